This design comes from an exercise in tuning for small area, a short achievable clock period and few clock cycles per item on the open sky130 flow, not from production work. RTL that was checked went through simulation tests only; none was proved equivalent to the original. Runs are listed by start time; runs that overlapped did not see each other's results, and the first one shown may already differ from the original design. Not every run is shown, and edits may drop behaviour that the tests do not exercise. The RTL of runs 2 to 9, 11, 12, 14, 17 and 18 was laid out without a check of its function. Power figures rest on the tool's default switching activity, not on a simulated workload.

### design/flow/run.sh
#!/bin/bash
# synth_recipe.tcl (not shown) runs the flow's synth.tcl, then flattens the netlist and writes it again
# the make line also repeats each setting of config.mk as NAME=value (left out here)
make -C /OpenROAD-flow-scripts/flow DESIGN_CONFIG=/design/flow/config.mk WORK_HOME=/design/flow/orfs CLKGATE_MAP_FILE= SYNTH_SCRIPT=/design/flow/synth_recipe.tcl finish
### design/flow/config.mk
export PLATFORM = sky130hd
export DESIGN_NAME = boreal_ledger
export DESIGN_NICKNAME = boreal_ledger
export VERILOG_FILES = /design/flow/design.v
export SDC_FILE = /design/flow/constraint.sdc
export NUM_CORES = 4
export LEC_CHECK = 0
export CAP_MARGIN = 20
export CORE_MARGIN = 2
export CORE_UTILIZATION = 40
export SLEW_MARGIN = 20
### design/flow/constraint.sdc
create_clock -name core_clock -period 5.0 [get_ports {clk}]
set_input_delay 1.0000 -clock core_clock [delete_from_list [all_inputs] [get_ports {clk}]]
set_output_delay 1.0000 -clock core_clock [all_outputs]
set_load 0.01 [all_outputs]
### design/flow/design.v
package boreal_ledger_pkg;
  localparam logic [31:0] LEDGER_CHAIN_SEED = 32'hB0EA_1000;
  typedef logic [0:0] rd_state_t;
  localparam rd_state_t R_IDLE    = 1'b0;
  localparam rd_state_t R_PRESENT = 1'b1;
  localparam int CHAIN_LSB     = 0;
  localparam int COMMITTED_BIT = 32;
  localparam int POLICY_LSB    = 33;
  localparam int NONCE_LSB     = 65;
  localparam int OPCODE_LSB    = 97;
  localparam int SEQ_LSB       = 129;
  localparam int ENTRY_W       = 161;
  function automatic logic [31:0] ledger_chain_mix(
    input logic [31:0] chain,
    input logic [31:0] seq,
    input logic [31:0] opcode,
    input logic [31:0] nonce,
    input logic [31:0] policy_hash,
    input logic        committed
  );
    ledger_chain_mix = {chain[26:0], chain[31:27]} ^ seq ^ opcode ^ nonce ^ policy_hash
           ^ {31'b0, committed};
  endfunction
endpackage
import boreal_ledger_pkg::*;
module boreal_ledger_mem
#(
  parameter int DEPTH = 16,
  parameter int AW    = $clog2(DEPTH)
) (
  input  logic               clk,
  input  logic               rst,
  input  logic               wr_en,
  input  logic [AW-1:0]      wr_addr,
  input  logic [ENTRY_W-1:0] wr_data,
  input  logic               rd_en,
  input  logic [AW-1:0]      rd_addr,
  output logic [ENTRY_W-1:0] rd_data
);
  logic [ENTRY_W-1:0] mem [DEPTH];
  always_ff @(posedge clk) begin
    if (wr_en) begin
      mem[wr_addr] <= wr_data;
    end
  end
  always_ff @(posedge clk) begin
    if (rst) begin
      rd_data <= '0;
    end else if (rd_en) begin
      rd_data <= mem[rd_addr];
    end
  end
endmodule
import boreal_ledger_pkg::*;
module boreal_ledger
#(
  parameter int DEPTH = 16,
  parameter int AW    = $clog2(DEPTH)
) (
  input  logic          clk,
  input  logic          rst,
  input  logic          ledger_wr_en,
  input  logic [31:0]   wr_opcode,
  input  logic [31:0]   wr_nonce,
  input  logic          wr_committed,
  input  logic [31:0]   wr_policy_hash,
  input  logic          rd_ready,
  output logic          rd_valid,
  output logic [31:0]   rd_seq,
  output logic [31:0]   rd_opcode,
  output logic [31:0]   rd_nonce,
  output logic [31:0]   rd_policy_hash,
  output logic          rd_committed,
  output logic [31:0]   rd_chain,
  output logic [AW:0]   ledger_count,
  output logic          ledger_full,
  output logic          overflow,
  output logic [15:0]   drop_count,
  output logic [31:0]   chain_head
);
  localparam logic [AW:0] DEPTH_C = {1'b1, {AW{1'b0}}};
  logic [0:0]         rd_state;
  logic [AW-1:0]      wr_ptr;
  logic [AW-1:0]      rd_ptr;
  logic [31:0]        seq_ctr;
  logic               pop;
  logic               wr_accept;
  logic               rd_en;
  logic [31:0]        chain_next;
  logic [AW:0]        count_next;
  logic [ENTRY_W-1:0] wr_data;
  logic [ENTRY_W-1:0] rd_data;
  assign pop = (rd_state == R_PRESENT) && rd_ready;
  assign wr_accept = ledger_wr_en && ((ledger_count < DEPTH_C) || pop);
  assign rd_en = (rd_state == R_IDLE) && (ledger_count != '0);
  assign chain_next = boreal_ledger_pkg::ledger_chain_mix(chain_head, seq_ctr, wr_opcode,
                                       wr_nonce, wr_policy_hash,
                                       wr_committed);
  assign wr_data = {seq_ctr, wr_opcode, wr_nonce, wr_policy_hash,
                    wr_committed, chain_next};
  always_comb begin
    count_next = ledger_count;
    case ({wr_accept, pop})
      2'b10:   count_next = ledger_count + 1'b1;
      2'b01:   count_next = ledger_count - 1'b1;
      default: count_next = ledger_count;
    endcase
  end
  always_ff @(posedge clk) begin
    if (rst) begin
      wr_ptr       <= '0;
      seq_ctr      <= '0;
      chain_head   <= LEDGER_CHAIN_SEED;
      ledger_count <= '0;
      ledger_full  <= 1'b0;
      overflow     <= 1'b0;
      drop_count   <= '0;
    end else begin
      if (wr_accept) begin
        wr_ptr     <= wr_ptr + 1'b1;
        seq_ctr    <= seq_ctr + 32'd1;
        chain_head <= chain_next;
      end else if (ledger_wr_en) begin
        overflow <= 1'b1;
        if (drop_count != 16'hFFFF) begin
          drop_count <= drop_count + 16'd1;
        end
      end
      ledger_count <= count_next;
      ledger_full  <= (count_next == DEPTH_C);
    end
  end
  always_ff @(posedge clk) begin
    if (rst) begin
      rd_state <= R_IDLE;
      rd_ptr   <= '0;
    end else if (rd_state == R_IDLE) begin
      if (rd_en) begin
        rd_state <= R_PRESENT;
      end
    end else if (rd_ready) begin
      rd_ptr   <= rd_ptr + 1'b1;
      rd_state <= R_IDLE;
    end
  end
  boreal_ledger_mem #(
    .DEPTH (DEPTH),
    .AW    (AW)
  ) u_mem (
    .clk     (clk),
    .rst     (rst),
    .wr_en   (wr_accept),
    .wr_addr (wr_ptr),
    .wr_data (wr_data),
    .rd_en   (rd_en),
    .rd_addr (rd_ptr),
    .rd_data (rd_data)
  );
  assign rd_valid       = (rd_state == R_PRESENT);
  assign rd_seq         = rd_data[SEQ_LSB +: 32];
  assign rd_opcode      = rd_data[OPCODE_LSB +: 32];
  assign rd_nonce       = rd_data[NONCE_LSB +: 32];
  assign rd_policy_hash = rd_data[POLICY_LSB +: 32];
  assign rd_committed   = rd_data[COMMITTED_BIT];
  assign rd_chain       = rd_data[CHAIN_LSB +: 32];
endmodule
==> impl_metrics.env, run 1 <==
export IMPL_postCtsSetupBuffers=0
export IMPL_cts_clk_slew_worst_paths_ns=0.06
export IMPL_critPathArrivalTime_ns=4.13
export IMPL_drt_wl_total_um=288000
export IMPL_setup_viol=0
export IMPL_post_route_period_util_pct=66.6
export IMPL_cp_required_ns=5.80
export IMPL_ios=318
export IMPL_critPathKind="register to register"
export IMPL_outcome="complete, no violations"
export IMPL_maxCapViolCount=0
export IMPL_rows=190
export IMPL_p_leak_nw=37.5
export IMPL_drive_gt1_share_pct=16.1
export IMPL_fin_cells=9784
export IMPL_regToRegSetupSlack_ns=1.67
export IMPL_synth_edf_count=2576
export IMPL_cts_buffer_depth=4
export IMPL_ys_async_sr_fraction_pct=0
export IMPL_pre_cts_ws_ns=0.676
export IMPL_hold_path_class="register to register"
export IMPL_final_cell_mix="edfxtp_1, mux2i_1, mux4_2"
export IMPL_grt_max_degree=151
export IMPL_cp_max_fo=52
export IMPL_cts_tree="built"
export IMPL_mostFrequentLayoutCell="edfxtp_1"
export IMPL_overflow=0
export IMPL_netlist_area_um2=107000
export IMPL_worst_pin_slew_ns=1.31
export IMPL_rr_worst_depth=7
export IMPL_cts_hold_buffers=0
export IMPL_r2r_start="ledger_count[1]"
export IMPL_min_path_cells=2
export IMPL_hold_start="u_mem.rd_data[88]"
export IMPL_vias_per_cell=5.65
export IMPL_ant_nets=0
export IMPL_end_kind="register"
export IMPL_cts_sinks=2833
export IMPL_setup_tns_ns=0
export IMPL_dp_cells=9246
export IMPL_port_buffers=317
export IMPL_cp_start_kind="register"
export IMPL_ir_drop_uv=407
export IMPL_initial_core_util_pct=40.1
export IMPL_antenna_found_initial=15
export IMPL_dp_hpwl_um=163000
export IMPL_ys_warn_count=2
export IMPL_timing_rr_end="u_mem.rd_data[137]"
export IMPL_gp_congestion=0.792
export IMPL_whs_endpoint="u_mem.rd_data[88]"
export IMPL_grt_pass1_vias=55800
export IMPL_drt_pass1_iterations=5
export IMPL_synth_fp_nets=5583
export IMPL_hold_viol=0
export IMPL_drt_initial_drc_count=5666
export IMPL_avgSynthCellArea_um2=19.6
export IMPL_cts_root_buf="clkbuf_16"
export IMPL_slew_violations=0
export IMPL_synth_cell_types=52
export IMPL_ys_seq_elements=2833
export IMPL_clock_fmax_mhz=300
export IMPL_yosysSeqAreaShare_pct=76.9
export IMPL_dieArea_um2=272000
export IMPL_netlist_instances=5472
export IMPL_die_w_um=522
export IMPL_fin_skew_ns=0.0665
export IMPL_vias=55200
export IMPL_post_cts_resize_count=0
export IMPL_fp_dieH_um=522
export IMPL_setup_ws_ns=1.67
export IMPL_syn2layout_area_growth_pct=17.6
export IMPL_core_area_um2=267000
export IMPL_ys_flop_type="edfxtp_1"
export IMPL_wire_per_inst_um=29.4
export IMPL_grt_pass1_wl_um=410000
export IMPL_rsz0062_at_grt="false"
export IMPL_maxSlewHeadroom_pct=12.5
export IMPL_fin_nets=6114
export IMPL_numCtsBuffers=306
export IMPL_min_period_ns=3.33
export IMPL_power_density_nw_per_um2=452
export IMPL_clock_latency_ns=0.95
export IMPL_grt_usage_pct=20.8
export IMPL_drc=0
export IMPL_htreeDepth=5
power breakdown:
group | switching [mW] | internal [mW]
sequential | 1.18 | 27.2
clock | 8.91 | 13.2
combinational | 3.97 | 2.62
total | 14.1 | 43.0
critical path: stages, from the launching register on:
cell     delay, ns
dfxtp_1       0.53
nor3_2        0.12
a21oi_2       0.35
buf_4         0.40
and2_4        0.95
buf_4         0.55
a32oi_1       0.16
o21ai_0       0.14
metrics by stage:
stage / util, % / hold slack (ns) / power, mW / area [um2]
global route: 47.2 / 0.506 / 58.8 / 126000
floorplan: - / 0.482 / 31.2 / 107000
finish: 47.2 / 0.472 / 57.0 / 126000
global placement: 43.5 / 0.455 / 35.4 / 116000
detailed placement: 43.5 / 0.455 / 35.5 / 116000
CTS: 47.2 / 0.471 / 57.4 / 126000
worst max-delay path by stage:
stage / start / to / cells past startpoint
3_3_place_gp: wr_policy_hash[30] / chain_head[30] / 6
4_1_cts: wr_policy_hash[30] / u_mem.mem[7][30] / 4
2_1_floorplan: rd_ready / u_mem.mem[13][0] / 6
6_report: ledger_count[1] / u_mem.rd_data[137] / 7
3_5_place_dp: wr_policy_hash[30] / u_mem.mem[6][30] / 4
5_1_grt: ledger_count[1] / u_mem.rd_data[135] / 7
final cells by class:
| type | count | area (um2) |
|---|---|---|
| diodes | 4 | 10.0 |
| clock inverters | 110 | 1240 |
| multi-input cells | 2311 | 23600 |
| well taps | 3552 | 4440 |
| inverters | 9 | 33.8 |
| clock buffers | 423 | 8470 |
| flip-flops and latches | 2833 | 82500 |
| fillers | 22200 | 141000 |
| repair buffers | 542 | 5820 |
synthesized netlist by cell type, drive strengths merged (4+ instances only):
| cell | number | area [um2] |
|---|---|---|
| mux4 | 322 | 7250 |
| dfxtp | 257 | 5140 |
| xnor2 | 135 | 1180 |
| a22oi | 311 | 2330 |
| nand4 | 21 | 144 |
| and4 | 7 | 62.6 |
| buf | 153 | 741 |
| inv | 8 | 30.0 |
| a21oi | 56 | 284 |
| and2 | 9 | 56.3 |
| ha | 10 | 125 |
| nor2b | 8 | 50.1 |
| o22ai | 22 | 138 |
| xor2 | 30 | 263 |
| mux2i | 798 | 7990 |
| or3 | 8 | 50.1 |
| nand2 | 91 | 342 |
| nand3 | 14 | 70.1 |
| and3 | 4 | 25.0 |
| a32oi | 150 | 1310 |
| clkbuf | 166 | 623 |
| o21ai | 159 | 796 |
| edfxtp | 2576 | 77400 |
| nor3 | 8 | 45.0 |
| or4 | 6 | 45.0 |
| a311oi | 14 | 123 |
| nor2 | 96 | 360 |
| o31ai | 7 | 52.6 |
state kept, by name (all words and copies together) (netlist names):
| register | cells |
|---|---|
| chain_head | 32 |
| drop_count | 16 |
| ledger_count | 5 |
| ledger_full | 1 |
| overflow | 1 |
| rd_ptr | 4 |
| rd_state | 1 |
| seq_ctr | 32 |
| u_mem.mem | 2576 |
| u_mem.rd_data | 161 |
| wr_ptr | 4 |
routing by layer:
metal  GRT usage [%]  vias up  wire [um]  part of all wire [%]
li1                -    23500          -                     -
met1            28.9    29200     122000                    42
met2            33.3     2054     137000                    47
met3            3.57      440      19300                   6.7
met4            7.03       10       9460                   3.3
met5               0        -         68                 0.024
cell families (layout without fill, tap and decap cells):
| group | count (synthesis) | count (layout) | share of synthesized area (%) |
|---|---|---|---|
| compound gates | 728 | 728 | 4.77 |
| xor+xnor | 165 | 165 | 1.35 |
| fa+ha+maj | 10 | 10 | 0.117 |
| buf+inv | 328 | 1084 | 1.30 |
| flops | 2833 | 2833 | 76.9 |
| mux | 1122 | 1122 | 14.2 |
| other cells | 0 | 4 | 0 |
| simple gates | 286 | 286 | 1.28 |
Testbench counts, summed over its fixed seeds: cycles 25,327, items 12,000.
==> run 2, diff against run 1 <==
==> design/flow/design.v (replaced) <==
package boreal_ledger_pkg;
  localparam logic [31:0] LEDGER_CHAIN_SEED = 32'hB0EA_1000;
  typedef logic [0:0] rd_state_t;
  localparam rd_state_t R_IDLE    = 1'b0;
  localparam rd_state_t R_PRESENT = 1'b1;
  localparam int CHAIN_LSB     = 0;
  localparam int COMMITTED_BIT = 32;
  localparam int POLICY_LSB    = 33;
  localparam int NONCE_LSB     = 65;
  localparam int OPCODE_LSB    = 97;
  localparam int SEQ_LSB       = 129;
  localparam int ENTRY_W       = 161;
  function automatic logic [31:0] ledger_chain_mix(
    input logic [31:0] chain,
    input logic [31:0] seq,
    input logic [31:0] opcode,
    input logic [31:0] nonce,
    input logic [31:0] policy_hash,
    input logic        committed
  );
    ledger_chain_mix = {chain[26:0], chain[31:27]} ^ seq ^ opcode ^ nonce ^ policy_hash
           ^ {31'b0, committed};
  endfunction
endpackage
import boreal_ledger_pkg::*;
module boreal_ledger_mem
#(
  parameter int NS = 15,
  parameter int FW = 97
) (
  input  logic          clk,
  input  logic [NS-1:0] we,
  input  logic [FW-1:0] wr_data,
  input  logic [NS-1:0] rd_sel,
  output logic [FW-1:0] rd_data
);
  logic [FW-1:0] mem [NS];
  always_ff @(posedge clk) begin
    for (int i = 0; i < NS; i++) begin
      if (we[i]) begin
        mem[i] <= wr_data;
      end
    end
  end
  always_comb begin
    rd_data = '0;
    for (int i = 0; i < NS; i++) begin
      rd_data = rd_data | (mem[i] & {FW{rd_sel[i]}});
    end
  end
endmodule
import boreal_ledger_pkg::*;
module boreal_ledger
#(
  parameter int DEPTH = 16,
  parameter int AW    = $clog2(DEPTH)
) (
  input  logic          clk,
  input  logic          rst,
  input  logic          ledger_wr_en,
  input  logic [31:0]   wr_opcode,
  input  logic [31:0]   wr_nonce,
  input  logic          wr_committed,
  input  logic [31:0]   wr_policy_hash,
  input  logic          rd_ready,
  output logic          rd_valid,
  output logic [31:0]   rd_seq,
  output logic [31:0]   rd_opcode,
  output logic [31:0]   rd_nonce,
  output logic [31:0]   rd_policy_hash,
  output logic          rd_committed,
  output logic [31:0]   rd_chain,
  output logic [AW:0]   ledger_count,
  output logic          ledger_full,
  output logic          overflow,
  output logic [15:0]   drop_count,
  output logic [31:0]   chain_head
);
  localparam int NS = DEPTH - 1;    
  localparam int FW = 97;           
  logic [31:0]   seq_ctr;
  logic          cnt_ge2;           
  logic [NS-1:0] wr_oh;             
  logic [NS-1:0] rd_oh;             
  logic          pop;
  logic          wr_accept;
  logic          in_to_head;
  logic          ring_to_head;
  logic [31:0]   chain_next;
  logic [31:0]   seq_inc;
  logic [31:0]   ring_chain;
  logic [AW:0]   count_next;
  logic [NS-1:0] ring_we;
  logic [FW-1:0] wr_fields;
  logic [FW-1:0] rg_fields;
  assign pop = rd_valid && rd_ready;
  assign wr_accept = ledger_wr_en && (!ledger_full || rd_ready);
  assign ring_to_head = rd_ready && cnt_ge2;
  assign in_to_head   = !rd_valid || (rd_ready && !cnt_ge2);
  assign chain_next = boreal_ledger_pkg::ledger_chain_mix(chain_head, seq_ctr, wr_opcode,
                                       wr_nonce, wr_policy_hash,
                                       wr_committed);
  assign wr_fields = {wr_opcode, wr_nonce, wr_policy_hash, wr_committed};
  assign ring_we = wr_oh & {NS{!ledger_full || rd_ready}};
  boreal_ledger_mem #(
    .NS (NS),
    .FW (FW)
  ) u_mem (
    .clk     (clk),
    .we      (ring_we),
    .wr_data (wr_fields),
    .rd_sel  (rd_oh),
    .rd_data (rg_fields)
  );
  assign seq_inc    = rd_seq + 32'd1;
  assign ring_chain = boreal_ledger_pkg::ledger_chain_mix(rd_chain, seq_inc, rg_fields[96:65],
                                       rg_fields[64:33], rg_fields[32:1],
                                       rg_fields[0]);
  always_comb begin
    case ({wr_accept, pop})
      2'b10:   count_next = ledger_count + 1'b1;
      2'b01:   count_next = ledger_count - 1'b1;
      default: count_next = ledger_count;
    endcase
  end
  always_ff @(posedge clk) begin
    if (rst) begin
      seq_ctr      <= '0;
      chain_head   <= LEDGER_CHAIN_SEED;
      ledger_count <= '0;
      ledger_full  <= 1'b0;
      rd_valid     <= 1'b0;
      cnt_ge2      <= 1'b0;
      overflow     <= 1'b0;
      drop_count   <= '0;
      rd_seq       <= '0;
      wr_oh        <= NS'(1);
      rd_oh        <= NS'(1);
    end else begin
      if (wr_accept) begin
        seq_ctr    <= seq_ctr + 32'd1;
        chain_head <= chain_next;
      end else if (ledger_wr_en) begin
        overflow <= 1'b1;
        if (drop_count != 16'hFFFF) begin
          drop_count <= drop_count + 16'd1;
        end
      end
      if (wr_accept && !in_to_head) begin
        wr_oh <= {wr_oh[NS-2:0], wr_oh[NS-1]};
      end
      if (ring_to_head) begin
        rd_oh <= {rd_oh[NS-2:0], rd_oh[NS-1]};
      end
      if (pop) begin
        rd_seq <= seq_inc;
      end
      ledger_count <= count_next;
      ledger_full  <= (count_next == 5'd16);
      rd_valid     <= (count_next != '0);
      cnt_ge2      <= (count_next[AW:1] != '0);
    end
  end
  always_ff @(posedge clk) begin
    if (ring_to_head) begin
      {rd_opcode, rd_nonce, rd_policy_hash, rd_committed} <= rg_fields;
      rd_chain <= ring_chain;
    end else if (in_to_head) begin
      {rd_opcode, rd_nonce, rd_policy_hash, rd_committed} <= wr_fields;
      rd_chain <= chain_next;
    end
  end
endmodule
==> impl_metrics.env, run 2 <==
export IMPL_outcome="complete, no violations"
export IMPL_final_cell_mix="edfxtp_1, a22oi_1, nand2_1"
export IMPL_cp_required_ns=5.53
export IMPL_postCtsSetupBuffers=0
export IMPL_synth_cell_types=54
export IMPL_synth_edf_count=1584
export IMPL_numCtsBuffers=173
export IMPL_setup_viol=0
export IMPL_setup_tns_ns=0
export IMPL_cp_start_kind="register"
export IMPL_critPathKind="register to register"
export IMPL_synthTopCellsByCount="edfxtp_1, a22oi_1, nand2_1"
export IMPL_clock_latency_ns=0.81
export IMPL_cts_clk_slew_worst_paths_ns=0.06
export IMPL_ant_nets=0
export IMPL_yosys_area_share_adder_pct=0.164
export IMPL_startpoint="rd_oh[8]"
export IMPL_maxSlewHeadroom_pct=29.7
export IMPL_synth_top_area_share_pct=72.7
export IMPL_synth_top_cell_by_area="edfxtp_1"
export IMPL_placed_area_um2=71800
export IMPL_ys_async_sr_fraction_pct=0
export IMPL_yosys_area_share_simple_pct=6.02
export IMPL_synth_comb_area_leader="compound AO/OA/AOI/OAI gates"
export IMPL_ys_flop_type="edfxtp_1"
export IMPL_ff_latch_area_um2=50600
export IMPL_dieArea_um2=167000
export IMPL_r2r_start="rd_oh[8]"
export IMPL_slew_violations=0
export IMPL_grt_max_degree=98
export IMPL_drt_pass1_iterations=6
export IMPL_hold_viol=0
export IMPL_min_period_ns=3.40
export IMPL_cts_root_buf="clkbuf_16"
export IMPL_p_leak_nw=25.2
export IMPL_largest_reg_flops=1455
export IMPL_grt_usage_pct=24.6
export IMPL_rsz0062_at_grt="false"
export IMPL_critPathArrivalTime_ns=3.93
export IMPL_ys_warn_count=3
export IMPL_synthTopCellsByArea="edfxtp_1, a22oi_1, dfxtp_1, xnor2_1, nand2_1"
export IMPL_final_area_um2=77300
export IMPL_cts_tree="built"
export IMPL_gp_congestion=0.827
export IMPL_ys_seq_elements=1735
export IMPL_drive_gt1_share_pct=9.55
export IMPL_netlist_area_um2=65500
export IMPL_hold_ws_ns=0.471
export IMPL_cts_buffer_depth=3
export IMPL_die_w_um=409
export IMPL_hold_path_class="register to register"
export IMPL_drc=0
export IMPL_cp_endpoint="rd_chain[23]"
export IMPL_ios=318
export IMPL_worst_pin_slew_ns=1.05
export IMPL_post_cts_resize_count=0
export IMPL_fin_nets=4592
export IMPL_rows=148
export IMPL_drt_initial_drc_count=5186
export IMPL_fin_skew_ns=0.0337
export IMPL_overflow=0
export IMPL_vias=39900
export IMPL_clock_fmax_mhz=294
export IMPL_setup_ws_ns=1.60
export IMPL_timing_rr_end="rd_chain[23]"
export IMPL_ir_drop_uv=372
export IMPL_post_route_period_util_pct=68.0
export IMPL_maxCapViolCount=0
export IMPL_muxShareOfSynthArea_pct=0.323
export IMPL_vias_per_cell=5.86
export IMPL_grt_pass1_vias=38700
export IMPL_syn2layout_area_growth_pct=18.0
export IMPL_avgSynthCellArea_um2=16.0
export IMPL_port_buffers=317
export IMPL_htreeDepth=4
export IMPL_fillCellCount=14100
export IMPL_wire_per_inst_um=30.8
export IMPL_synth_fp_nets=4196
export IMPL_core_area_um2=163000
export IMPL_mostFrequentLayoutCell="edfxtp_1"
export IMPL_cts_sinks=1735
export IMPL_fp_dieH_um=409
export IMPL_initial_core_util_pct=40.3
export IMPL_rr_worst_depth=8
export IMPL_multi_input_area_um2=13900
export IMPL_synth_compound_area_share_pct=9.81
export IMPL_power_density_nw_per_um2=455
export IMPL_end_kind="register"
export IMPL_drt_wl_total_um=210000
export IMPL_dp_hpwl_um=121000
export IMPL_regToRegSetupSlack_ns=1.60
export IMPL_cp_max_fo=41
export IMPL_pre_cts_ws_ns=0.852
export IMPL_hold_start="overflow"
export IMPL_yosysSeqAreaShare_pct=77.3
export IMPL_synth_most_common_cell="edfxtp_1"
export IMPL_grt_pass1_wl_um=294000
export IMPL_cts_hold_buffers=0
export IMPL_max_flop_register="u_mem.mem"
export IMPL_netlist_instances=4087
export IMPL_antenna_found_initial=20
export IMPL_synth_xor_area_share_pct=4.80
## run 2: worst max-delay path, cell delays in order (launching register included)
cell	delay [ns]
dfxtp_4	0.59
buf_4	0.35
a222oi_1	0.34
nand3_1	0.12
nor3_1	0.44
xor2_1	0.77
xnor2_1	0.22
xnor2_1	0.18
o21ai_0	0.08
## run 2: how the worst min path moves through the flow
stage | endpoint | cells after the start | slack, ns
after floorplan | wr_oh[0] | 1 | 0.45
after global placement | overflow | 2 | 0.45
after detailed placement | overflow | 2 | 0.46
after CTS | overflow | 2 | 0.47
after global routing | overflow | 2 | 0.50
final | overflow | 2 | 0.47
## run 2: power breakdown
group	switching, mW	leakage (nW)	internal (mW)
sequential	0.585	15.8	16.7
clock	5.50	2.68	7.15
combinational	3.16	6.70	2.06
## run 2: logic make-up (layout without fill, tap and decap cells)
kind of cell	count (synthesis)	count (layout)
other	0	4
adders and majority gates	8	8
xor gates and xnor gates	359	359
and+or+nand+nor	852	852
muxes	21	21
AOI/OAI and AO/OA	871	871
DFF	1735	1735
buffers and inverters	241	781
## run 2: area by class of cell
class | count | share of cell area (%)
diodes | 4 | 0.0130
clock inverters | 110 | 1.13
repair buffers | 454 | 5.89
flip-flops and latches | 1735 | 65.5
multi-input cells | 2111 | 18.0
clock buffers | 209 | 5.90
well taps | 2175 | 3.52
inverters | 8 | 0.0389
## run 2: routing by layer
layer,vias to the layer above,track usage [%],wire length (um)
li1,16800,-,-
met4,16,8.63,7420
met3,328,4.68,19200
met1,20600,33.1,82800
met2,2143,40.0,100000
met5,-,0,95
## run 2: through the flow
step	power, mW	utilization [%]	instances
2_1_floorplan	19.9	-	4087
3_3_place_gp	22.8	44.2	6483
3_5_place_dp	22.8	44.2	6483
4_1_cts	35.3	47.5	6802
5_1_grt	36.2	47.5	6803
6_report	35.1	47.5	6806
==> run 3, diff against run 2 <==
--- a/design/flow/design.v
+++ b/design/flow/design.v
@@ -79,24 +79,31 @@
   localparam int NS = DEPTH - 1;    
   localparam int FW = 97;           
   logic [31:0]   seq_ctr;
-  logic          cnt_ge2;           
+  logic          ring_any;          
   logic [NS-1:0] wr_oh;             
   logic [NS-1:0] rd_oh;             
   logic          pop;
   logic          wr_accept;
-  logic          in_to_head;
-  logic          ring_to_head;
+  logic          head_load;
   logic [31:0]   chain_next;
   logic [31:0]   seq_inc;
   logic [31:0]   ring_chain;
   logic [AW:0]   count_next;
+  logic          ring_any_next;
+  logic          valid_next;
+  logic          full_next;
+  logic          cnt_up;
+  logic          cnt_dn;
+  logic          ring_up;
+  logic          ring_dn;
+  logic [AW-1:0] ring_cnt;          
+  logic [AW-1:0] ring_cnt_next;
   logic [NS-1:0] ring_we;
   logic [FW-1:0] wr_fields;
   logic [FW-1:0] rg_fields;
   assign pop = rd_valid && rd_ready;
   assign wr_accept = ledger_wr_en && (!ledger_full || rd_ready);
-  assign ring_to_head = rd_ready && cnt_ge2;
-  assign in_to_head   = !rd_valid || (rd_ready && !cnt_ge2);
+  assign head_load = ring_any && (!rd_valid || rd_ready);
   assign chain_next = boreal_ledger_pkg::ledger_chain_mix(chain_head, seq_ctr, wr_opcode,
                                        wr_nonce, wr_policy_hash,
                                        wr_committed);
@@ -116,13 +123,18 @@
   assign ring_chain = boreal_ledger_pkg::ledger_chain_mix(rd_chain, seq_inc, rg_fields[96:65],
                                        rg_fields[64:33], rg_fields[32:1],
                                        rg_fields[0]);
-  always_comb begin
-    case ({wr_accept, pop})
-      2'b10:   count_next = ledger_count + 1'b1;
-      2'b01:   count_next = ledger_count - 1'b1;
-      default: count_next = ledger_count;
-    endcase
-  end
+  assign cnt_up  = wr_accept && !pop;
+  assign cnt_dn  = pop && !wr_accept;
+  assign count_next = cnt_up ? ledger_count + 1'b1 :
+                      cnt_dn ? ledger_count - 1'b1 : ledger_count;
+  assign full_next  = cnt_up ? (ledger_count == 5'd15) :
+                      cnt_dn ? 1'b0 : ledger_full;
+  assign valid_next = head_load || (rd_valid && !rd_ready);
+  assign ring_up  = wr_accept && !head_load;
+  assign ring_dn  = head_load && !wr_accept;
+  assign ring_cnt_next = ring_up ? ring_cnt + 1'b1 :
+                         ring_dn ? ring_cnt - 1'b1 : ring_cnt;
+  assign ring_any_next = wr_accept || ring_cnt[AW-1:1] != '0 || (ring_cnt[0] && !head_load);
   always_ff @(posedge clk) begin
     if (rst) begin
       seq_ctr      <= '0;
@@ -130,44 +142,40 @@
       ledger_count <= '0;
       ledger_full  <= 1'b0;
       rd_valid     <= 1'b0;
-      cnt_ge2      <= 1'b0;
+      ring_any     <= 1'b0;
+      ring_cnt     <= '0;
       overflow     <= 1'b0;
       drop_count   <= '0;
-      rd_seq       <= '0;
+      rd_seq       <= '1;
+      rd_chain     <= LEDGER_CHAIN_SEED;
       wr_oh        <= NS'(1);
       rd_oh        <= NS'(1);
     end else begin
       if (wr_accept) begin
         seq_ctr    <= seq_ctr + 32'd1;
         chain_head <= chain_next;
+        wr_oh      <= {wr_oh[NS-2:0], wr_oh[NS-1]};
       end else if (ledger_wr_en) begin
         overflow <= 1'b1;
         if (drop_count != 16'hFFFF) begin
           drop_count <= drop_count + 16'd1;
         end
       end
-      if (wr_accept && !in_to_head) begin
-        wr_oh <= {wr_oh[NS-2:0], wr_oh[NS-1]};
-      end
-      if (ring_to_head) begin
-        rd_oh <= {rd_oh[NS-2:0], rd_oh[NS-1]};
-      end
-      if (pop) begin
-        rd_seq <= seq_inc;
+      if (head_load) begin
+        rd_oh    <= {rd_oh[NS-2:0], rd_oh[NS-1]};
+        rd_seq   <= seq_inc;
+        rd_chain <= ring_chain;
       end
       ledger_count <= count_next;
-      ledger_full  <= (count_next == 5'd16);
-      rd_valid     <= (count_next != '0);
-      cnt_ge2      <= (count_next[AW:1] != '0);
+      ledger_full  <= full_next;
+      rd_valid     <= valid_next;
+      ring_any     <= ring_any_next;
+      ring_cnt     <= ring_cnt_next;
     end
   end
   always_ff @(posedge clk) begin
-    if (ring_to_head) begin
+    if (head_load) begin
       {rd_opcode, rd_nonce, rd_policy_hash, rd_committed} <= rg_fields;
-      rd_chain <= ring_chain;
-    end else if (in_to_head) begin
-      {rd_opcode, rd_nonce, rd_policy_hash, rd_committed} <= wr_fields;
-      rd_chain <= chain_next;
     end
   end
 endmodule
--- a/design/flow/config.mk
+++ b/design/flow/config.mk
@@ -7,5 +7,6 @@
 export LEC_CHECK = 0
 export CAP_MARGIN = 20
 export CORE_MARGIN = 2
-export CORE_UTILIZATION = 40
+export CORE_UTILIZATION = 60
+export SETUP_SLACK_MARGIN = 2.8
 export SLEW_MARGIN = 20
==> impl_metrics.env, run 3 <==
export IMPL_netlist_area_um2=64900
export IMPL_p_leak_nw=27.9
export IMPL_synthTopCellsByCount="edfxtp_1, a22oi_1, xnor2_1"
export IMPL_ys_async_sr_fraction_pct=0
export IMPL_synth_most_common_cell="edfxtp_1"
export IMPL_r2r_start="rd_oh[4]"
export IMPL_whs_endpoint="wr_oh[12]"
export IMPL_drive_gt1_share_pct=30.2
export IMPL_wire_per_inst_um=35.9
export IMPL_synth_comb_area_leader="compound AO/OA/AOI/OAI gates"
export IMPL_grt_max_degree=102
export IMPL_syn2layout_area_growth_pct=26.9
export IMPL_vias=42700
export IMPL_antenna_found_initial=18
export IMPL_clock_fmax_mhz=385
export IMPL_cts_sinks=1739
export IMPL_fp_dieH_um=333
export IMPL_end_kind="register"
export IMPL_yosys_area_share_adder_pct=0.254
export IMPL_maxCapViolCount=0
export IMPL_timing_rr_end="rd_chain[18]"
export IMPL_hold_path_class="register to register"
export IMPL_setup_ws_ns=2.40
export IMPL_synth_top_area_share_pct=71.8
export IMPL_numCtsBuffers=170
export IMPL_max_flop_register="u_mem.mem"
export IMPL_cp_start_kind="register"
export IMPL_overflow=0
export IMPL_setup_viol=0
export IMPL_maxSlewHeadroom_pct=25.2
export IMPL_initial_core_util_pct=60.6
export IMPL_setup_tns_ns=0
export IMPL_min_path_cells=2
export IMPL_synthTopCellsByArea="edfxtp_1, dfxtp_1, a22oi_1, xnor2_1, a222oi_1"
export IMPL_core_area_um2=107000
export IMPL_crit_path_max_incr_delay_ns=0.43
export IMPL_cp_required_ns=5.68
export IMPL_ys_flop_type="edfxtp_1"
export IMPL_cts_root_buf="clkbuf_16"
export IMPL_ir_drop_uv=291
export IMPL_min_period_ns=2.60
export IMPL_fin_nets=4799
export IMPL_yosysSeqAreaShare_pct=77.5
export IMPL_synth_compound_area_share_pct=10.1
export IMPL_cts_hold_buffers=0
export IMPL_drt_pass1_iterations=9
export IMPL_vias_per_cell=6.84
export IMPL_dp_hpwl_um=114000
export IMPL_htreeDepth=4
export IMPL_worst_pin_slew_ns=1.11
export IMPL_fin_skew_ns=0.0285
export IMPL_hold_viol=0
export IMPL_drc=0
export IMPL_critPathKind="register to register"
export IMPL_cts_clk_slew_worst_paths_ns=0.07
export IMPL_grt_pass1_vias=40600
export IMPL_gp_congestion=0.866
export IMPL_dieArea_um2=111000
export IMPL_rsz0062_at_grt="true"
export IMPL_synth_edf_count=1552
export IMPL_rows=120
export IMPL_ant_nets=0
export IMPL_synth_cell_types=63
export IMPL_multi_input_area_um2=14800
export IMPL_ff_latch_area_um2=50800
export IMPL_dp_cells=5408
export IMPL_largest_reg_flops=1455
export IMPL_slew_violations=0
export IMPL_outcome="complete, no violations"
export IMPL_drt_wl_total_um=224000
export IMPL_ys_seq_elements=1739
export IMPL_slowest_stage="dfxtp_4"
export IMPL_cts_buffer_depth=3
export IMPL_synth_top_cell_by_area="edfxtp_1"
export IMPL_fillCellCount=6159
export IMPL_netlist_instances=3779
export IMPL_grt_pass1_wl_um=308000
export IMPL_p_total_mw=39.4
export IMPL_die_w_um=333
export IMPL_drt_initial_drc_count=7101
export IMPL_ios=318
export IMPL_rr_worst_depth=9
export IMPL_cp_max_fo=10
export IMPL_fin_cells=6243
export IMPL_muxShareOfSynthArea_pct=0.0462
export IMPL_cts_tree="built"
export IMPL_pre_cts_ws_ns=1.09
export IMPL_ys_warn_count=3
export IMPL_hold_start="wr_oh[11]"
export IMPL_critPathArrivalTime_ns=3.29
export IMPL_final_cell_mix="edfxtp_1, buf_4, a22oi_1"
export IMPL_power_density_nw_per_um2=478
export IMPL_synth_fp_nets=3892
export IMPL_post_route_period_util_pct=52.0
export IMPL_path_cells="buf_16 -> buf_4 -> a222oi_1 -> and3_1 -> nand4_1 -> xor2_2 -> xnor2_2 -> xor2_1 -> a22o_1"
export IMPL_crit_buf_inv=2
export IMPL_mostFrequentLayoutCell="edfxtp_1"
export IMPL_grt_usage_pct=39.7
export IMPL_yosys_area_share_simple_pct=5.33
export IMPL_synth_xor_area_share_pct=4.65
export IMPL_clock_latency_ns=0.80
export IMPL_regToRegSetupSlack_ns=2.40
export IMPL_avgSynthCellArea_um2=17.2
export IMPL_cp_top_family="XOR/XNOR gates"
export IMPL_port_buffers=317
-- run 3: changes by cell type after synthesis, sizes merged, moves of 57 or more --
cell	previous run	this run
nand2	339	160
a22oi	516	390
nand3	166	52
o21ai	131	28
nor2	182	88
and3	20	110
clkbuf	120	41
nand4	37	113
a22o	33	108
a221oi	33	96
buf	112	175
xnor2	279	222
-- run 3: power breakdown --
group | total (mW) | internal, mW | switching, mW
clock | 12.6 | 7.15 | 5.45
combinational | 9.70 | 4.29 | 5.42
sequential | 17.1 | 16.7 | 0.476
total | 39.4 | 28.1 | 11.3
-- run 3: worst register-to-register path: cells and delay by family, from the launching register on --
family | cells | cell delay, ns
buf+inv | 2 | 0.37
compound gates | 2 | 0.56
flops | 1 | 0.43
xor+xnor | 3 | 0.71
simple gates | 2 | 0.42
-- run 3: per-stage QoR --
step / util, % / hold WS (ns) / cell area [um2]
final: 76.9 / 0.491 / 82400
after global routing: 76.9 / 0.518 / 82400
after CTS: 75.4 / 0.483 / 80900
after detailed placement: 65.4 / 0.464 / 70100
after global placement: 65.4 / 0.454 / 70100
after floorplan: - / 0.440 / 65200
-- run 3: layout make-up --
class / instances / share of cell area, %
inverter: 13 / 0.0911
sequential: 1739 / 61.6
multi-input combinational: 1827 / 18.0
timing repair buffer: 933 / 11.5
antenna: 10 / 0.0304
timing repair inverter: 2 / 0.0212
tap: 1403 / 2.13
clock buffer: 219 / 5.40
clock inverter: 97 / 1.20
-- run 3: cell families after synthesis --
| family | Yosys count |
|---|---|
| AO/OA/AOI/OAI | 830 |
| XOR/XNOR | 335 |
| adder cells (fa/ha/maj) | 12 |
| buffers and inverters | 229 |
| flip-flops | 1739 |
| multiplexers | 3 |
| AND/OR/NAND/NOR | 631 |
-- run 3: worst max-delay path by stage --
stage             start               to  slack (ns)  depth (start not counted)
3_5_place_dp   rd_ready  ledger_count[4]        1.09                         12
5_1_grt        rd_oh[4]     rd_chain[18]        2.40                          9
4_1_cts        rd_oh[4]     rd_chain[14]        2.44                          9
3_3_place_gp   rd_ready  ledger_count[4]        1.07                         12
2_1_floorplan  rd_ready  ledger_count[4]        2.20                         12
6_report       rd_oh[4]     rd_chain[18]        2.40                          9
-- run 3: routing by layer --
| layer | part of all wire (%) | GRT usage (%) | wire length [um] |
|---|---|---|---|
| met5 | 0.027 | 0 | 61 |
| met4 | 6.7 | 22.2 | 15100 |
| met3 | 13 | 9.59 | 28100 |
| met2 | 45 | 60.1 | 101000 |
| met1 | 35 | 53.4 | 79600 |
-- run 3: what timing repair did --
action | 4_1_cts | 5_1_grt
endpoints found under the setup margin | 1550 | 308
resized for setup | 1427 | 163
pin swaps | 182 | 151
hold endpoints to repair | 0 | 0
setup buffers | 385 | 88
cloned | 30 | 6
==> run 4, diff against run 3 <==
--- a/design/flow/config.mk
+++ b/design/flow/config.mk
@@ -7,6 +7,6 @@
 export LEC_CHECK = 0
 export CAP_MARGIN = 20
 export CORE_MARGIN = 2
-export CORE_UTILIZATION = 60
-export SETUP_SLACK_MARGIN = 2.8
+export CORE_UTILIZATION = 40
+export SETUP_SLACK_MARGIN = 2.5
 export SLEW_MARGIN = 20
==> impl_metrics.env, run 4 <==
export IMPL_setup_ws_ns=2.44
export IMPL_hold_path_class="register to register"
export IMPL_grt_pass1_vias=37800
export IMPL_final_cell_mix="edfxtp_1, a22oi_1, buf_4"
export IMPL_critPathKind="register to register"
export IMPL_wire_per_inst_um=33.2
export IMPL_maxCapViolCount=0
export IMPL_slew_violations=0
export IMPL_dp_hpwl_um=119000
export IMPL_rsz0062_at_grt="true"
export IMPL_cts_hold_buffers=0
export IMPL_drt_initial_drc_count=6124
export IMPL_netlist_area_um2=64900
export IMPL_setup_viol=0
export IMPL_clock_fmax_mhz=390
export IMPL_ys_flop_type="edfxtp_1"
export IMPL_gp_congestion=0.824
export IMPL_maxSlewHeadroom_pct=30.8
export IMPL_antenna_found_initial=28
export IMPL_rows=147
export IMPL_htreeDepth=4
export IMPL_cts_sinks=1739
export IMPL_crit_path_max_incr_delay_ns=0.43
export IMPL_largest_reg_flops=1455
export IMPL_slowest_stage="dfxtp_4"
export IMPL_synth_fp_nets=3892
export IMPL_ir_drop_uv=431
export IMPL_initial_core_util_pct=40.4
export IMPL_synthTopCellsByCount="edfxtp_1, a22oi_1, xnor2_1"
export IMPL_core_area_um2=161000
export IMPL_cp_required_ns=5.71
export IMPL_cts_tree="built"
export IMPL_ys_warn_count=3
export IMPL_vias=40400
export IMPL_power_density_nw_per_um2=476
export IMPL_multi_input_area_um2=14200
export IMPL_drt_wl_total_um=223000
export IMPL_p_leak_nw=25.7
export IMPL_cp_start_kind="register"
export IMPL_die_w_um=407
export IMPL_ios=318
export IMPL_pre_cts_ws_ns=1.10
export IMPL_setup_tns_ns=0
export IMPL_port_buffers=317
export IMPL_cts_clk_slew_worst_paths_ns=0.07
export IMPL_grt_max_degree=115
export IMPL_fin_nets=4527
export IMPL_mostFrequentLayoutCell="edfxtp_1"
export IMPL_avgSynthCellArea_um2=17.2
export IMPL_ys_async_sr_fraction_pct=0
export IMPL_grt_pass1_wl_um=302000
export IMPL_numCtsBuffers=173
export IMPL_max_flop_register="u_mem.mem"
export IMPL_hold_viol=0
export IMPL_fp_dieH_um=407
export IMPL_cts_root_buf="clkbuf_16"
export IMPL_drive_gt1_share_pct=21.8
export IMPL_dieArea_um2=166000
export IMPL_yosysSeqAreaShare_pct=77.5
export IMPL_path_cells="buf_12 -> a222oi_1 -> and3_1 -> nand4_1 -> xor2_2 -> xnor2_2 -> xor2_1 -> a22o_1"
export IMPL_syn2layout_area_growth_pct=22.7
export IMPL_synth_cell_types=63
export IMPL_min_period_ns=2.56
export IMPL_clock_latency_ns=0.83
export IMPL_ys_seq_elements=1739
export IMPL_synthTopCellsByArea="edfxtp_1, dfxtp_1, a22oi_1, xnor2_1, a222oi_1"
export IMPL_netlist_instances=3779
export IMPL_critPathArrivalTime_ns=3.28
export IMPL_ff_latch_area_um2=50700
export IMPL_drt_pass1_iterations=9
export IMPL_synth_top_cell_by_area="edfxtp_1"
export IMPL_outcome="complete, no violations"
export IMPL_fillCellCount=13400
export IMPL_vias_per_cell=6.01
export IMPL_fin_skew_ns=0.0343
export IMPL_end_kind="register"
export IMPL_drc=0
export IMPL_ant_nets=0
export IMPL_post_route_period_util_pct=51.3
export IMPL_synth_edf_count=1552
export IMPL_cp_max_fo=11
export IMPL_grt_usage_pct=26.2
export IMPL_cts_buffer_depth=3
export IMPL_worst_pin_slew_ns=1.04
export IMPL_synth_top_area_share_pct=71.8
export IMPL_synth_most_common_cell="edfxtp_1"
export IMPL_overflow=0
## run 4: cell count changes in the layout (fill, tap and decap cells not counted), moves of 14 or more
cell and change:
xnor2_1 +15, clkdlybuf4s15_1 +67, clkinv_1 +16, dfxtp_1 +20, clkdlybuf4s15_2 +67, a221oi_1 +18, buf_4 -180, a221oi_2 -18
and2_2 -14, buf_2 -32, buf_6 -154
## run 4: cells by family (layout without fill, tap and decap cells)
kind of cell | Yosys count | count (layout) | synth area share (%)
buf+inv | 229 | 1001 | 2.09
compound gates | 830 | 830 | 10.1
simple gates | 631 | 631 | 5.33
fa+ha+maj | 12 | 12 | 0.254
xor+xnor | 335 | 335 | 4.65
other cells | 0 | 14 | 0
flops | 1739 | 1739 | 77.5
mux | 3 | 3 | 0.0462
## run 4: final timing paths
kind	from	end	slack, ns	depth (start not counted)
worst max register to register	rd_oh[10]	rd_chain[24]	2.44	8
worst max-delay path	rd_oh[10]	rd_chain[24]	2.44	8
worst min-delay path	wr_oh[6]	wr_oh[7]	0.47	2
worst min register to register	wr_oh[6]	wr_oh[7]	0.47	2
## run 4: through the flow
stage	hold WS, ns	instance area (um2)	util (%)	power (mW)	std cells
after floorplan	0.440	65100	-	21.3	3779
after detailed placement	0.461	70800	44.0	24.7	6139
after CTS	0.472	78800	49.0	37.6	6656
final	0.474	79700	49.5	37.9	6725
after global placement	0.453	70800	44.0	24.6	6139
after global routing	0.489	79700	49.5	39.0	6717
## run 4: layout make-up
| class | count | share of cell area, % |
|---|---|---|
| clock buffer | 230 | 5.81 |
| sequential | 1739 | 63.7 |
| inverter | 13 | 0.100 |
| timing repair inverter | 2 | 0.0220 |
| clock inverter | 82 | 0.694 |
| multi-input combinational | 1811 | 17.8 |
| antenna | 14 | 0.0440 |
| timing repair buffer | 674 | 8.48 |
| tap | 2160 | 3.39 |
## run 4: metal layers
metal	global-route usage, %	vias up	wire (um)	part of all wire [%]
li1	-	16500	-	-
met1	35.8	21000	86400	39
met2	40.4	2445	103000	46
met3	6.59	375	26100	12
met4	9.97	24	7770	3.5
met5	0	-	144	0.064
## run 4: report_power, final
part / internal [mW] / switching (mW)
clock network: 6.67 / 5.55
logic: 3.48 / 4.86
registers: 16.7 / 0.670
total: 26.8 / 11.1
## run 4: timing repair
action                                  in CTS  in global routing
setup buffers                              203                 51
endpoints found under the setup margin     432                 52
resized for setup                          913                 77
pin swaps                                   67                107
gates cloned                                 2                  4
## run 4: worst max-delay path, delay by kind of cell, from the launching register on
| family | cells | cell delay [ns] |
|---|---|---|
| buf+inv | 1 | 0.19 |
| xor+xnor | 3 | 0.78 |
| compound gates | 2 | 0.57 |
| flops | 1 | 0.43 |
| simple gates | 2 | 0.46 |
==> run 5, diff against run 4 <==
--- a/design/flow/design.v
+++ b/design/flow/design.v
@@ -76,34 +76,37 @@
   output logic [15:0]   drop_count,
   output logic [31:0]   chain_head
 );
-  localparam int NS = DEPTH - 1;    
+  localparam int NS = DEPTH - 2;    
   localparam int FW = 97;           
   logic [31:0]   seq_ctr;
-  logic          ring_any;          
   logic [NS-1:0] wr_oh;             
   logic [NS-1:0] rd_oh;             
+  logic [AW-1:0] ring_cnt;          
+  logic          ring_any;          
+  logic          nx_valid;          
+  logic [FW-1:0] nx_fields;
   logic          pop;
   logic          wr_accept;
   logic          head_load;
+  logic          nx_load;
   logic [31:0]   chain_next;
   logic [31:0]   seq_inc;
-  logic [31:0]   ring_chain;
+  logic [31:0]   head_chain;
   logic [AW:0]   count_next;
-  logic          ring_any_next;
-  logic          valid_next;
   logic          full_next;
   logic          cnt_up;
   logic          cnt_dn;
   logic          ring_up;
   logic          ring_dn;
-  logic [AW-1:0] ring_cnt;          
   logic [AW-1:0] ring_cnt_next;
+  logic          ring_any_next;
   logic [NS-1:0] ring_we;
   logic [FW-1:0] wr_fields;
   logic [FW-1:0] rg_fields;
   assign pop = rd_valid && rd_ready;
   assign wr_accept = ledger_wr_en && (!ledger_full || rd_ready);
-  assign head_load = ring_any && (!rd_valid || rd_ready);
+  assign head_load = nx_valid && (!rd_valid || rd_ready);
+  assign nx_load   = ring_any && (!nx_valid || head_load);
   assign chain_next = boreal_ledger_pkg::ledger_chain_mix(chain_head, seq_ctr, wr_opcode,
                                        wr_nonce, wr_policy_hash,
                                        wr_committed);
@@ -120,21 +123,20 @@
     .rd_data (rg_fields)
   );
   assign seq_inc    = rd_seq + 32'd1;
-  assign ring_chain = boreal_ledger_pkg::ledger_chain_mix(rd_chain, seq_inc, rg_fields[96:65],
-                                       rg_fields[64:33], rg_fields[32:1],
-                                       rg_fields[0]);
+  assign head_chain = boreal_ledger_pkg::ledger_chain_mix(rd_chain, seq_inc, nx_fields[96:65],
+                                       nx_fields[64:33], nx_fields[32:1],
+                                       nx_fields[0]);
   assign cnt_up  = wr_accept && !pop;
   assign cnt_dn  = pop && !wr_accept;
   assign count_next = cnt_up ? ledger_count + 1'b1 :
                       cnt_dn ? ledger_count - 1'b1 : ledger_count;
   assign full_next  = cnt_up ? (ledger_count == 5'd15) :
                       cnt_dn ? 1'b0 : ledger_full;
-  assign valid_next = head_load || (rd_valid && !rd_ready);
-  assign ring_up  = wr_accept && !head_load;
-  assign ring_dn  = head_load && !wr_accept;
+  assign ring_up  = wr_accept && !nx_load;
+  assign ring_dn  = nx_load && !wr_accept;
   assign ring_cnt_next = ring_up ? ring_cnt + 1'b1 :
                          ring_dn ? ring_cnt - 1'b1 : ring_cnt;
-  assign ring_any_next = wr_accept || ring_cnt[AW-1:1] != '0 || (ring_cnt[0] && !head_load);
+  assign ring_any_next = wr_accept || ring_cnt[AW-1:1] != '0 || (ring_cnt[0] && !nx_load);
   always_ff @(posedge clk) begin
     if (rst) begin
       seq_ctr      <= '0;
@@ -142,6 +144,7 @@
       ledger_count <= '0;
       ledger_full  <= 1'b0;
       rd_valid     <= 1'b0;
+      nx_valid     <= 1'b0;
       ring_any     <= 1'b0;
       ring_cnt     <= '0;
       overflow     <= 1'b0;
@@ -161,21 +164,27 @@
           drop_count <= drop_count + 16'd1;
         end
       end
+      if (nx_load) begin
+        rd_oh <= {rd_oh[NS-2:0], rd_oh[NS-1]};
+      end
       if (head_load) begin
-        rd_oh    <= {rd_oh[NS-2:0], rd_oh[NS-1]};
         rd_seq   <= seq_inc;
-        rd_chain <= ring_chain;
+        rd_chain <= head_chain;
       end
       ledger_count <= count_next;
       ledger_full  <= full_next;
-      rd_valid     <= valid_next;
+      rd_valid     <= head_load || (rd_valid && !rd_ready);
+      nx_valid     <= nx_load || (nx_valid && !head_load);
       ring_any     <= ring_any_next;
       ring_cnt     <= ring_cnt_next;
     end
   end
   always_ff @(posedge clk) begin
+    if (nx_load) begin
+      nx_fields <= rg_fields;
+    end
     if (head_load) begin
-      {rd_opcode, rd_nonce, rd_policy_hash, rd_committed} <= rg_fields;
+      {rd_opcode, rd_nonce, rd_policy_hash, rd_committed} <= nx_fields;
     end
   end
 endmodule
--- a/design/flow/config.mk
+++ b/design/flow/config.mk
@@ -8,5 +8,5 @@
 export CAP_MARGIN = 20
 export CORE_MARGIN = 2
 export CORE_UTILIZATION = 40
-export SETUP_SLACK_MARGIN = 2.5
+export SETUP_SLACK_MARGIN = 2.7
 export SLEW_MARGIN = 20
==> impl_metrics.env, run 5 <==
export IMPL_outcome="complete, no violations"
export IMPL_maxSlewHeadroom_pct=32.1
export IMPL_ys_seq_elements=1738
export IMPL_yosysSeqAreaShare_pct=78.5
export IMPL_numCtsBuffers=172
export IMPL_crit_path_max_incr_delay_ns=0.47
export IMPL_max_flop_register="u_mem.mem"
export IMPL_yosys_area_share_adder_pct=0.258
export IMPL_final_cell_mix="edfxtp_1, a22oi_1, nand2_1"
export IMPL_min_period_ns=2.43
export IMPL_critPathKind="register to primary output"
export IMPL_setup_viol=0
export IMPL_path_depth=1
export IMPL_post_route_period_util_pct=48.7
export IMPL_min_path_cells=2
export IMPL_synth_fp_nets=3944
export IMPL_ys_flop_type="edfxtp_1"
export IMPL_hold_viol=0
export IMPL_grt_max_degree=109
export IMPL_reg_top3="u_mem.mem x1358, nx_fields x97"
export IMPL_clock_latency_ns=0.82
export IMPL_rr_worst_depth=6
export IMPL_htreeDepth=4
export IMPL_worst_pin_slew_ns=1.02
export IMPL_drt_pass1_iterations=6
export IMPL_gp_congestion=0.853
export IMPL_synth_edf_count=1552
export IMPL_drt_wl_total_um=211000
export IMPL_overflow=0
export IMPL_netlist_area_um2=64100
export IMPL_vias_per_cell=5.98
export IMPL_synth_cell_types=55
export IMPL_path_cells="buf_2"
export IMPL_synthTopCellsByCount="edfxtp_1, a22oi_1, nand2_1"
export IMPL_synth_comb_area_leader="compound AO/OA/AOI/OAI gates"
export IMPL_synth_xor_area_share_pct=4.47
export IMPL_drive_gt1_share_pct=20.3
export IMPL_ant_nets=0
export IMPL_cts_buffer_depth=3
export IMPL_grt_pass1_vias=37100
export IMPL_largest_reg_flops=1358
export IMPL_power_density_nw_per_um2=466
export IMPL_grt_pass1_wl_um=287000
export IMPL_rsz0062_at_grt="true"
export IMPL_dp_cells=6087
export IMPL_die_w_um=404
export IMPL_mostFrequentLayoutCell="edfxtp_1"
export IMPL_ir_drop_uv=323
export IMPL_dp_hpwl_um=118000
export IMPL_cts_sinks=1738
export IMPL_hold_path_class="register to register"
export IMPL_slowest_stage="edfxtp_1"
export IMPL_fp_dieH_um=404
export IMPL_syn2layout_area_growth_pct=21.2
export IMPL_synth_top_cell_by_area="edfxtp_1"
export IMPL_cp_required_ns=4.00
export IMPL_cp_max_fo=1
export IMPL_dieArea_um2=163000
export IMPL_fin_nets=4460
export IMPL_netlist_instances=3831
export IMPL_synth_top_area_share_pct=72.7
export IMPL_port_buffers=317
export IMPL_cts_hold_buffers=0
export IMPL_synth_most_common_cell="edfxtp_1"
export IMPL_fin_skew_ns=0.0425
export IMPL_cp_top_family="flip-flops"
export IMPL_avgSynthCellArea_um2=16.7
export IMPL_rows=146
export IMPL_core_area_um2=159000
export IMPL_end_kind="primary output"
export IMPL_critPathArrivalTime_ns=1.43
export IMPL_yosys_area_share_simple_pct=5.52
export IMPL_fin_cells=6566
export IMPL_p_leak_nw=25.2
export IMPL_ys_async_sr_fraction_pct=0
export IMPL_slew_violations=0
export IMPL_cp_start_kind="register"
export IMPL_vias=39200
export IMPL_cts_root_buf="clkbuf_16"
export IMPL_setup_tns_ns=0
export IMPL_muxShareOfSynthArea_pct=0.0781
export IMPL_synth_compound_area_share_pct=9.74
export IMPL_initial_core_util_pct=40.4
export IMPL_cts_tree="built"
export IMPL_drt_initial_drc_count=4931
export IMPL_maxCapViolCount=0
export IMPL_clock_fmax_mhz=411
export IMPL_crit_buf_inv=1
export IMPL_antenna_found_initial=30
export IMPL_synthTopCellsByArea="edfxtp_1, dfxtp_1, a22oi_1, xnor2_1, a221oi_1"
export IMPL_cts_clk_slew_worst_paths_ns=0.06
export IMPL_grt_usage_pct=24.9
export IMPL_hold_ws_ns=0.444
export IMPL_wire_per_inst_um=32.2
export IMPL_ys_warn_count=3
export IMPL_drc=0
export IMPL_ios=318
[run 5: cell types whose count changed after synthesis, sizes merged, moves of 37 or more]
| cell | change |
|---|---|
| a221oi | +98 |
| and3 | -93 |
| buf | -142 |
| xnor2 | +37 |
| clkbuf | +141 |
| nand2 | +117 |
| xor2 | -40 |
| a222oi | -97 |
[run 5: report_power, final]
group	leakage, nW	internal [mW]	switching (mW)
Combinational	6.77	2.39	3.44
Clock	2.71	7.31	5.53
Sequential	15.8	16.8	0.750
Total	25.2	26.5	9.72
[run 5: final cells by class]
class / instances / area, um2
inverters: 18 / 87.6
flip-flops and latches: 1738 / 50700
multi-input cells: 1861 / 13200
well taps: 2072 / 2590
fillers: 13200 / 81100
clock inverters: 94 / 941
repair buffers: 556 / 5470
clock buffers: 220 / 4610
diodes: 7 / 17.5
[run 5: metrics by stage]
step	setup slack [ns]	utilization (%)	area (um2)	total power, mW
floorplan	2.10	-	64300	20.5
global placement	1.32	44.2	70200	23.1
detailed placement	1.31	44.2	70200	23.1
CTS	2.44	48.6	77100	36.1
global route	2.52	48.9	77600	37.3
finish	2.57	48.9	77700	36.2
[run 5: cell families after synthesis]
kind of cell | after synthesis
flops | 1738
simple gates | 699
fa+ha+maj | 12
xor+xnor | 327
mux | 5
compound gates | 817
buf+inv | 233
[run 5: what timing repair did]
action | CTS | global route
setup buffers | 131 | 21
endpoints found under the setup margin | 1505 | 227
cloned | 1 | 5
resized for setup | 1220 | 32
hold endpoints to repair | 0 | 0
pin swaps | 3 | 14
[run 5: worst paths after layout]
check / from / endpoint / slack, ns
worst max-delay path: rd_opcode[4] / rd_opcode[4] / 2.57
worst min register to register: overflow / overflow / 0.44
worst min-delay path: overflow / overflow / 0.44
worst max register to register: ledger_full / u_mem.mem[7][71] / 2.64
[run 5: metal layers]
layer | GRT usage, % | up-vias | wire length (um)
met3 | 5.72 | 371 | 20900
met2 | 38.8 | 2102 | 97300
met5 | 0 | - | 190
li1 | - | 16300 | -
met1 | 33.7 | 20400 | 83500
met4 | 10.3 | 32 | 9180
==> run 6, diff against run 5 <==
--- a/design/flow/design.v
+++ b/design/flow/design.v
@@ -93,6 +93,11 @@
   logic [31:0]   seq_inc;
   logic [31:0]   head_chain;
   logic [AW:0]   count_next;
+  logic [AW:0]   count_inc;
+  logic [AW:0]   count_dec;
+  logic [AW-1:0] ring_inc;
+  logic [AW-1:0] ring_dec;
+  logic          c_all1, c_all0, r_all1, r_all0;
   logic          full_next;
   logic          cnt_up;
   logic          cnt_dn;
@@ -126,16 +131,32 @@
   assign head_chain = boreal_ledger_pkg::ledger_chain_mix(rd_chain, seq_inc, nx_fields[96:65],
                                        nx_fields[64:33], nx_fields[32:1],
                                        nx_fields[0]);
+  always_comb begin
+    c_all1 = 1'b1;
+    c_all0 = 1'b1;
+    for (int i = 0; i <= AW; i++) begin
+      count_inc[i] = ledger_count[i] ^ c_all1;
+      count_dec[i] = ledger_count[i] ^ c_all0;
+      c_all1 = c_all1 & ledger_count[i];
+      c_all0 = c_all0 & !ledger_count[i];
+    end
+    r_all1 = 1'b1;
+    r_all0 = 1'b1;
+    for (int i = 0; i < AW; i++) begin
+      ring_inc[i] = ring_cnt[i] ^ r_all1;
+      ring_dec[i] = ring_cnt[i] ^ r_all0;
+      r_all1 = r_all1 & ring_cnt[i];
+      r_all0 = r_all0 & !ring_cnt[i];
+    end
+  end
   assign cnt_up  = wr_accept && !pop;
   assign cnt_dn  = pop && !wr_accept;
-  assign count_next = cnt_up ? ledger_count + 1'b1 :
-                      cnt_dn ? ledger_count - 1'b1 : ledger_count;
+  assign count_next = cnt_up ? count_inc : cnt_dn ? count_dec : ledger_count;
   assign full_next  = cnt_up ? (ledger_count == 5'd15) :
                       cnt_dn ? 1'b0 : ledger_full;
   assign ring_up  = wr_accept && !nx_load;
   assign ring_dn  = nx_load && !wr_accept;
-  assign ring_cnt_next = ring_up ? ring_cnt + 1'b1 :
-                         ring_dn ? ring_cnt - 1'b1 : ring_cnt;
+  assign ring_cnt_next = ring_up ? ring_inc : ring_dn ? ring_dec : ring_cnt;
   assign ring_any_next = wr_accept || ring_cnt[AW-1:1] != '0 || (ring_cnt[0] && !nx_load);
   always_ff @(posedge clk) begin
     if (rst) begin
@@ -183,7 +204,11 @@
     if (nx_load) begin
       nx_fields <= rg_fields;
     end
-    if (head_load) begin
+  end
+  always_ff @(posedge clk) begin
+    if (rst) begin
+      {rd_opcode, rd_nonce, rd_policy_hash, rd_committed} <= '0;
+    end else if (head_load) begin
       {rd_opcode, rd_nonce, rd_policy_hash, rd_committed} <= nx_fields;
     end
   end
==> design/flow/flow/run.sh (new file) <==
#!/bin/bash
# The standard layout, with plain buffers (buf_2) instead of the default
# delay-type cell on the ports. Full tool output goes to standard.log here and
# to the ORFS logs under orfs/logs/.
set -euo pipefail
bash standard.sh "BUFFER_PORTS_ARGS=-buffer_cell sky130_fd_sc_hd__buf_2" finish > standard.log 2>&1
==> design/flow/standard.sh (new file) <==
#!/bin/bash
# synth_recipe.tcl (not shown) runs the flow's synth.tcl, then flattens the netlist and writes it again
# the make line also repeats each setting of config.mk as NAME=value (left out here)
make -C /OpenROAD-flow-scripts/flow DESIGN_CONFIG=/design/flow/config.mk WORK_HOME=/design/flow/orfs CLKGATE_MAP_FILE= SYNTH_SCRIPT=/design/flow/synth_recipe.tcl "${@:-finish}"
--- a/design/flow/config.mk
+++ b/design/flow/config.mk
@@ -8,5 +8,7 @@
 export CAP_MARGIN = 20
 export CORE_MARGIN = 2
 export CORE_UTILIZATION = 40
-export SETUP_SLACK_MARGIN = 2.7
+export CTS_CLUSTER_DIAMETER = 100
+export CTS_CLUSTER_SIZE = 25
+export SETUP_SLACK_MARGIN = 2.8
 export SLEW_MARGIN = 20
removed: design/flow/run.sh
==> impl_metrics.env, run 6 <==
export IMPL_outcome="complete, no violations"
export IMPL_cts_root_buf="clkbuf_16"
export IMPL_max_flop_register="u_mem.mem"
export IMPL_worst_pin_slew_ns=1.27
export IMPL_ir_drop_uv=263
export IMPL_drive_gt1_share_pct=22.1
export IMPL_final_cell_mix="edfxtp_1, nand2_1, a22oi_1"
export IMPL_synth_edf_count=1455
export IMPL_drt_wl_total_um=224000
export IMPL_mostFrequentLayoutCell="edfxtp_1"
export IMPL_fillCellCount=13600
export IMPL_muxShareOfSynthArea_pct=0.0311
export IMPL_synthTopCellsByCount="edfxtp_1, nand2_1, a22oi_1"
export IMPL_synth_most_common_cell="edfxtp_1"
export IMPL_post_route_period_util_pct=46.9
export IMPL_maxCapViolCount=0
export IMPL_hold_viol=0
export IMPL_core_area_um2=160000
export IMPL_gp_congestion=0.853
export IMPL_reg_top3="u_mem.mem x1358, nx_fields x97"
export IMPL_pre_cts_ws_ns=1.55
export IMPL_grt_pass1_vias=37500
export IMPL_yosys_area_share_adder_pct=0.0972
export IMPL_cp_required_ns=5.38
export IMPL_fin_skew_ns=0.0531
export IMPL_rsz0062_at_grt="true"
export IMPL_port_buffers=317
export IMPL_die_w_um=405
export IMPL_yosysSeqAreaShare_pct=76.7
export IMPL_ys_seq_elements=1738
export IMPL_cts_hold_buffers=0
export IMPL_synth_compound_area_share_pct=10.5
export IMPL_grt_max_degree=122
export IMPL_cp_start_kind="register"
export IMPL_end_kind="register"
export IMPL_dieArea_um2=164000
export IMPL_hold_path_class="register to register"
export IMPL_p_total_mw=30.6
export IMPL_overflow=0
export IMPL_drt_pass1_iterations=10
export IMPL_syn2layout_area_growth_pct=17.6
export IMPL_cts_buffer_depth=3
export IMPL_synth_cell_types=51
export IMPL_ys_async_sr_fraction_pct=0
export IMPL_cts_tree="built"
export IMPL_maxSlewHeadroom_pct=14.8
export IMPL_critPathKind="register to register"
export IMPL_ys_flop_type="edfxtp_1"
export IMPL_netlist_area_um2=64300
export IMPL_grt_usage_pct=26.2
export IMPL_slew_violations=0
export IMPL_netlist_instances=4156
export IMPL_wire_per_inst_um=32.7
export IMPL_grt_pass1_wl_um=301000
export IMPL_setup_ws_ns=2.65
export IMPL_drt_initial_drc_count=5960
export IMPL_yosys_area_share_simple_pct=6.66
export IMPL_power_density_nw_per_um2=404
export IMPL_dp_hpwl_um=124000
export IMPL_initial_core_util_pct=40.2
export IMPL_fp_dieH_um=405
export IMPL_fin_nets=4739
export IMPL_htreeDepth=3
export IMPL_antenna_found_initial=63
export IMPL_cts_clk_slew_worst_paths_ns=0.09
export IMPL_vias_per_cell=6.02
export IMPL_setup_tns_ns=0
export IMPL_ant_nets=0
export IMPL_synth_top_cell_by_area="edfxtp_1"
export IMPL_ys_warn_count=3
export IMPL_avgSynthCellArea_um2=15.5
export IMPL_clock_latency_ns=0.74
export IMPL_cp_max_fo=39
export IMPL_numCtsBuffers=80
export IMPL_p_leak_nw=24.7
export IMPL_drc=0
export IMPL_clock_fmax_mhz=426
export IMPL_synthTopCellsByArea="edfxtp_1, dfxtp_1, a22oi_1, xnor2_1, nand2_1"
export IMPL_synth_top_area_share_pct=67.9
export IMPL_synth_comb_area_leader="compound AO/OA/AOI/OAI gates"
export IMPL_min_period_ns=2.35
export IMPL_critPathArrivalTime_ns=2.73
export IMPL_ios=318
export IMPL_vias=41100
export IMPL_setup_viol=0
export IMPL_synth_xor_area_share_pct=4.36
export IMPL_synth_fp_nets=4262
export IMPL_cts_sinks=1738
export IMPL_largest_reg_flops=1358
export IMPL_rows=147
run 6: changes by cell type in the layout (fill, tap and decap cells not counted), sizes merged, moves of 11 or more:
cell,previous run,this run
clkinv,68,4
edfxtp,1552,1455
dfxtp,186,283
bufinv,15,0
a211oi,11,23
a21oi,81,178
and2,21,32
inv,26,15
buf,453,620
clkbuf,224,113
clkdlybuf4s50,95,0
nand2,277,469
run 6: kinds of logic after synthesis:
group           after synthesis
xor+xnor                    319
compound gates              922
simple gates                907
fa+ha+maj                     5
mux                           2
buf+inv                     263
flops                      1738
run 6: repair_timing:
item	4_1_cts	5_1_grt
setup buffers	174	50
resized for setup	568	45
gates cloned	18	6
endpoints found under the setup margin	738	918
hold endpoints to repair	0	0
pin swaps	26	26
run 6: cell type report:
type                       instances  area [um2]  area share, %
inverter                          13        68.8         0.0909
tap                             2160        2700           3.57
timing repair buffer             627        6380           8.43
antenna                            9        22.5         0.0298
clock buffer                     110        2180           2.88
clock inverter                     7        78.8          0.104
sequential                      1738       49900           65.9
multi-input combinational       2173       14400           19.0
run 6: power breakdown:
| part | internal [mW] | leakage, nW | switching [mW] |
|---|---|---|---|
| clock network | 3.09 | 1.09 | 4.47 |
| registers | 16.5 | 15.7 | 0.654 |
| logic | 2.38 | 7.90 | 3.50 |
| total | 21.9 | 24.7 | 8.63 |
run 6: per-layer routing:
metal  routed length [um]  global-route usage, %  part of all wire, %
met2               104000                   41.2                   46
met5                  325                      0                 0.15
met1                85200                   35.7                   38
met4                 9640                   10.4                  4.3
met3                25100                   5.31                   11
run 6: path summary, 6_finish.rpt:
path / start / endpoint / slack [ns] / cells after the start
max: ledger_full / u_mem.mem[2][21] / 2.65 / 4
min: rd_nonce[16] / rd_nonce[16] / 0.46 / 2
max reg2reg: ledger_full / u_mem.mem[2][21] / 2.65 / 4
min reg2reg: rd_nonce[16] / rd_nonce[16] / 0.46 / 2
run 6: through the flow:
step / hold WS, ns / util (%) / std cells / area (um2)
3_5_place_dp: 0.444 / 42.9 / 6463 / 68700
5_1_grt: 0.478 / 47.2 / 6831 / 75700
3_3_place_gp: 0.440 / 42.9 / 6463 / 68700
2_1_floorplan: 0.443 / - / 4156 / 64500
4_1_cts: 0.456 / 46.8 / 6772 / 74900
6_report: 0.460 / 47.3 / 6837 / 75700
run 6: worst max-delay path, cell delays in order (launching register included):
cell and delay (ns):
dfxtp_4 0.37, buf_12 0.14, nand2b_4 0.13, and2_4 0.80
buf_4 0.46
==> run 7, diff against run 6 <==
==> design/flow/run.sh (new file) <==
#!/bin/bash
# synth_recipe.tcl (not shown) runs the flow's synth.tcl, then flattens the netlist and writes it again
# the make line also repeats each setting of config.mk as NAME=value (left out here)
make -C /OpenROAD-flow-scripts/flow DESIGN_CONFIG=/design/flow/config.mk WORK_HOME=/design/flow/orfs CLKGATE_MAP_FILE= SYNTH_SCRIPT=/design/flow/synth_recipe.tcl finish
removed: design/flow/flow/run.sh
removed: design/flow/standard.sh
==> impl_metrics.env, run 7 <==
export IMPL_outcome="complete, no violations"
export IMPL_drc=0
export IMPL_cp_max_fo=23
export IMPL_startpoint="rd_oh[2]"
export IMPL_end_kind="register"
export IMPL_critPathArrivalTime_ns=2.59
export IMPL_power_density_nw_per_um2=400
export IMPL_dp_hpwl_um=129000
export IMPL_cts_hold_buffers=0
export IMPL_hold_ws_ns=0.466
export IMPL_slowest_stage="nand4_1"
export IMPL_setup_ws_ns=2.67
export IMPL_drt_pass1_iterations=6
export IMPL_post_route_period_util_pct=46.5
export IMPL_rsz0062_at_grt="true"
export IMPL_synth_top_cell_by_area="edfxtp_1"
export IMPL_setup_tns_ns=0
export IMPL_synth_edf_count=1455
export IMPL_maxSlewHeadroom_pct=31.5
export IMPL_drt_wl_total_um=221000
export IMPL_hold_viol=0
export IMPL_ir_drop_uv=289
export IMPL_core_area_um2=160000
export IMPL_cts_buffer_depth=3
export IMPL_cp_top_family="simple AND/OR/NAND/NOR gates"
export IMPL_numCtsBuffers=80
export IMPL_synth_fp_nets=4262
export IMPL_vias_per_cell=5.96
export IMPL_cp_required_ns=5.26
export IMPL_reg_top3="u_mem.mem x1358, nx_fields x97"
export IMPL_overflow=0
export IMPL_antenna_found_initial=23
export IMPL_cts_clk_slew_worst_paths_ns=0.10
export IMPL_crit_path_max_incr_delay_ns=0.52
export IMPL_hold_path_class="register to register"
export IMPL_min_period_ns=2.33
export IMPL_final_cell_mix="edfxtp_1, nand2_1, a22oi_1"
export IMPL_synth_top_area_share_pct=67.9
export IMPL_grt_max_degree=159
export IMPL_synth_cell_types=51
export IMPL_fin_nets=4757
export IMPL_avgSynthCellArea_um2=15.5
export IMPL_ys_seq_elements=1738
export IMPL_cts_tree="built"
export IMPL_max_flop_register="u_mem.mem"
export IMPL_regToRegSetupSlack_ns=2.67
export IMPL_cts_sinks=1738
export IMPL_gp_congestion=0.859
export IMPL_synthTopCellsByArea="edfxtp_1, dfxtp_1, a22oi_1, xnor2_1, nand2_1"
export IMPL_ios=318
export IMPL_fp_dieH_um=405
export IMPL_pre_cts_ws_ns=1.33
export IMPL_final_area_um2=77000
export IMPL_synth_most_common_cell="edfxtp_1"
export IMPL_initial_core_util_pct=40.2
export IMPL_hold_start="rd_opcode[29]"
export IMPL_worst_pin_slew_ns=1.03
export IMPL_placed_area_um2=70600
export IMPL_setup_viol=0
export IMPL_htreeDepth=3
export IMPL_cp_start_kind="register"
export IMPL_netlist_instances=4156
export IMPL_critPathKind="register to register"
export IMPL_grt_pass1_vias=37700
export IMPL_netlist_area_um2=64300
export IMPL_vias=40900
export IMPL_dieArea_um2=164000
export IMPL_synthTopCellsByCount="edfxtp_1, nand2_1, a22oi_1"
export IMPL_ys_async_sr_fraction_pct=0
export IMPL_fillCellCount=13600
export IMPL_r2r_start="rd_oh[2]"
export IMPL_clock_fmax_mhz=430
export IMPL_cts_root_buf="clkbuf_16"
export IMPL_port_buffers=317
export IMPL_p_leak_nw=25.1
export IMPL_ys_flop_type="edfxtp_1"
export IMPL_path_cells="buf_12 -> a22oi_1 -> nand2_1 -> a221oi_1 -> nand4_1"
export IMPL_wire_per_inst_um=32.3
export IMPL_fin_skew_ns=0.0363
export IMPL_ant_nets=0
export IMPL_rows=147
export IMPL_clock_latency_ns=0.73
export IMPL_slew_violations=0
export IMPL_mostFrequentLayoutCell="edfxtp_1"
export IMPL_yosysSeqAreaShare_pct=76.7
export IMPL_die_w_um=405
export IMPL_grt_usage_pct=25.9
export IMPL_maxCapViolCount=0
export IMPL_largest_reg_flops=1358
export IMPL_drt_initial_drc_count=6066
export IMPL_grt_pass1_wl_um=300000
export IMPL_crit_buf_inv=1
export IMPL_drive_gt1_share_pct=22.1
export IMPL_syn2layout_area_growth_pct=19.6
export IMPL_ys_warn_count=3
==> run 7: cell count changes in the layout (fill, tap and decap cells not counted), sizes merged, moves of 2 or more <==
cell	change
dlymetal6s2s	+12
clkdlybuf4s50	+82
buf	-71
and2	-4
bufbuf	-4
diode	-4
clkbuf	+13
dlygate4sd2	+3
nor2	-2
==> run 7: logic make-up (layout without fill, tap and decap cells) <==
group	Yosys count	in the layout	share of synthesized area (%)
DFF	1738	1738	76.7
AOI/OAI and AO/OA	922	922	10.5
and+or+nand+nor	907	917	6.66
xor gates and xnor gates	319	319	4.36
buffers and inverters	263	792	1.61
adders and majority gates	5	5	0.0972
muxes	2	2	0.0311
other	0	5	0
==> run 7: layer usage <==
metal / global-route usage (%) / routed length [um] / vias up
met5: 0 / 138 / -
met4: 7.31 / 6860 / 20
met3: 6.27 / 26300 / 260
met2: 40.2 / 101000 / 2396
met1: 36.5 / 87400 / 21100
li1: - / - / 17200
==> run 7: cell type report <==
cell class              count  area, um2  share of cell area [%]
multi-input cells        2165      15000                    19.5
inverters                  13       77.6                   0.101
clock inverters             6       62.6                  0.0813
repair buffers            652       6960                    9.04
well taps                2160       2700                    3.51
repair inverters            1       16.3                  0.0211
diodes                      5       12.5                  0.0163
clock buffers             120       2270                    2.95
flip-flops and latches   1738      49900                    64.8
==> run 7: report_power, final <==
group | switching, mW | internal (mW)
clock | 4.48 | 3.19
sequential | 0.636 | 16.5
combinational | 3.57 | 2.44
==> run 7: worst reg2reg max path, cell delays in order, from the launching register on <==
cell and delay, ns:
dfxtp_4 0.45, buf_12 0.20, a22oi_1 0.24, nand2_1 0.10
a221oi_1 0.36, nand4_1 0.52
==> run 7: repair_timing <==
action / 4_1_cts / 5_1_grt
endpoints found under the setup margin: 1727 / 468
cloned: 7 / 9
setup buffers: 192 / 34
hold endpoints to repair: 0 / 0
gates resized for setup: 1494 / 120
pin swaps: 31 / 40
==> run 7: worst paths after layout <==
kind                    to  depth (start not counted)
max          nx_fields[42]                          5
min          rd_opcode[29]                          2
max reg2reg  nx_fields[42]                          5
min reg2reg  rd_opcode[29]                          2
==> run 7: metrics by stage <==
stage          power [mW]  std cells  utilization, %
2_1_floorplan        20.1       4156               -
3_3_place_gp         22.6       6487            44.0
3_5_place_dp         22.6       6487            44.0
4_1_cts              30.6       6812            47.4
5_1_grt              31.7       6857            48.0
6_report             30.8       6860            48.0
==> run 8, diff against run 7 <==
--- a/design/flow/design.v
+++ b/design/flow/design.v
@@ -78,7 +78,8 @@
 );
   localparam int NS = DEPTH - 2;    
   localparam int FW = 97;           
-  logic [31:0]   seq_ctr;
+  logic [31:0]   seq_ctr;           
+  logic [AW:0]   queued;            
   logic [NS-1:0] wr_oh;             
   logic [NS-1:0] rd_oh;             
   logic [AW-1:0] ring_cnt;          
@@ -112,6 +113,8 @@
   assign wr_accept = ledger_wr_en && (!ledger_full || rd_ready);
   assign head_load = nx_valid && (!rd_valid || rd_ready);
   assign nx_load   = ring_any && (!nx_valid || head_load);
+  assign queued  = {1'b0, ring_cnt} + {{AW{1'b0}}, nx_valid} + 1'b1;
+  assign seq_ctr = rd_seq + {{(31-AW){1'b0}}, queued};
   assign chain_next = boreal_ledger_pkg::ledger_chain_mix(chain_head, seq_ctr, wr_opcode,
                                        wr_nonce, wr_policy_hash,
                                        wr_committed);
@@ -160,7 +163,6 @@
   assign ring_any_next = wr_accept || ring_cnt[AW-1:1] != '0 || (ring_cnt[0] && !nx_load);
   always_ff @(posedge clk) begin
     if (rst) begin
-      seq_ctr      <= '0;
       chain_head   <= LEDGER_CHAIN_SEED;
       ledger_count <= '0;
       ledger_full  <= 1'b0;
@@ -176,7 +178,6 @@
       rd_oh        <= NS'(1);
     end else begin
       if (wr_accept) begin
-        seq_ctr    <= seq_ctr + 32'd1;
         chain_head <= chain_next;
         wr_oh      <= {wr_oh[NS-2:0], wr_oh[NS-1]};
       end else if (ledger_wr_en) begin
--- a/design/flow/config.mk
+++ b/design/flow/config.mk
@@ -8,7 +8,7 @@
 export CAP_MARGIN = 20
 export CORE_MARGIN = 2
 export CORE_UTILIZATION = 40
-export CTS_CLUSTER_DIAMETER = 100
-export CTS_CLUSTER_SIZE = 25
-export SETUP_SLACK_MARGIN = 2.8
+export CTS_CLUSTER_DIAMETER = 80
+export CTS_CLUSTER_SIZE = 30
+export SETUP_SLACK_MARGIN = 2.7
 export SLEW_MARGIN = 20
==> impl_metrics.env, run 8 <==
export IMPL_setup_ws_ns=2.43
export IMPL_fp_dieH_um=403
export IMPL_ys_warn_count=3
export IMPL_cts_clk_slew_worst_paths_ns=0.11
export IMPL_dp_hpwl_um=128000
export IMPL_rows=146
export IMPL_post_route_period_util_pct=51.4
export IMPL_ios=318
export IMPL_initial_core_util_pct=40.3
export IMPL_hold_start="rd_policy_hash[10]"
export IMPL_hold_path_class="register to register"
export IMPL_cts_root_buf="clkbuf_16"
export IMPL_clock_fmax_mhz=389
export IMPL_startpoint="nx_valid"
export IMPL_critPathKind="register to register"
export IMPL_wire_per_inst_um=33.6
export IMPL_synth_fp_nets=4165
export IMPL_grt_usage_pct=26.2
export IMPL_path_cells="inv_6 -> ha_4 -> inv_4 -> ha_4 -> inv_2 -> fa_2 -> nor2b_4 -> buf_4 -> o2111ai_4 -> buf_12 -> a2111oi_4 -> xnor2_1 -> a21oi_1"
export IMPL_cp_endpoint="chain_head[22]"
export IMPL_regToRegSetupSlack_ns=2.43
export IMPL_ys_flop_type="edfxtp_1"
export IMPL_dp_cells=6269
export IMPL_setup_viol=0
export IMPL_avgSynthCellArea_um2=15.7
export IMPL_pre_cts_ws_ns=1.05
export IMPL_largest_reg_flops=1358
export IMPL_hold_viol=0
export IMPL_final_util_pct=47.3
export IMPL_drc=0
export IMPL_end_kind="register"
export IMPL_mostFrequentLayoutCell="edfxtp_1"
export IMPL_rsz0062_at_grt="true"
export IMPL_synth_top_area_share_pct=68.6
export IMPL_drt_wl_total_um=223000
export IMPL_cts_tree="built"
export IMPL_clock_latency_ns=0.74
export IMPL_cp_start_kind="register"
export IMPL_vias_per_cell=6.08
export IMPL_crit_path_max_incr_delay_ns=0.38
export IMPL_ir_drop_uv=280
export IMPL_ant_nets=0
export IMPL_grt_max_degree=121
export IMPL_synth_cell_types=63
export IMPL_maxCapViolCount=0
export IMPL_ys_async_sr_fraction_pct=0
export IMPL_dieArea_um2=162000
export IMPL_ff_latch_area_um2=49300
export IMPL_multi_input_area_um2=14800
export IMPL_worst_pin_slew_ns=1.01
export IMPL_fillCellCount=13600
export IMPL_min_period_ns=2.57
export IMPL_synth_top_cell_by_area="edfxtp_1"
export IMPL_r2r_start="nx_valid"
export IMPL_final_cell_mix="edfxtp_1, nand2_1, a22oi_1"
export IMPL_reg_top3="u_mem.mem x1358, nx_fields x97"
export IMPL_fin_nets=4587
export IMPL_netlist_area_um2=63700
export IMPL_fin_skew_ns=0.0386
export IMPL_core_area_um2=158000
export IMPL_power_density_nw_per_um2=467
export IMPL_cp_required_ns=5.60
export IMPL_port_buffers=317
export IMPL_synth_most_common_cell="edfxtp_1"
export IMPL_slowest_stage="dfxtp_4"
export IMPL_setup_tns_ns=0
export IMPL_antenna_found_initial=33
export IMPL_yosysSeqAreaShare_pct=76.5
export IMPL_drt_initial_drc_count=5808
export IMPL_maxSlewHeadroom_pct=32.9
export IMPL_vias=40300
export IMPL_timing_rr_end="chain_head[22]"
export IMPL_overflow=0
export IMPL_cts_sinks=1706
export IMPL_htreeDepth=3
export IMPL_synthTopCellsByArea="edfxtp_1, dfxtp_1, a22oi_1, xnor2_1, a221oi_1"
export IMPL_rr_worst_depth=13
export IMPL_synth_edf_count=1455
export IMPL_outcome="complete, no violations"
export IMPL_max_flop_register="u_mem.mem"
export IMPL_numCtsBuffers=84
export IMPL_cp_max_fo=4
export IMPL_critPathArrivalTime_ns=3.17
export IMPL_gp_congestion=0.913
export IMPL_ys_seq_elements=1706
export IMPL_syn2layout_area_growth_pct=17.4
export IMPL_crit_top_cell="ha_4"
export IMPL_cts_buffer_depth=3
export IMPL_grt_pass1_vias=37600
export IMPL_p_leak_nw=24.4
export IMPL_drt_pass1_iterations=5
export IMPL_drive_gt1_share_pct=21.7
export IMPL_synthTopCellsByCount="edfxtp_1, nand2_1, a22oi_1"
export IMPL_fin_cells=6621
export IMPL_netlist_instances=4050
export IMPL_slew_violations=0
export IMPL_grt_pass1_wl_um=299000
export IMPL_cts_hold_buffers=0
export IMPL_die_w_um=403
[run 8: kinds of logic after synthesis]
logic type | share of synthesized area [%]
DFF | 76.5
and+or+nand+nor | 5.89
AOI/OAI and AO/OA | 10.8
buffers and inverters | 1.67
muxes | 0.0471
adders and majority gates | 0.287
xor gates and xnor gates | 4.84
[run 8: layout make-up]
| cell class | count | area share [%] |
|---|---|---|
| Sequential cell | 1706 | 65.9 |
| Inverter | 10 | 0.0770 |
| Clock buffer | 97 | 3.00 |
| Timing Repair Buffer | 590 | 6.74 |
| Tap cell | 2072 | 3.47 |
| Antenna cell | 12 | 0.0401 |
| Multi-Input combinational cell | 2080 | 19.8 |
| Clock inverter | 54 | 1.00 |
[run 8: report_power, final]
group / leakage (nW) / internal, mW / total (mW) / switching (mW)
Combinational: 7.54 / 3.82 / 8.81 / 4.99
Clock: 1.46 / 3.75 / 8.70 / 4.95
Sequential: 15.4 / 16.4 / 17.4 / 1.07
[run 8: worst max-delay path, delay by kind of cell (launching register included)]
family / cells / cell delay (ns)
fa+ha+maj: 3 / 0.70
compound gates: 3 / 0.58
buf+inv: 5 / 0.44
flops: 1 / 0.38
xor+xnor: 1 / 0.16
simple gates: 1 / 0.14
[run 8: how the worst min path moves through the flow]
stage | to | slack, ns | cells past startpoint
6_report | rd_policy_hash[10] | 0.46 | 2
2_1_floorplan | wr_oh[1] | 0.45 | 2
3_3_place_gp | rd_policy_hash[3] | 0.44 | 2
4_1_cts | rd_opcode[27] | 0.46 | 2
3_5_place_dp | rd_opcode[29] | 0.45 | 2
5_1_grt | rd_opcode[30] | 0.47 | 2
[run 8: per-layer routing]
layer / share of wire (%) / track usage [%]
met5: 0.089 / 0
met2: 44 / 40.0
met3: 13 / 8.87
met1: 39 / 35.5
met4: 3.4 / 7.76
[run 8: timing repair]
item,CTS,global route
hold endpoints to repair,0,0
setup buffers,152,26
gates cloned,8,2
resized for setup,1276,92
pin swaps,32,33
setup endpoints to repair,1296,118
[run 8: metrics by stage]
stage,power [mW],hold slack [ns],instance area [um2]
after floorplan,21.7,0.445,64000
after global placement,24.9,0.443,69800
after detailed placement,25.0,0.448,69800
after CTS,34.3,0.457,74100
after global routing,36.0,0.470,74800
final,34.9,0.456,74800
==> run 9, diff against run 8 <==
--- a/design/flow/config.mk
+++ b/design/flow/config.mk
@@ -10,5 +10,5 @@
 export CORE_UTILIZATION = 40
 export CTS_CLUSTER_DIAMETER = 80
 export CTS_CLUSTER_SIZE = 30
-export SETUP_SLACK_MARGIN = 2.7
+export SETUP_SLACK_MARGIN = 2.6
 export SLEW_MARGIN = 20
==> impl_metrics.env, run 9 <==
export IMPL_outcome="complete, no violations"
export IMPL_grt_pass1_wl_um=299000
export IMPL_setup_tns_ns=0
export IMPL_synth_edf_count=1455
export IMPL_dieArea_um2=162000
export IMPL_startpoint="rd_seq[0]"
export IMPL_max_flop_register="u_mem.mem"
export IMPL_overflow=0
export IMPL_hold_viol=0
export IMPL_ys_seq_elements=1706
export IMPL_end_kind="register"
export IMPL_clock_fmax_mhz=399
export IMPL_final_cell_mix="edfxtp_1, nand2_1, a22oi_1"
export IMPL_worst_pin_slew_ns=1.23
export IMPL_die_w_um=403
export IMPL_ant_nets=0
export IMPL_drc=0
export IMPL_grt_max_degree=93
export IMPL_synthTopCellsByArea="edfxtp_1, dfxtp_1, a22oi_1, xnor2_1, a221oi_1"
export IMPL_cts_buffer_depth=3
export IMPL_crit_path_max_incr_delay_ns=0.39
export IMPL_grt_pass1_vias=37400
export IMPL_maxCapViolCount=0
export IMPL_crit_top_cell="inv_2"
export IMPL_gp_congestion=0.926
export IMPL_path_cells="inv_2 -> ha_4 -> inv_2 -> ha_4 -> inv_2 -> fa_2 -> nor2b_4 -> o211ai_1 -> buf_4 -> buf_12 -> a21oi_4 -> nand3_1 -> a311oi_1"
export IMPL_dp_hpwl_um=130000
export IMPL_timing_rr_end="chain_head[20]"
export IMPL_initial_core_util_pct=40.3
export IMPL_ios=318
export IMPL_cts_root_buf="clkbuf_16"
export IMPL_cp_required_ns=5.68
export IMPL_min_period_ns=2.51
export IMPL_rr_worst_depth=13
export IMPL_maxSlewHeadroom_pct=17.7
export IMPL_cp_endpoint="chain_head[20]"
export IMPL_core_area_um2=158000
export IMPL_avgSynthCellArea_um2=15.7
export IMPL_cts_clk_slew_worst_paths_ns=0.11
export IMPL_drt_initial_drc_count=6026
export IMPL_ys_flop_type="edfxtp_1"
export IMPL_drt_pass1_iterations=5
export IMPL_cp_max_fo=4
export IMPL_regToRegSetupSlack_ns=2.49
export IMPL_grt_usage_pct=26.2
export IMPL_mostFrequentLayoutCell="edfxtp_1"
export IMPL_syn2layout_area_growth_pct=17.3
export IMPL_hold_start="rd_policy_hash[19]"
export IMPL_synth_top_area_share_pct=68.6
export IMPL_rsz0062_at_grt="true"
export IMPL_p_leak_nw=24.0
export IMPL_port_buffers=317
export IMPL_hold_path_class="register to register"
export IMPL_slew_violations=0
export IMPL_cts_sinks=1706
export IMPL_vias=39900
export IMPL_clock_latency_ns=0.78
export IMPL_pre_cts_ws_ns=1.39
export IMPL_synth_cell_types=63
export IMPL_setup_viol=0
export IMPL_setup_ws_ns=2.49
export IMPL_r2r_start="rd_seq[0]"
export IMPL_synth_most_common_cell="edfxtp_1"
export IMPL_reg_top3="u_mem.mem x1358, nx_fields x97"
export IMPL_cts_tree="built"
export IMPL_fillCellCount=13600
export IMPL_numCtsBuffers=84
export IMPL_cp_start_kind="register"
export IMPL_ys_warn_count=3
export IMPL_wire_per_inst_um=33.3
export IMPL_final_util_pct=47.2
export IMPL_yosysSeqAreaShare_pct=76.5
export IMPL_critPathArrivalTime_ns=3.18
export IMPL_drt_wl_total_um=219000
export IMPL_ys_async_sr_fraction_pct=0
export IMPL_synth_top_cell_by_area="edfxtp_1"
export IMPL_synth_fp_nets=4165
export IMPL_rows=146
export IMPL_fin_nets=4556
export IMPL_antenna_found_initial=31
export IMPL_cts_hold_buffers=0
export IMPL_slowest_stage="dfxtp_4"
export IMPL_fp_dieH_um=403
export IMPL_vias_per_cell=6.06
export IMPL_netlist_area_um2=63700
export IMPL_critPathKind="register to register"
export IMPL_fin_skew_ns=0.0621
export IMPL_ir_drop_uv=335
export IMPL_netlist_instances=4050
export IMPL_post_route_period_util_pct=50.1
export IMPL_htreeDepth=3
export IMPL_power_density_nw_per_um2=459
export IMPL_synthTopCellsByCount="edfxtp_1, nand2_1, a22oi_1"
export IMPL_drive_gt1_share_pct=17.1
export IMPL_largest_reg_flops=1358
run 9: cell counts after synthesis:
Identical to the previous run, type by type.
run 9: cell families after synthesis:
logic type               count (synthesis)  synth area share, %
flip-flops                            1706                 76.5
AND/OR/NAND/NOR                        784                 5.89
buffers and inverters                  270                 1.67
AO/OA/AOI/OAI                          921                 10.8
multiplexers                             3               0.0471
adder cells (fa/ha/maj)                 14                0.287
XOR/XNOR                               352                 4.84
run 9: layout make-up:
cell class | count | area, um2 | share of cell area [%]
flip-flops and latches | 1706 | 49200 | 65.8
multi-input cells | 2086 | 14700 | 19.6
repair buffers | 553 | 5280 | 7.06
well taps | 2072 | 2590 | 3.47
clock buffers | 102 | 2210 | 2.96
clock inverters | 53 | 741 | 0.991
inverters | 10 | 50.0 | 0.0670
diodes | 9 | 22.5 | 0.0301
run 9: worst max-delay path: cells and delay by family (launching register included):
family,cells,cell delay [ns]
buf+inv,5,0.48
flops,1,0.39
compound gates,3,0.57
fa+ha+maj,3,0.69
simple gates,2,0.29
run 9: through the flow:
stage | cells | total power, mW | instance area, um2 | hold WS (ns)
6_report | 6591 | 34.3 | 74700 | 0.456
5_1_grt | 6587 | 35.3 | 74700 | 0.470
4_1_cts | 6573 | 34.0 | 74400 | 0.459
3_5_place_dp | 6283 | 25.0 | 69900 | 0.447
3_3_place_gp | 6283 | 25.0 | 69900 | 0.444
2_1_floorplan | 4050 | 21.6 | 64000 | 0.436
run 9: layer usage:
layer / vias up / global-route usage (%) / wire length, um
met4: 32 / 7.52 / 6270
met5: - / 0 / 194
met2: 2295 / 40.4 / 99200
li1: 16600 / - / -
met1: 20700 / 36.4 / 87700
met3: 300 / 7.37 / 25900
run 9: worst min-delay path by stage:
stage,slack [ns],to,depth (start not counted)
floorplan,0.44,nx_valid,2
global placement,0.44,rd_opcode[31],2
detailed placement,0.45,rd_policy_hash[10],2
CTS,0.46,rd_policy_hash[19],2
global route,0.47,rd_policy_hash[11],2
finish,0.46,rd_policy_hash[19],2
run 9: where the power goes:
part / internal [mW] / switching, mW / total [mW] / leakage (nW)
Sequential: 16.4 / 1.09 / 17.4 / 15.4
Clock: 3.55 / 4.97 / 8.53 / 1.41
Combinational: 3.49 / 4.82 / 8.31 / 7.18
Total: 23.4 / 10.9 / 34.3 / 24.0
run 9: what timing repair did:
action,4_1_cts,5_1_grt
gates resized for setup,847,56
pin swaps,24,13
gates cloned,12,0
setup buffers,123,9
endpoints found under the setup margin,1345,77
==> run 10, diff against run 9 <==
--- a/design/flow/design.v
+++ b/design/flow/design.v
@@ -78,8 +78,7 @@
 );
   localparam int NS = DEPTH - 2;    
   localparam int FW = 97;           
-  logic [31:0]   seq_ctr;           
-  logic [AW:0]   queued;            
+  logic [31:0]   seq_ctr;
   logic [NS-1:0] wr_oh;             
   logic [NS-1:0] rd_oh;             
   logic [AW-1:0] ring_cnt;          
@@ -113,8 +112,6 @@
   assign wr_accept = ledger_wr_en && (!ledger_full || rd_ready);
   assign head_load = nx_valid && (!rd_valid || rd_ready);
   assign nx_load   = ring_any && (!nx_valid || head_load);
-  assign queued  = {1'b0, ring_cnt} + {{AW{1'b0}}, nx_valid} + 1'b1;
-  assign seq_ctr = rd_seq + {{(31-AW){1'b0}}, queued};
   assign chain_next = boreal_ledger_pkg::ledger_chain_mix(chain_head, seq_ctr, wr_opcode,
                                        wr_nonce, wr_policy_hash,
                                        wr_committed);
@@ -163,6 +160,7 @@
   assign ring_any_next = wr_accept || ring_cnt[AW-1:1] != '0 || (ring_cnt[0] && !nx_load);
   always_ff @(posedge clk) begin
     if (rst) begin
+      seq_ctr      <= '0;
       chain_head   <= LEDGER_CHAIN_SEED;
       ledger_count <= '0;
       ledger_full  <= 1'b0;
@@ -178,6 +176,7 @@
       rd_oh        <= NS'(1);
     end else begin
       if (wr_accept) begin
+        seq_ctr    <= seq_ctr + 32'd1;
         chain_head <= chain_next;
         wr_oh      <= {wr_oh[NS-2:0], wr_oh[NS-1]};
       end else if (ledger_wr_en) begin
@@ -205,11 +204,7 @@
     if (nx_load) begin
       nx_fields <= rg_fields;
     end
-  end
-  always_ff @(posedge clk) begin
-    if (rst) begin
-      {rd_opcode, rd_nonce, rd_policy_hash, rd_committed} <= '0;
-    end else if (head_load) begin
+    if (head_load) begin
       {rd_opcode, rd_nonce, rd_policy_hash, rd_committed} <= nx_fields;
     end
   end
--- a/design/flow/config.mk
+++ b/design/flow/config.mk
@@ -8,7 +8,7 @@
 export CAP_MARGIN = 20
 export CORE_MARGIN = 2
 export CORE_UTILIZATION = 40
-export CTS_CLUSTER_DIAMETER = 80
+export CTS_CLUSTER_DIAMETER = 100
 export CTS_CLUSTER_SIZE = 30
-export SETUP_SLACK_MARGIN = 2.6
+export SETUP_SLACK_MARGIN = 2.7
 export SLEW_MARGIN = 20
==> impl_metrics.env, run 10 <==
export IMPL_outcome="complete, no violations"
export IMPL_ir_drop_uv=289
export IMPL_final_util_pct=46.2
export IMPL_yosys_area_share_adder_pct=0.0976
export IMPL_drc=0
export IMPL_min_period_ns=2.43
export IMPL_grt_pass1_wl_um=285000
export IMPL_min_path_cells=2
export IMPL_core_area_um2=159000
export IMPL_hold_start="overflow"
export IMPL_maxSlewHeadroom_pct=20.4
export IMPL_ys_seq_elements=1738
export IMPL_cp_top_family="flip-flops"
export IMPL_antenna_found_initial=25
export IMPL_rows=146
export IMPL_cts_buffer_depth=3
export IMPL_mostFrequentLayoutCell="edfxtp_1"
export IMPL_setup_ws_ns=2.57
export IMPL_rsz0062_at_grt="true"
export IMPL_slew_violations=0
export IMPL_p_leak_nw=23.5
export IMPL_synth_xor_area_share_pct=4.53
export IMPL_netlist_area_um2=64100
export IMPL_max_flop_register="u_mem.mem"
export IMPL_vias_per_cell=6.04
export IMPL_drt_wl_total_um=209000
export IMPL_gp_congestion=0.827
export IMPL_dieArea_um2=163000
export IMPL_yosys_area_share_simple_pct=5.81
export IMPL_synth_comb_area_leader="compound AO/OA/AOI/OAI gates"
export IMPL_ff_latch_area_um2=50700
export IMPL_largest_reg_flops=1358
export IMPL_cts_sinks=1738
export IMPL_synth_cell_types=62
export IMPL_hold_ws_ns=0.472
export IMPL_avgSynthCellArea_um2=16.8
export IMPL_slowest_stage="edfxtp_1"
export IMPL_ys_warn_count=3
export IMPL_ys_async_sr_fraction_pct=0
export IMPL_cp_max_fo=1
export IMPL_fp_dieH_um=404
export IMPL_reg_top3="u_mem.mem x1358, nx_fields x97"
export IMPL_timing_rr_end="rd_chain[18]"
export IMPL_ant_nets=0
export IMPL_power_density_nw_per_um2=411
export IMPL_dp_hpwl_um=119000
export IMPL_grt_usage_pct=24.7
export IMPL_final_area_um2=73400
export IMPL_syn2layout_area_growth_pct=14.5
export IMPL_fin_nets=4349
export IMPL_cp_required_ns=4.00
export IMPL_muxShareOfSynthArea_pct=0.0625
export IMPL_cts_root_buf="clkbuf_16"
export IMPL_yosysSeqAreaShare_pct=78.5
export IMPL_maxCapViolCount=0
export IMPL_final_cell_mix="edfxtp_1, a22oi_1, nand2_1"
export IMPL_multi_input_area_um2=13400
export IMPL_htreeDepth=3
export IMPL_fillCellCount=13600
export IMPL_synthTopCellsByArea="edfxtp_1, dfxtp_1, a22oi_1, xnor2_1, a221oi_1"
export IMPL_fin_skew_ns=0.0389
export IMPL_hold_viol=0
export IMPL_clock_fmax_mhz=411
export IMPL_fin_cells=6357
export IMPL_path_cells="buf_2"
export IMPL_grt_max_degree=113
export IMPL_regToRegSetupSlack_ns=2.69
export IMPL_numCtsBuffers=69
export IMPL_drt_pass1_iterations=6
export IMPL_post_route_period_util_pct=48.7
export IMPL_synth_top_area_share_pct=72.7
export IMPL_synth_most_common_cell="edfxtp_1"
export IMPL_placed_area_um2=70200
export IMPL_critPathArrivalTime_ns=1.43
export IMPL_netlist_instances=3818
export IMPL_setup_tns_ns=0
export IMPL_cts_clk_slew_worst_paths_ns=0.11
export IMPL_cp_start_kind="register"
export IMPL_dp_cells=6081
export IMPL_ios=318
export IMPL_synth_fp_nets=3924
export IMPL_setup_viol=0
export IMPL_overflow=0
export IMPL_whs_endpoint="overflow"
export IMPL_cts_tree="built"
export IMPL_port_buffers=317
export IMPL_critPathKind="register to primary output"
export IMPL_clock_latency_ns=0.74
export IMPL_synthTopCellsByCount="edfxtp_1, a22oi_1, xnor2_1"
export IMPL_ys_flop_type="edfxtp_1"
export IMPL_hold_path_class="register to register"
export IMPL_drt_initial_drc_count=5130
export IMPL_crit_buf_inv=1
export IMPL_drive_gt1_share_pct=17.9
export IMPL_die_w_um=404
export IMPL_pre_cts_ws_ns=1.49
export IMPL_synth_edf_count=1552
export IMPL_synth_top_cell_by_area="edfxtp_1"
export IMPL_end_kind="primary output"
export IMPL_synth_compound_area_share_pct=9.62
export IMPL_worst_pin_slew_ns=1.19
export IMPL_rr_worst_depth=5
export IMPL_wire_per_inst_um=32.9
export IMPL_p_total_mw=30.1
export IMPL_r2r_start="nx_fields[19]"
export IMPL_grt_pass1_vias=35900
export IMPL_initial_core_util_pct=40.4
export IMPL_vias=38400
export IMPL_crit_path_max_incr_delay_ns=0.50
[run 10: cell count changes after synthesis, sizes merged, moves of 9 or more]
cell	delta
nand2	-154
a211oi	-21
xor2	+30
nand4	+13
xnor2	-53
a21oi	-86
and3	+16
a211o	+9
o21ai	-10
edfxtp	+97
clkbuf	-42
dfxtp	-65
nor2	+42
nand3b	+18
[run 10: repair_timing]
item | 4_1_cts | 5_1_grt
gates cloned | 16 | 0
resized for setup | 1137 | 36
pin swaps | 19 | 6
setup buffers | 133 | 14
setup endpoints to repair | 1538 | 110
hold buffers | 0 | 0
[run 10: final cells by class]
type / count / share of cell area [%]
repair buffers: 554 / 6.28
multi-input cells: 1871 / 18.2
flip-flops and latches: 1738 / 69.1
inverters: 9 / 0.0869
diodes: 4 / 0.0136
clock inverters: 11 / 0.160
well taps: 2072 / 3.53
clock buffers: 98 / 2.62
[run 10: worst max-delay path by stage]
stage,from,endpoint,slack (ns),depth (start not counted)
6_report,rd_opcode[8],rd_opcode[8],2.57,1
5_1_grt,rd_opcode[8],rd_opcode[8],2.52,1
4_1_cts,rd_opcode[8],rd_opcode[8],2.51,1
3_5_place_dp,rd_ready,nx_fields[56],1.49,6
3_3_place_gp,rd_ready,u_mem.mem[9][93],1.55,4
2_1_floorplan,rd_ready,ledger_count[4],2.43,10
[run 10: power by group]
group	total [mW]	internal (mW)	leakage, nW	switching, mW
Sequential	17.4	16.7	15.8	0.659
Clock	7.18	2.77	0.985	4.41
Combinational	5.61	2.20	6.77	3.40
Total	30.1	21.7	23.5	8.48
[run 10: layer usage]
metal  GRT usage (%)  vias to the layer above  share of wire (%)
met5               0                        -              0.057
met4            8.61                       16                3.7
met3            4.80                      281                 10
met2            38.3                     2193                 46
met1            34.8                    19900                 40
li1                -                    16000                  -
[run 10: kinds of logic (layout without fill, tap and decap cells)]
logic type               count (synthesis)  count (layout)
other                                    0               4
buffers and inverters                  225             672
AND/OR/NAND/NOR                        718             734
XOR/XNOR                               330             330
adder cells (fa/ha/maj)                  5               5
multiplexers                             4               4
AO/OA/AOI/OAI                          798             798
flip-flops                            1738            1738
Testbench counts for the RTL of run 10, summed over its fixed seeds: cycles 13,362, items 12,000.
==> run 11, diff against run 10 <==
--- a/design/flow/design.v
+++ b/design/flow/design.v
@@ -204,7 +204,11 @@
     if (nx_load) begin
       nx_fields <= rg_fields;
     end
-    if (head_load) begin
+  end
+  always_ff @(posedge clk) begin
+    if (rst) begin
+      {rd_opcode, rd_nonce, rd_policy_hash, rd_committed} <= '0;
+    end else if (head_load) begin
       {rd_opcode, rd_nonce, rd_policy_hash, rd_committed} <= nx_fields;
     end
   end
--- a/design/flow/config.mk
+++ b/design/flow/config.mk
@@ -8,7 +8,7 @@
 export CAP_MARGIN = 20
 export CORE_MARGIN = 2
 export CORE_UTILIZATION = 40
-export CTS_CLUSTER_DIAMETER = 100
+export CTS_CLUSTER_DIAMETER = 80
 export CTS_CLUSTER_SIZE = 30
 export SETUP_SLACK_MARGIN = 2.7
 export SLEW_MARGIN = 20
==> impl_metrics.env, run 11 <==
export IMPL_core_area_um2=160000
export IMPL_post_route_period_util_pct=46.8
export IMPL_grt_usage_pct=25.5
export IMPL_cts_root_buf="clkbuf_16"
export IMPL_power_density_nw_per_um2=412
export IMPL_drt_pass1_iterations=5
export IMPL_ir_drop_uv=288
export IMPL_slew_violations=0
export IMPL_overflow=0
export IMPL_netlist_area_um2=64300
export IMPL_gp_congestion=0.854
export IMPL_final_cell_mix="edfxtp_1, nand2_1, a22oi_1"
export IMPL_drt_wl_total_um=217000
export IMPL_synthTopCellsByCount="edfxtp_1, nand2_1, a22oi_1"
export IMPL_synth_fp_nets=4262
export IMPL_worst_pin_slew_ns=0.913
export IMPL_maxSlewHeadroom_pct=39.1
export IMPL_clock_latency_ns=0.76
export IMPL_initial_core_util_pct=40.2
export IMPL_ant_nets=0
export IMPL_critPathArrivalTime_ns=2.72
export IMPL_synth_most_common_cell="edfxtp_1"
export IMPL_dp_hpwl_um=124000
export IMPL_rr_worst_depth=4
export IMPL_ys_warn_count=3
export IMPL_synth_xor_area_share_pct=4.36
export IMPL_synth_top_area_share_pct=67.9
export IMPL_port_buffers=317
export IMPL_fin_nets=4701
export IMPL_muxShareOfSynthArea_pct=0.0311
export IMPL_avgSynthCellArea_um2=15.5
export IMPL_vias=40500
export IMPL_setup_tns_ns=0
export IMPL_yosys_area_share_simple_pct=6.66
export IMPL_cts_buffer_depth=3
export IMPL_fin_skew_ns=0.0515
export IMPL_whs_endpoint="rd_nonce[31]"
export IMPL_r2r_start="rd_oh[6]"
export IMPL_cts_clk_slew_worst_paths_ns=0.12
export IMPL_htreeDepth=3
export IMPL_netlist_instances=4156
export IMPL_ios=318
export IMPL_synth_compound_area_share_pct=10.5
export IMPL_grt_max_degree=136
export IMPL_ys_flop_type="edfxtp_1"
export IMPL_mostFrequentLayoutCell="edfxtp_1"
export IMPL_timing_rr_end="nx_fields[12]"
export IMPL_hold_viol=0
export IMPL_vias_per_cell=5.95
export IMPL_end_kind="register"
export IMPL_clock_fmax_mhz=428
export IMPL_dieArea_um2=164000
export IMPL_cp_start_kind="register"
export IMPL_synth_cell_types=51
export IMPL_drt_initial_drc_count=5921
export IMPL_reg_top3="u_mem.mem x1358, nx_fields x97"
export IMPL_synth_comb_area_leader="compound AO/OA/AOI/OAI gates"
export IMPL_numCtsBuffers=82
export IMPL_regToRegSetupSlack_ns=2.66
export IMPL_yosysSeqAreaShare_pct=76.7
export IMPL_rsz0062_at_grt="true"
export IMPL_yosys_area_share_adder_pct=0.0972
export IMPL_p_total_mw=31.0
export IMPL_fp_dieH_um=405
export IMPL_hold_path_class="register to register"
export IMPL_min_period_ns=2.34
export IMPL_critPathKind="register to register"
export IMPL_cp_required_ns=5.38
export IMPL_synthTopCellsByArea="edfxtp_1, dfxtp_1, a22oi_1, xnor2_1, nand2_1"
export IMPL_grt_pass1_wl_um=294000
export IMPL_hold_start="rd_nonce[31]"
export IMPL_synth_top_cell_by_area="edfxtp_1"
export IMPL_hold_ws_ns=0.454
export IMPL_ys_seq_elements=1738
export IMPL_synth_edf_count=1455
export IMPL_ys_async_sr_fraction_pct=0
export IMPL_cts_sinks=1738
export IMPL_p_leak_nw=24.4
export IMPL_maxCapViolCount=0
export IMPL_wire_per_inst_um=31.8
export IMPL_min_path_cells=2
export IMPL_setup_viol=0
export IMPL_die_w_um=405
export IMPL_syn2layout_area_growth_pct=16.7
export IMPL_outcome="complete, no violations"
export IMPL_grt_pass1_vias=36900
export IMPL_cp_max_fo=45
export IMPL_antenna_found_initial=38
export IMPL_max_flop_register="u_mem.mem"
export IMPL_largest_reg_flops=1358
export IMPL_drc=0
export IMPL_drive_gt1_share_pct=20.2
export IMPL_rows=147
export IMPL_cts_tree="built"
run 11: cell count changes in the layout (fill, tap and decap cells not counted), sizes merged, moves of 22 or more:
cell / delta
inv: +25
nand2: +228
buf: +38
nand2b: -24
dfxtp: +97
edfxtp: -97
xor2: -22
a21oi: +107
run 11: per-stage QoR:
step | cell area [um2] | worst slack, ns | utilization (%) | cells
3_5_place_dp | 70500 | 1.12 | 44.0 | 6470
5_1_grt | 75100 | 2.57 | 46.9 | 6810
6_report | 75100 | 2.66 | 46.9 | 6812
4_1_cts | 74500 | 2.65 | 46.5 | 6779
3_3_place_gp | 70500 | 1.09 | 44.0 | 6470
2_1_floorplan | 64500 | 2.43 | - | 4156
run 11: power breakdown:
| part | switching (mW) | leakage (nW) | internal, mW |
|---|---|---|---|
| registers | 0.575 | 15.7 | 16.5 |
| clock network | 4.93 | 1.34 | 3.41 |
| logic | 3.49 | 7.43 | 2.09 |
| total | 8.99 | 24.4 | 22.0 |
run 11: what timing repair did:
item                        CTS  global route
resized for setup          1226            42
cloned                       10             5
setup buffers               162            24
pin swaps                    18            13
setup endpoints to repair  1526            48
hold buffers                  0             0
run 11: how the worst max path moves through the flow:
stage | startpoint | endpoint | slack (ns) | cells after the start
3_5_place_dp | rd_ready | ledger_count[4] | 1.12 | 10
5_1_grt | rd_oh[6] | nx_fields[49] | 2.57 | 3
4_1_cts | chain_head[0] | chain_head[0] | 2.65 | 1
6_report | rd_oh[6] | nx_fields[12] | 2.66 | 4
2_1_floorplan | rd_ready | ledger_count[4] | 2.43 | 10
3_3_place_gp | rd_ready | ledger_count[4] | 1.09 | 10
run 11: cell type report:
type / count / area (um2)
Fill cell: 13800 / 85100
Sequential cell: 1738 / 49900
Multi-Input combinational cell: 2162 / 14400
Timing Repair Buffer: 598 / 5270
Tap cell: 2160 / 2700
Clock buffer: 91 / 2120
Clock inverter: 46 / 656
Inverter: 13 / 56.3
Antenna cell: 4 / 10.0
run 11: critical path, stage by stage, from the launching register on:
cell      delay, ns
dfxtp_4        0.50
buf_12         0.27
a22o_1         0.26
a221oi_1       0.49
nand4_1        0.39
run 11: logic make-up after synthesis:
logic type	Yosys count
compound gates	922
mux	2
buf+inv	263
flops	1738
xor+xnor	319
fa+ha+maj	5
simple gates	907
run 11: per-layer routing:
layer	global-route usage, %	wire (um)	vias to the layer above
met5	0	193	-
met4	6.87	7050	28
met3	4.82	24200	274
met2	40.3	100000	2292
met1	36.1	85500	20900
li1	-	-	17100
==> run 12, diff against run 11 <==
==> design/flow/flow/run.sh (new file) <==
#!/bin/bash
# The standard layout, with plain buffers (buf_2) instead of the default
# delay-type cell on the ports. Full tool output goes to standard.log here and
# to the ORFS logs under orfs/logs/.
set -euo pipefail
bash standard.sh "BUFFER_PORTS_ARGS=-buffer_cell sky130_fd_sc_hd__buf_2" finish > standard.log 2>&1
==> design/flow/standard.sh (new file) <==
#!/bin/bash
# synth_recipe.tcl (not shown) runs the flow's synth.tcl, then flattens the netlist and writes it again
# the make line also repeats each setting of config.mk as NAME=value (left out here)
make -C /OpenROAD-flow-scripts/flow DESIGN_CONFIG=/design/flow/config.mk WORK_HOME=/design/flow/orfs CLKGATE_MAP_FILE= SYNTH_SCRIPT=/design/flow/synth_recipe.tcl "${@:-finish}"
removed: design/flow/run.sh
==> impl_metrics.env, run 12 <==
export IMPL_port_buffers=317
export IMPL_cp_required_ns=5.37
export IMPL_synth_compound_area_share_pct=10.5
export IMPL_maxCapViolCount=0
export IMPL_initial_core_util_pct=40.2
export IMPL_avgSynthCellArea_um2=15.5
export IMPL_setup_viol=0
export IMPL_fp_dieH_um=405
export IMPL_yosysSeqAreaShare_pct=76.7
export IMPL_synth_cell_types=51
export IMPL_worst_pin_slew_ns=1.20
export IMPL_critPathKind="input port to register"
export IMPL_drc=0
export IMPL_grt_usage_pct=25.1
export IMPL_cts_buffer_depth=3
export IMPL_htreeDepth=3
export IMPL_vias_per_cell=5.99
export IMPL_cts_sinks=1738
export IMPL_ys_async_sr_fraction_pct=0
export IMPL_fin_skew_ns=0.0425
export IMPL_r2r_start="rd_oh[10]"
export IMPL_synth_top_area_share_pct=67.9
export IMPL_core_area_um2=160000
export IMPL_muxShareOfSynthArea_pct=0.0311
export IMPL_gp_congestion=0.826
export IMPL_synth_most_common_cell="edfxtp_1"
export IMPL_synth_xor_area_share_pct=4.36
export IMPL_fin_nets=4558
export IMPL_cp_start_kind="input port"
export IMPL_cts_tree="built"
export IMPL_min_period_ns=2.42
export IMPL_max_flop_register="u_mem.mem"
export IMPL_grt_pass1_vias=36800
export IMPL_p_leak_nw=23.4
export IMPL_mostFrequentLayoutCell="edfxtp_1"
export IMPL_netlist_instances=4156
export IMPL_ios=318
export IMPL_yosys_area_share_adder_pct=0.0972
export IMPL_drt_wl_total_um=213000
export IMPL_vias=39900
export IMPL_drt_pass1_iterations=6
export IMPL_outcome="complete, no violations"
export IMPL_post_route_period_util_pct=48.3
export IMPL_rr_worst_depth=5
export IMPL_dieArea_um2=164000
export IMPL_clock_fmax_mhz=414
export IMPL_end_kind="register"
export IMPL_synthTopCellsByArea="edfxtp_1, dfxtp_1, a22oi_1, xnor2_1, nand2_1"
export IMPL_netlist_area_um2=64300
export IMPL_dp_hpwl_um=126000
export IMPL_ys_warn_count=3
export IMPL_final_util_pct=45.3
export IMPL_grt_pass1_wl_um=290000
export IMPL_hold_path_class="register to register"
export IMPL_drt_initial_drc_count=5570
export IMPL_slew_violations=0
export IMPL_grt_max_degree=124
export IMPL_synthTopCellsByCount="edfxtp_1, nand2_1, a22oi_1"
export IMPL_numCtsBuffers=75
export IMPL_power_density_nw_per_um2=413
export IMPL_setup_tns_ns=0
export IMPL_cp_max_fo=49
export IMPL_timing_rr_end="nx_fields[73]"
export IMPL_ant_nets=0
export IMPL_cts_clk_slew_worst_paths_ns=0.11
export IMPL_largest_reg_flops=1358
export IMPL_rows=147
export IMPL_cp_endpoint="u_mem.mem[11][49]"
export IMPL_ys_flop_type="edfxtp_1"
export IMPL_cts_root_buf="clkbuf_16"
export IMPL_wire_per_inst_um=31.9
export IMPL_reg_top3="u_mem.mem x1358, nx_fields x97"
export IMPL_startpoint="rd_ready"
export IMPL_regToRegSetupSlack_ns=2.71
export IMPL_antenna_found_initial=46
export IMPL_synth_fp_nets=4262
export IMPL_rsz0062_at_grt="true"
export IMPL_syn2layout_area_growth_pct=12.7
export IMPL_synth_comb_area_leader="compound AO/OA/AOI/OAI gates"
export IMPL_cts_hold_buffers=0
export IMPL_critPathArrivalTime_ns=2.79
export IMPL_clock_latency_ns=0.72
export IMPL_maxSlewHeadroom_pct=19.6
export IMPL_p_total_mw=30.0
export IMPL_yosys_area_share_simple_pct=6.66
export IMPL_drive_gt1_share_pct=16.9
export IMPL_ys_seq_elements=1738
export IMPL_synth_top_cell_by_area="edfxtp_1"
export IMPL_final_cell_mix="edfxtp_1, nand2_1, a22oi_1"
export IMPL_ir_drop_uv=266
export IMPL_synth_edf_count=1455
export IMPL_hold_viol=0
export IMPL_overflow=0
export IMPL_die_w_um=405
export IMPL_min_path_cells=2
## run 12: cell types whose count changed in the layout (fill, tap and decap cells not counted), sizes merged
| cell | previous run | this run |
|---|---|---|
| clkinv | 18 | 16 |
| clkinvlp | 2 | 3 |
| dlymetal6s2s | 1 | 0 |
| inv | 37 | 26 |
| clkdlybuf4s15 | 1 | 0 |
| clkdlybuf4s50 | 95 | 0 |
| buf | 492 | 463 |
| clkbuf | 96 | 90 |
| nand2 | 468 | 466 |
| and2 | 25 | 21 |
| nand2b | 3 | 2 |
| dlygate4sd2 | 1 | 0 |
| diode | 4 | 7 |
## run 12: timing repair
item | CTS | global route
setup buffers | 44 | 30
hold endpoints to repair | 0 | 0
pin swaps | 19 | 15
resized for setup | 191 | 23
setup endpoints to repair | 298 | 339
cloned | 3 | 2
## run 12: through the flow
| stage | setup WS (ns) | instances | cell area (um2) | hold WS (ns) |
|---|---|---|---|---|
| final | 2.58 | 6663 | 72500 | 0.459 |
| after global routing | 2.58 | 6656 | 72500 | 0.478 |
| after CTS | 2.65 | 6624 | 72100 | 0.460 |
| after detailed placement | 1.90 | 6456 | 68700 | 0.444 |
| after global placement | 1.90 | 6456 | 68700 | 0.442 |
| after floorplan | 2.43 | 4156 | 64500 | 0.443 |
## run 12: layout make-up
class | count | area, um2
fillers | 14000 | 87700
flip-flops and latches | 1738 | 49700
multi-input cells | 2155 | 14200
repair buffers | 469 | 3580
well taps | 2160 | 2700
clock buffers | 87 | 1960
clock inverters | 34 | 380
inverters | 13 | 58.8
diodes | 7 | 17.5
## run 12: metal layers
| layer | vias to the layer above | GRT usage, % | part of all wire [%] |
|---|---|---|---|
| met4 | 42 | 8.20 | 3.4 |
| met5 | - | 0 | 0.12 |
| met1 | 20600 | 34.5 | 40 |
| met2 | 2221 | 39.7 | 46 |
| met3 | 290 | 5.53 | 11 |
| li1 | 16800 | - | - |
## run 12: how the worst min path moves through the flow
| stage | endpoint | startpoint | slack [ns] |
|---|---|---|---|
| finish | rd_nonce[20] | rd_nonce[20] | 0.46 |
| global route | rd_policy_hash[12] | rd_policy_hash[12] | 0.48 |
| CTS | rd_nonce[20] | rd_nonce[20] | 0.46 |
| detailed placement | rd_nonce[20] | rd_nonce[20] | 0.44 |
| global placement | rd_opcode[12] | rd_opcode[12] | 0.44 |
| floorplan | wr_oh[13] | wr_oh[12] | 0.44 |
## run 12: report_power, final
part / total, mW / switching (mW) / internal, mW
logic: 5.15 / 3.27 / 1.88
clock network: 7.66 / 4.60 / 3.06
registers: 17.2 / 0.713 / 16.5
## run 12: kinds of logic (layout without fill, tap and decap cells)
kind of cell,count (synthesis),count (layout)
flops,1738,1738
buf+inv,263,603
xor+xnor,319,319
compound gates,922,922
other cells,0,7
mux,2,2
fa+ha+maj,5,5
simple gates,907,907
## run 12: worst max-delay path, cell delays in order
cell and delay, ns:
buf_2 0.15, nand2b_4 0.30, and2_4 0.78, buf_12 0.40
==> run 13, diff against run 12 <==
--- a/design/flow/design.v
+++ b/design/flow/design.v
@@ -204,11 +204,7 @@
     if (nx_load) begin
       nx_fields <= rg_fields;
     end
-  end
-  always_ff @(posedge clk) begin
-    if (rst) begin
-      {rd_opcode, rd_nonce, rd_policy_hash, rd_committed} <= '0;
-    end else if (head_load) begin
+    if (head_load) begin
       {rd_opcode, rd_nonce, rd_policy_hash, rd_committed} <= nx_fields;
     end
   end
--- a/design/flow/config.mk
+++ b/design/flow/config.mk
@@ -8,7 +8,7 @@
 export CAP_MARGIN = 20
 export CORE_MARGIN = 2
 export CORE_UTILIZATION = 40
-export CTS_CLUSTER_DIAMETER = 80
+export CTS_CLUSTER_DIAMETER = 100
 export CTS_CLUSTER_SIZE = 30
 export SETUP_SLACK_MARGIN = 2.7
 export SLEW_MARGIN = 20
==> impl_metrics.env, run 13 <==
export IMPL_outcome="complete, no violations"
export IMPL_ant_nets=0
export IMPL_drt_pass1_iterations=6
export IMPL_port_buffers=317
export IMPL_yosysSeqAreaShare_pct=78.5
export IMPL_synthTopCellsByCount="edfxtp_1, a22oi_1, xnor2_1"
export IMPL_cts_clk_slew_worst_paths_ns=0.12
export IMPL_drt_wl_total_um=204000
export IMPL_ys_flop_type="edfxtp_1"
export IMPL_largest_reg_flops=1358
export IMPL_power_density_nw_per_um2=415
export IMPL_critPathArrivalTime_ns=2.91
export IMPL_syn2layout_area_growth_pct=12.4
export IMPL_wire_per_inst_um=32.4
export IMPL_hold_start="wr_oh[2]"
export IMPL_fin_cells=6275
export IMPL_min_period_ns=2.51
export IMPL_dp_hpwl_um=117000
export IMPL_synth_most_common_cell="edfxtp_1"
export IMPL_netlist_instances=3818
export IMPL_r2r_start="ledger_full"
export IMPL_core_area_um2=159000
export IMPL_synth_edf_count=1552
export IMPL_maxSlewHeadroom_pct=24.0
export IMPL_setup_tns_ns=0
export IMPL_avgSynthCellArea_um2=16.8
export IMPL_rows=146
export IMPL_fin_nets=4267
export IMPL_hold_ws_ns=0.469
export IMPL_rr_worst_depth=3
export IMPL_drive_gt1_share_pct=18.0
export IMPL_synth_top_cell_by_area="edfxtp_1"
export IMPL_drt_initial_drc_count=5202
export IMPL_min_path_cells=2
export IMPL_grt_pass1_vias=36200
export IMPL_ir_drop_uv=289
export IMPL_die_w_um=404
export IMPL_vias_per_cell=6.03
export IMPL_whs_endpoint="wr_oh[3]"
export IMPL_final_cell_mix="edfxtp_1, a22oi_1, buf_2"
export IMPL_cts_tree="built"
export IMPL_critPathKind="input port to register"
export IMPL_gp_congestion=0.815
export IMPL_grt_usage_pct=24.0
export IMPL_fin_skew_ns=0.0540
export IMPL_dp_cells=6063
export IMPL_cts_sinks=1738
export IMPL_setup_viol=0
export IMPL_cp_max_fo=47
export IMPL_cts_root_buf="clkbuf_16"
export IMPL_vias=37900
export IMPL_initial_core_util_pct=40.4
export IMPL_hold_path_class="register to register"
export IMPL_rsz0062_at_grt="true"
export IMPL_ys_async_sr_fraction_pct=0
export IMPL_cp_start_kind="input port"
export IMPL_htreeDepth=3
export IMPL_fillCellCount=13800
export IMPL_max_flop_register="u_mem.mem"
export IMPL_reg_top3="u_mem.mem x1358, nx_fields x97"
export IMPL_numCtsBuffers=70
export IMPL_overflow=0
export IMPL_startpoint="rd_ready"
export IMPL_cts_buffer_depth=3
export IMPL_final_util_pct=45.4
export IMPL_netlist_area_um2=64100
export IMPL_p_leak_nw=23.0
export IMPL_hold_viol=0
export IMPL_clock_fmax_mhz=399
export IMPL_clock_latency_ns=0.74
export IMPL_timing_rr_end="u_mem.mem[7][83]"
export IMPL_synthTopCellsByArea="edfxtp_1, dfxtp_1, a22oi_1, xnor2_1, a221oi_1"
export IMPL_mostFrequentLayoutCell="edfxtp_1"
export IMPL_cp_required_ns=5.40
export IMPL_regToRegSetupSlack_ns=2.70
export IMPL_synth_top_area_share_pct=72.7
export IMPL_ys_warn_count=3
export IMPL_grt_max_degree=128
export IMPL_worst_pin_slew_ns=1.13
export IMPL_maxCapViolCount=0
export IMPL_antenna_found_initial=33
export IMPL_synth_fp_nets=3924
export IMPL_ys_seq_elements=1738
export IMPL_ios=318
export IMPL_cts_hold_buffers=0
export IMPL_drc=0
export IMPL_dieArea_um2=163000
export IMPL_slew_violations=0
export IMPL_grt_pass1_wl_um=279000
export IMPL_synth_cell_types=62
export IMPL_end_kind="register"
export IMPL_fp_dieH_um=404
export IMPL_post_route_period_util_pct=50.1
run 13: cell types whose count changed after synthesis, moves of 10 or more:
cell / before / now
a21oi_1: 178 / 71
buf_1: 25 / 40
clkbuf_1: 215 / 165
dfxtp_1: 283 / 186
edfxtp_1: 1455 / 1552
nand2_1: 466 / 240
nand2b_1: 2 / 25
nor2_1: 104 / 122
o211ai_1: 10 / 0
o21ai_0: 26 / 10
xnor2_1: 255 / 244
xor2_1: 63 / 85
run 13: kinds of logic after synthesis:
family	share of synthesized area (%)
multiplexers	0.0625
adder cells (fa/ha/maj)	0.0976
AND/OR/NAND/NOR	5.81
buffers and inverters	1.35
AO/OA/AOI/OAI	9.62
flip-flops	78.5
XOR/XNOR	4.53
run 13: worst max-delay path by stage:
| stage | end | slack (ns) | cells past startpoint |
|---|---|---|---|
| global route | u_mem.mem[2][53] | 2.51 | 4 |
| finish | u_mem.mem[7][83] | 2.49 | 4 |
| global placement | u_mem.mem[7][40] | 1.81 | 4 |
| floorplan | ledger_count[4] | 2.43 | 10 |
| CTS | u_mem.mem[2][54] | 2.57 | 4 |
| detailed placement | nx_fields[55] | 1.77 | 6 |
run 13: per-layer routing:
layer	vias to the layer above	routed length, um	share of wire [%]	track usage, %
met5	-	197	0.097	0
met4	30	7210	3.5	7.66
met3	266	21500	11	4.94
met2	2072	94100	46	37.7
met1	19700	80500	40	33.6
li1	15800	-	-	-
run 13: power by group:
group | total [mW] | switching (mW) | leakage (nW) | internal [mW]
sequential | 17.4 | 0.684 | 15.8 | 16.7
clock | 7.21 | 4.43 | 0.994 | 2.78
combinational | 5.33 | 3.30 | 6.23 | 2.03
total | 29.9 | 8.41 | 23.0 | 21.5
run 13: what timing repair did:
item	4_1_cts	5_1_grt
pin swaps	4	5
resized for setup	220	29
cloned	1	1
setup endpoints to repair	671	703
setup buffers	71	25
run 13: worst max-delay path, cell delays in order:
cell and delay (ns):
buf_2 0.20, nand2b_4 0.32, and2_4 0.94, buf_4 0.42
run 13: through the flow:
step | total power, mW | worst slack [ns] | area [um2]
6_report | 29.9 | 2.49 | 72100
3_5_place_dp | 22.5 | 1.77 | 68400
2_1_floorplan | 20.4 | 2.43 | 64300
4_1_cts | 29.9 | 2.57 | 71600
5_1_grt | 30.9 | 2.51 | 72000
3_3_place_gp | 22.5 | 1.81 | 68400
run 13: final cells by class:
type	instances	area, um2	share of cell area (%)
diodes	9	22.5	0.0313
clock buffers	94	1910	2.64
clock inverters	11	149	0.207
inverters	9	58.8	0.0816
multi-input cells	1856	13100	18.1
flip-flops and latches	1738	50700	70.4
well taps	2072	2590	3.60
repair buffers	486	3540	4.91
Testbench counts for the RTL of run 13, summed over its fixed seeds: cycles 13,362, items 12,000.
==> run 14, diff against run 13 <==
--- a/design/flow/design.v
+++ b/design/flow/design.v
@@ -204,7 +204,11 @@
     if (nx_load) begin
       nx_fields <= rg_fields;
     end
-    if (head_load) begin
+  end
+  always_ff @(posedge clk) begin
+    if (rst) begin
+      {rd_opcode, rd_nonce, rd_policy_hash, rd_committed} <= '0;
+    end else if (head_load) begin
       {rd_opcode, rd_nonce, rd_policy_hash, rd_committed} <= nx_fields;
     end
   end
--- a/design/flow/config.mk
+++ b/design/flow/config.mk
@@ -7,8 +7,8 @@
 export LEC_CHECK = 0
 export CAP_MARGIN = 20
 export CORE_MARGIN = 2
-export CORE_UTILIZATION = 40
-export CTS_CLUSTER_DIAMETER = 100
+export CORE_UTILIZATION = 55
+export CTS_CLUSTER_DIAMETER = 80
 export CTS_CLUSTER_SIZE = 30
 export SETUP_SLACK_MARGIN = 2.7
 export SLEW_MARGIN = 20
==> impl_metrics.env, run 14 <==
export IMPL_outcome="complete, no violations"
export IMPL_initial_core_util_pct=55.5
export IMPL_vias=39900
export IMPL_syn2layout_area_growth_pct=11.0
export IMPL_power_frac_clock_pct=24.8
export IMPL_min_period_ns=2.51
export IMPL_cts_sinks=1738
export IMPL_placed_area_um2=67900
export IMPL_gp_congestion=0.881
export IMPL_dp_cells=5827
export IMPL_drc=0
export IMPL_worst_pin_slew_ns=1.12
export IMPL_timing_rr_end="u_mem.mem[5][44]"
export IMPL_rsz0062_at_grt="true"
export IMPL_comb_power_share_pct=17.4
export IMPL_clock_latency_ns=0.70
export IMPL_final_cell_mix="edfxtp_1, nand2_1, a22oi_1"
export IMPL_netlist_area_um2=64300
export IMPL_synth_top_cell_by_area="edfxtp_1"
export IMPL_end_kind="register"
export IMPL_sw_frac_of_total_pct=28.5
export IMPL_p_seq_share_pct=57.8
export IMPL_cts_tree="built"
export IMPL_fp_dieH_um=346
export IMPL_p_int_mw=21.2
export IMPL_fin_skew_ns=0.0354
export IMPL_r2r_start="ledger_full"
export IMPL_htreeDepth=3
export IMPL_whs_endpoint="rd_policy_hash[19]"
export IMPL_grt_met2_usage_pct=52.2
export IMPL_avgSynthCellArea_um2=15.5
export IMPL_yosysSeqAreaShare_pct=76.7
export IMPL_cts_root_buf="clkbuf_16"
export IMPL_setup_viol=0
export IMPL_hold_path_class="register to register"
export IMPL_maxSlewHeadroom_pct=24.9
export IMPL_ios=318
export IMPL_fin_nets=4554
export IMPL_cts_hold_buffers=0
export IMPL_synth_most_common_cell="edfxtp_1"
export IMPL_ys_seq_elements=1738
export IMPL_overflow=0
export IMPL_hold_start="rd_policy_hash[19]"
export IMPL_critPathKind="input port to register"
export IMPL_cp_start_kind="input port"
export IMPL_ir_drop_uv=312
export IMPL_dieArea_um2=120000
export IMPL_min_path_cells=2
export IMPL_grt_pass1_vias=36400
export IMPL_dp_hpwl_um=120000
export IMPL_cp_max_fo=44
export IMPL_p_sw_mw=8.45
export IMPL_regToRegSetupSlack_ns=2.63
export IMPL_ys_flop_type="edfxtp_1"
export IMPL_max_flop_register="u_mem.mem"
export IMPL_synth_top_area_share_pct=67.9
export IMPL_ys_async_sr_fraction_pct=0
export IMPL_critPathArrivalTime_ns=2.86
export IMPL_synth_fp_nets=4262
export IMPL_setup_ws_ns=2.49
export IMPL_path_cells="buf_2 -> nand2b_4 -> and2_4 -> buf_4"
export IMPL_grt_busiest_layer="met2"
export IMPL_grt_pass1_wl_um=285000
export IMPL_maxCapViolCount=0
export IMPL_final_area_um2=71500
export IMPL_wire_per_inst_um=34.4
export IMPL_synth_cell_types=51
export IMPL_hold_viol=0
export IMPL_synthTopCellsByArea="edfxtp_1, dfxtp_1, a22oi_1, xnor2_1, nand2_1"
export IMPL_pre_cts_ws_ns=1.60
export IMPL_cts_clk_slew_worst_paths_ns=0.11
export IMPL_drt_initial_drc_count=5911
export IMPL_setup_tns_ns=0
export IMPL_rr_worst_depth=3
export IMPL_antenna_found_initial=31
export IMPL_numCtsBuffers=73
export IMPL_port_buffers=317
export IMPL_crit_path_max_incr_delay_ns=0.84
export IMPL_ant_nets=0
export IMPL_cts_buffer_depth=3
export IMPL_netlist_instances=4156
export IMPL_grt_use_met3_pct=6.17
export IMPL_reg_top3="u_mem.mem x1358, nx_fields x97"
export IMPL_clock_fmax_mhz=398
export IMPL_vias_per_cell=6.63
export IMPL_drt_wl_total_um=207000
export IMPL_largest_reg_flops=1358
export IMPL_p_total_mw=29.7
export IMPL_cp_top_family="simple AND/OR/NAND/NOR gates"
export IMPL_mostFrequentLayoutCell="edfxtp_1"
export IMPL_rows=125
export IMPL_grt_usage_pct=33.8
export IMPL_slew_violations=0
export IMPL_post_route_period_util_pct=50.2
export IMPL_synthTopCellsByCount="edfxtp_1, nand2_1, a22oi_1"
export IMPL_core_area_um2=116000
export IMPL_synth_edf_count=1455
export IMPL_die_w_um=346
export IMPL_crit_buf_inv=2
export IMPL_ys_warn_count=3
export IMPL_cp_required_ns=5.35
export IMPL_drive_gt1_share_pct=16.2
export IMPL_slowest_stage="and2_4"
export IMPL_drt_pass1_iterations=5
export IMPL_power_density_nw_per_um2=415
export IMPL_p_leak_nw=23.3
export IMPL_fin_cells=6011
export IMPL_grt_max_degree=136
export IMPL_met1_usage_pct=49.4
## run 14: changes by cell type in the layout (fill, tap and decap cells not counted), moves of 37 or more
cell and change:
nand2_1 +226, dfxtp_1 +118, a21oi_1 +107, edfxtp_1 -97
dfxtp_4 -38, buf_4 -37
## run 14: layer usage
metal,vias up,part of all wire (%)
li1,16700,-
met1,20600,40
met2,2253,46
met3,236,11
met4,18,3.2
met5,-,0.054
## run 14: how the worst max path moves through the flow
| stage | start | end | cells after the start | slack (ns) |
|---|---|---|---|---|
| 4_1_cts | rd_ready | u_mem.mem[5][39] | 4 | 2.54 |
| 3_3_place_gp | rd_ready | ledger_count[4] | 10 | 1.64 |
| 5_1_grt | rd_ready | u_mem.mem[5][44] | 4 | 2.49 |
| 3_5_place_dp | rd_ready | ledger_count[4] | 10 | 1.60 |
| 6_report | rd_ready | u_mem.mem[5][44] | 4 | 2.49 |
| 2_1_floorplan | rd_ready | ledger_count[4] | 10 | 2.43 |
## run 14: power by group through the flow
stage          logic [mW]  clock network [mW]  registers (mW)
2_1_floorplan        2.91                   0            17.2
3_3_place_gp         4.68                   0            17.5
3_5_place_dp         4.71                   0            17.5
4_1_cts              5.01                7.42            17.1
5_1_grt              5.46                7.89            17.2
6_report             5.16                7.37            17.1
## run 14: timing repair
| item | CTS | global route |
|---|---|---|
| setup endpoints to repair | 345 | 576 |
| pin swaps | 16 | 11 |
| gates cloned | 3 | 1 |
| gates resized for setup | 141 | 53 |
| setup buffers | 41 | 25 |
## run 14: through the flow
step	hold WS (ns)	utilization (%)
2_1_floorplan	0.443	-
3_3_place_gp	0.439	58.5
4_1_cts	0.460	61.2
6_report	0.458	61.6
3_5_place_dp	0.445	58.5
5_1_grt	0.474	61.6
## run 14: worst register-to-register path, cell delays in order (launching register included)
cell and delay (ns):
dfxtp_4 0.38, nand2b_4 0.26, and2_4 0.86, buf_4 0.54
## run 14: cell type report
cell class / instances / area [um2]
flip-flops and latches: 1738 / 49600
clock inverters: 20 / 258
fillers: 8761 / 44600
clock buffers: 90 / 1900
repair buffers: 466 / 3460
multi-input cells: 2156 / 14200
diodes: 4 / 10.0
inverters: 13 / 62.6
well taps: 1524 / 1910
## run 14: logic make-up after synthesis
logic type	share of synthesized area (%)
XOR/XNOR	4.36
multiplexers	0.0311
buffers and inverters	1.61
flip-flops	76.7
AO/OA/AOI/OAI	10.5
adder cells (fa/ha/maj)	0.0972
AND/OR/NAND/NOR	6.66
==> run 15, diff against run 14 <==
--- a/design/flow/design.v
+++ b/design/flow/design.v
@@ -81,6 +81,8 @@
   logic [31:0]   seq_ctr;
   logic [NS-1:0] wr_oh;             
   logic [NS-1:0] rd_oh;             
+  logic [NS-1:0] wr_free;           
+  logic [NS-1:0] wr_oh_next;
   logic [AW-1:0] ring_cnt;          
   logic          ring_any;          
   logic          nx_valid;          
@@ -116,7 +118,8 @@
                                        wr_nonce, wr_policy_hash,
                                        wr_committed);
   assign wr_fields = {wr_opcode, wr_nonce, wr_policy_hash, wr_committed};
-  assign ring_we = wr_oh & {NS{!ledger_full || rd_ready}};
+  assign ring_we = wr_free | (wr_oh & {NS{rd_ready}});
+  assign wr_oh_next = wr_accept ? {wr_oh[NS-2:0], wr_oh[NS-1]} : wr_oh;
   boreal_ledger_mem #(
     .NS (NS),
     .FW (FW)
@@ -173,12 +176,12 @@
       rd_seq       <= '1;
       rd_chain     <= LEDGER_CHAIN_SEED;
       wr_oh        <= NS'(1);
+      wr_free      <= NS'(1);
       rd_oh        <= NS'(1);
     end else begin
       if (wr_accept) begin
         seq_ctr    <= seq_ctr + 32'd1;
         chain_head <= chain_next;
-        wr_oh      <= {wr_oh[NS-2:0], wr_oh[NS-1]};
       end else if (ledger_wr_en) begin
         overflow <= 1'b1;
         if (drop_count != 16'hFFFF) begin
@@ -194,6 +197,8 @@
       end
       ledger_count <= count_next;
       ledger_full  <= full_next;
+      wr_oh        <= wr_oh_next;
+      wr_free      <= wr_oh_next & {NS{!full_next}};
       rd_valid     <= head_load || (rd_valid && !rd_ready);
       nx_valid     <= nx_load || (nx_valid && !head_load);
       ring_any     <= ring_any_next;
==> design/flow/flow/run.sh (replaced) <==
#!/bin/bash
# The standard layout, with plain buffers (buf_2) on the ports and a fanout
# limit set before global placement (flow/fanout.tcl). Full tool output goes to
# standard.log here and to the ORFS logs under orfs/logs/.
set -euo pipefail
bash standard.sh "BUFFER_PORTS_ARGS=-buffer_cell sky130_fd_sc_hd__buf_2" \
  "PRE_GLOBAL_PLACE_TCL=$PWD/flow/fanout.tcl" finish > standard.log 2>&1
==> design/flow/flow/fanout.tcl (new file) <==
# Cap net fanout so that repair_design builds buffer trees for the wide
# enable and select nets of the entry ring.
set_max_fanout 24 [current_design]
--- a/design/flow/config.mk
+++ b/design/flow/config.mk
@@ -7,7 +7,7 @@
 export LEC_CHECK = 0
 export CAP_MARGIN = 20
 export CORE_MARGIN = 2
-export CORE_UTILIZATION = 55
+export CORE_UTILIZATION = 40
 export CTS_CLUSTER_DIAMETER = 80
 export CTS_CLUSTER_SIZE = 30
 export SETUP_SLACK_MARGIN = 2.7
==> impl_metrics.env, run 15 <==
export IMPL_cts_tree="built"
export IMPL_cts_sinks=1752
export IMPL_final_util_pct=45.8
export IMPL_max_flop_register="u_mem.mem"
export IMPL_ys_async_sr_fraction_pct=0
export IMPL_min_period_ns=2.41
export IMPL_fp_dieH_um=406
export IMPL_mostFrequentLayoutCell="edfxtp_1"
export IMPL_antenna_found_initial=51
export IMPL_synth_top_cell_by_area="edfxtp_1"
export IMPL_synthTopCellsByCount="edfxtp_1, nand2_1, a22oi_1"
export IMPL_path_cells="buf_12 -> buf_4 -> a22oi_1 -> nand2_1 -> a221oi_1 -> nand4_1"
export IMPL_rsz0062_at_grt="true"
export IMPL_ir_drop_uv=475
export IMPL_vias_per_cell=5.87
export IMPL_netlist_instances=4180
export IMPL_fin_nets=4698
export IMPL_drt_wl_total_um=205000
export IMPL_ys_seq_elements=1752
export IMPL_post_route_period_util_pct=48.2
export IMPL_maxCapViolCount=0
export IMPL_numCtsBuffers=75
export IMPL_maxSlewHeadroom_pct=21.2
export IMPL_synth_cell_types=55
export IMPL_port_buffers=317
export IMPL_cp_start_kind="register"
export IMPL_hold_path_class="register to register"
export IMPL_power_density_nw_per_um2=414
export IMPL_die_w_um=406
export IMPL_grt_pass1_vias=36600
export IMPL_grt_pass1_wl_um=284000
export IMPL_drc=0
export IMPL_initial_core_util_pct=40.3
export IMPL_wire_per_inst_um=30.1
export IMPL_outcome="complete, no violations"
export IMPL_crit_buf_inv=2
export IMPL_synth_edf_count=1455
export IMPL_setup_viol=0
export IMPL_synth_fp_nets=4287
export IMPL_ant_nets=0
export IMPL_clock_fmax_mhz=415
export IMPL_drive_gt1_share_pct=19.6
export IMPL_drt_initial_drc_count=5287
export IMPL_dp_hpwl_um=135000
export IMPL_ios=318
export IMPL_grt_usage_pct=24.2
export IMPL_critPathArrivalTime_ns=2.71
export IMPL_drt_pass1_iterations=6
export IMPL_overflow=0
export IMPL_synthTopCellsByArea="edfxtp_1, dfxtp_1, a22oi_1, xnor2_1, a221oi_1"
export IMPL_cp_required_ns=5.30
export IMPL_synth_most_common_cell="edfxtp_1"
export IMPL_syn2layout_area_growth_pct=13.7
export IMPL_largest_reg_flops=1358
export IMPL_synth_top_area_share_pct=67.5
export IMPL_crit_path_max_incr_delay_ns=0.55
export IMPL_htreeDepth=3
export IMPL_slowest_stage="nand4_1"
export IMPL_gp_congestion=0.900
export IMPL_cp_top_family="simple AND/OR/NAND/NOR gates"
export IMPL_worst_pin_slew_ns=1.18
export IMPL_avgSynthCellArea_um2=15.5
export IMPL_yosysSeqAreaShare_pct=76.7
export IMPL_final_cell_mix="edfxtp_1, nand2_1, a22oi_1"
export IMPL_dieArea_um2=165000
export IMPL_core_area_um2=161000
export IMPL_rows=147
export IMPL_end_kind="register"
export IMPL_reg_top3="u_mem.mem x1358, nx_fields x97"
export IMPL_cts_clk_slew_worst_paths_ns=0.11
export IMPL_p_leak_nw=24.1
export IMPL_ys_flop_type="edfxtp_1"
export IMPL_vias=39900
export IMPL_ys_warn_count=3
export IMPL_netlist_area_um2=64700
export IMPL_critPathKind="register to register"
export IMPL_cts_hold_buffers=0
export IMPL_setup_tns_ns=0
export IMPL_grt_max_degree=32
export IMPL_cp_max_fo=22
export IMPL_clock_latency_ns=0.74
export IMPL_fin_skew_ns=0.0411
export IMPL_cts_buffer_depth=3
export IMPL_cts_root_buf="clkbuf_16"
export IMPL_hold_viol=0
export IMPL_slew_violations=0
==> run 15: cell types whose count changed after synthesis, sizes merged, moves of 12 or more <==
| cell | previous run | this run |
|---|---|---|
| dfxtp | 283 | 297 |
| nor2 | 104 | 117 |
| xnor2 | 255 | 267 |
| a21o | 0 | 14 |
| and2 | 21 | 6 |
| nand2 | 466 | 444 |
| a21oi | 178 | 163 |
| mux2i | 2 | 19 |
==> run 15: path summary, 6_finish.rpt <==
path | startpoint | endpoint | slack, ns | depth (start not counted)
min reg2reg | rd_opcode[1] | rd_opcode[1] | 0.46 | 2
max reg2reg | rd_oh[4] | nx_fields[51] | 2.59 | 6
min | rd_opcode[1] | rd_opcode[1] | 0.46 | 2
max | rd_oh[4] | nx_fields[51] | 2.59 | 6
==> run 15: cells by family after synthesis <==
kind of cell / Yosys count / share of synthesized area (%)
AND/OR/NAND/NOR: 883 / 6.37
XOR/XNOR: 324 / 4.38
flip-flops: 1752 / 76.7
multiplexers: 19 / 0.294
AO/OA/AOI/OAI: 928 / 10.6
buffers and inverters: 268 / 1.58
adder cells (fa/ha/maj): 6 / 0.116
==> run 15: area by class of cell <==
class | count | area, um2
Fill cell | 14000 | 86900
Tap cell | 2160 | 2700
Sequential cell | 1752 | 50000
Antenna cell | 9 | 22.5
Timing Repair inverter | 1 | 7.51
Multi-Input combinational cell | 2160 | 14500
Timing Repair Buffer | 585 | 3950
Inverter | 16 | 71.3
Clock inverter | 34 | 400
Clock buffer | 89 | 1970
==> run 15: through the flow <==
step	hold slack (ns)	area [um2]	power, mW	setup slack, ns	std cells
2_1_floorplan	0.437	65000	20.3	2.23	4180
3_3_place_gp	0.441	69700	22.5	1.29	6596
3_5_place_dp	0.443	69800	22.6	1.28	6597
4_1_cts	0.459	73300	30.4	2.68	6785
5_1_grt	0.473	73600	31.4	2.53	6800
6_report	0.458	73600	30.4	2.59	6806
==> run 15: tightest hold or removal path: cells and delay by family (launching register included) <==
family | cells | cell delay, ns
flip-flops | 1 | 0.32
AND/OR/NAND/NOR | 1 | 0.05
AO/OA/AOI/OAI | 1 | 0.05
==> run 15: power breakdown <==
part	switching, mW	internal [mW]
Clock	4.62	3.10
Sequential	0.606	16.7
Combinational	3.46	2.01
==> run 15: layer usage <==
metal | GRT usage (%) | routed length (um) | vias to the layer above
met2 | 37.3 | 93200 | 2000
met5 | 0 | 271 | -
met3 | 4.82 | 20600 | 254
li1 | - | - | 17100
met1 | 34.5 | 84200 | 20600
met4 | 7.68 | 6690 | 42
==> run 15: what timing repair did <==
action | in CTS | in global routing
setup buffers | 63 | 12
endpoints found under the setup margin | 569 | 112
resized for setup | 264 | 54
cloned | 2 | 0
pin swaps | 17 | 16
Testbench counts for the RTL of run 15, summed over its fixed seeds: cycles 13,362, items 12,000.
==> run 16, diff against run 15 <==
==> design/flow/flow/run.sh (replaced) <==
#!/bin/bash
# The standard layout, with plain buffers (buf_2) instead of the default
# delay-type cell on the ports. Full tool output goes to standard.log here and
# to the ORFS logs under orfs/logs/.
set -euo pipefail
bash standard.sh "BUFFER_PORTS_ARGS=-buffer_cell sky130_fd_sc_hd__buf_2" finish > standard.log 2>&1
removed: design/flow/flow/fanout.tcl
==> impl_metrics.env, run 16 <==
export IMPL_outcome="complete, no violations"
export IMPL_hold_viol=0
export IMPL_p_leak_nw=24.1
export IMPL_ys_async_sr_fraction_pct=0
export IMPL_yosysSeqAreaShare_pct=76.7
export IMPL_maxSlewHeadroom_pct=25.8
export IMPL_pre_cts_ws_ns=1.35
export IMPL_ys_warn_count=3
export IMPL_wire_per_inst_um=31.4
export IMPL_power_density_nw_per_um2=413
export IMPL_cp_max_fo=28
export IMPL_ant_nets=0
export IMPL_avgSynthCellArea_um2=15.5
export IMPL_numCtsBuffers=76
export IMPL_die_w_um=406
export IMPL_dieArea_um2=165000
export IMPL_drive_gt1_share_pct=18.9
export IMPL_yosys_area_share_simple_pct=6.37
export IMPL_grt_max_degree=94
export IMPL_reg_top3="u_mem.mem x1358, nx_fields x97"
export IMPL_end_kind="register"
export IMPL_drc=0
export IMPL_mostFrequentLayoutCell="edfxtp_1"
export IMPL_ff_latch_area_um2=50000
export IMPL_setup_viol=0
export IMPL_cts_buffer_depth=3
export IMPL_cts_root_buf="clkbuf_16"
export IMPL_synth_xor_area_share_pct=4.38
export IMPL_dp_cells=6492
export IMPL_cp_required_ns=5.29
export IMPL_crit_path_max_incr_delay_ns=0.54
export IMPL_core_area_um2=161000
export IMPL_min_period_ns=2.32
export IMPL_htreeDepth=3
export IMPL_synthTopCellsByArea="edfxtp_1, dfxtp_1, a22oi_1, xnor2_1, a221oi_1"
export IMPL_drt_pass1_iterations=6
export IMPL_synthTopCellsByCount="edfxtp_1, nand2_1, a22oi_1"
export IMPL_synth_most_common_cell="edfxtp_1"
export IMPL_overflow=0
export IMPL_vias_per_cell=5.94
export IMPL_final_area_um2=74100
export IMPL_clock_latency_ns=0.74
export IMPL_synth_top_area_share_pct=67.5
export IMPL_vias=40200
export IMPL_p_total_mw=30.6
export IMPL_cts_sinks=1752
export IMPL_antenna_found_initial=55
export IMPL_critPathArrivalTime_ns=2.61
export IMPL_grt_pass1_vias=37000
export IMPL_setup_tns_ns=0
export IMPL_critPathKind="register to register"
export IMPL_grt_pass1_wl_um=292000
export IMPL_yosys_area_share_adder_pct=0.116
export IMPL_port_buffers=317
export IMPL_muxShareOfSynthArea_pct=0.294
export IMPL_slew_violations=0
export IMPL_fin_skew_ns=0.0409
export IMPL_cts_tree="built"
export IMPL_fin_nets=4655
export IMPL_initial_core_util_pct=40.3
export IMPL_largest_reg_flops=1358
export IMPL_max_flop_register="u_mem.mem"
export IMPL_ios=318
export IMPL_rows=147
export IMPL_ys_flop_type="edfxtp_1"
export IMPL_setup_ws_ns=2.68
export IMPL_worst_pin_slew_ns=1.11
export IMPL_syn2layout_area_growth_pct=14.4
export IMPL_post_route_period_util_pct=46.4
export IMPL_hold_path_class="register to register"
export IMPL_synth_compound_area_share_pct=10.6
export IMPL_ir_drop_uv=321
export IMPL_gp_congestion=0.860
export IMPL_clock_fmax_mhz=431
export IMPL_synth_cell_types=55
export IMPL_cp_start_kind="register"
export IMPL_netlist_instances=4180
export IMPL_netlist_area_um2=64700
export IMPL_synth_comb_area_leader="compound AO/OA/AOI/OAI gates"
export IMPL_synth_fp_nets=4287
export IMPL_synth_edf_count=1455
export IMPL_fin_cells=6767
export IMPL_fillCellCount=13900
export IMPL_fp_dieH_um=406
export IMPL_cts_clk_slew_worst_paths_ns=0.11
export IMPL_drt_wl_total_um=212000
export IMPL_slowest_stage="nand4_1"
export IMPL_path_cells="buf_16 -> a22oi_1 -> nand2_1 -> a221oi_1 -> nand4_1"
export IMPL_final_cell_mix="edfxtp_1, nand2_1, a22oi_1"
export IMPL_synth_top_cell_by_area="edfxtp_1"
export IMPL_placed_area_um2=69300
export IMPL_multi_input_area_um2=14500
export IMPL_maxCapViolCount=0
export IMPL_ys_seq_elements=1752
export IMPL_rsz0062_at_grt="true"
export IMPL_cts_hold_buffers=0
export IMPL_dp_hpwl_um=122000
export IMPL_grt_usage_pct=25.1
export IMPL_drt_initial_drc_count=5477
[run 16: cell counts after synthesis]
Identical to the previous run, type by type.
[run 16: logic make-up (layout without fill, tap and decap cells)]
family	Yosys count	in the layout
other	0	12
XOR/XNOR	324	324
adder cells (fa/ha/maj)	6	6
multiplexers	19	19
buffers and inverters	268	683
AO/OA/AOI/OAI	928	928
flip-flops	1752	1752
AND/OR/NAND/NOR	883	883
[run 16: what timing repair did]
action,in CTS,in global routing
endpoints found under the setup margin,599,109
cloned,6,0
pin swaps,13,12
setup buffers,102,30
gates resized for setup,266,19
[run 16: metrics by stage]
stage	utilization, %	hold slack, ns
floorplan	-	0.437
global placement	43.2	0.440
detailed placement	43.2	0.446
CTS	45.9	0.462
global route	46.1	0.477
finish	46.1	0.457
[run 16: routing by layer]
metal / track usage (%) / share of wire (%) / vias up
met1: 34.7 / 40 / 20600
li1: - / - / 17000
met3: 5.50 / 11 / 292
met2: 38.8 / 45 / 2164
met4: 9.31 / 4.1 / 44
met5: 0 / 0.13 / -
[run 16: worst paths after layout]
kind | from | to | cells past startpoint | slack, ns
worst max register to register | rd_oh[0] | nx_fields[60] | 5 | 2.68
worst max-delay path | rd_oh[0] | nx_fields[60] | 5 | 2.68
worst min register to register | rd_nonce[14] | rd_nonce[14] | 2 | 0.46
worst min-delay path | rd_nonce[14] | rd_nonce[14] | 2 | 0.46
[run 16: power by group]
group          switching (mW)  leakage [nW]  internal (mW)  total [mW]
Combinational            3.46          7.13           2.06        5.53
Clock                    4.76          1.17           3.07        7.83
Sequential              0.579          15.8           16.7        17.2
Total                    8.81          24.1           21.8        30.6
[run 16: cell type report]
cell class | count | share of cell area, %
antenna | 12 | 0.0405
clock buffer | 94 | 2.66
clock inverter | 31 | 0.666
inverter | 16 | 0.0912
multi-input combinational | 2160 | 19.5
sequential | 1752 | 67.6
tap | 2160 | 3.65
timing repair buffer | 542 | 5.80
[run 16: critical path, delay by kind of cell (launching register included)]
| kind | cells | cell delay, ns |
|---|---|---|
| AND/OR/NAND/NOR | 2 | 0.61 |
| flip-flops | 1 | 0.50 |
| AO/OA/AOI/OAI | 2 | 0.45 |
| buffers and inverters | 1 | 0.27 |
==> run 17, diff against run 16 <==
--- a/design/flow/design.v
+++ b/design/flow/design.v
@@ -26,12 +26,14 @@
 module boreal_ledger_mem
 #(
   parameter int NS = 15,
-  parameter int FW = 97
+  parameter int FW = 97,
+  parameter int LW = 49
 ) (
   input  logic          clk,
   input  logic [NS-1:0] we,
   input  logic [FW-1:0] wr_data,
   input  logic [NS-1:0] rd_sel,
+  input  logic [NS-1:0] rd_seln,
   output logic [FW-1:0] rd_data
 );
   logic [FW-1:0] mem [NS];
@@ -45,7 +47,7 @@
   always_comb begin
     rd_data = '0;
     for (int i = 0; i < NS; i++) begin
-      rd_data = rd_data | (mem[i] & {FW{rd_sel[i]}});
+      rd_data = rd_data | (mem[i] & {{(FW-LW){!rd_seln[i]}}, {LW{rd_sel[i]}}});
     end
   end
 endmodule
@@ -81,6 +83,7 @@
   logic [31:0]   seq_ctr;
   logic [NS-1:0] wr_oh;             
   logic [NS-1:0] rd_oh;             
+  logic [NS-1:0] rd_ohn;            
   logic [NS-1:0] wr_free;           
   logic [NS-1:0] wr_oh_next;
   logic [AW-1:0] ring_cnt;          
@@ -128,6 +131,7 @@
     .we      (ring_we),
     .wr_data (wr_fields),
     .rd_sel  (rd_oh),
+    .rd_seln (rd_ohn),
     .rd_data (rg_fields)
   );
   assign seq_inc    = rd_seq + 32'd1;
@@ -178,6 +182,7 @@
       wr_oh        <= NS'(1);
       wr_free      <= NS'(1);
       rd_oh        <= NS'(1);
+      rd_ohn       <= ~NS'(1);
     end else begin
       if (wr_accept) begin
         seq_ctr    <= seq_ctr + 32'd1;
@@ -189,7 +194,8 @@
         end
       end
       if (nx_load) begin
-        rd_oh <= {rd_oh[NS-2:0], rd_oh[NS-1]};
+        rd_oh  <= {rd_oh[NS-2:0], rd_oh[NS-1]};
+        rd_ohn <= {rd_ohn[NS-2:0], rd_ohn[NS-1]};
       end
       if (head_load) begin
         rd_seq   <= seq_inc;
==> impl_metrics.env, run 17 <==
export IMPL_drt_initial_drc_count=5248
export IMPL_mostFrequentLayoutCell="edfxtp_1"
export IMPL_min_period_ns=2.34
export IMPL_final_cell_mix="edfxtp_1, nand2_1, buf_2"
export IMPL_final_util_pct=45.5
export IMPL_synth_cell_types=57
export IMPL_post_route_period_util_pct=46.8
export IMPL_worst_pin_slew_ns=1.03
export IMPL_cts_root_buf="clkbuf_16"
export IMPL_ys_async_sr_fraction_pct=0
export IMPL_ys_flop_type="edfxtp_1"
export IMPL_antenna_found_initial=53
export IMPL_ant_nets=0
export IMPL_cp_required_ns=5.35
export IMPL_grt_pass1_wl_um=286000
export IMPL_clock_latency_ns=0.73
export IMPL_p_leak_nw=23.6
export IMPL_drc=0
export IMPL_fin_skew_ns=0.0509
export IMPL_dp_hpwl_um=125000
export IMPL_die_w_um=408
export IMPL_grt_pass1_vias=36400
export IMPL_ys_seq_elements=1766
export IMPL_gp_congestion=0.891
export IMPL_netlist_area_um2=65300
export IMPL_fillCellCount=14200
export IMPL_port_buffers=317
export IMPL_reg_top3="u_mem.mem x1358, nx_fields x97"
export IMPL_vias_per_cell=5.92
export IMPL_synth_fp_nets=4288
export IMPL_synth_top_area_share_pct=66.9
export IMPL_netlist_instances=4181
export IMPL_cts_buffer_depth=3
export IMPL_hold_viol=0
export IMPL_fin_nets=4587
export IMPL_maxCapViolCount=0
export IMPL_maxSlewHeadroom_pct=31.4
export IMPL_drt_wl_total_um=207000
export IMPL_ir_drop_uv=396
export IMPL_power_density_nw_per_um2=400
export IMPL_synth_top_cell_by_area="edfxtp_1"
export IMPL_cts_sinks=1766
export IMPL_numCtsBuffers=73
export IMPL_clock_fmax_mhz=428
export IMPL_grt_usage_pct=24.0
export IMPL_overflow=0
export IMPL_rsz0062_at_grt="true"
export IMPL_outcome="complete, no violations"
export IMPL_largest_reg_flops=1358
export IMPL_wire_per_inst_um=30.9
export IMPL_synth_edf_count=1455
export IMPL_core_area_um2=162000
export IMPL_hold_path_class="register to register"
export IMPL_cp_start_kind="register"
export IMPL_avgSynthCellArea_um2=15.6
export IMPL_yosysSeqAreaShare_pct=76.4
export IMPL_drt_pass1_iterations=5
export IMPL_max_flop_register="u_mem.mem"
export IMPL_syn2layout_area_growth_pct=13.0
export IMPL_critPathArrivalTime_ns=2.69
export IMPL_grt_max_degree=175
export IMPL_drive_gt1_share_pct=18.5
export IMPL_setup_tns_ns=0
export IMPL_ios=318
export IMPL_cts_tree="built"
export IMPL_synth_most_common_cell="edfxtp_1"
export IMPL_dieArea_um2=167000
export IMPL_vias=39700
export IMPL_htreeDepth=3
export IMPL_ys_warn_count=3
export IMPL_end_kind="register"
export IMPL_setup_viol=0
export IMPL_synthTopCellsByCount="edfxtp_1, nand2_1, dfxtp_1"
export IMPL_rows=148
export IMPL_critPathKind="register to register"
export IMPL_fp_dieH_um=408
export IMPL_synthTopCellsByArea="edfxtp_1, dfxtp_1, a221oi_1, xnor2_1, a22o_1"
export IMPL_slew_violations=0
export IMPL_initial_core_util_pct=40.2
export IMPL_cts_hold_buffers=0
export IMPL_cp_max_fo=48
export IMPL_cts_clk_slew_worst_paths_ns=0.12
-- run 17: per-layer routing --
layer  part of all wire [%]  vias to the layer above  track usage [%]  wire length [um]
li1                       -                    16900                -                 -
met5                  0.085                        -                0               176
met2                     45                     2009             36.5             92900
met3                     11                      249             5.68             22700
met4                    2.9                       32             6.90              5910
met1                     41                    20500             34.2             85400
-- run 17: cells by family (layout without fill, tap and decap cells) --
kind of cell,count (synthesis),in the layout,share of synthesized area (%)
DFF,1766,1766,76.4
AOI/OAI and AO/OA,917,917,10.9
and+or+nand+nor,867,869,6.25
xor gates and xnor gates,333,333,4.46
buffers and inverters,276,618,1.61
muxes,16,16,0.245
adders and majority gates,6,6,0.115
other,0,9,0
-- run 17: what timing repair did --
item	4_1_cts	5_1_grt
pin swaps	10	11
cloned	3	1
setup buffers	65	15
setup endpoints to repair	666	91
resized for setup	343	43
-- run 17: area by class of cell --
type | instances | area [um2] | area share [%]
diodes | 9 | 22.5 | 0.0305
clock buffers | 103 | 2020 | 2.74
clock inverters | 17 | 204 | 0.276
inverters | 24 | 171 | 0.232
multi-input cells | 2141 | 14900 | 20.2
flip-flops and latches | 1766 | 50300 | 68.2
well taps | 2175 | 2720 | 3.69
repair buffers | 472 | 3450 | 4.67
repair inverters | 2 | 17.5 | 0.0237
-- run 17: worst paths after layout --
kind,startpoint,end,slack (ns),cells after the start
max,rd_ohn[12],nx_fields[58],2.66,5
max reg2reg,rd_ohn[12],nx_fields[58],2.66,5
min reg2reg,rd_policy_hash[11],rd_policy_hash[11],0.46,2
min,rd_policy_hash[11],rd_policy_hash[11],0.46,2
-- run 17: worst max-delay path, stage by stage (launching register included) --
cell and delay [ns]:
dfxtp_1 0.41, clkinv_2 0.06, buf_4 0.36, a221o_1 0.45, a221oi_1 0.23, nand3_1 0.38
-- run 17: metrics by stage --
step	instances	worst slack, ns	power [mW]	instance area (um2)	hold slack (ns)
after global routing	6704	2.63	30.4	73800	0.476
after floorplan	4181	2.36	20.0	65600	0.436
after global placement	6496	1.29	21.8	69800	0.440
after CTS	6684	2.64	29.4	73400	0.455
after detailed placement	6496	1.27	21.8	69800	0.445
final	6709	2.66	29.5	73800	0.456
-- run 17: power breakdown --
part	total (mW)	internal [mW]	switching, mW
clock	7.49	2.95	4.54
combinational	4.81	1.81	3.00
sequential	17.2	16.7	0.544
total	29.5	21.4	8.09
==> run 18, diff against run 17 <==
--- a/design/flow/config.mk
+++ b/design/flow/config.mk
@@ -10,5 +10,5 @@
 export CORE_UTILIZATION = 40
 export CTS_CLUSTER_DIAMETER = 80
 export CTS_CLUSTER_SIZE = 30
-export SETUP_SLACK_MARGIN = 2.7
+export SETUP_SLACK_MARGIN = 2.8
 export SLEW_MARGIN = 20
==> impl_metrics.env, run 18 <==
export IMPL_outcome="complete, no violations"
export IMPL_ios=318
export IMPL_ff_latch_area_um2=50500
export IMPL_vias_per_cell=5.94
export IMPL_synthTopCellsByCount="edfxtp_1, nand2_1, dfxtp_1"
export IMPL_synth_top_area_share_pct=66.9
export IMPL_fillCellCount=13900
export IMPL_synth_cell_types=57
export IMPL_ys_seq_elements=1766
export IMPL_drc=0
export IMPL_grt_max_degree=173
export IMPL_cp_max_fo=3
export IMPL_multi_input_area_um2=15000
export IMPL_setup_viol=0
export IMPL_drt_pass1_iterations=6
export IMPL_dieArea_um2=167000
export IMPL_fin_skew_ns=0.0536
export IMPL_dp_cells=6502
export IMPL_largest_reg_flops=1358
export IMPL_p_sw_mw=8.26
export IMPL_htreeDepth=3
export IMPL_regToRegSetupSlack_ns=2.77
export IMPL_synth_most_common_cell="edfxtp_1"
export IMPL_path_cells="buf_6"
export IMPL_grt_pass1_vias=37400
export IMPL_r2r_start="rd_ohn[9]"
export IMPL_synth_fp_nets=4288
export IMPL_maxCapViolCount=0
export IMPL_avgSynthCellArea_um2=15.6
export IMPL_p_int_mw=22.1
export IMPL_ys_warn_count=3
export IMPL_rows=148
export IMPL_comb_power_share_pct=17.6
export IMPL_yosysSeqAreaShare_pct=76.4
export IMPL_min_period_ns=2.28
export IMPL_min_path_cells=2
export IMPL_ir_drop_uv=427
export IMPL_overflow=0
export IMPL_drive_gt1_share_pct=22.0
export IMPL_hold_viol=0
export IMPL_crit_path_max_incr_delay_ns=0.41
export IMPL_hold_start="rd_policy_hash[9]"
export IMPL_cp_top_family="flip-flops"
export IMPL_fp_dieH_um=408
export IMPL_synth_edf_count=1455
export IMPL_critPathKind="register to primary output"
export IMPL_max_flop_register="u_mem.mem"
export IMPL_power_frac_clock_pct=25.7
export IMPL_initial_core_util_pct=40.2
export IMPL_clock_latency_ns=0.73
export IMPL_cts_tree="built"
export IMPL_fin_nets=4683
export IMPL_die_w_um=408
export IMPL_fin_cells=6804
export IMPL_netlist_instances=4181
export IMPL_slowest_stage="dfxtp_4"
export IMPL_dp_hpwl_um=125000
export IMPL_critPathArrivalTime_ns=1.28
export IMPL_wire_per_inst_um=30.9
export IMPL_hold_path_class="register to register"
export IMPL_cts_buffer_depth=3
export IMPL_p_leak_nw=24.6
export IMPL_gp_congestion=0.895
export IMPL_drt_wl_total_um=210000
export IMPL_post_route_period_util_pct=45.6
export IMPL_drt_initial_drc_count=5382
export IMPL_ys_async_sr_fraction_pct=0
export IMPL_clock_fmax_mhz=438
export IMPL_worst_pin_slew_ns=1.08
export IMPL_mostFrequentLayoutCell="edfxtp_1"
export IMPL_p_seq_share_pct=56.6
export IMPL_rr_worst_depth=6
export IMPL_crit_buf_inv=1
export IMPL_vias=40400
export IMPL_grt_pass1_wl_um=292000
export IMPL_final_cell_mix="edfxtp_1, nand2_1, xnor2_1"
export IMPL_rsz0062_at_grt="true"
export IMPL_core_area_um2=162000
export IMPL_numCtsBuffers=74
export IMPL_synthTopCellsByArea="edfxtp_1, dfxtp_1, a221oi_1, xnor2_1, a22o_1"
export IMPL_setup_tns_ns=0
export IMPL_cp_start_kind="register"
export IMPL_reg_top3="u_mem.mem x1358, nx_fields x97"
export IMPL_ys_flop_type="edfxtp_1"
export IMPL_antenna_found_initial=51
export IMPL_cts_hold_buffers=0
export IMPL_power_density_nw_per_um2=399
export IMPL_slew_violations=0
export IMPL_ant_nets=0
export IMPL_whs_endpoint="rd_policy_hash[9]"
export IMPL_port_buffers=317
export IMPL_synth_top_cell_by_area="edfxtp_1"
export IMPL_netlist_area_um2=65300
export IMPL_cts_root_buf="clkbuf_16"
export IMPL_cts_clk_slew_worst_paths_ns=0.11
export IMPL_maxSlewHeadroom_pct=27.7
export IMPL_grt_usage_pct=24.5
export IMPL_syn2layout_area_growth_pct=16.6
export IMPL_end_kind="primary output"
export IMPL_timing_rr_end="nx_fields[54]"
export IMPL_cp_required_ns=4.00
export IMPL_sw_frac_of_total_pct=27.2
export IMPL_cts_sinks=1766
==> run 18: cell counts after synthesis <==
No cell type changed its count.
==> run 18: worst max-delay path by stage <==
stage          slack (ns)  cells past startpoint          start              end
2_1_floorplan        2.36                     11       rd_ready  ledger_count[4]
3_3_place_gp         1.47                     10       rd_ready  ledger_count[4]
3_5_place_dp         1.48                      9       rd_ready      wr_free[13]
4_1_cts              2.68                      1  chain_head[5]    chain_head[5]
5_1_grt              2.69                      6      rd_seq[2]     rd_chain[17]
6_report             2.72                      1  chain_head[2]    chain_head[2]
==> run 18: worst register-to-register path, cell delays in order (launching register included) <==
cell and delay (ns):
dfxtp_2 0.41, inv_6 0.14, buf_8 0.25, a22o_1 0.27, a221o_1 0.28, a221oi_2 0.29
nand3_2 0.27
==> run 18: cells by family (layout without fill, tap and decap cells) <==
kind of cell	count (synthesis)	count (layout)	synth area share [%]
compound gates	917	917	10.9
xor+xnor	333	333	4.46
fa+ha+maj	6	6	0.115
buf+inv	276	715	1.61
flops	1766	1766	76.4
mux	16	16	0.245
other cells	0	5	0
simple gates	867	871	6.25
==> run 18: through the flow <==
step	power, mW	util, %	hold WS, ns	setup slack (ns)	cell area, um2
6_report	30.4	46.9	0.457	2.72	76200
5_1_grt	31.4	46.9	0.474	2.69	76200
4_1_cts	30.3	46.6	0.455	2.68	75600
3_5_place_dp	21.9	43.0	0.444	1.48	69900
3_3_place_gp	21.8	43.0	0.440	1.47	69900
2_1_floorplan	20.0	-	0.436	2.36	65600
==> run 18: cell type report <==
cell class	instances	share of cell area, %
clock inverters	20	0.361
repair buffers	564	7.05
multi-input cells	2143	19.7
clock buffers	104	2.80
repair inverters	3	0.0345
well taps	2175	3.57
diodes	5	0.0164
inverters	24	0.255
flip-flops and latches	1766	66.2
==> run 18: layer usage <==
metal  wire (um)  GRT usage (%)  vias up
met3       23300           6.21      274
met2       93800           36.7     2072
met1       86800           35.1    20900
met4        6040           7.08       42
met5         252              0        -
li1            -              -    17100
==> run 18: power by group through the flow <==
stage          clock [mW]  sequential (mW)  combinational (mW)
3_3_place_gp            0             17.5                4.27
6_report             7.82             17.2                5.36
2_1_floorplan           0             17.4                2.65
3_5_place_dp            0             17.5                4.33
5_1_grt              8.38             17.2                5.73
4_1_cts              7.91             17.2                5.17
==> run 18: timing repair <==
item,4_1_cts,5_1_grt
endpoints found under the setup margin,1138,294
cloned,5,4
gates resized for setup,659,68
setup buffers,139,25
pin swaps,15,19
==> run 19, diff against run 18 <==
--- a/design/flow/design.v
+++ b/design/flow/design.v
@@ -26,14 +26,12 @@
 module boreal_ledger_mem
 #(
   parameter int NS = 15,
-  parameter int FW = 97,
-  parameter int LW = 49
+  parameter int FW = 97
 ) (
   input  logic          clk,
   input  logic [NS-1:0] we,
   input  logic [FW-1:0] wr_data,
   input  logic [NS-1:0] rd_sel,
-  input  logic [NS-1:0] rd_seln,
   output logic [FW-1:0] rd_data
 );
   logic [FW-1:0] mem [NS];
@@ -47,7 +45,7 @@
   always_comb begin
     rd_data = '0;
     for (int i = 0; i < NS; i++) begin
-      rd_data = rd_data | (mem[i] & {{(FW-LW){!rd_seln[i]}}, {LW{rd_sel[i]}}});
+      rd_data = rd_data | (mem[i] & {FW{rd_sel[i]}});
     end
   end
 endmodule
@@ -83,7 +81,6 @@
   logic [31:0]   seq_ctr;
   logic [NS-1:0] wr_oh;             
   logic [NS-1:0] rd_oh;             
-  logic [NS-1:0] rd_ohn;            
   logic [NS-1:0] wr_free;           
   logic [NS-1:0] wr_oh_next;
   logic [AW-1:0] ring_cnt;          
@@ -131,7 +128,6 @@
     .we      (ring_we),
     .wr_data (wr_fields),
     .rd_sel  (rd_oh),
-    .rd_seln (rd_ohn),
     .rd_data (rg_fields)
   );
   assign seq_inc    = rd_seq + 32'd1;
@@ -182,7 +178,6 @@
       wr_oh        <= NS'(1);
       wr_free      <= NS'(1);
       rd_oh        <= NS'(1);
-      rd_ohn       <= ~NS'(1);
     end else begin
       if (wr_accept) begin
         seq_ctr    <= seq_ctr + 32'd1;
@@ -194,8 +189,7 @@
         end
       end
       if (nx_load) begin
-        rd_oh  <= {rd_oh[NS-2:0], rd_oh[NS-1]};
-        rd_ohn <= {rd_ohn[NS-2:0], rd_ohn[NS-1]};
+        rd_oh <= {rd_oh[NS-2:0], rd_oh[NS-1]};
       end
       if (head_load) begin
         rd_seq   <= seq_inc;
==> impl_metrics.env, run 19 <==
export IMPL_ir_drop_uv=324
export IMPL_wl_met2_um=99800
export IMPL_path_cells="buf_6"
export IMPL_final_util_pct=47.7
export IMPL_ant_nets=0
export IMPL_max_flop_register="u_mem.mem"
export IMPL_p_int_mw=22.1
export IMPL_crit_path_max_incr_delay_ns=0.40
export IMPL_crit_buf_inv=1
export IMPL_antenna_found_initial=49
export IMPL_setup_ws_ns=2.74
export IMPL_maxCapViolCount=0
export IMPL_grt_usage_pct=25.2
export IMPL_power_density_nw_per_um2=404
export IMPL_wire_per_inst_um=31.4
export IMPL_htreeDepth=3
export IMPL_worst_pin_slew_ns=1.14
export IMPL_ys_async_sr_fraction_pct=0
export IMPL_cp_max_fo=4
export IMPL_synth_edf_count=1455
export IMPL_initial_core_util_pct=40.3
export IMPL_cts_hold_buffers=0
export IMPL_dieArea_um2=165000
export IMPL_numCtsBuffers=74
export IMPL_setup_viol=0
export IMPL_cts_root_buf="clkbuf_16"
export IMPL_grt_pass1_vias=37700
export IMPL_slowest_stage="dfxtp_4"
export IMPL_cp_top_family="flip-flops"
export IMPL_p_seq_share_pct=55.8
export IMPL_multi_input_area_um2=14700
export IMPL_netlist_area_um2=64700
export IMPL_wl_met1_um=84700
export IMPL_placed_area_um2=69400
export IMPL_grt_pass1_wl_um=294000
export IMPL_fp_dieH_um=406
export IMPL_gp_congestion=0.856
export IMPL_fin_skew_ns=0.0443
export IMPL_cts_sinks=1752
export IMPL_ys_seq_elements=1752
export IMPL_final_cell_mix="edfxtp_1, nand2_1, a22oi_1"
export IMPL_ys_flop_type="edfxtp_1"
export IMPL_maxSlewHeadroom_pct=23.9
export IMPL_pre_cts_ws_ns=1.26
export IMPL_final_area_um2=76600
export IMPL_rows=147
export IMPL_comb_power_share_pct=19.7
export IMPL_end_kind="primary output"
export IMPL_ios=318
export IMPL_synthTopCellsByArea="edfxtp_1, dfxtp_1, a22oi_1, xnor2_1, a221oi_1"
export IMPL_yosysSeqAreaShare_pct=76.7
export IMPL_synth_top_area_share_pct=67.5
export IMPL_vias=40900
export IMPL_cp_start_kind="register"
export IMPL_synth_most_common_cell="edfxtp_1"
export IMPL_drive_gt1_share_pct=23.2
export IMPL_power_frac_clock_pct=24.5
export IMPL_die_w_um=406
export IMPL_wl_met3_um=22400
export IMPL_hold_path_class="register to register"
export IMPL_sw_frac_of_total_pct=28.6
export IMPL_port_buffers=317
export IMPL_top_layer="met5"
export IMPL_rsz0062_at_grt="true"
export IMPL_synth_fp_nets=4287
export IMPL_critPathKind="register to primary output"
export IMPL_fin_nets=4770
export IMPL_clock_fmax_mhz=443
export IMPL_mostFrequentLayoutCell="edfxtp_1"
export IMPL_cts_buffer_depth=3
export IMPL_ff_latch_area_um2=50200
export IMPL_p_leak_nw=25.1
export IMPL_setup_tns_ns=0
export IMPL_drt_initial_drc_count=5598
export IMPL_synth_cell_types=55
export IMPL_drt_wl_total_um=216000
export IMPL_synthTopCellsByCount="edfxtp_1, nand2_1, a22oi_1"
export IMPL_hold_viol=0
export IMPL_vias_per_cell=5.95
export IMPL_cts_tree="built"
export IMPL_avgSynthCellArea_um2=15.5
export IMPL_dp_hpwl_um=123000
export IMPL_p_sw_mw=8.86
export IMPL_drc=0
export IMPL_netlist_instances=4180
export IMPL_critPathArrivalTime_ns=1.26
export IMPL_reg_top3="u_mem.mem x1358, nx_fields x97"
export IMPL_core_area_um2=161000
export IMPL_largest_reg_flops=1358
export IMPL_grt_max_degree=100
export IMPL_hold_ws_ns=0.454
export IMPL_clock_latency_ns=0.76
export IMPL_fillCellCount=13600
export IMPL_synth_top_cell_by_area="edfxtp_1"
export IMPL_drt_pass1_iterations=5
export IMPL_ys_warn_count=3
export IMPL_slew_violations=0
export IMPL_outcome="complete, no violations"
export IMPL_cp_required_ns=4.00
export IMPL_overflow=0
export IMPL_syn2layout_area_growth_pct=18.3
export IMPL_post_route_period_util_pct=45.2
export IMPL_min_period_ns=2.26
export IMPL_cts_clk_slew_worst_paths_ns=0.11
==> run 19: cell types whose count changed after synthesis, sizes merged, moves of 18 or more <==
| cell | delta |
|---|---|
| nand2 | +58 |
| a221oi | -46 |
| nor4 | +18 |
| a22o | -98 |
| xnor2 | +31 |
| xor2 | -40 |
| a22oi | +192 |
| nand4 | +38 |
| o21ai | +26 |
| a221o | -46 |
| nand3 | -54 |
| nand2b | -21 |
==> run 19: power by group through the flow <==
stage	Combinational, mW	Sequential (mW)	Clock (mW)
2_1_floorplan	2.93	17.4	0
3_3_place_gp	4.76	17.7	0
3_5_place_dp	4.80	17.7	0
4_1_cts	5.80	17.3	7.65
5_1_grt	6.47	17.3	8.12
6_report	6.09	17.3	7.60
==> run 19: routing by layer <==
metal | track usage (%) | vias up
met5 | 0 | -
met1 | 34.8 | 21100
met3 | 4.49 | 342
li1 | - | 17200
met4 | 9.44 | 42
met2 | 39.8 | 2134
==> run 19: cell type report <==
type,count,share of cell area (%)
clock inverter,26,0.462
antenna,5,0.0163
tap,2160,3.53
clock buffer,90,2.52
inverter,16,0.0915
timing repair buffer,656,8.67
sequential,1752,65.5
multi-input combinational,2163,19.2
==> run 19: cells by family (layout without fill, tap and decap cells) <==
family,after synthesis,count (layout),synth area share [%]
other,0,5,0
xor gates and xnor gates,324,324,4.38
and+or+nand+nor,883,886,6.37
AOI/OAI and AO/OA,928,928,10.6
DFF,1752,1752,76.7
adders and majority gates,6,6,0.116
buffers and inverters,268,788,1.58
muxes,19,19,0.294
==> run 19: what timing repair did <==
item | 4_1_cts | 5_1_grt
gates resized for setup | 596 | 55
pin swaps | 20 | 29
gates cloned | 8 | 8
setup buffers | 178 | 60
setup endpoints to repair | 1008 | 277
==> run 19: metrics by stage <==
stage / instances / power, mW
floorplan: 4180 / 20.3
global placement: 6493 / 22.4
detailed placement: 6493 / 22.5
CTS: 6795 / 30.7
global route: 6865 / 31.9
finish: 6868 / 31.0
==> run 19: path summary, 6_finish.rpt <==
path	startpoint	end	slack (ns)	cells after the start
max reg2reg	rd_oh[11]	nx_fields[76]	2.78	5
min reg2reg	rd_policy_hash[16]	rd_policy_hash[16]	0.45	2
min	rd_policy_hash[16]	rd_policy_hash[16]	0.45	2
max	rd_seq[2]	rd_seq[2]	2.74	1
Testbench counts for the RTL of run 19, summed over its fixed seeds: cycles 13,362, items 12,000.

re-timing with driven ports:
In the flow no input, the clock included, has a driving cell. The finished layouts below were timed again as built, in two steps. Step 1 assumes that a clkbuf_16 drives the clock port and a buf_2 every other input. Step 2 also shifts input and output timing later by t, the mid clock arrival at the registers, as if the neighbouring blocks saw the same clock. Slacks: no drivers / after step 1 / after step 2; pairs: no drivers / after step 1.
run | shift t [ns] | slack for setup (ns) | cell pins on the clock port's net
run 1 | 1.006 | 1.670 / 1.643 / 0.984 | 1
run 2 | 0.869 | 1.600 / 1.600 / 0.802 | 1
run 3 | 0.871 | 2.400 / 2.400 / 2.009 | 1
run 4 | 0.893 | 2.436 / 2.377 / 1.784 | 1
run 5 | 0.883 | 2.565 / 2.481 / 1.822 | 1
run 6 | 0.798 | 2.653 / 2.635 / 1.843 | 1
run 7 | 0.796 | 2.674 / 2.618 / 1.979 | 1
run 8 | 0.810 | 2.428 / 2.428 / 1.749 | 1
run 9 | 0.828 | 2.495 / 2.482 / 1.654 | 1
run 10 | 0.812 | 2.566 / 2.477 / 1.884 | 1
run 11 | 0.819 | 2.662 / 2.602 / 1.861 | 1
run 12 | 0.786 | 2.584 / 2.626 / 1.848 | 1
run 13 | 0.792 | 2.493 / 2.555 / 1.763 | 1
run 14 | 0.764 | 2.489 / 2.494 / 1.730 | 1
run 15 | 0.808 | 2.589 / 2.589 / 1.969 | 1
run 16 | 0.820 | 2.680 / 2.652 / 2.035 | 1
run 17 | 0.789 | 2.661 / 2.616 / 2.051 | 1
run 18 | 0.794 | 2.718 / 2.633 / 2.067 | 1
run 19 | 0.810 | 2.740 / 2.656 / 2.054 | 1
After both steps every run listed still meets setup and hold. For run 9, which loses most, drivers alone change the setup slack by -0.013 ns; drivers and shift together by -0.841 ns.
